This is an optimization exercise on Yosys and OpenROAD, whose aim is small area, a short achievable clock period and few clock cycles per item, not a production implementation.
RTL that was checked went through simulation tests only; none was proved equivalent to the original.
Runs are listed by start time; runs that overlapped did not see each other's results, and the first one shown may already differ from the original design.
The series may have gaps, and a smaller design here may also do less where the tests do not look.
Only the layout flow was run in runs 2 to 5; the RTL was not checked for function there.
No activity file was given, so power comes from the tool's default toggle rates.

==> flow/design.v <==
`default_nettype none
package smd_pkg;
   localparam int WORD_W = 32;
   localparam int BLOCK_WORDS = 16;
   localparam int ROUNDS = 80;
   localparam int ROUND_STAGE = 20;
   localparam int QUEUE_DEPTH_DEFAULT = 16;
   localparam logic [5*WORD_W-1:0] CHAIN_IV = {
      32'h67452301, 32'hefcdab89, 32'h98badcfe, 32'h10325476, 32'hc3d2e1f0
   };
   localparam logic [4*WORD_W-1:0] ROUND_K = {
      32'h5a827999, 32'h6ed9eba1, 32'h8f1bbcdc, 32'hca62c1d6
   };
   typedef enum logic {
      CMD_WORD,
      CMD_DIGEST
   } cmd_kind_type;
   typedef struct packed {
      cmd_kind_type      kind;
      logic [WORD_W-1:0] word;
   } cmd_type;
   typedef struct packed {
      logic full;
      logic empty;
   } q_status_type;
endpackage
`default_nettype wire
`default_nettype none
module smd_front (
   input  wire logic    clock,
   input  wire logic    reset,
   input  wire logic    req_valid,
   output logic         req_ready,
   input  wire logic [7:0] req_data_byte,
   input  wire logic    req_is_last,
   input  wire logic    req_no_byte,
   input  smd_pkg::q_status_type q_status,
   output logic         push_valid,
   output smd_pkg::cmd_type      push_cmd
);
   typedef enum logic [2:0] {
      F_TAKE,
      F_PAD_MARK,
      F_PAD_ZERO,
      F_LEN_HI,
      F_LEN_LO,
      F_DIGEST
   } fstate_type;
   fstate_type         state_ff, state_in;
   logic [5:0]         pos_ff, pos_in;
   logic [60:0]        count_ff, count_in;
   logic [smd_pkg::WORD_W-1:0]  acc_ff, acc_in;
   logic               space;
   logic               accept;
   logic [4:0]         lane_shift;
   logic [smd_pkg::WORD_W-1:0]  merged;
   logic [smd_pkg::WORD_W-1:0]  mark_word;
   logic [5:0]         next_word_pos;
   assign space         = !q_status.full;
   assign req_ready = (state_ff == F_TAKE) && space;
   assign accept        = req_valid && req_ready;
   assign lane_shift    = {~pos_ff[1:0], 3'b000};
   assign merged        = acc_ff | ({24'b0, req_data_byte} << lane_shift);
   assign mark_word     = acc_ff | (32'h80 << lane_shift);
   assign next_word_pos = {pos_ff[5:2] + 4'd1, 2'b00};
   always_comb begin
      state_in   = state_ff;
      pos_in     = pos_ff;
      count_in   = count_ff;
      acc_in     = acc_ff;
      push_valid = 1'b0;
      push_cmd   = {smd_pkg::CMD_WORD, merged};
      unique case (state_ff)
         F_TAKE: begin
            if (accept) begin
               if (!req_no_byte) begin
                  count_in = count_ff + 61'd1;
                  pos_in   = pos_ff + 6'd1;
                  if (pos_ff[1:0] == 2'b11) begin
                     push_valid = 1'b1;
                     acc_in     = '0;
                  end else begin
                     acc_in = merged;
                  end
               end
               if (req_is_last) begin
                  state_in = F_PAD_MARK;
               end
            end
         end
         F_PAD_MARK: begin
            push_cmd.word = mark_word;
            if (space) begin
               push_valid = 1'b1;
               acc_in     = '0;
               pos_in     = next_word_pos;
               state_in   = F_PAD_ZERO;
            end
         end
         F_PAD_ZERO: begin
            push_cmd.word = '0;
            if (pos_ff[5:2] == 4'd14) begin
               state_in = F_LEN_HI;
            end else if (space) begin
               push_valid = 1'b1;
               pos_in     = next_word_pos;
            end
         end
         F_LEN_HI: begin
            push_cmd.word = count_ff[60:29];
            if (space) begin
               push_valid = 1'b1;
               pos_in     = next_word_pos;
               state_in   = F_LEN_LO;
            end
         end
         F_LEN_LO: begin
            push_cmd.word = {count_ff[28:0], 3'b000};
            if (space) begin
               push_valid = 1'b1;
               pos_in     = next_word_pos;
               state_in   = F_DIGEST;
            end
         end
         F_DIGEST: begin
            push_cmd = {smd_pkg::CMD_DIGEST, 32'b0};
            if (space) begin
               push_valid = 1'b1;
               pos_in     = '0;
               count_in   = '0;
               acc_in     = '0;
               state_in   = F_TAKE;
            end
         end
         default: state_in = F_TAKE;
      endcase
   end
   always_ff @(posedge clock) begin
      if (reset) begin
         state_ff <= F_TAKE;
         pos_ff   <= '0;
         count_ff <= '0;
         acc_ff   <= '0;
      end else begin
         state_ff <= state_in;
         pos_ff   <= pos_in;
         count_ff <= count_in;
         acc_ff   <= acc_in;
      end
   end
endmodule
`default_nettype wire
`default_nettype none
module smd_queue #(
   parameter int DEPTH = smd_pkg::QUEUE_DEPTH_DEFAULT
) (
   input  wire logic    clock,
   input  wire logic    reset,
   input  wire logic    push_valid,
   input  smd_pkg::cmd_type      push_cmd,
   input  wire logic    pop,
   output smd_pkg::cmd_type      head,
   output smd_pkg::q_status_type status
);
   localparam int PTR_W = $clog2(DEPTH);
   localparam int CNT_W = $clog2(DEPTH + 1);
   logic [DEPTH-1:0][smd_pkg::WORD_W:0] mem_ff;
   logic [PTR_W-1:0]    wr_ptr_ff, wr_ptr_in;
   logic [PTR_W-1:0]    rd_ptr_ff, rd_ptr_in;
   logic [CNT_W-1:0]    count_ff, count_in;
   assign head         = mem_ff[rd_ptr_ff];
   assign status.full  = (count_ff == CNT_W'(DEPTH));
   assign status.empty = (count_ff == '0);
   always_comb begin
      wr_ptr_in = wr_ptr_ff;
      rd_ptr_in = rd_ptr_ff;
      count_in  = count_ff;
      if (push_valid) begin
         wr_ptr_in = (wr_ptr_ff == PTR_W'(DEPTH - 1)) ? '0 : wr_ptr_ff + PTR_W'(1);
      end
      if (pop) begin
         rd_ptr_in = (rd_ptr_ff == PTR_W'(DEPTH - 1)) ? '0 : rd_ptr_ff + PTR_W'(1);
      end
      if (push_valid && !pop) begin
         count_in = count_ff + CNT_W'(1);
      end else if (pop && !push_valid) begin
         count_in = count_ff - CNT_W'(1);
      end
   end
   always_ff @(posedge clock) begin
      for (int i = 0; i < DEPTH; i++) begin
         if (push_valid && (wr_ptr_ff == PTR_W'(i))) begin
            mem_ff[i] <= push_cmd;
         end
      end
   end
   always_ff @(posedge clock) begin
      if (reset) begin
         wr_ptr_ff <= '0;
         rd_ptr_ff <= '0;
         count_ff  <= '0;
      end else begin
         wr_ptr_ff <= wr_ptr_in;
         rd_ptr_ff <= rd_ptr_in;
         count_ff  <= count_in;
      end
   end
endmodule
`default_nettype wire
`default_nettype none
module smd_back (
   input  wire logic clock,
   input  wire logic reset,
   input  smd_pkg::cmd_type   head,
   input  wire logic q_empty,
   output logic      pop,
   output logic      rsp_valid,
   input  wire logic rsp_ready,
   output logic [smd_pkg::WORD_W-1:0] rsp_digest_word0,
   output logic [smd_pkg::WORD_W-1:0] rsp_digest_word1,
   output logic [smd_pkg::WORD_W-1:0] rsp_digest_word2,
   output logic [smd_pkg::WORD_W-1:0] rsp_digest_word3,
   output logic [smd_pkg::WORD_W-1:0] rsp_digest_word4
);
   typedef enum logic [1:0] {
      B_LOAD,
      B_ROUND,
      B_ADD
   } bstate_type;
   bstate_type          state_ff, state_in;
   logic [3:0]          widx_ff, widx_in;
   logic [6:0]          round_ff, round_in;
   logic [4:0][smd_pkg::WORD_W-1:0] work_ff;
   logic [4:0][smd_pkg::WORD_W-1:0] work_in;
   logic [4:0][smd_pkg::WORD_W-1:0] chain_ff;
   logic [4:0][smd_pkg::WORD_W-1:0] chain_in;
   logic [smd_pkg::BLOCK_WORDS-1:0][smd_pkg::WORD_W-1:0] win_ff;
   logic [smd_pkg::BLOCK_WORDS-1:0][smd_pkg::WORD_W-1:0] win_in;
   logic [4:0][smd_pkg::WORD_W-1:0] digest_ff;
   logic [4:0][smd_pkg::WORD_W-1:0] digest_in;
   logic                rsp_valid_ff, rsp_valid_in;
   logic                out_free;
   logic [1:0]          stage;
   logic [smd_pkg::WORD_W-1:0]   a, b, c, d, e;
   logic [smd_pkg::WORD_W-1:0]   f;
   logic [smd_pkg::WORD_W-1:0]   mix;
   logic [smd_pkg::WORD_W-1:0]   new_w;
   logic [smd_pkg::WORD_W-1:0]   tmp;
   assign a = work_ff[0];
   assign b = work_ff[1];
   assign c = work_ff[2];
   assign d = work_ff[3];
   assign e = work_ff[4];
   assign out_free = !rsp_valid_ff || rsp_ready;
   assign pop = (state_ff == B_LOAD) && !q_empty &&
                ((head.kind == smd_pkg::CMD_WORD) || out_free);
   always_comb begin
      if (round_ff < 7'(smd_pkg::ROUND_STAGE)) begin
         stage = 2'd0;
      end else if (round_ff < 7'(2 * smd_pkg::ROUND_STAGE)) begin
         stage = 2'd1;
      end else if (round_ff < 7'(3 * smd_pkg::ROUND_STAGE)) begin
         stage = 2'd2;
      end else begin
         stage = 2'd3;
      end
      case (stage)
         2'd0:    f = (b & c) | (~b & d);
         2'd2:    f = (b & c) | (b & d) | (c & d);
         default: f = b ^ c ^ d;
      endcase
   end
   assign mix   = win_ff[13] ^ win_ff[8] ^ win_ff[2] ^ win_ff[0];
   assign new_w = {mix[smd_pkg::WORD_W-2:0], mix[smd_pkg::WORD_W-1]};
   assign tmp   = {a[smd_pkg::WORD_W-6:0], a[smd_pkg::WORD_W-1:smd_pkg::WORD_W-5]} + f + e + win_ff[0] + smd_pkg::ROUND_K[smd_pkg::WORD_W*(3-stage) +: smd_pkg::WORD_W];
   assign rsp_valid        = rsp_valid_ff;
   assign rsp_digest_word0 = digest_ff[0];
   assign rsp_digest_word1 = digest_ff[1];
   assign rsp_digest_word2 = digest_ff[2];
   assign rsp_digest_word3 = digest_ff[3];
   assign rsp_digest_word4 = digest_ff[4];
   always_comb begin
      state_in     = state_ff;
      widx_in      = widx_ff;
      round_in     = round_ff;
      work_in      = work_ff;
      chain_in     = chain_ff;
      win_in       = win_ff;
      digest_in    = digest_ff;
      rsp_valid_in = rsp_valid_ff && !rsp_ready;
      unique case (state_ff)
         B_LOAD: begin
            if (pop) begin
               if (head.kind == smd_pkg::CMD_WORD) begin
                  for (int i = 0; i < smd_pkg::BLOCK_WORDS - 1; i++) begin
                     win_in[i] = win_ff[i+1];
                  end
                  win_in[smd_pkg::BLOCK_WORDS-1] = head.word;
                  widx_in = widx_ff + 4'd1;
                  if (widx_ff == 4'(smd_pkg::BLOCK_WORDS - 1)) begin
                     state_in = B_ROUND;
                     work_in  = chain_ff;
                     round_in = '0;
                  end
               end else begin
                  rsp_valid_in = 1'b1;
                  digest_in    = chain_ff;
                  for (int i = 0; i < 5; i++) begin
                     chain_in[i] = smd_pkg::CHAIN_IV[smd_pkg::WORD_W*(4-i) +: smd_pkg::WORD_W];
                  end
               end
            end
         end
         B_ROUND: begin
            for (int i = 0; i < smd_pkg::BLOCK_WORDS - 1; i++) begin
               win_in[i] = win_ff[i+1];
            end
            win_in[smd_pkg::BLOCK_WORDS-1] = new_w;
            work_in[0] = tmp;
            work_in[1] = a;
            work_in[2] = {b[1:0], b[smd_pkg::WORD_W-1:2]};
            work_in[3] = c;
            work_in[4] = d;
            round_in   = round_ff + 7'd1;
            if (round_ff == 7'(smd_pkg::ROUNDS - 1)) begin
               state_in = B_ADD;
            end
         end
         B_ADD: begin
            for (int i = 0; i < 5; i++) begin
               chain_in[i] = chain_ff[i] + work_ff[i];
            end
            state_in = B_LOAD;
         end
         default: state_in = B_LOAD;
      endcase
   end
   always_ff @(posedge clock) begin
      win_ff    <= win_in;
      digest_ff <= digest_in;
      if (reset) begin
         state_ff     <= B_LOAD;
         widx_ff      <= '0;
         round_ff     <= '0;
         work_ff      <= '0;
         for (int i = 0; i < 5; i++) begin
            chain_ff[i] <= smd_pkg::CHAIN_IV[smd_pkg::WORD_W*(4-i) +: smd_pkg::WORD_W];
         end
         rsp_valid_ff <= 1'b0;
      end else begin
         state_ff     <= state_in;
         widx_ff      <= widx_in;
         round_ff     <= round_in;
         work_ff      <= work_in;
         chain_ff     <= chain_in;
         rsp_valid_ff <= rsp_valid_in;
      end
   end
endmodule
`default_nettype wire
`default_nettype none
module sha1_message_digest_unit #(
   parameter int QUEUE_DEPTH = smd_pkg::QUEUE_DEPTH_DEFAULT
) (
   input  wire logic        clock,
   input  wire logic        reset,
   input  wire logic        req_valid,
   output logic             req_ready,
   input  wire logic [7:0]  req_data_byte,
   input  wire logic        req_is_last,
   input  wire logic        req_no_byte,
   output logic             rsp_valid,
   input  wire logic        rsp_ready,
   output logic [31:0]      rsp_digest_word0,
   output logic [31:0]      rsp_digest_word1,
   output logic [31:0]      rsp_digest_word2,
   output logic [31:0]      rsp_digest_word3,
   output logic [31:0]      rsp_digest_word4
);
   logic         push_valid;
   smd_pkg::cmd_type      push_cmd;
   smd_pkg::cmd_type      head;
   smd_pkg::q_status_type q_status;
   logic         pop;
   smd_front u_front (
      .clock         (clock),
      .reset         (reset),
      .req_valid     (req_valid),
      .req_ready     (req_ready),
      .req_data_byte (req_data_byte),
      .req_is_last   (req_is_last),
      .req_no_byte   (req_no_byte),
      .q_status      (q_status),
      .push_valid    (push_valid),
      .push_cmd      (push_cmd)
   );
   smd_queue #(
      .DEPTH (QUEUE_DEPTH)
   ) u_queue (
      .clock      (clock),
      .reset      (reset),
      .push_valid (push_valid),
      .push_cmd   (push_cmd),
      .pop        (pop),
      .head       (head),
      .status     (q_status)
   );
   smd_back u_back (
      .clock            (clock),
      .reset            (reset),
      .head             (head),
      .q_empty          (q_status.empty),
      .pop              (pop),
      .rsp_valid        (rsp_valid),
      .rsp_ready        (rsp_ready),
      .rsp_digest_word0 (rsp_digest_word0),
      .rsp_digest_word1 (rsp_digest_word1),
      .rsp_digest_word2 (rsp_digest_word2),
      .rsp_digest_word3 (rsp_digest_word3),
      .rsp_digest_word4 (rsp_digest_word4)
   );
endmodule
`default_nettype wire
==> flow/run.sh <==
#!/bin/bash
# synth_recipe.tcl (not shown) runs the flow's synth.tcl, then flattens the netlist and writes it again
# the make line also repeats each setting of config.mk as NAME=value (left out here)
make -C /OpenROAD-flow-scripts/flow DESIGN_CONFIG=/design/flow/config.mk WORK_HOME=/design/flow/orfs CLKGATE_MAP_FILE= SYNTH_SCRIPT=/design/flow/synth_recipe.tcl finish
==> flow/config.mk <==
export PLATFORM = sky130hd
export DESIGN_NAME = sha1_message_digest_unit
export DESIGN_NICKNAME = sha1_message_digest_unit
export VERILOG_FILES = /design/flow/design.v
export SDC_FILE = /design/flow/constraint.sdc
export NUM_CORES = 4
export LEC_CHECK = 0
export CAP_MARGIN = 20
export CORE_MARGIN = 2
export CORE_UTILIZATION = 40
export PLACE_DENSITY = 0.6
export SLEW_MARGIN = 20
==> flow/constraint.sdc <==
create_clock -name core_clock -period 7.5 [get_ports {clock}]
set_input_delay 1.5000 -clock core_clock [delete_from_list [all_inputs] [get_ports {clock}]]
set_output_delay 1.5000 -clock core_clock [all_outputs]
set_load 0.01 [all_outputs]
==> run notes, run 1 <==
* Placer Congestion at 0.907
* Per-cell routed wire length at 22.8 microns
* Final Hold Fails at 0
* Nets at 5949
* Worst slew margin at 0.305
* Pwr/cell area at 350 mW/mm^2
* Synth Net Count at 5753
* Total global routing overflow at 0
* H-Tree Depth at 4
* Yosys top cell by area: edfxtp_1
* Final period util at 0.865
* Num CTS Buffers at 168
* DR vias/cell at 5.51
* Starting Density at 0.401
* Hold_ws at 396 ps
* Syn. warnings at 3
* Port bufs at 175
* Slew Limit Fails at 0
* Die H at 429 microns
* Period minus WS final at 6490 ps
* Num rows at 156
* Startpoint types: flop
* TritonCTS clock tree: done
* Global-route wire length before repair at 277000 microns
* Drt drc at 0
* Detail Placement HPWL at 120000 microns
* EDFF count, synth at 1200
* Main synth FF type: edfxtp_1
* 1st-pass router iterations at 6
* Vias at 44700
* Register area at 0.0450 sq mm
* Crit path to: u_back.work_ff[28]
* Overall routing resource usage at 0.198
* DR WL met2 at 88100 microns
* Worst r2r src: u_back.round_ff[3]
* CTS Buffer Depth at 3
* Post-CTS setup buffer count at 0
* Syn avg cell area at 13.4 sq um
* Synth cell count leaders: edfxtp_1, dfxtp_1, a21oi_1
* Io pins at 176
* Post-synthesis sequential area ratio at 0.623
* Syn Std Cell Area at 0.0723 sq mm
* Worst Hold Class: flop to flop
* R2R Path End: u_back.work_ff[28]
* Dominant cells by area after synthesis: edfxtp_1, dfxtp_1, mux4_2, ha_1, fa_1
* Final setup viols at 0
* Area of the multi-input gates at 0.0256 sq mm
* Hold Buf Count CTS at 0
* Number of global-route vias before repair at 43400
* Final core occ at 0.460
* Placed Instance Area at 0.0771 sq mm
* Cts repair resizes at 0
* Final WS setup at 1010 ps
* Count leader, synth: edfxtp_1
* Final wirelength at 185000 microns
* Metal-1 WL at 81500 microns
* CP required at 8220 ps
* Met3 wire length at 9930 microns
* Clk sink count at 1649
* Post-route ant nets at 0
* R2R Setup Slk at 1010 ps
* Area delta synth->final at 14.5%
* RSZ-0062 raised after global routing: no
* DR iter-0 viols at 4180
* # fillers at 16000
* Later-pin clock latency in the skew report at 820 ps
* Tot Pwr at 29.0 mW
* Design Area, Final at 0.0828 sq mm
* Largest net degree at the start of global routing at 190
* Die ar. at 0.184 sq mm
* Crit path from: u_back.round_ff[3]
* Static leakage at 29.4 nW
* R2R cell count at 20
* Synthesized flop and latch total at 1649
* Placeable Area at 0.180 sq mm
* Die W at 429 microns
* Crit-path max FO at 6
* Max cap viols at 0
* Peak supply drop at 0.336 mV
* Clk pin slew, worst setup/hold paths at 60 ps
* Root Driver: clkbuf_16
* Pre-CTS setup slack at 972 ps
* Fraction of layout cells with a size suffix above 1 at 0.104
* Top routing layer used: met4
* Top-area cell type share of the netlist area at 0.498
* Status: complete, no violations
* Worst Tran Pin Value at 1040 ps
* Critical path class: flop to flop
* Initial antenna violation count at 0
* Distinct cells, synth at 90
* Clk_skew at 40.9 ps
* Highest clock rate at 0.154 GHz
* Crit end category: flop
* Gate Count Post-Synth at 5404
* Arrival time worst endpoint at 7200 ps
* FFs w/ async S/R, synth at 0
[cells by family after synthesis]
kind of cell | count (synthesis) | share of synthesized area
muxes | 204 | 0.0566
buffers and inverters | 501 | 0.0262
and+or+nand+nor | 1143 | 0.0724
AOI/OAI and AO/OA | 1251 | 0.112
DFF | 1649 | 0.623
xor gates and xnor gates | 321 | 0.0389
adders and majority gates | 335 | 0.0710
[worst min-delay path by stage]
stage                             from            endpoint  depth (start not counted)
floorplan            u_back.win_ff[32]    u_back.win_ff[0]                          0
global placement    u_back.win_ff[115]   u_back.win_ff[83]                          0
detailed placement  u_back.win_ff[133]  u_back.win_ff[101]                          0
CTS                  u_back.win_ff[36]    u_back.win_ff[4]                          0
global route         u_back.win_ff[36]    u_back.win_ff[4]                          0
finish               u_back.win_ff[36]    u_back.win_ff[4]                          0
[through the flow]
stage / cells / setup TNS [ps]
global placement: 7799 / 0
global route: 8112 / 0
finish: 8115 / 0
floorplan: 5404 / -1044930
detailed placement: 7800 / 0
CTS: 8112 / 0
[final cells by class]
class | count | area share
clock inverters | 105 | 0.0144
well taps | 2370 | 0.0358
repair buffers | 266 | 0.0302
clock buffers | 207 | 0.0539
flip-flops and latches | 1649 | 0.544
diodes | 3 | 0.0000907
multi-input cells | 3254 | 0.310
inverters | 261 | 0.0118
[critical path: stages (launching register included)]
cell       delay (ps)
dfxtp_1           360
o21ai_0           480
nor2b_1           420
o21ai_0           330
inv_1             350
fa_1              530
fa_1              550
inv_1              50
fa_1              530
inv_1              40
ha_1              330
and4_1            230
o21ai_0           180
a2111oi_0         610
o21ai_0           190
buf_4             190
o21ai_0           370
a31oi_1           200
xnor2_1           190
nor2_1             60
a211oi_1          210
[layer usage]
layer,vias up,global-route usage
met5,-,0
met4,0,0.0611
met3,279,0.0279
met2,1309,0.323
met1,22500,0.274
li1,20600,-
[report_power, final]
group          internal [mW]  switching, mW  total [mW]
clock network           4.89           3.63        8.52
logic                   2.48           4.20        6.68
registers               12.9          0.848        13.8
[registers in the layout (all words and copies together), names as in the netlist]
register             cells
u_back.chain_ff        160
u_back.digest_ff       160
u_back.round_ff          7
u_back.rsp_valid_ff      1
u_back.state_ff          2
u_back.widx_ff           4
u_back.win_ff          512
u_back.work_ff         160
u_front.acc_ff          32
u_front.count_ff        61
u_front.pos_ff           6
u_front.state_ff         3
u_queue.count_ff         5
u_queue.mem_ff         528
u_queue.rd_ptr_ff        4
u_queue.wr_ptr_ff        4
[placed cells by master, fill, tap and decap left out, types with 36 or more instances in the layout]
cell type        instances
xnor2_1                200
clkdlybuf4s50_1        174
nand2b_1                84
edfxtp_1              1200
nand4_1                 36
and3_1                  38
clkbuf_16              171
xor2_1                 121
mux4_2                 164
ha_1                   209
nand3_1                 66
nor3_1                  62
dfxtp_1                443
a211oi_1                37
inv_1                  259
o22ai_1                 55
nand2_1                361
mux2i_1                 39
a22oi_1                206
a21oi_1                401
buf_4                   86
o21ai_0                178
nor2_1                 352
a21o_1                 115
fa_1                   126
Testbench counts, summed over its fixed seeds: cycles 71,631, bytes 35,318.
==> run 2: changes to the inputs <==
==> flow/design.v (replaced) <==
`default_nettype none
package smd_pkg;
   localparam int R  = 2;
   localparam int SW = 32 * R;
   localparam int NS = 16 / R;
   localparam int SB = 4 * R;           
   localparam int STEPS = 80 / R;
   localparam logic [159:0] CHAIN_IV = {
      32'h67452301, 32'hefcdab89, 32'h98badcfe, 32'h10325476, 32'hc3d2e1f0
   };
   localparam logic [127:0] ROUND_K = {
      32'h5a827999, 32'h6ed9eba1, 32'h8f1bbcdc, 32'hca62c1d6
   };
endpackage
`default_nettype wire
`default_nettype none
module smd_front (
   input  wire logic    clock,
   input  wire logic    reset,
   input  wire logic    req_valid,
   output logic         req_ready,
   input  wire logic [7:0] req_data_byte,
   input  wire logic    req_is_last,
   input  wire logic    req_no_byte,
   input  wire logic    push_ok,         
   input  wire logic    push_ok_nx,      
   output logic         push,
   output logic [smd_pkg::SW-1:0] push_data,
   output logic         push_final
);
   localparam int LW = $clog2(smd_pkg::SB);
   localparam int PW = $clog2(smd_pkg::NS);
   localparam int LENPOS = smd_pkg::NS - 64 / smd_pkg::SW;
   typedef enum logic [1:0] {
      F_TAKE,
      F_PAD,       
      F_ZERO,      
      F_LEN        
   } fstate_type;
   fstate_type       state_ff, state_in;
   logic [60:0]      cnt_ff, cnt_in;       
   logic [PW-1:0]    ppos_ff, ppos_in;     
   logic [smd_pkg::SB-1:0][7:0] acc_ff;
   logic             full_ff, full_in;     
   logic             rdy_ff, rdy_in;
   logic             accept, take_byte;
   logic [LW-1:0]    lane;
   logic [smd_pkg::SW-1:0] pad_slot;
   logic [63:0]      len_bits;
   assign req_ready = rdy_ff;
   assign accept    = req_valid && rdy_ff;
   assign take_byte = accept && !req_no_byte;
   assign lane      = cnt_ff[LW-1:0];
   assign len_bits  = {cnt_ff, 3'b000};
   always_comb begin
      for (int i = 0; i < smd_pkg::SB; i++) begin
         if (i < lane)       pad_slot[8*(smd_pkg::SB-1-i) +: 8] = acc_ff[smd_pkg::SB-1-i];
         else if (i == lane) pad_slot[8*(smd_pkg::SB-1-i) +: 8] = 8'h80;
         else                pad_slot[8*(smd_pkg::SB-1-i) +: 8] = 8'h00;
      end
   end
   always_comb begin
      state_in   = state_ff;
      cnt_in     = cnt_ff;
      ppos_in    = ppos_ff;
      full_in    = full_ff;
      push       = 1'b0;
      push_final = 1'b0;
      push_data  = acc_ff;
      unique case (state_ff)
         F_TAKE: begin
            if (full_ff) begin
               push = 1'b1;
               if (push_ok) begin
                  full_in = 1'b0;
                  ppos_in = ppos_ff + PW'(1);
               end
            end
            if (take_byte) begin
               cnt_in = cnt_ff + 61'd1;
               if (lane == LW'(smd_pkg::SB - 1)) full_in = 1'b1;
            end
            if (accept && req_is_last) state_in = F_PAD;
         end
         F_PAD: begin
            push = 1'b1;
            if (full_ff) begin
               if (push_ok) begin
                  full_in = 1'b0;
                  ppos_in = ppos_ff + PW'(1);
               end
            end else begin
               push_data = pad_slot;
               if (push_ok) begin
                  ppos_in  = ppos_ff + PW'(1);
                  state_in = (ppos_in == PW'(LENPOS)) ? F_LEN : F_ZERO;
               end
            end
         end
         F_ZERO: begin
            push_data = '0;
            push = 1'b1;
            if (push_ok) begin
               ppos_in = ppos_ff + PW'(1);
               if (ppos_in == PW'(LENPOS)) state_in = F_LEN;
            end
         end
         F_LEN: begin
            push = 1'b1;
            if (smd_pkg::SW == 64) begin
               push_data  = len_bits[smd_pkg::SW-1:0];
               push_final = 1'b1;
            end else if (ppos_ff == PW'(LENPOS)) begin
               push_data  = len_bits[63:32];
            end else begin
               push_data  = len_bits[31:0];
               push_final = 1'b1;
            end
            if (push_ok) begin
               ppos_in = ppos_ff + PW'(1);
               if (push_final) begin
                  state_in = F_TAKE;
                  cnt_in   = '0;
               end
            end
         end
         default: state_in = F_TAKE;
      endcase
   end
   always_comb begin
      rdy_in = 1'b0;
      if (state_in == F_TAKE) begin
         rdy_in = !full_in || push_ok_nx;
      end
   end
   always_ff @(posedge clock) begin
      if (take_byte) acc_ff[smd_pkg::SB-1-lane] <= req_data_byte;
   end
   always_ff @(posedge clock) begin
      if (reset) begin
         state_ff <= F_TAKE;
         cnt_ff   <= '0;
         ppos_ff  <= '0;
         full_ff  <= 1'b0;
         rdy_ff   <= 1'b1;
      end else begin
         state_ff <= state_in;
         cnt_ff   <= cnt_in;
         ppos_ff  <= ppos_in;
         full_ff  <= full_in;
         rdy_ff   <= rdy_in;
      end
   end
endmodule
`default_nettype wire
`default_nettype none
module smd_queue (
   input  wire logic    clock,
   input  wire logic    reset,
   input  wire logic    push,
   input  wire logic [smd_pkg::SW-1:0] push_data,
   input  wire logic    push_final,
   output logic         push_ok,
   output logic         push_ok_nx,
   input  wire logic    xfer,         
   input  wire logic    xlast,        
   input  wire logic    xbusy_in,     
   input  wire logic    xlast_nx,     
   output logic         b_full,
   output logic         b_last,       
   output logic [smd_pkg::SW-1:0] head
);
   localparam int CW = $clog2(smd_pkg::NS + 1);
   logic [smd_pkg::NS-1:0][smd_pkg::SW-1:0] buf_ff;
   logic [CW-1:0] bcnt_ff, bcnt_in;
   logic          last_ff, last_in;
   logic          taken;
   assign b_full  = (bcnt_ff == CW'(smd_pkg::NS));
   assign push_ok = (!xfer && !b_full) || xlast;
   assign taken   = push && push_ok;
   assign head    = buf_ff[0];
   assign b_last  = last_ff;
   always_comb begin
      bcnt_in = bcnt_ff;
      last_in = last_ff;
      if (xfer) begin
         bcnt_in = '0;
         if (xlast) last_in = 1'b0;
      end
      if (taken) begin
         bcnt_in = bcnt_in + CW'(1);
         if (push_final) last_in = 1'b1;
      end
   end
   assign push_ok_nx = xbusy_in ? xlast_nx : (bcnt_in != CW'(smd_pkg::NS));
   always_ff @(posedge clock) begin
      if (taken || xfer) begin
         for (int i = 0; i < smd_pkg::NS - 1; i++) buf_ff[i] <= buf_ff[i+1];
         buf_ff[smd_pkg::NS-1] <= push_data;
      end
   end
   always_ff @(posedge clock) begin
      if (reset) begin
         bcnt_ff <= '0;
         last_ff <= 1'b0;
      end else begin
         bcnt_ff <= bcnt_in;
         last_ff <= last_in;
      end
   end
endmodule
`default_nettype wire
`default_nettype none
module smd_back (
   input  wire logic clock,
   input  wire logic reset,
   input  wire logic b_full,
   input  wire logic b_last,
   input  wire logic [smd_pkg::SW-1:0] head,
   output logic      xfer,
   output logic      xlast,
   output logic      xbusy_in,
   output logic      xlast_nx,
   output logic      rsp_valid,
   input  wire logic rsp_ready,
   output logic [31:0] rsp_digest_word0,
   output logic [31:0] rsp_digest_word1,
   output logic [31:0] rsp_digest_word2,
   output logic [31:0] rsp_digest_word3,
   output logic [31:0] rsp_digest_word4
);
   localparam int R     = smd_pkg::R;
   localparam int NS    = smd_pkg::NS;
   localparam int STEPS = smd_pkg::STEPS;
   localparam int XW    = $clog2(NS);
   localparam int SWD   = $clog2(STEPS + 1);
   localparam int XSTART = STEPS - NS + 1;
   function automatic logic [31:0] rotl(input logic [31:0] x, input int n);
      rotl = (x << n) | (x >> (32 - n));
   endfunction
   function automatic logic [31:0] fsel(input logic [2:0] sel, input logic [31:0] b,
                                        input logic [31:0] c, input logic [31:0] d);
      logic [31:0] r;
      r = '0;
      if (sel[0]) r = r | ((b & c) | (~b & d));
      if (sel[1]) r = r | (b ^ c ^ d);
      if (sel[2]) r = r | ((b & c) | (b & d) | (c & d));
      fsel = r;
   endfunction
   logic [15:0][31:0] w_ff;
   logic [R-1:0][31:0] w_tail;
   logic [4:0][31:0] work_ff, work_in;      
   logic [4:0][31:0] chain_ff;
   logic [R-1:0][31:0] p_ff, p_in;          
   logic [2:0]       fsel_ff, fsel_in;      
   logic             run_ff, run_in;
   logic [SWD-1:0]   step_ff, step_in;
   logic             addp_ff, addp_in;      
   logic             first_ff, first_in;    
   logic             blast_ff, blast_in;    
   logic             xbusy_ff;
   logic [XW-1:0]    xcnt_ff, xcnt_in;
   logic             rv_ff, rv_in;
   logic             add_now, xgo, wready;
   logic [SWD-1:0]   nstep;
   logic [4:0][31:0] s, step_out;
   logic [R-1:0][31:0] k_next;
   logic [31:0] a, b, c, d, e;
   assign a = work_ff[0];
   assign b = work_ff[1];
   assign c = work_ff[2];
   assign d = work_ff[3];
   assign e = work_ff[4];
   assign add_now = addp_ff && !(first_ff && rv_ff);
   assign wready  = (!run_ff && !addp_ff) ||
                    (run_ff && (step_ff >= SWD'(XSTART)) && !(first_ff && rv_ff));
   assign xgo     = !xbusy_ff && b_full && wready;
   assign xfer    = xgo || xbusy_ff;
   assign xlast   = xfer && (xcnt_ff == XW'(NS - 1));
   assign xbusy_in = xfer && !xlast;
   assign xcnt_in  = xbusy_in ? xcnt_ff + XW'(1) : '0;
   assign xlast_nx = xbusy_in && (xcnt_in == XW'(NS - 1));
   always_comb begin
      run_in   = run_ff;
      step_in  = step_ff;
      addp_in  = addp_ff;
      first_in = first_ff;
      blast_in = blast_ff;
      rv_in    = rv_ff && !rsp_ready;
      if (run_ff) begin
         step_in = step_ff + SWD'(1);
         if (step_ff == SWD'(STEPS - 1)) begin
            run_in  = 1'b0;
            addp_in = 1'b1;
         end
      end
      if (add_now) begin
         addp_in  = 1'b0;
         first_in = blast_ff;
         if (blast_ff) rv_in = 1'b1;
      end
      if (xlast) begin
         run_in   = 1'b1;
         step_in  = '0;
         blast_in = b_last;
      end
   end
   assign nstep = run_in ? step_in : '0;
   always_comb begin
      fsel_in = 3'b000;
      for (int j = 0; j < R; j++) k_next[j] = smd_pkg::ROUND_K[32*3 +: 32];
      if (nstep < SWD'(20 / R)) begin
         fsel_in = 3'b001;
      end else if (nstep < SWD'(40 / R)) begin
         fsel_in = 3'b010;
         for (int j = 0; j < R; j++) k_next[j] = smd_pkg::ROUND_K[32*2 +: 32];
      end else if (nstep < SWD'(60 / R)) begin
         fsel_in = 3'b100;
         for (int j = 0; j < R; j++) k_next[j] = smd_pkg::ROUND_K[32*1 +: 32];
      end else begin
         fsel_in = 3'b010;
         for (int j = 0; j < R; j++) k_next[j] = smd_pkg::ROUND_K[32*0 +: 32];
      end
   end
   generate
      if (R == 1) begin : g_r1
         logic [31:0] t1;
         assign t1 = rotl(a, 5) + fsel(fsel_ff, b, c, d) + p_ff[0];
         assign step_out[0] = t1;
         assign step_out[1] = a;
         assign step_out[2] = rotl(b, 30);
         assign step_out[3] = c;
         assign step_out[4] = d;
         assign w_tail[0] = rotl(w_ff[13] ^ w_ff[8] ^ w_ff[2] ^ w_ff[0], 1);
      end else begin : g_r2
         logic [31:0] t1, s2, t2;
         assign t1 = rotl(a, 5) + fsel(fsel_ff, b, c, d) + p_ff[0];
         assign s2 = fsel(fsel_ff, a, rotl(b, 30), c) + p_ff[1];
         assign t2 = rotl(t1, 5) + s2;
         assign step_out[0] = t2;
         assign step_out[1] = t1;
         assign step_out[2] = rotl(a, 30);
         assign step_out[3] = rotl(b, 30);
         assign step_out[4] = c;
         assign w_tail[0] = rotl(w_ff[13] ^ w_ff[8] ^ w_ff[2] ^ w_ff[0], 1);
         assign w_tail[1] = rotl(w_ff[14] ^ w_ff[9] ^ w_ff[3] ^ w_ff[1], 1);
      end
   endgenerate
   always_comb begin
      for (int i = 0; i < 5; i++) begin
         s[i] = (first_ff ? smd_pkg::CHAIN_IV[32*(4-i) +: 32] : chain_ff[i]) + work_ff[i];
      end
   end
   always_comb begin
      if (run_ff) begin
         work_in = step_out;
      end else if (add_now ? blast_ff : first_ff) begin
         for (int i = 0; i < 5; i++) work_in[i] = smd_pkg::CHAIN_IV[32*(4-i) +: 32];
      end else if (add_now) begin
         work_in = s;
      end else begin
         work_in = work_ff;
      end
   end
   generate
      if (R == 1) begin : g_p1
         assign p_in[0] = work_in[4] + k_next[0] + w_ff[1];
      end else begin : g_p2
         assign p_in[0] = work_in[4] + k_next[0] + w_ff[2];
         assign p_in[1] = work_in[3] + k_next[1] + w_ff[3];
      end
   endgenerate
   assign rsp_valid        = rv_ff;
   assign rsp_digest_word0 = chain_ff[0];
   assign rsp_digest_word1 = chain_ff[1];
   assign rsp_digest_word2 = chain_ff[2];
   assign rsp_digest_word3 = chain_ff[3];
   assign rsp_digest_word4 = chain_ff[4];
   always_ff @(posedge clock) begin
      for (int i = 0; i < 16 - R; i++) w_ff[i] <= w_ff[i+R];
      for (int j = 0; j < R; j++) begin
         w_ff[16-R+j] <= xfer ? head[32*(R-1-j) +: 32] : w_tail[j];
      end
      work_ff <= work_in;
      p_ff    <= p_in;
      fsel_ff <= fsel_in;
      if (add_now) chain_ff <= s;
   end
   always_ff @(posedge clock) begin
      if (reset) begin
         run_ff   <= 1'b0;
         step_ff  <= '0;
         addp_ff  <= 1'b0;
         first_ff <= 1'b1;
         blast_ff <= 1'b0;
         xbusy_ff <= 1'b0;
         xcnt_ff  <= '0;
         rv_ff    <= 1'b0;
      end else begin
         run_ff   <= run_in;
         step_ff  <= step_in;
         addp_ff  <= addp_in;
         first_ff <= first_in;
         blast_ff <= blast_in;
         xbusy_ff <= xbusy_in;
         xcnt_ff  <= xcnt_in;
         rv_ff    <= rv_in;
      end
   end
endmodule
`default_nettype wire
`default_nettype none
module sha1_message_digest_unit (
   input  wire logic        clock,
   input  wire logic        reset,
   input  wire logic        req_valid,
   output logic             req_ready,
   input  wire logic [7:0]  req_data_byte,
   input  wire logic        req_is_last,
   input  wire logic        req_no_byte,
   output logic             rsp_valid,
   input  wire logic        rsp_ready,
   output logic [31:0]      rsp_digest_word0,
   output logic [31:0]      rsp_digest_word1,
   output logic [31:0]      rsp_digest_word2,
   output logic [31:0]      rsp_digest_word3,
   output logic [31:0]      rsp_digest_word4
);
   logic                   push, push_final, push_ok, push_ok_nx;
   logic [smd_pkg::SW-1:0] push_data, head;
   logic                   xfer, xlast, xbusy_in, xlast_nx, b_full, b_last;
   smd_front u_front (
      .clock         (clock),
      .reset         (reset),
      .req_valid     (req_valid),
      .req_ready     (req_ready),
      .req_data_byte (req_data_byte),
      .req_is_last   (req_is_last),
      .req_no_byte   (req_no_byte),
      .push_ok       (push_ok),
      .push_ok_nx    (push_ok_nx),
      .push          (push),
      .push_data     (push_data),
      .push_final    (push_final)
   );
   smd_queue u_queue (
      .clock      (clock),
      .reset      (reset),
      .push       (push),
      .push_data  (push_data),
      .push_final (push_final),
      .push_ok    (push_ok),
      .push_ok_nx (push_ok_nx),
      .xfer       (xfer),
      .xlast      (xlast),
      .xbusy_in   (xbusy_in),
      .xlast_nx   (xlast_nx),
      .b_full     (b_full),
      .b_last     (b_last),
      .head       (head)
   );
   smd_back u_back (
      .clock            (clock),
      .reset            (reset),
      .b_full           (b_full),
      .b_last           (b_last),
      .head             (head),
      .xfer             (xfer),
      .xlast            (xlast),
      .xbusy_in         (xbusy_in),
      .xlast_nx         (xlast_nx),
      .rsp_valid        (rsp_valid),
      .rsp_ready        (rsp_ready),
      .rsp_digest_word0 (rsp_digest_word0),
      .rsp_digest_word1 (rsp_digest_word1),
      .rsp_digest_word2 (rsp_digest_word2),
      .rsp_digest_word3 (rsp_digest_word3),
      .rsp_digest_word4 (rsp_digest_word4)
   );
endmodule
`default_nettype wire
==> run notes, run 2 <==
* Synth Net Count at 6114
* Worst path max stage delay at 550 ps
* Post-synthesis sequential area ratio at 0.575
* Nets at 6529
* Synthesized flop and latch total at 1563
* Number of global-route vias before repair at 44100
* Die H at 419 microns
* Final setup viols at 0
* Highest clock rate at 0.138 GHz
* Clk pin slew, worst setup/hold paths at 60 ps
* Total global routing overflow at 0
* Fraction of layout cells with a size suffix above 1 at 0.116
* CP required at 8020 ps
* R2R Path End: u_back.work_ff[31]
* Distinct cells, synth at 90
* Drt drc at 0
* Die W at 419 microns
* DR vias/cell at 5.25
* Worst Hold Class: flop to flop
* Crit-path max FO at 2
* Hold Buf Count CTS at 0
* TritonCTS clock tree: done
* Top flop regs: u_back.w_ff: 512 flops, u_queue.buf_ff: 512 flops
* Area delta synth->final at 17.2%
* Io pins at 176
* Syn Std Cell Area at 0.0689 sq mm
* Placer Congestion at 0.954
* Syn avg cell area at 12.3 sq um
* Final wirelength at 188000 microns
* Final period util at 0.963
* Overall routing resource usage at 0.212
* Status: complete, no violations
* Gate Count Post-Synth at 5609
* Slew Limit Fails at 0
* Starting Density at 0.402
* Clk_skew at 45.5 ps
* Largest net degree at the start of global routing at 186
* Initial antenna violation count at 1
* R2R cell count at 30
* FFs w/ async S/R, synth at 0
* Final WS setup at 276 ps
* 1st-pass router iterations at 8
* Worst r2r src: u_back.work_ff[65]
* Per-cell routed wire length at 22.2 microns
* Leading cell type in the layout, fill and taps excluded: edfxtp_1
* Num rows at 152
* Critical path class: flop to flop
* Dominant cells by area after synthesis: edfxtp_1, dfxtp_1, fa_1, ha_1, xnor2_1
* Arrival time worst endpoint at 7750 ps
* Crit path to: u_back.work_ff[31]
* Synth cell count leaders: edfxtp_1, dfxtp_1, a21oi_1
* Crit path from: u_back.work_ff[65]
* Yosys top cell by area: edfxtp_1
* Clk sink count at 1563
* Global-route wire length before repair at 279000 microns
* Num CTS Buffers at 166
* Detail Placement HPWL at 139000 microns
* Period minus WS final at 7220 ps
* Port bufs at 175
* Pre-CTS setup slack at -283 ps
* Syn. warnings at 3
* Hold_ws at 318 ps
* Top-area cell type share of the netlist area at 0.363
* Final Hold Fails at 0
* Diode count at 0
* Later-pin clock latency in the skew report at 790 ps
* DR iter-0 viols at 3614
* Static leakage at 31.6 nW
* EDFF count, synth at 832
* Most frequent cells in the layout: edfxtp_1, dfxtp_1, a21oi_1
* Vias at 44500
* Crit end category: flop
* Count leader, synth: edfxtp_1
* Die ar. at 0.175 sq mm
* Root Driver: clkbuf_16
* Max cap viols at 0
* Startpoint types: flop
* Post-route ant nets at 0
* Placeable Area at 0.171 sq mm
* H-Tree Depth at 4
* Peak supply drop at 0.521 mV
* Slowest cell on crit path: fa_1
* Worst slew margin at 0.243
* CTS Buffer Depth at 3
* Worst Tran Pin Value at 1140 ps
* Main synth FF type: edfxtp_1
* R2R Setup Slk at 280 ps
* Pwr/cell area at 452 mW/mm^2
-- run 2: cell count changes after synthesis, moves of 138 or more --
| cell | before | now |
|---|---|---|
| edfxtp_1 | 1200 | 832 |
| dfxtp_1 | 449 | 731 |
| xnor2_1 | 200 | 399 |
| a22oi_1 | 206 | 11 |
| mux4_2 | 164 | 0 |
| inv_1 | 259 | 397 |
-- run 2: cell type report --
cell class,instances,area [sq um]
inverter,401,1520
multi-input combinational,3488,27400
clock inverter,93,1040
fill,15300,90700
sequential,1563,39600
timing repair buffer,404,3580
tap,2310,2890
clock buffer,220,4640
-- run 2: worst min-delay path by stage --
stage / startpoint / depth (start not counted) / endpoint
finish: u_back.w_ff[413] / 0 / u_back.w_ff[349]
global route: u_back.w_ff[226] / 0 / u_back.w_ff[162]
CTS: u_back.w_ff[226] / 0 / u_back.w_ff[162]
detailed placement: u_back.w_ff[164] / 0 / u_back.w_ff[100]
global placement: u_back.w_ff[253] / 0 / u_back.w_ff[189]
floorplan: u_back.w_ff[164] / 0 / u_back.w_ff[100]
-- run 2: timing repair --
action,CTS,global route
setup buffers,0,3
cloned,0,0
endpoints found under the setup margin,8,17
resized for setup,9,32
pin swaps,1,27
-- run 2: power by group --
part           internal, mW  switching [mW]  leakage [nW]
clock network          4.75            3.57          2.79
logic                  5.98            8.10          14.9
registers              12.9            1.18          13.9
-- run 2: critical path, delay by kind of cell, from the launching register on --
kind / cells / cell delay (ps)
compound gates: 15 / 2920
fa+ha+maj: 6 / 2370
buf+inv: 5 / 670
flops: 1 / 410
simple gates: 2 / 360
xor+xnor: 2 / 230
-- run 2: metrics by stage --
stage | power, mW | std cells | setup TNS, ps | cell area (sq um) | util
2_1_floorplan | 23.2 | 5609 | 0 | 68900 | -
3_3_place_gp | 27.6 | 8163 | -1050 | 74800 | 0.436
3_5_place_dp | 27.8 | 8163 | -1350 | 74800 | 0.436
4_1_cts | 36.3 | 8476 | -9.06 | 80500 | 0.470
5_1_grt | 38.7 | 8479 | -108 | 80700 | 0.471
6_report | 36.5 | 8479 | 0 | 80700 | 0.471
-- run 2: layer usage --
metal  GRT usage  up-vias  wire (microns)
met5           0        -               0
met4       0.102        0            9620
met3      0.0291      340            9340
met2       0.346     1302           87800
met1       0.277    21900           81300
li1            -    21000               -
-- run 2: cells by family after synthesis --
| group | count (synthesis) | share of synthesized area |
|---|---|---|
| simple gates | 1100 | 0.0788 |
| mux | 92 | 0.0144 |
| fa+ha+maj | 491 | 0.110 |
| buf+inv | 558 | 0.0306 |
| xor+xnor | 514 | 0.0656 |
| flops | 1563 | 0.575 |
| compound gates | 1291 | 0.125 |
==> run 3: changes to the inputs <==
--- a/flow/design.v
+++ b/flow/design.v
@@ -2,3 +2,3 @@
 package smd_pkg;
-   localparam int R  = 2;
+   localparam int R  = 1;
    localparam int SW = 32 * R;
==> run notes, run 3 <==
* Distinct cells, synth at 85
* Num CTS Buffers at 154
* RSZ-0062 raised after global routing: no
* TritonCTS clock tree: done
* Critical path class: flop to flop
* Leading cell type in the layout, fill and taps excluded: edfxtp_1
* Clock share of power at 0.296
* Crit end category: flop
* Vias at 35200
* Final core occ at 0.464
* Dominant cells by area after synthesis: edfxtp_1, dfxtp_1, ha_1, xnor2_1, fa_1
* Main synth FF type: edfxtp_1
* EDFF count, synth at 832
* Status: complete, no violations
* Final wirelength at 134000 microns
* Post-route ant nets at 0
* Area delta synth->final at 15.1%
* CP required at 8210 ps
* Delay-heaviest family, CP: compound AO/OA/AOI/OAI gates
* Max cap viols at 0
* Crit-path max FO at 29
* Initial antenna violation count at 4
* Top-area cell type share of the netlist area at 0.419
* Sw Ratio at 0.275
* Synth cell count leaders: edfxtp_1, dfxtp_1, nand2_1
* Syn avg cell area at 13.0 sq um
* Slowest cell on crit path: dfxtp_4
* Worst path max stage delay at 580 ps
* DR iter-0 viols at 2979
* Largest net degree at the start of global routing at 170
* Hold_ws at 302 ps
* Root Driver: clkbuf_16
* Period minus WS final at 6470 ps
* Worst Hold Class: flop to flop
* Post-synthesis sequential area ratio at 0.644
* Synthesized flop and latch total at 1503
* Num rows at 141
* Worst path bufs/invs at 0
* Diode count at 0
* Overall routing resource usage at 0.176
* Pwr/cell area at 363 mW/mm^2
* Synth Net Count at 4944
* Combinational share of power at 0.179
* Yosys top cell by area: edfxtp_1
* Count leader, synth: edfxtp_1
* Total global routing overflow at 0
* Peak supply drop at 0.358 mV
* Startpoint types: flop
* Syn Std Cell Area at 0.0597 sq mm
* Clk sink count at 1503
* Final period util at 0.863
* CTS Buffer Depth at 3
* Nets at 5193
* Slew Limit Fails at 0
* Syn. warnings at 3
* Port bufs at 175
* Top flop regs: u_back.w_ff: 512 flops, u_queue.buf_ff: 512 flops
* Placeable Area at 0.148 sq mm
* 1st-pass router iterations at 7
* Clk pin slew, worst setup/hold paths at 60 ps
* Sw Pwr at 6.86 mW
* Post-CTS setup buffer count at 0
* Placer Congestion at 0.919
* Final TNS setup at 0 ps
* Final Hold Fails at 0
* Die W at 390 microns
* Final setup viols at 0
* Final Non-Filler Cells at 6904
* Static leakage at 26.2 nW
* Most frequent cells in the layout: edfxtp_1, dfxtp_1, nand2_1
* Hold Buf Count CTS at 0
* Per-cell routed wire length at 19.5 microns
* Fraction of layout cells with a size suffix above 1 at 0.0840
* Drt drc at 0
* H-Tree Depth at 4
* Io pins at 176
* DR vias/cell at 5.09
* FFs w/ async S/R, synth at 0
* Die ar. at 0.152 sq mm
* Arrival time worst endpoint at 7180 ps
* Highest clock rate at 0.155 GHz
* Cell Int Power at 18.1 mW
* Die H at 390 microns
* Global-route wire length before repair at 206000 microns
* Cts repair resizes at 0
* Detail Placement HPWL at 94100 microns
* Sequential share of power at 0.524
* Number of global-route vias before repair at 34100
* Starting Density at 0.404
* Cells after DPL at 6621
* Later-pin clock latency in the skew report at 780 ps
* Clk_skew at 33.9 ps
* Worst Tran Pin Value at 1040 ps
* Worst slew margin at 0.308
* Gate Count Post-Synth at 4598
run 3: cell types whose count changed in the layout (fill, tap and decap cells not counted), sizes merged, moves of 52 or more:
cell and change:
a21oi -163, dfxtp -60, buf -193, xnor2 -139, inv -120, a22o -84, fa -100, nor2 -57
nand2 +52, ha -59
run 3: per-layer routing:
metal	wire length [microns]	global-route usage
met5	0	0
met4	4870	0.0677
met3	7940	0.0328
met2	59000	0.265
met1	62600	0.251
run 3: metrics by stage:
stage | setup WS [ps] | area (sq um) | total power [mW]
floorplan | 344 | 59700 | 16.4
global placement | 1100 | 63700 | 17.6
detailed placement | 1060 | 63700 | 17.7
CTS | 1020 | 68700 | 25.3
global route | 566 | 68700 | 26.3
finish | 1030 | 68700 | 24.9
run 3: logic make-up after synthesis:
family	share of synthesized area
simple gates	0.0825
compound gates	0.103
buf+inv	0.0253
mux	0.00988
flops	0.644
xor+xnor	0.0543
fa+ha+maj	0.0810
run 3: layout make-up:
cell class                      count  area [sq um]
Multi-Input combinational cell   2695         19800
Fill cell                       13200         79200
Sequential cell                  1503         38400
Clock buffer                      211          4300
Inverter                          282          1070
Clock inverter                     72           628
Timing Repair Buffer              211          2060
Tap cell                         1930          2410
run 3: power by group through the flow:
stage	sequential [mW]	combinational [mW]	clock (mW)
6_report	13.1	4.47	7.40
5_1_grt	13.4	5.02	7.95
4_1_cts	13.1	4.51	7.62
3_5_place_dp	13.3	4.46	0
3_3_place_gp	13.2	4.45	0
2_1_floorplan	13.1	3.33	0
run 3: final timing paths:
kind,start,depth (start not counted),endpoint,slack (ps)
worst min-delay path,u_back.w_ff[246],0,u_back.w_ff[214],300
worst min register to register,u_back.w_ff[246],0,u_back.w_ff[214],300
worst max-delay path,u_back.first_ff,26,u_back.p_ff[30],1030
worst max register to register,u_back.first_ff,26,u_back.p_ff[30],1030
==> run 4: changes to the inputs <==
--- a/flow/design.v
+++ b/flow/design.v
@@ -218,3 +218,3 @@
    input  wire logic b_last,
-   input  wire logic [smd_pkg::SW-1:0] head,
+   input  wire logic [31:0] head,
    output logic      xfer,
@@ -231,8 +231,3 @@
 );
-   localparam int R     = smd_pkg::R;
-   localparam int NS    = smd_pkg::NS;
-   localparam int STEPS = smd_pkg::STEPS;
-   localparam int XW    = $clog2(NS);
-   localparam int SWD   = $clog2(STEPS + 1);
-   localparam int XSTART = STEPS - NS + 1;
+   localparam int XSTART = 65;
    function automatic logic [31:0] rotl(input logic [31:0] x, input int n);
@@ -249,10 +244,13 @@
    endfunction
-   logic [15:0][31:0] w_ff;
-   logic [R-1:0][31:0] w_tail;
+   logic [15:0][31:0] w_ff;                 
+   logic [31:0]      w_new;
    logic [4:0][31:0] work_ff, work_in;      
    logic [4:0][31:0] chain_ff;
-   logic [R-1:0][31:0] p_ff, p_in;          
-   logic [2:0]       fsel_ff, fsel_in;      
+   logic [4:0][31:0] hx;
+   logic [31:0]      f_ff, f_in;            
+   logic [31:0]      p_ff, p_in;            
+   logic [2:0]       fs_ff, fs_in;          
+   logic [31:0]      k_ff, k_in;            
    logic             run_ff, run_in;
-   logic [SWD-1:0]   step_ff, step_in;
+   logic [6:0]       rnd_ff, rnd_in;
    logic             addp_ff, addp_in;      
@@ -261,8 +259,9 @@
    logic             xbusy_ff;
-   logic [XW-1:0]    xcnt_ff, xcnt_in;
+   logic [3:0]       xcnt_ff, xcnt_in;
    logic             rv_ff, rv_in;
-   logic             add_now, xgo, wready;
-   logic [SWD-1:0]   nstep;
-   logic [4:0][31:0] s, step_out;
-   logic [R-1:0][31:0] k_next;
+   logic             at79_ff, late_ff;      
+   logic             hold79, r79, add_now, wready, xgo, iv_now;
+   logic [31:0]      t1, s0;
+   logic [4:1][31:0] s14;
+   logic [6:0]       nrnd;
    logic [31:0] a, b, c, d, e;
@@ -273,15 +272,17 @@
    assign e = work_ff[4];
-   assign add_now = addp_ff && !(first_ff && rv_ff);
+   assign hold79  = first_ff && rv_ff;
+   assign r79     = at79_ff && !hold79;
+   assign add_now = addp_ff;
    assign wready  = (!run_ff && !addp_ff) ||
-                    (run_ff && (step_ff >= SWD'(XSTART)) && !(first_ff && rv_ff));
-   assign xgo     = !xbusy_ff && b_full && wready;
-   assign xfer    = xgo || xbusy_ff;
-   assign xlast   = xfer && (xcnt_ff == XW'(NS - 1));
+                    (late_ff && !hold79);
+   assign xgo      = !xbusy_ff && b_full && wready;
+   assign xfer     = xgo || xbusy_ff;
+   assign xlast    = xfer && (xcnt_ff == 4'd15);
    assign xbusy_in = xfer && !xlast;
-   assign xcnt_in  = xbusy_in ? xcnt_ff + XW'(1) : '0;
-   assign xlast_nx = xbusy_in && (xcnt_in == XW'(NS - 1));
+   assign xcnt_in  = xbusy_in ? xcnt_ff + 4'd1 : '0;
+   assign xlast_nx = xbusy_in && (xcnt_in == 4'd15);
    always_comb begin
       run_in   = run_ff;
-      step_in  = step_ff;
-      addp_in  = addp_ff;
+      rnd_in   = rnd_ff;
+      addp_in  = 1'b0;
       first_in = first_ff;
@@ -289,11 +290,10 @@
       rv_in    = rv_ff && !rsp_ready;
-      if (run_ff) begin
-         step_in = step_ff + SWD'(1);
-         if (step_ff == SWD'(STEPS - 1)) begin
-            run_in  = 1'b0;
-            addp_in = 1'b1;
-         end
+      if (run_ff && !at79_ff) begin
+         rnd_in = rnd_ff + 7'd1;
+      end
+      if (r79) begin
+         run_in  = 1'b0;
+         addp_in = 1'b1;
       end
       if (add_now) begin
-         addp_in  = 1'b0;
          first_in = blast_ff;
@@ -303,3 +303,3 @@
          run_in   = 1'b1;
-         step_in  = '0;
+         rnd_in   = '0;
          blast_in = b_last;
@@ -307,55 +307,44 @@
    end
-   assign nstep = run_in ? step_in : '0;
+   assign nrnd = run_in ? rnd_in + 7'd1 : 7'd0;
    always_comb begin
-      fsel_in = 3'b000;
-      for (int j = 0; j < R; j++) k_next[j] = smd_pkg::ROUND_K[32*3 +: 32];
-      if (nstep < SWD'(20 / R)) begin
-         fsel_in = 3'b001;
-      end else if (nstep < SWD'(40 / R)) begin
-         fsel_in = 3'b010;
-         for (int j = 0; j < R; j++) k_next[j] = smd_pkg::ROUND_K[32*2 +: 32];
-      end else if (nstep < SWD'(60 / R)) begin
-         fsel_in = 3'b100;
-         for (int j = 0; j < R; j++) k_next[j] = smd_pkg::ROUND_K[32*1 +: 32];
+      if (nrnd < 7'd20) begin
+         fs_in = 3'b001;
+         k_in  = smd_pkg::ROUND_K[32*3 +: 32];
+      end else if (nrnd < 7'd40) begin
+         fs_in = 3'b010;
+         k_in  = smd_pkg::ROUND_K[32*2 +: 32];
+      end else if (nrnd < 7'd60) begin
+         fs_in = 3'b100;
+         k_in  = smd_pkg::ROUND_K[32*1 +: 32];
       end else begin
-         fsel_in = 3'b010;
-         for (int j = 0; j < R; j++) k_next[j] = smd_pkg::ROUND_K[32*0 +: 32];
+         fs_in = 3'b010;
+         k_in  = smd_pkg::ROUND_K[32*0 +: 32];
       end
    end
-   generate
-      if (R == 1) begin : g_r1
-         logic [31:0] t1;
-         assign t1 = rotl(a, 5) + fsel(fsel_ff, b, c, d) + p_ff[0];
-         assign step_out[0] = t1;
-         assign step_out[1] = a;
-         assign step_out[2] = rotl(b, 30);
-         assign step_out[3] = c;
-         assign step_out[4] = d;
-         assign w_tail[0] = rotl(w_ff[13] ^ w_ff[8] ^ w_ff[2] ^ w_ff[0], 1);
-      end else begin : g_r2
-         logic [31:0] t1, s2, t2;
-         assign t1 = rotl(a, 5) + fsel(fsel_ff, b, c, d) + p_ff[0];
-         assign s2 = fsel(fsel_ff, a, rotl(b, 30), c) + p_ff[1];
-         assign t2 = rotl(t1, 5) + s2;
-         assign step_out[0] = t2;
-         assign step_out[1] = t1;
-         assign step_out[2] = rotl(a, 30);
-         assign step_out[3] = rotl(b, 30);
-         assign step_out[4] = c;
-         assign w_tail[0] = rotl(w_ff[13] ^ w_ff[8] ^ w_ff[2] ^ w_ff[0], 1);
-         assign w_tail[1] = rotl(w_ff[14] ^ w_ff[9] ^ w_ff[3] ^ w_ff[1], 1);
-      end
-   endgenerate
+   assign t1    = rotl(a, 5) + f_ff + p_ff;
+   assign w_new = rotl(w_ff[13] ^ w_ff[8] ^ w_ff[2] ^ w_ff[0], 1);
    always_comb begin
       for (int i = 0; i < 5; i++) begin
-         s[i] = (first_ff ? smd_pkg::CHAIN_IV[32*(4-i) +: 32] : chain_ff[i]) + work_ff[i];
+         hx[i] = first_ff ? smd_pkg::CHAIN_IV[32*(4-i) +: 32] : chain_ff[i];
       end
    end
+   assign s14[1] = hx[1] + a;
+   assign s14[2] = hx[2] + rotl(b, 30);
+   assign s14[3] = hx[3] + c;
+   assign s14[4] = hx[4] + d;
+   assign s0     = hx[0] + a;
+   assign iv_now = add_now ? blast_ff : (!run_ff && first_ff);
    always_comb begin
       if (run_ff) begin
-         work_in = step_out;
-      end else if (add_now ? blast_ff : first_ff) begin
+         work_in[0] = t1;
+         work_in[1] = a;
+         work_in[2] = rotl(b, 30);
+         work_in[3] = c;
+         work_in[4] = d;
+         if (at79_ff && hold79) work_in = work_ff;
+      end else if (iv_now) begin
          for (int i = 0; i < 5; i++) work_in[i] = smd_pkg::CHAIN_IV[32*(4-i) +: 32];
       end else if (add_now) begin
-         work_in = s;
+         work_in[0] = s0;
+         for (int i = 1; i < 5; i++) work_in[i] = chain_ff[i];
       end else begin
@@ -364,10 +353,11 @@
    end
-   generate
-      if (R == 1) begin : g_p1
-         assign p_in[0] = work_in[4] + k_next[0] + w_ff[1];
-      end else begin : g_p2
-         assign p_in[0] = work_in[4] + k_next[0] + w_ff[2];
-         assign p_in[1] = work_in[3] + k_next[1] + w_ff[3];
+   always_comb begin
+      if (at79_ff) begin
+         f_in = f_ff;
+         p_in = p_ff;
+      end else begin
+         f_in = fsel(fs_ff, work_in[1], work_in[2], work_in[3]);
+         p_in = work_in[4] + k_ff + w_ff[1];
       end
-   endgenerate
+   end
    assign rsp_valid        = rv_ff;
@@ -379,10 +369,13 @@
    always_ff @(posedge clock) begin
-      for (int i = 0; i < 16 - R; i++) w_ff[i] <= w_ff[i+R];
-      for (int j = 0; j < R; j++) begin
-         w_ff[16-R+j] <= xfer ? head[32*(R-1-j) +: 32] : w_tail[j];
-      end
+      for (int i = 0; i < 15; i++) w_ff[i] <= w_ff[i+1];
+      w_ff[15] <= xfer ? head : w_new;
       work_ff <= work_in;
+      f_ff    <= f_in;
       p_ff    <= p_in;
-      fsel_ff <= fsel_in;
-      if (add_now) chain_ff <= s;
+      fs_ff   <= fs_in;
+      k_ff    <= k_in;
+      if (r79) begin
+         for (int i = 1; i < 5; i++) chain_ff[i] <= s14[i];
+      end
+      if (add_now) chain_ff[0] <= s0;
    end
@@ -391,3 +384,5 @@
          run_ff   <= 1'b0;
-         step_ff  <= '0;
+         rnd_ff   <= '0;
+         at79_ff  <= 1'b0;
+         late_ff  <= 1'b0;
          addp_ff  <= 1'b0;
@@ -400,3 +395,5 @@
          run_ff   <= run_in;
-         step_ff  <= step_in;
+         rnd_ff   <= rnd_in;
+         at79_ff  <= run_in && (rnd_in == 7'd79);
+         late_ff  <= run_in && (rnd_in >= 7'(XSTART));
          addp_ff  <= addp_in;
--- a/flow/config.mk
+++ b/flow/config.mk
@@ -11,2 +11,3 @@
 export PLACE_DENSITY = 0.6
+export SETUP_SLACK_MARGIN = 2.0
 export SLEW_MARGIN = 20
==> run notes, run 4 <==
* Status: complete, no violations
* Hold_ws at 299 ps
* EDFF count, synth at 800
* CP required at 7990 ps
* Clk_skew at 49.8 ps
* Static leakage at 26.7 nW
* Worst Tran Pin Value at 1080 ps
* Count leader, synth: edfxtp_1
* Final period util at 0.698
* Hold Buf Count CTS at 0
* Startpoint types: flop
* Total global routing overflow at 0
* Clk sink count at 1547
* Nets at 5515
* Syn Std Cell Area at 0.0617 sq mm
* Hold Path Origin: u_back.w_ff[250]
* Starting Density at 0.402
* Drt drc at 0
* Later-pin clock latency in the skew report at 790 ps
* Placeable Area at 0.154 sq mm
* Worst r2r src: u_back.addp_ff
* Fraction of layout cells with a size suffix above 1 at 0.0872
* Die ar. at 0.157 sq mm
* H-Tree Depth at 4
* Top-area cell type share of the netlist area at 0.390
* Final setup viols at 0
* Gate Count Post-Synth at 4939
* Area of the multi-input gates at 0.0212 sq mm
* # fillers at 13800
* Synth cell count leaders: edfxtp_1, dfxtp_1, nor2_1
* CTS Buffer Depth at 3
* DR iter-0 viols at 3011
* Area delta synth->final at 15.8%
* Diode count at 0
* Detail Placement HPWL at 110000 microns
* Worst Hold Class: flop to flop
* Sw Pwr at 6.89 mW
* Root Driver: clkbuf_16
* Crit-path max FO at 28
* Die W at 397 microns
* Peak supply drop at 0.256 mV
* Distinct cells, synth at 96
* Synthesized flop and latch total at 1547
* Dominant cells by area after synthesis: edfxtp_1, dfxtp_1, ha_1, xnor2_1, fa_1
* Placed Instance Area at 0.0658 sq mm
* Critical path class: flop to flop
* Sequential share of power at 0.530
* Num rows at 144
* Design Area, Final at 0.0714 sq mm
* Syn. warnings at 3
* Pwr/cell area at 364 mW/mm^2
* Top flop regs: u_back.w_ff: 512 flops, u_queue.buf_ff: 512 flops
* Yosys top cell by area: edfxtp_1
* Post-route ant nets at 0
* TritonCTS clock tree: done
* Tot Pwr at 26.0 mW
* Register area at 0.0390 sq mm
* Sw Ratio at 0.265
* Crit path from: u_back.addp_ff
* 1st-pass router iterations at 8
* Synth Net Count at 5284
* Largest net degree at the start of global routing at 200
* Post-synthesis sequential area ratio at 0.632
* Period minus WS final at 5240 ps
* Vias at 38600
* Num CTS Buffers at 158
* Max cap viols at 0
* Arrival time worst endpoint at 5730 ps
* RSZ-0062 raised after global routing: no
* Number of global-route vias before repair at 36800
* Leading cell type in the layout, fill and taps excluded: edfxtp_1
* Clock share of power at 0.310
* Clk pin slew, worst setup/hold paths at 60 ps
* Final Hold Fails at 0
* Initial antenna violation count at 10
* FFs w/ async S/R, synth at 0
* Crit end category: flop
* Final TNS setup at 0 ps
* Overall routing resource usage at 0.194
* Worst slew margin at 0.280
* Cell Int Power at 19.1 mW
* Placer Congestion at 0.927
* Highest clock rate at 0.191 GHz
* Final Non-Filler Cells at 7352
* Final wirelength at 155000 microns
* Global-route wire length before repair at 231000 microns
* DR vias/cell at 5.25
* Slew Limit Fails at 0
* Per-cell routed wire length at 21.1 microns
* Die H at 397 microns
* Cells after DPL at 7051
* Io pins at 176
* Most frequent cells in the layout: edfxtp_1, dfxtp_1, nor2_1
* Combinational share of power at 0.160
* Syn avg cell area at 12.5 sq um
* Port bufs at 175
* Main synth FF type: edfxtp_1
## run 4: changes by cell type in the layout (fill, tap and decap cells not counted), sizes merged, moves of 30 or more
cell     change
a21o        -48
nor2        +62
o22ai       +61
nor3        +38
dfxtp       +76
edfxtp      -32
o21ai      +127
inv         -32
a22oi       +41
a22o        -32
a2bb2oi     -30
## run 4: per-stage QoR
stage                     setup slack [ps]   util
after CTS                             2120  0.465
after global placement                1430  0.428
after global routing                  1940  0.465
after floorplan                       2000      -
final                                 2260  0.465
after detailed placement              1360  0.428
## run 4: path summary, 6_finish.rpt
| kind | slack [ps] | end | depth (start not counted) |
|---|---|---|---|
| worst max-delay path | 2260 | u_back.p_ff[30] | 21 |
| worst min-delay path | 300 | u_back.w_ff[218] | 0 |
| worst max register to register | 2260 | u_back.p_ff[30] | 21 |
| worst min register to register | 300 | u_back.w_ff[218] | 0 |
## run 4: timing repair
action	CTS	global route
endpoints found under the setup margin	13	5
setup buffers	3	0
gates resized for setup	4	9
## run 4: power by group through the flow
stage | clock [mW] | sequential (mW) | combinational [mW]
floorplan | 0 | 13.7 | 3.04
global placement | 0 | 13.9 | 4.09
detailed placement | 0 | 14.0 | 4.10
CTS | 8.27 | 13.9 | 4.14
global route | 8.60 | 14.1 | 4.62
finish | 8.07 | 13.8 | 4.16
## run 4: routing by layer
metal / vias up / global-route usage / wire, microns
li1: 18200 / - / -
met1: 18900 / 0.270 / 69700
met2: 1218 / 0.299 / 69400
met3: 288 / 0.0376 / 10400
met4: 0 / 0.0751 / 5870
met5: - / 0 / 0
## run 4: cells by family after synthesis
group	Yosys count	share of synthesized area
buffers and inverters	402	0.0248
multiplexers	60	0.0102
AO/OA/AOI/OAI	1101	0.114
adder cells (fa/ha/maj)	332	0.0791
XOR/XNOR	325	0.0462
flip-flops	1547	0.632
AND/OR/NAND/NOR	1172	0.0929
## run 4: layout make-up
class | count | share of cell area
Clock buffer | 231 | 0.0644
Clock inverter | 67 | 0.0125
Inverter | 257 | 0.0136
Multi-Input combinational cell | 2990 | 0.297
Sequential cell | 1547 | 0.546
Tap cell | 2044 | 0.0358
Timing Repair Buffer | 216 | 0.0301
## run 4: critical path: stages (launching register included)
cell      delay [ps]
dfxtp_4          550
nand2_1          220
nand2_1          130
nor2_1            50
buf_4            230
nand2_4          340
buf_6            320
o22a_1           180
o21a_1           130
inv_1             60
fa_1             530
inv_1             40
ha_1             360
nand2_1          160
nor2_1            60
a221oi_1         380
a41oi_2          250
o41ai_2          370
o21ai_1          160
nor4_1           190
nor3_1            90
xor2_1           140
==> run 5: changes to the inputs <==
--- a/flow/config.mk
+++ b/flow/config.mk
@@ -11,3 +11,3 @@
 export PLACE_DENSITY = 0.6
-export SETUP_SLACK_MARGIN = 2.0
+export SETUP_SLACK_MARGIN = 3.5
 export SLEW_MARGIN = 20
==> run notes, run 5 <==
* Drt drc at 0
* Hold_ws at 293 ps
* Final period util at 0.577
* Worst Hold Class: flop to flop
* Count leader, synth: edfxtp_1
* Critical path class: flop to flop
* Initial antenna violation count at 6
* Detail Placement HPWL at 109000 microns
* Leading cell type in the layout, fill and taps excluded: edfxtp_1
* Die W at 397 microns
* Worst Tran Pin Value at 1200 ps
* Cells after DPL at 7041
* Slew Limit Fails at 0
* Clk_skew at 58.4 ps
* Syn. warnings at 3
* Worst slew margin at 0.197
* Crit-path max FO at 5
* Num rows at 144
* Crit end category: flop
* Vias at 39200
* Nets at 5612
* Startpoint types: flop
* Max cap viols at 0
* Die ar. at 0.157 sq mm
* Static leakage at 27.5 nW
* Main synth FF type: edfxtp_1
* Highest clock rate at 0.231 GHz
* Overall routing resource usage at 0.198
* Area delta synth->final at 19.0%
* Dominant cells by area after synthesis: edfxtp_1, dfxtp_1, ha_1, xnor2_1, fa_1
* Most frequent cells in the layout: edfxtp_1, dfxtp_1, nor2_1
* Syn avg cell area at 12.5 sq um
* Total global routing overflow at 0
* Starting Density at 0.402
* Final setup viols at 0
* Synth Net Count at 5284
* Largest net degree at the start of global routing at 202
* Later-pin clock latency in the skew report at 800 ps
* EDFF count, synth at 800
* Post-synthesis sequential area ratio at 0.632
* Final Non-Filler Cells at 7450
* DR vias/cell at 5.26
* Final core occ at 0.478
* Final wirelength at 159000 microns
* FFs w/ async S/R, synth at 0
* Number of global-route vias before repair at 37200
* Synth cell count leaders: edfxtp_1, dfxtp_1, nor2_1
* RSZ-0062 raised after global routing: yes
* Clk sink count at 1547
* Die H at 397 microns
* 1st-pass router iterations at 6
* Syn Std Cell Area at 0.0617 sq mm
* Per-cell routed wire length at 21.4 microns
* Peak supply drop at 0.278 mV
* Pwr/cell area at 366 mW/mm^2
* Num CTS Buffers at 159
* Root Driver: clkbuf_16
* Post-route ant nets at 0
* Hold Buf Count CTS at 0
* Distinct cells, synth at 96
* Period minus WS final at 4330 ps
* Final Hold Fails at 0
* Gate Count Post-Synth at 4939
* DR iter-0 viols at 3549
* Status: complete, no violations
* H-Tree Depth at 4
* Global-route wire length before repair at 234000 microns
* Clk pin slew, worst setup/hold paths at 60 ps
* Placer Congestion at 0.929
* Yosys top cell by area: edfxtp_1
* Top flop regs: u_back.w_ff: 512 flops, u_queue.buf_ff: 512 flops
* CTS Buffer Depth at 3
* Fraction of layout cells with a size suffix above 1 at 0.127
* CP required at 8000 ps
* Final TNS setup at 0 ps
* TritonCTS clock tree: done
* Synthesized flop and latch total at 1547
* Top-area cell type share of the netlist area at 0.390
* Arrival time worst endpoint at 4830 ps
* Placeable Area at 0.154 sq mm
* Io pins at 176
* Port bufs at 175
-- run 5: cell counts after synthesis --
Identical to the previous run, type by type.
-- run 5: kinds of logic after synthesis --
kind of cell | Yosys count | synth area share
AOI/OAI and AO/OA | 1101 | 0.114
xor gates and xnor gates | 325 | 0.0462
adders and majority gates | 332 | 0.0791
buffers and inverters | 402 | 0.0248
DFF | 1547 | 0.632
muxes | 60 | 0.0102
and+or+nand+nor | 1172 | 0.0929
-- run 5: final timing paths --
check / slack [ps] / startpoint / to / depth (start not counted)
max: 3170 / u_back.run_ff / u_back.p_ff[28] / 22
min: 290 / u_back.w_ff[474] / u_back.w_ff[442] / 0
max reg2reg: 3170 / u_back.run_ff / u_back.p_ff[28] / 22
min reg2reg: 290 / u_back.w_ff[474] / u_back.w_ff[442] / 0
-- run 5: metrics by stage --
stage / area [sq um] / worst slack (ps) / total power, mW
6_report: 73400 / 3170 / 26.8
5_1_grt: 73400 / 3040 / 28.2
4_1_cts: 72800 / 3310 / 26.9
3_5_place_dp: 65900 / 1600 / 18.2
3_3_place_gp: 65900 / 1690 / 18.1
2_1_floorplan: 62100 / 2160 / 16.9
-- run 5: worst max-delay path: stages (launching register included) --
cell and delay, ps:
dfxtp_4 370, buf_12 140, buf_12 120, nor2_4 250, nor2b_4 120, buf_4 160
buf_6 100, o221a_4 220, inv_4 60, fa_1 420, inv_2 80, ha_4 210
buf_4 140, nand3_1 70, o211ai_1 190, a22oi_2 250, a41oi_2 210, o41ai_4 400
o21ai_2 120, buf_4 140, buf_4 130, nor2_4 70, xnor2_1 80
-- run 5: metal layers --
layer | GRT usage | up-vias | part of all wire
li1 | - | 18400 | -
met1 | 0.274 | 19200 | 0.45
met2 | 0.304 | 1198 | 0.45
met3 | 0.0399 | 281 | 0.070
met4 | 0.0775 | 0 | 0.038
met5 | 0 | - | 0
-- run 5: area by class of cell --
| type | count | area, sq um |
|---|---|---|
| repair buffers | 306 | 3030 |
| clock buffers | 231 | 4780 |
| repair inverters | 2 | 17.5 |
| flip-flops and latches | 1547 | 39000 |
| multi-input cells | 2994 | 22200 |
| clock inverters | 68 | 827 |
| well taps | 2044 | 2560 |
| inverters | 257 | 1000 |
| diodes | 1 | 2.50 |
| fillers | 13600 | 80100 |
-- run 5: power by group --
group          total, mW  switching, mW  internal, mW
Combinational       4.80           2.84          1.96
Sequential          13.8          0.984          12.8
Clock               8.24           3.38          4.86
-- run 5: what timing repair did --
| action | 4_1_cts | 5_1_grt |
|---|---|---|
| setup buffers | 63 | 37 |
| gates cloned | 7 | 2 |
| gates resized for setup | 115 | 55 |
| pin swaps | 47 | 32 |
| setup endpoints to repair | 325 | 233 |
==> run 6: changes to the inputs <==
--- a/flow/design.v
+++ b/flow/design.v
@@ -40,3 +40,5 @@
    fstate_type       state_ff, state_in;
-   logic [60:0]      cnt_ff, cnt_in;       
+   logic [60-LW:0]   hi_ff, hi_in;
+   logic [LW-1:0]    lane_ff, lane_in;
+   logic             bump_ff, bump_in;
    logic [PW-1:0]    ppos_ff, ppos_in;     
@@ -52,4 +54,4 @@
    assign take_byte = accept && !req_no_byte;
-   assign lane      = cnt_ff[LW-1:0];
-   assign len_bits  = {cnt_ff, 3'b000};
+   assign lane      = lane_ff;
+   assign len_bits  = {hi_ff, lane_ff, 3'b000};
    always_comb begin
@@ -63,3 +65,5 @@
       state_in   = state_ff;
-      cnt_in     = cnt_ff;
+      hi_in      = bump_ff ? hi_ff + (61-LW)'(1) : hi_ff;
+      lane_in    = lane_ff;
+      bump_in    = 1'b0;
       ppos_in    = ppos_ff;
@@ -79,4 +83,7 @@
             if (take_byte) begin
-               cnt_in = cnt_ff + 61'd1;
-               if (lane == LW'(smd_pkg::SB - 1)) full_in = 1'b1;
+               lane_in = lane_ff + LW'(1);
+               if (lane == LW'(smd_pkg::SB - 1)) begin
+                  full_in = 1'b1;
+                  bump_in = 1'b1;
+               end
             end
@@ -122,3 +129,4 @@
                   state_in = F_TAKE;
-                  cnt_in   = '0;
+                  hi_in    = '0;
+                  lane_in  = '0;
                end
@@ -141,3 +149,5 @@
          state_ff <= F_TAKE;
-         cnt_ff   <= '0;
+         hi_ff    <= '0;
+         lane_ff  <= '0;
+         bump_ff  <= 1'b0;
          ppos_ff  <= '0;
@@ -147,3 +157,5 @@
          state_ff <= state_in;
-         cnt_ff   <= cnt_in;
+         hi_ff    <= hi_in;
+         lane_ff  <= lane_in;
+         bump_ff  <= bump_in;
          ppos_ff  <= ppos_in;
@@ -252,3 +264,2 @@
    logic [2:0]       fs_ff, fs_in;          
-   logic [31:0]      k_ff, k_in;            
    logic             run_ff, run_in;
@@ -262,3 +273,9 @@
    logic             at79_ff, late_ff;      
-   logic             hold79, r79, add_now, wready, xgo, iv_now;
+   logic             civ_ff, civ_in;        
+   logic             m_step, m_iv, m_add;   
+   logic             ms_ff, mi_ff, ma_ff;
+   logic             ivld;                  
+   logic [31:0]      kw_ff, kw_in;          
+   logic [31:0]      kk_ff, kk_in;
+   logic             hold79, r79, add_now, wready, xgo;
    logic [31:0]      t1, s0;
@@ -272,3 +289,3 @@
    assign e = work_ff[4];
-   assign hold79  = first_ff && rv_ff;
+   assign hold79  = first_ff && !civ_ff;
    assign r79     = at79_ff && !hold79;
@@ -309,14 +326,17 @@
    always_comb begin
+      if (!run_in || rnd_in >= 7'd78 || rnd_in < 7'd18) kk_in = smd_pkg::ROUND_K[32*3 +: 32];
+      else if (rnd_in < 7'd38) kk_in = smd_pkg::ROUND_K[32*2 +: 32];
+      else if (rnd_in < 7'd58) kk_in = smd_pkg::ROUND_K[32*1 +: 32];
+      else kk_in = smd_pkg::ROUND_K[32*0 +: 32];
+   end
+   assign kw_in = kk_ff + w_ff[2];
+   always_comb begin
       if (nrnd < 7'd20) begin
          fs_in = 3'b001;
-         k_in  = smd_pkg::ROUND_K[32*3 +: 32];
       end else if (nrnd < 7'd40) begin
          fs_in = 3'b010;
-         k_in  = smd_pkg::ROUND_K[32*2 +: 32];
       end else if (nrnd < 7'd60) begin
          fs_in = 3'b100;
-         k_in  = smd_pkg::ROUND_K[32*1 +: 32];
       end else begin
          fs_in = 3'b010;
-         k_in  = smd_pkg::ROUND_K[32*0 +: 32];
       end
@@ -325,7 +345,5 @@
    assign w_new = rotl(w_ff[13] ^ w_ff[8] ^ w_ff[2] ^ w_ff[0], 1);
-   always_comb begin
-      for (int i = 0; i < 5; i++) begin
-         hx[i] = first_ff ? smd_pkg::CHAIN_IV[32*(4-i) +: 32] : chain_ff[i];
-      end
-   end
+   assign ivld   = first_ff && !rv_ff && !civ_ff && !addp_ff;
+   assign civ_in = (civ_ff || ivld) && !r79;
+   assign hx     = chain_ff;
    assign s14[1] = hx[1] + a;
@@ -335,5 +353,7 @@
    assign s0     = hx[0] + a;
-   assign iv_now = add_now ? blast_ff : (!run_ff && first_ff);
+   assign m_step = run_in && !(run_in && rnd_in == 7'd79 && first_in && !civ_in);
+   assign m_iv   = !run_in && (addp_in ? blast_in : first_in);
+   assign m_add  = !run_in && addp_in && !blast_in;
    always_comb begin
-      if (run_ff) begin
+      if (ms_ff) begin
          work_in[0] = t1;
@@ -343,6 +363,5 @@
          work_in[4] = d;
-         if (at79_ff && hold79) work_in = work_ff;
-      end else if (iv_now) begin
+      end else if (mi_ff) begin
          for (int i = 0; i < 5; i++) work_in[i] = smd_pkg::CHAIN_IV[32*(4-i) +: 32];
-      end else if (add_now) begin
+      end else if (ma_ff) begin
          work_in[0] = s0;
@@ -359,3 +378,3 @@
          f_in = fsel(fs_ff, work_in[1], work_in[2], work_in[3]);
-         p_in = work_in[4] + k_ff + w_ff[1];
+         p_in = work_in[4] + kw_ff;
       end
@@ -375,7 +394,11 @@
       fs_ff   <= fs_in;
-      k_ff    <= k_in;
+      kw_ff   <= kw_in;
+      kk_ff   <= kk_in;
       if (r79) begin
          for (int i = 1; i < 5; i++) chain_ff[i] <= s14[i];
+      end else if (ivld) begin
+         for (int i = 1; i < 5; i++) chain_ff[i] <= smd_pkg::CHAIN_IV[32*(4-i) +: 32];
       end
       if (add_now) chain_ff[0] <= s0;
+      else if (ivld) chain_ff[0] <= smd_pkg::CHAIN_IV[32*4 +: 32];
    end
@@ -387,4 +410,8 @@
          late_ff  <= 1'b0;
+         ms_ff    <= 1'b0;
+         mi_ff    <= 1'b1;
+         ma_ff    <= 1'b0;
          addp_ff  <= 1'b0;
          first_ff <= 1'b1;
+         civ_ff   <= 1'b0;
          blast_ff <= 1'b0;
@@ -397,2 +424,5 @@
          at79_ff  <= run_in && (rnd_in == 7'd79);
+         ms_ff    <= m_step;
+         mi_ff    <= m_iv;
+         ma_ff    <= m_add;
          late_ff  <= run_in && (rnd_in >= 7'(XSTART));
@@ -400,2 +430,3 @@
          first_ff <= first_in;
+         civ_ff   <= civ_in;
          blast_ff <= blast_in;
--- a/flow/config.mk
+++ b/flow/config.mk
@@ -11,3 +11,3 @@
 export PLACE_DENSITY = 0.6
-export SETUP_SLACK_MARGIN = 3.5
+export SETUP_SLACK_MARGIN = 4.5
 export SLEW_MARGIN = 20
==> run notes, run 6 <==
* Status: complete, no violations
* Later-pin clock latency in the skew report at 790 ps
* Global-route wire length before repair at 252000 microns
* Io pins at 176
* Detail Placement HPWL at 115000 microns
* FFs w/ async S/R, synth at 0
* 1st-pass router iterations at 6
* Syn Std Cell Area at 0.0629 sq mm
* Worst slew margin at 0.341
* # fillers at 13200
* Highest clock rate at 0.275 GHz
* Hold_ws at 303 ps
* Count leader, synth: edfxtp_1
* Worst path max stage delay at 580 ps
* Final core occ at 0.510
* Cell Chain, Critical Path: fa_1 > ha_4 > o211ai_1 > o211ai_1 > a31o_2 > a2111o_1 > o221a_2 > a41o_1 > buf_6 > o21a_1 > o211ai_1 > a32oi_1
* Placer Congestion at 0.918
* R2R cell count at 12
* Max cap viols at 0
* Main synth FF type: edfxtp_1
* Most frequent cell on the critical path: o211ai_1
* TritonCTS clock tree: done
* Placed Instance Area at 0.0672 sq mm
* Final Hold Fails at 0
* Nets at 6029
* Syn. warnings at 3
* Root Driver: clkbuf_16
* Peak supply drop at 0.252 mV
* Clk_skew at 59.7 ps
* Crit end category: flop
* Synth cell count leaders: edfxtp_1, dfxtp_1, nand2_1
* Synth Net Count at 5329
* Arrival time worst endpoint at 4110 ps
* Area of the multi-input gates at 0.0249 sq mm
* H-Tree Depth at 4
* Synthesized flop and latch total at 1587
* EDFF count, synth at 800
* DR vias/cell at 5.39
* Design Area, Final at 0.0797 sq mm
* Pwr/cell area at 366 mW/mm^2
* Number of global-route vias before repair at 39600
* Per-cell routed wire length at 22.0 microns
* DR iter-0 viols at 4285
* CP required at 7970 ps
* Yosys top cell by area: edfxtp_1
* Hold Buf Count CTS at 0
* Leading cell type in the layout, fill and taps excluded: edfxtp_1
* Worst Tran Pin Value at 989 ps
* Num CTS Buffers at 165
* Initial antenna violation count at 10
* Placeable Area at 0.156 sq mm
* Critical path class: flop to flop
* Gate Count Post-Synth at 4985
* Register area at 0.0398 sq mm
* Die ar. at 0.160 sq mm
* Slew Limit Fails at 0
* Hold Crit Depth at 0
* Post-synthesis sequential area ratio at 0.633
* Final Non-Filler Cells at 7888
* Most frequent cells in the layout: edfxtp_1, dfxtp_1, buf_4
* Worst Hold Class: flop to flop
* Vias at 42500
* Port bufs at 175
* Syn avg cell area at 12.6 sq um
* Clk sink count at 1587
* Dominant cells by area after synthesis: edfxtp_1, dfxtp_1, ha_1, xnor2_1, nand2_1
* Num rows at 145
* Cells after DPL at 7125
* Final wirelength at 174000 microns
* Clk pin slew, worst setup/hold paths at 70 ps
* Post-route ant nets at 0
* Die W at 400 microns
* Largest net degree at the start of global routing at 180
* Fraction of layout cells with a size suffix above 1 at 0.236
* Total global routing overflow at 0
* Top-area cell type share of the netlist area at 0.382
* Die H at 400 microns
* Period minus WS final at 3630 ps
* CTS Buffer Depth at 3
* Final setup viols at 0
* Distinct cells, synth at 86
* Startpoint types: flop
* Drt drc at 0
* Slowest cell on crit path: fa_1
* Area delta synth->final at 26.7%
* Static leakage at 29.7 nW
* Crit-path max FO at 2
* Final TNS setup at 0 ps
* RSZ-0062 raised after global routing: yes
* Final period util at 0.485
* Top flop regs: u_back.w_ff: 512 flops, u_queue.buf_ff: 512 flops
* Overall routing resource usage at 0.208
* Starting Density at 0.403
-- run 6: changes by cell type after synthesis, moves of 40 or more --
cell       change
a2bb2oi_1     +55
mux2i_1       +90
nor2b_1       -70
nand2_1      +103
dfxtp_1       +40
or2_2         -85
inv_1         -64
o22ai_1       -51
-- run 6: cell families after synthesis --
group	after synthesis	share of synthesized area
simple gates	1139	0.0848
xor+xnor	335	0.0467
buf+inv	327	0.0196
flops	1587	0.633
compound gates	1106	0.116
fa+ha+maj	331	0.0743
mux	160	0.0262
-- run 6: worst paths after layout --
| kind | startpoint | end | slack (ps) |
|---|---|---|---|
| min reg2reg | u_back.w_ff[337] | u_back.w_ff[305] | 300 |
| max reg2reg | u_back.f_ff[15] | u_back.work_ff[29] | 3870 |
| max | u_back.f_ff[15] | u_back.work_ff[29] | 3870 |
| min | u_back.w_ff[337] | u_back.w_ff[305] | 300 |
-- run 6: final cells by class --
cell class | instances | area share
timing repair inverter | 1 | 0.000110
clock buffer | 225 | 0.0591
sequential | 1587 | 0.500
tap | 2058 | 0.0323
multi-input combinational | 3073 | 0.312
antenna | 1 | 0.0000314
timing repair buffer | 663 | 0.0725
clock inverter | 86 | 0.0147
inverter | 194 | 0.00935
-- run 6: critical path, delay by kind of cell (launching register included) --
| kind | cells | cell delay (ps) |
|---|---|---|
| AOI/OAI and AO/OA | 9 | 1900 |
| adders and majority gates | 2 | 790 |
| buffers and inverters | 1 | 130 |
| DFF | 1 | 510 |
-- run 6: power breakdown --
| part | total [mW] | internal (mW) | switching (mW) |
|---|---|---|---|
| combinational | 6.42 | 2.65 | 3.77 |
| clock | 8.62 | 5.12 | 3.50 |
| sequential | 14.1 | 13.0 | 1.12 |
| total | 29.1 | 20.8 | 8.39 |
-- run 6: repair_timing --
action | in CTS | in global routing
cloned | 9 | 3
resized for setup | 1027 | 286
pin swaps | 166 | 156
setup buffers | 351 | 88
setup endpoints to repair | 766 | 620
-- run 6: per-stage QoR --
step	worst slack (ps)	power, mW
floorplan	3900	17.5
global placement	2930	19.2
detailed placement	2880	19.3
CTS	3920	28.9
global route	3790	30.5
finish	3870	29.1
-- run 6: routing by layer --
metal / up-vias / global-route usage / part of all wire
met1: 20900 / 0.320 / 0.47
met4: 2 / 0.0625 / 0.028
met3: 303 / 0.0482 / 0.096
met2: 1668 / 0.286 / 0.41
li1: 19600 / - / -
met5: - / 0 / 0.000075
Testbench counts for the RTL of run 6, summed over its fixed seeds: cycles 59,823, bytes 35,318.
==> run 7: changes to the inputs <==
--- a/flow/config.mk
+++ b/flow/config.mk
@@ -11,3 +11,3 @@
 export PLACE_DENSITY = 0.6
-export SETUP_SLACK_MARGIN = 4.5
+export SETUP_SLACK_MARGIN = 5
 export SLEW_MARGIN = 20
==> run notes, run 7 <==
* Worst r2r src: u_back.work_ff[9]
* Most frequent cells in the layout: edfxtp_1, dfxtp_1, buf_4
* Top-area cell type share of the netlist area at 0.382
* Period minus WS final at 3690 ps
* Main synth FF type: edfxtp_1
* 1st-pass router iterations at 6
* Register area at 0.0399 sq mm
* Static leakage at 31.6 nW
* Clk pin slew, worst setup/hold paths at 70 ps
* Worst Tran Pin Value at 898 ps
* Synthesized flop and latch total at 1587
* Pwr/cell area at 352 mW/mm^2
* Gate Count Post-Synth at 4985
* Final setup viols at 0
* Die H at 400 microns
* CTS Buffer Depth at 3
* Die ar. at 0.160 sq mm
* Largest net degree at the start of global routing at 90
* Slew Limit Fails at 0
* Top flop regs: u_back.w_ff: 512 flops, u_queue.buf_ff: 512 flops
* H-Tree Depth at 4
* Port bufs at 175
* Crit end category: flop
* Root Driver: clkbuf_16
* Synth Net Count at 5329
* Io pins at 176
* Final Hold Fails at 0
* Number of global-route vias before repair at 41300
* Final wirelength at 185000 microns
* Final TNS setup at 0 ps
* CP required at 7980 ps
* Placer Congestion at 0.918
* Yosys top cell by area: edfxtp_1
* Peak supply drop at 0.263 mV
* Distinct cells, synth at 86
* Post-synthesis sequential area ratio at 0.633
* Crit-path max FO at 2
* Area delta synth->final at 34.4%
* Detail Placement HPWL at 115000 microns
* Tot Pwr at 29.7 mW
* Dominant cells by area after synthesis: edfxtp_1, dfxtp_1, ha_1, xnor2_1, nand2_1
* Vias at 44100
* Num rows at 145
* Count leader, synth: edfxtp_1
* Syn avg cell area at 12.6 sq um
* Crit path from: u_back.work_ff[9]
* Fraction of layout cells with a size suffix above 1 at 0.317
* Per-cell routed wire length at 22.8 microns
* Hold Path Origin: u_back.w_ff[337]
* Synth cell count leaders: edfxtp_1, dfxtp_1, nand2_1
* Worst slew margin at 0.386
* Final period util at 0.492
* Initial antenna violation count at 10
* DR vias/cell at 5.43
* Worst Hold Class: flop to flop
* Post-route ant nets at 0
* Leading cell type in the layout, fill and taps excluded: edfxtp_1
* Total global routing overflow at 0
* Max cap viols at 0
* Placeable Area at 0.156 sq mm
* Overall routing resource usage at 0.220
* Arrival time worst endpoint at 4180 ps
* Starting Density at 0.403
* Global-route wire length before repair at 265000 microns
* Die W at 400 microns
* Nets at 6253
* Later-pin clock latency in the skew report at 800 ps
* Drt drc at 0
* Status: complete, no violations
* DR iter-0 viols at 4418
* Highest clock rate at 0.271 GHz
* RSZ-0062 raised after global routing: yes
* Num CTS Buffers at 165
* EDFF count, synth at 800
* Clk_skew at 59.8 ps
* # fillers at 12600
* Syn Std Cell Area at 0.0629 sq mm
* TritonCTS clock tree: done
* Syn. warnings at 3
* Clk sink count at 1587
* FFs w/ async S/R, synth at 0
* Startpoint types: flop
* Area of the multi-input gates at 0.0272 sq mm
* Critical path class: flop to flop
run 7: cell counts after synthesis:
Identical to the previous run, type by type.
run 7: report_power, final:
part           internal (mW)  total, mW  leakage, nW  switching (mW)
logic                   3.01       6.98         14.7            3.97
registers               13.0       14.1         14.1            1.14
clock network           5.12       8.64         2.85            3.52
run 7: what timing repair did:
action / 4_1_cts / 5_1_grt
endpoints found under the setup margin: 971 / 485
setup buffers: 474 / 173
hold buffers: 0 / 0
gates cloned: 26 / 2
pin swaps: 368 / 320
resized for setup: 1576 / 456
run 7: worst max-delay path: stages (launching register included):
cell      delay (ps)
edfxtp_1         500
fa_1             600
ha_4             220
a211oi_2         260
o211ai_1         110
a31o_2           230
a2111o_1         370
o221a_2          280
a41o_1           210
buf_4            140
o21a_1           170
o211ai_1         180
a32oi_1          120
run 7: cells by family after synthesis:
logic type / Yosys count / synth area share
xor+xnor: 335 / 0.0467
flops: 1587 / 0.633
buf+inv: 327 / 0.0196
mux: 160 / 0.0262
compound gates: 1106 / 0.116
simple gates: 1139 / 0.0848
fa+ha+maj: 331 / 0.0743
run 7: final cells by class:
cell class	instances	area share
multi-input cells	3078	0.322
repair inverters	1	0.000104
well taps	2058	0.0305
clock inverters	86	0.0139
diodes	1	0.0000296
inverters	194	0.00881
flip-flops and latches	1587	0.471
clock buffers	225	0.0557
repair buffers	882	0.0980
run 7: metal layers:
metal	up-vias	GRT usage	wire, microns
li1	20100	-	-
met1	21800	0.327	83100
met2	1806	0.309	77000
met3	350	0.0606	19200
met4	8	0.0646	5770
met5	-	0	55
run 7: worst paths after layout:
check,to,slack [ps],depth (start not counted)
setup reg to reg,u_back.work_ff[29],3810,12
hold reg to reg,u_back.w_ff[305],300,0
setup / recovery,u_back.work_ff[29],3810,12
hold / removal,u_back.w_ff[305],300,0
run 7: per-stage QoR:
| stage | hold slack (ps) | util | instance area, sq um | worst slack (ps) | std cells |
|---|---|---|---|---|---|
| 2_1_floorplan | 310 | - | 63200 | 3900 | 4985 |
| 3_3_place_gp | 310 | 0.431 | 67200 | 2930 | 7125 |
| 3_5_place_dp | 312 | 0.431 | 67200 | 2880 | 7125 |
| 4_1_cts | 304 | 0.519 | 81100 | 3920 | 7936 |
| 5_1_grt | 309 | 0.541 | 84500 | 3740 | 8111 |
| 6_report | 301 | 0.541 | 84500 | 3810 | 8112 |
==> run 8: changes to the inputs <==
--- a/flow/design.v
+++ b/flow/design.v
@@ -243,3 +243,3 @@
 );
-   localparam int XSTART = 65;
+   localparam int XSTART = 66;
    function automatic logic [31:0] rotl(input logic [31:0] x, input int n);
@@ -256,9 +256,14 @@
    endfunction
+   function automatic logic [31:0] iv(input int i);
+      iv = smd_pkg::CHAIN_IV[32*(4-i) +: 32];
+   endfunction
    logic [15:0][31:0] w_ff;                 
    logic [31:0]      w_new;
-   logic [4:0][31:0] work_ff, work_in;      
+   logic [31:0]      a_ff, a_in;
+   logic [4:1][31:0] bcde_ff, bcde_in;      
    logic [4:0][31:0] chain_ff;
-   logic [4:0][31:0] hx;
-   logic [31:0]      f_ff, f_in;            
-   logic [31:0]      p_ff, p_in;            
+   logic [31:0]      q_ff, q_in;            
+   logic [31:0]      pp_ff, pp_in;          
+   logic [31:0]      kw_ff, kw_in;          
+   logic [31:0]      kk_ff, kk_in;          
    logic [2:0]       fs_ff, fs_in;          
@@ -266,2 +271,3 @@
    logic [6:0]       rnd_ff, rnd_in;
+   logic             at79_ff, late_ff;      
    logic             addp_ff, addp_in;      
@@ -269,2 +275,3 @@
    logic             blast_ff, blast_in;    
+   logic             civ_ff, civ_in;        
    logic             xbusy_ff;
@@ -272,24 +279,18 @@
    logic             rv_ff, rv_in;
-   logic             at79_ff, late_ff;      
-   logic             civ_ff, civ_in;        
-   logic             m_step, m_iv, m_add;   
-   logic             ms_ff, mi_ff, ma_ff;
-   logic             ivld;                  
-   logic [31:0]      kw_ff, kw_in;          
-   logic [31:0]      kk_ff, kk_in;
-   logic             hold79, r79, add_now, wready, xgo;
+   logic             m_rnd, m_px, m_py, m_idle;
+   logic             mr_ff, mx_ff, my_ff, mi_ff, mh_ff;
+   logic             hold79, r79, wready, xgo, xpx, nf;
    logic [31:0]      t1, s0;
    logic [4:1][31:0] s14;
-   logic [6:0]       nrnd;
+   logic [4:0][31:0] h;                     
+   logic [31:0]      nh3, nh4;              
    logic [31:0] a, b, c, d, e;
-   assign a = work_ff[0];
-   assign b = work_ff[1];
-   assign c = work_ff[2];
-   assign d = work_ff[3];
-   assign e = work_ff[4];
-   assign hold79  = first_ff && !civ_ff;
-   assign r79     = at79_ff && !hold79;
-   assign add_now = addp_ff;
-   assign wready  = (!run_ff && !addp_ff) ||
-                    (late_ff && !hold79);
+   assign a = a_ff;
+   assign b = bcde_ff[1];
+   assign c = bcde_ff[2];
+   assign d = bcde_ff[3];
+   assign e = bcde_ff[4];
+   assign hold79   = first_ff && !civ_ff;
+   assign r79      = at79_ff && !hold79;
+   assign wready   = (!run_ff && !addp_ff) || (late_ff && !hold79);
    assign xgo      = !xbusy_ff && b_full && wready;
@@ -297,2 +298,3 @@
    assign xlast    = xfer && (xcnt_ff == 4'd15);
+   assign xpx      = xfer && (xcnt_ff == 4'd14);
    assign xbusy_in = xfer && !xlast;
@@ -314,3 +316,3 @@
       end
-      if (add_now) begin
+      if (addp_ff) begin
          first_in = blast_ff;
@@ -324,59 +326,54 @@
    end
-   assign nrnd = run_in ? rnd_in + 7'd1 : 7'd0;
+   assign civ_in = (civ_ff || (first_ff && !rv_ff && !addp_ff)) && !r79;
+   assign m_rnd  = run_in && !(rnd_in == 7'd79 && first_in && !civ_in);
+   assign m_px   = xbusy_in && (xcnt_in == 4'd14);
+   assign m_py   = xlast_nx;
+   assign m_idle = !run_in && !m_px && !m_py;
    always_comb begin
-      if (!run_in || rnd_in >= 7'd78 || rnd_in < 7'd18) kk_in = smd_pkg::ROUND_K[32*3 +: 32];
-      else if (rnd_in < 7'd38) kk_in = smd_pkg::ROUND_K[32*2 +: 32];
-      else if (rnd_in < 7'd58) kk_in = smd_pkg::ROUND_K[32*1 +: 32];
+      if (!run_in || rnd_in >= 7'd77 || rnd_in < 7'd17) kk_in = smd_pkg::ROUND_K[32*3 +: 32];
+      else if (rnd_in < 7'd37) kk_in = smd_pkg::ROUND_K[32*2 +: 32];
+      else if (rnd_in < 7'd57) kk_in = smd_pkg::ROUND_K[32*1 +: 32];
       else kk_in = smd_pkg::ROUND_K[32*0 +: 32];
+      if (!run_in || rnd_in < 7'd19 || rnd_in >= 7'd79) fs_in = 3'b001;
+      else if (rnd_in < 7'd39) fs_in = 3'b010;
+      else if (rnd_in < 7'd59) fs_in = 3'b100;
+      else fs_in = 3'b010;
    end
-   assign kw_in = kk_ff + w_ff[2];
-   always_comb begin
-      if (nrnd < 7'd20) begin
-         fs_in = 3'b001;
-      end else if (nrnd < 7'd40) begin
-         fs_in = 3'b010;
-      end else if (nrnd < 7'd60) begin
-         fs_in = 3'b100;
-      end else begin
-         fs_in = 3'b010;
-      end
-   end
-   assign t1    = rotl(a, 5) + f_ff + p_ff;
+   assign t1    = rotl(a, 5) + q_ff;
    assign w_new = rotl(w_ff[13] ^ w_ff[8] ^ w_ff[2] ^ w_ff[0], 1);
-   assign ivld   = first_ff && !rv_ff && !civ_ff && !addp_ff;
-   assign civ_in = (civ_ff || ivld) && !r79;
-   assign hx     = chain_ff;
-   assign s14[1] = hx[1] + a;
-   assign s14[2] = hx[2] + rotl(b, 30);
-   assign s14[3] = hx[3] + c;
-   assign s14[4] = hx[4] + d;
-   assign s0     = hx[0] + a;
-   assign m_step = run_in && !(run_in && rnd_in == 7'd79 && first_in && !civ_in);
-   assign m_iv   = !run_in && (addp_in ? blast_in : first_in);
-   assign m_add  = !run_in && addp_in && !blast_in;
+   assign s14[1] = chain_ff[1] + a;
+   assign s14[2] = chain_ff[2] + rotl(b, 30);
+   assign s14[3] = chain_ff[3] + c;
+   assign s14[4] = chain_ff[4] + d;
+   assign s0     = chain_ff[0] + a;
+   assign nf = addp_ff ? blast_ff : first_ff;
    always_comb begin
-      if (ms_ff) begin
-         work_in[0] = t1;
-         work_in[1] = a;
-         work_in[2] = rotl(b, 30);
-         work_in[3] = c;
-         work_in[4] = d;
-      end else if (mi_ff) begin
-         for (int i = 0; i < 5; i++) work_in[i] = smd_pkg::CHAIN_IV[32*(4-i) +: 32];
-      end else if (ma_ff) begin
-         work_in[0] = s0;
-         for (int i = 1; i < 5; i++) work_in[i] = chain_ff[i];
-      end else begin
-         work_in = work_ff;
-      end
-   end
+      for (int i = 0; i < 5; i++) h[i] = nf ? iv(i) : chain_ff[i];
+      nh3 = blast_ff ? iv(3) : s14[3];
+      nh4 = blast_ff ? iv(4) : s14[4];
+   end
+   assign a_in = ({32{mr_ff}} & t1) |
+                 ({32{mx_ff}} & h[1]) |
+                 ({32{my_ff}} & h[0]) |
+                 ({32{mh_ff}} & a_ff);
    always_comb begin
-      if (at79_ff) begin
-         f_in = f_ff;
-         p_in = p_ff;
-      end else begin
-         f_in = fsel(fs_ff, work_in[1], work_in[2], work_in[3]);
-         p_in = work_in[4] + kw_ff;
+      bcde_in = bcde_ff;
+      if (mr_ff || mx_ff || my_ff) begin
+         bcde_in[1] = a;
+         bcde_in[2] = rotl(b, 30);
+         bcde_in[3] = c;
+         bcde_in[4] = d;
+         if (mr_ff && at79_ff) begin
+            bcde_in[1] = rotl(nh3, 2);
+            bcde_in[2] = nh4;
+         end
+         if (mx_ff) bcde_in[1] = rotl(h[2], 2);
+      end else if (mi_ff) begin
+         bcde_in[1] = rotl(h[3], 2);
+         bcde_in[2] = h[4];
       end
    end
+   assign q_in  = (at79_ff && !r79) ? q_ff : fsel(fs_ff, a, rotl(b, 30), c) + pp_ff;
+   assign pp_in = c + kw_ff;
+   assign kw_in = kk_ff + w_ff[3];
    assign rsp_valid        = rv_ff;
@@ -390,15 +387,16 @@
       w_ff[15] <= xfer ? head : w_new;
-      work_ff <= work_in;
-      f_ff    <= f_in;
-      p_ff    <= p_in;
-      fs_ff   <= fs_in;
+      a_ff    <= a_in;
+      bcde_ff <= bcde_in;
+      q_ff    <= q_in;
+      pp_ff   <= pp_in;
       kw_ff   <= kw_in;
       kk_ff   <= kk_in;
+      fs_ff   <= fs_in;
       if (r79) begin
          for (int i = 1; i < 5; i++) chain_ff[i] <= s14[i];
-      end else if (ivld) begin
-         for (int i = 1; i < 5; i++) chain_ff[i] <= smd_pkg::CHAIN_IV[32*(4-i) +: 32];
+      end else if (civ_in && !civ_ff) begin
+         for (int i = 1; i < 5; i++) chain_ff[i] <= iv(i);
       end
-      if (add_now) chain_ff[0] <= s0;
-      else if (ivld) chain_ff[0] <= smd_pkg::CHAIN_IV[32*4 +: 32];
+      if (addp_ff) chain_ff[0] <= s0;
+      else if (civ_in && !civ_ff) chain_ff[0] <= iv(0);
    end
@@ -410,9 +408,6 @@
          late_ff  <= 1'b0;
-         ms_ff    <= 1'b0;
-         mi_ff    <= 1'b1;
-         ma_ff    <= 1'b0;
          addp_ff  <= 1'b0;
          first_ff <= 1'b1;
-         civ_ff   <= 1'b0;
          blast_ff <= 1'b0;
+         civ_ff   <= 1'b0;
          xbusy_ff <= 1'b0;
@@ -420,2 +415,7 @@
          rv_ff    <= 1'b0;
+         mr_ff    <= 1'b0;
+         mx_ff    <= 1'b0;
+         my_ff    <= 1'b0;
+         mi_ff    <= 1'b1;
+         mh_ff    <= 1'b0;
       end else begin
@@ -424,5 +424,2 @@
          at79_ff  <= run_in && (rnd_in == 7'd79);
-         ms_ff    <= m_step;
-         mi_ff    <= m_iv;
-         ma_ff    <= m_add;
          late_ff  <= run_in && (rnd_in >= 7'(XSTART));
@@ -430,4 +427,4 @@
          first_ff <= first_in;
-         civ_ff   <= civ_in;
          blast_ff <= blast_in;
+         civ_ff   <= civ_in;
          xbusy_ff <= xbusy_in;
@@ -435,2 +432,7 @@
          rv_ff    <= rv_in;
+         mr_ff    <= m_rnd;
+         mx_ff    <= m_px;
+         my_ff    <= m_py;
+         mi_ff    <= m_idle;
+         mh_ff    <= !m_rnd && !m_px && !m_py;
       end
--- a/flow/config.mk
+++ b/flow/config.mk
@@ -11,3 +11,3 @@
 export PLACE_DENSITY = 0.6
-export SETUP_SLACK_MARGIN = 5
+export SETUP_SLACK_MARGIN = 3.5
 export SLEW_MARGIN = 20
==> run notes, run 8 <==
* Worst Tran Pin Value at 1060 ps
* Total global routing overflow at 0
* CP Depth at 14
* Sequential share of power at 0.527
* Sw Ratio at 0.281
* Starting Density at 0.403
* Worst path bufs/invs at 1
* Syn. warnings at 3
* Critical path class: flop to flop
* Nets at 5567
* Clk sink count at 1557
* Number of global-route vias before repair at 38400
* Diode count at 0
* Area delta synth->final at 16.6%
* EDFF count, synth at 832
* Detail Placement HPWL at 108000 microns
* Num CTS Buffers at 155
* Fraction of layout cells with a size suffix above 1 at 0.0885
* R2R Path End: u_back.q_ff[29]
* Syn avg cell area at 12.6 sq um
* H-Tree Depth at 4
* Placeable Area at 0.154 sq mm
* DR iter-0 viols at 3470
* Final period util at 0.538
* Worst slew margin at 0.274
* Post-synthesis sequential area ratio at 0.638
* R2R Setup Slk at 3460 ps
* Final WS setup at 3460 ps
* CP required at 8030 ps
* Num rows at 144
* DR vias/cell at 5.37
* RSZ-0062 raised after global routing: yes
* Period minus WS final at 4040 ps
* Worst r2r src: u_back.bcde_ff[4]
* Final TNS setup at 0 ps
* Gate Count Post-Synth at 4911
* Static leakage at 26.8 nW
* Cell Chain, Critical Path: fa_1 > a222oi_1 > inv_1 > ha_4 > o21a_1 > a211oi_4 > o41ai_4 > a2111oi_4 > o21ai_2 > a211oi_2 > nor3_2 > and3_4 > nor4_2 > a211oi_2
* Peak supply drop at 0.277 mV
* Worst path max stage delay at 500 ps
* Sw Pwr at 7.54 mW
* Final wirelength at 155000 microns
* Most frequent cell on the critical path: a211oi_2
* Clock share of power at 0.288
* Synthesized flop and latch total at 1557
* Top flop regs: u_back.w_ff: 512 flops, u_queue.buf_ff: 512 flops, u_back.chain_ff: 160 flops
* Crit-path max FO at 4
* Slowest cell on crit path: fa_1
* Later-pin clock latency in the skew report at 790 ps
* Cells after DPL at 7061
* Die W at 398 microns
* Vias at 39600
* Delay-heaviest family, CP: compound AO/OA/AOI/OAI gates
* Yosys top cell by area: edfxtp_1
* Crit end category: flop
* CTS Buffer Depth at 3
* Top-area cell type share of the netlist area at 0.403
* WHS Endpoint: u_back.w_ff[196]
* Status: complete, no violations
* Highest clock rate at 0.248 GHz
* Main synth FF type: edfxtp_1
* Placed Instance Area at 0.0662 sq mm
* Placer Congestion at 0.927
* Clk_skew at 52.2 ps
* Final setup viols at 0
* Arrival time worst endpoint at 4570 ps
* Worst Hold Class: flop to flop
* Count leader, synth: edfxtp_1
* 1st-pass router iterations at 7
* # fillers at 13800
* Drt drc at 0
* Hold Path Origin: u_back.w_ff[228]
* Per-cell routed wire length at 20.9 microns
* Final Hold Fails at 0
* Max cap viols at 0
* Hold Crit Depth at 0
* Startpoint types: flop
* FFs w/ async S/R, synth at 0
* Syn Std Cell Area at 0.0619 sq mm
* Initial antenna violation count at 8
* Clk pin slew, worst setup/hold paths at 60 ps
* Overall routing resource usage at 0.191
* Distinct cells, synth at 93
* Slew Limit Fails at 0
* Global-route wire length before repair at 232000 microns
* R2R cell count at 14
* Synth Net Count at 5259
* Largest net degree at the start of global routing at 157
* Io pins at 176
* Post-route ant nets at 0
* Die H at 398 microns
* Final Non-Filler Cells at 7388
* Die ar. at 0.158 sq mm
* Cell Int Power at 19.3 mW
* Port bufs at 175
* Pre-CTS setup slack at 2810 ps
* Synth cell count leaders: edfxtp_1, dfxtp_1, nand2_1
* Root Driver: clkbuf_16
* Combinational share of power at 0.186
* Dominant cells by area after synthesis: edfxtp_1, dfxtp_1, ha_1, xnor2_1, o21ai_0
* Leading cell type in the layout, fill and taps excluded: edfxtp_1
* Most frequent cells in the layout: edfxtp_1, dfxtp_1, nand2_1
* Pwr/cell area at 372 mW/mm^2
* Hold Buf Count CTS at 0
* Design Area, Final at 0.0722 sq mm
* TritonCTS clock tree: done
## run 8: worst register-to-register path, stage by stage, from the launching register on
cell,delay [ps]
edfxtp_1,450
fa_1,500
a222oi_1,460
inv_1,150
ha_4,280
o21a_1,220
a211oi_4,310
o41ai_4,150
a2111oi_4,360
o21ai_2,110
a211oi_2,250
nor3_2,100
and3_4,170
nor4_2,190
a211oi_2,80
## run 8: cell type report
cell class | count | area [sq um] | area share
flip-flops and latches | 1557 | 39500 | 0.547
repair buffers | 262 | 2440 | 0.0337
inverters | 160 | 603 | 0.00835
clock buffers | 213 | 4250 | 0.0588
well taps | 2044 | 2560 | 0.0354
multi-input cells | 3083 | 21900 | 0.304
clock inverters | 69 | 907 | 0.0126
## run 8: worst max path at each step
stage,from,to,slack (ps)
detailed placement,u_back.a_ff[9],u_back.q_ff[27],2810
floorplan,u_back.bcde_ff[3],u_back.q_ff[29],3560
CTS,u_back.bcde_ff[39],u_back.q_ff[29],3430
global placement,u_back.bcde_ff[3],u_back.q_ff[29],2810
finish,u_back.bcde_ff[4],u_back.q_ff[29],3460
global route,u_back.bcde_ff[33],u_back.q_ff[29],3270
## run 8: per-layer routing
| layer | wire, microns | GRT usage | vias to the layer above |
|---|---|---|---|
| li1 | - | - | 18600 |
| met2 | 68600 | 0.294 | 1256 |
| met4 | 5320 | 0.0703 | 2 |
| met5 | 10 | 0 | - |
| met1 | 71300 | 0.270 | 19400 |
| met3 | 9530 | 0.0342 | 298 |
## run 8: power by group through the flow
| stage | combinational, mW | sequential (mW) | clock, mW |
|---|---|---|---|
| after floorplan | 3.56 | 13.8 | 0 |
| after global placement | 4.70 | 14.3 | 0 |
| after detailed placement | 4.72 | 14.3 | 0 |
| after CTS | 4.93 | 14.2 | 7.93 |
| after global routing | 5.55 | 14.4 | 8.24 |
| final | 4.99 | 14.2 | 7.73 |
## run 8: per-stage QoR
| step | utilization | hold WS (ps) | total power, mW |
|---|---|---|---|
| floorplan | - | 310 | 17.4 |
| global placement | 0.430 | 310 | 19.0 |
| detailed placement | 0.431 | 312 | 19.1 |
| CTS | 0.467 | 285 | 27.1 |
| global route | 0.469 | 298 | 28.2 |
| finish | 0.469 | 284 | 26.9 |
## run 8: logic make-up (layout without fill, tap and decap cells)
kind of cell | count (synthesis) | in the layout | synth area share
flops | 1557 | 1557 | 0.638
compound gates | 1170 | 1170 | 0.123
simple gates | 1134 | 1135 | 0.0865
xor+xnor | 403 | 403 | 0.0570
fa+ha+maj | 334 | 334 | 0.0724
buf+inv | 272 | 704 | 0.0166
mux | 41 | 41 | 0.00729
## run 8: timing repair
item,in CTS,in global routing
pin swaps,31,29
setup buffers,31,13
endpoints found under the setup margin,285,452
hold endpoints to repair,0,0
gates resized for setup,56,47
gates cloned,0,1
Testbench counts for the RTL of run 8, summed over its fixed seeds: cycles 60,550, bytes 35,318.
==> run 9: changes to the inputs <==
--- a/flow/config.mk
+++ b/flow/config.mk
@@ -11,3 +11,3 @@
 export PLACE_DENSITY = 0.6
-export SETUP_SLACK_MARGIN = 3.5
+export SETUP_SLACK_MARGIN = 4.5
 export SLEW_MARGIN = 20
==> run notes, run 9 <==
* Nets at 5948
* Critical path class: flop to flop
* Syn. warnings at 3
* Placer Congestion at 0.928
* Per-cell routed wire length at 22.2 microns
* FFs w/ async S/R, synth at 0
* Diode count at 0
* Static leakage at 29.4 nW
* Max cap viols at 0
* Met3 wire length at 11500 microns
* Post-synthesis sequential area ratio at 0.638
* Die W at 398 microns
* Final setup viols at 0
* Top routing layer used: met5
* Sw Ratio at 0.286
* Worst slew margin at 0.234
* Highest clock rate at 0.243 GHz
* Peak supply drop at 0.245 mV
* Combinational share of power at 0.204
* Crit-path max FO at 3
* Io pins at 176
* Die ar. at 0.158 sq mm
* Top-area cell type share of the netlist area at 0.403
* Startpoint types: flop
* EDFF count, synth at 832
* Detail Placement HPWL at 117000 microns
* Pwr/cell area at 356 mW/mm^2
* Starting Density at 0.403
* CP required at 8040 ps
* CTS Buffer Depth at 3
* Syn avg cell area at 12.6 sq um
* Fraction of layout cells with a size suffix above 1 at 0.230
* Slew Limit Fails at 0
* Status: complete, no violations
* Leading cell type in the layout, fill and taps excluded: edfxtp_1
* Num CTS Buffers at 157
* H-Tree Depth at 4
* Hold Buf Count CTS at 0
* Worst Hold Class: flop to flop
* Synth Net Count at 5259
* # fillers at 13300
* Clk sink count at 1557
* Number of global-route vias before repair at 40300
* Post-route ant nets at 0
* Most frequent cells in the layout: edfxtp_1, dfxtp_1, buf_4
* Placeable Area at 0.154 sq mm
* Register area at 0.0396 sq mm
* Port bufs at 175
* Sequential share of power at 0.511
* Metal-1 WL at 76200 microns
* DR iter-0 viols at 3539
* Root Driver: clkbuf_16
* Final Hold Fails at 0
* Total global routing overflow at 0
* RSZ-0062 raised after global routing: yes
* TritonCTS clock tree: done
* Yosys top cell by area: edfxtp_1
* DR vias/cell at 5.35
* Dominant cells by area after synthesis: edfxtp_1, dfxtp_1, ha_1, xnor2_1, o21ai_0
* Worst Tran Pin Value at 1150 ps
* Vias at 41600
* Die H at 398 microns
* Distinct cells, synth at 93
* Area of the multi-input gates at 0.0241 sq mm
* Synth cell count leaders: edfxtp_1, dfxtp_1, nand2_1
* Later-pin clock latency in the skew report at 800 ps
* Area delta synth->final at 25.1%
* Crit end category: flop
* Arrival time worst endpoint at 4660 ps
* Sw Pwr at 7.91 mW
* Global-route wire length before repair at 255000 microns
* Period minus WS final at 4120 ps
* Clk_skew at 47.1 ps
* Final wirelength at 173000 microns
* Syn Std Cell Area at 0.0619 sq mm
* Cell Int Power at 19.7 mW
* Overall routing resource usage at 0.214
* Final period util at 0.549
* Gate Count Post-Synth at 4911
* Final TNS setup at 0 ps
* Num rows at 144
* DR WL met2 at 79400 microns
* Clock share of power at 0.285
* Top flop regs: u_back.w_ff: 512 flops, u_queue.buf_ff: 512 flops, u_back.chain_ff: 160 flops
* Drt drc at 0
* Synthesized flop and latch total at 1557
* Tot Pwr at 27.6 mW
* Largest net degree at the start of global routing at 90
* Initial antenna violation count at 4
* Count leader, synth: edfxtp_1
* Main synth FF type: edfxtp_1
* Clk pin slew, worst setup/hold paths at 60 ps
* 1st-pass router iterations at 9
==> run 9: logic make-up after synthesis <==
group                    after synthesis  share of synthesized area
flip-flops                          1557                      0.638
AO/OA/AOI/OAI                       1170                      0.123
AND/OR/NAND/NOR                     1134                     0.0865
XOR/XNOR                             403                     0.0570
adder cells (fa/ha/maj)              334                     0.0724
buffers and inverters                272                     0.0166
multiplexers                          41                    0.00729
==> run 9: critical path: stages, from the launching register on <==
cell	delay, ps
edfxtp_1	480
fa_1	500
a222oi_1	430
inv_1	160
ha_4	240
a211o_1	310
a211oi_4	280
o41ai_4	150
a2111oi_4	420
o21ai_2	120
a211oi_2	230
nor3_2	100
buf_4	140
buf_4	120
o21ai_2	120
xnor2_1	80
==> run 9: layer usage <==
layer,global-route usage,vias to the layer above
li1,-,19400
met1,0.294,20500
met2,0.338,1297
met3,0.0414,325
met4,0.0734,2
met5,0,-
==> run 9: what timing repair did <==
item / in CTS / in global routing
gates cloned: 3 / 1
gates resized for setup: 1135 / 256
setup buffers: 308 / 111
setup endpoints to repair: 932 / 609
pin swaps: 162 / 215
==> run 9: cell type report <==
| class | instances | share of cell area |
|---|---|---|
| clock inverters | 73 | 0.0111 |
| well taps | 2044 | 0.0330 |
| inverters | 160 | 0.00780 |
| repair buffers | 639 | 0.0695 |
| multi-input cells | 3085 | 0.311 |
| flip-flops and latches | 1557 | 0.511 |
| clock buffers | 214 | 0.0569 |
==> run 9: worst paths after layout <==
kind,from,to,slack [ps],cells after the start
min,u_back.w_ff[344],u_back.w_ff[312],310,0
min reg2reg,u_back.w_ff[344],u_back.w_ff[312],310,0
max,u_back.bcde_ff[3],u_back.q_ff[31],3380,15
max reg2reg,u_back.bcde_ff[3],u_back.q_ff[31],3380,15
==> run 9: power by group through the flow <==
stage,logic (mW),clock network (mW),registers [mW]
after detailed placement,4.83,0,14.3
after CTS,5.30,8.05,14.2
after floorplan,3.58,0,13.8
after global placement,4.81,0,14.3
after global routing,6.22,8.38,14.4
final,5.64,7.87,14.1
==> run 9: through the flow <==
stage                     cell area [sq um]  cells  setup slack [ps]  utilization  hold slack [ps]
after global routing                  77500   7772              3290        0.504              327
after detailed placement              66500   7060              2760        0.432              312
after global placement                66500   7059              2860        0.432              310
after floorplan                       62200   4911              3640            -              310
final                                 77500   7772              3380        0.504              310
after CTS                             75400   7658              3460        0.490              316
==> run 10: changes to the inputs <==
--- a/flow/design.v
+++ b/flow/design.v
@@ -269,2 +269,4 @@
    logic [2:0]       fs_ff, fs_in;          
+   logic [31:0]      f0_ff, f0_in;          
+   logic [31:0]      f1_ff, f1_in;          
    logic             run_ff, run_in;
@@ -279,4 +281,6 @@
    logic             rv_ff, rv_in;
-   logic             m_rnd, m_px, m_py, m_idle;
-   logic             mr_ff, mx_ff, my_ff, mi_ff, mh_ff;
+   logic             m_rnd, m_px, m_py, m_idle, m_stall, m_79;
+   logic             mr_ff, mx_ff, my_ff, mi_ff, mh_ff, mw_ff, m79_ff;
+   logic             ld_sh, ld_c;           
+   logic             civld;                 
    logic             hold79, r79, wready, xgo, xpx, nf;
@@ -326,3 +330,4 @@
    end
-   assign civ_in = (civ_ff || (first_ff && !rv_ff && !addp_ff)) && !r79;
+   assign civld  = first_ff && !rv_ff && !addp_ff && !civ_ff;
+   assign civ_in = (civ_ff || civld) && !r79;
    assign m_rnd  = run_in && !(rnd_in == 7'd79 && first_in && !civ_in);
@@ -330,3 +335,5 @@
    assign m_py   = xlast_nx;
-   assign m_idle = !run_in && !m_px && !m_py;
+   assign m_idle  = !run_in && !m_px && !m_py;
+   assign m_stall = run_in && !m_rnd;
+   assign m_79    = m_rnd && rnd_in == 7'd79;
    always_comb begin
@@ -336,5 +343,5 @@
       else kk_in = smd_pkg::ROUND_K[32*0 +: 32];
-      if (!run_in || rnd_in < 7'd19 || rnd_in >= 7'd79) fs_in = 3'b001;
-      else if (rnd_in < 7'd39) fs_in = 3'b010;
-      else if (rnd_in < 7'd59) fs_in = 3'b100;
+      if (!run_in || rnd_in < 7'd18 || rnd_in >= 7'd78) fs_in = 3'b001;
+      else if (rnd_in < 7'd38) fs_in = 3'b010;
+      else if (rnd_in < 7'd58) fs_in = 3'b100;
       else fs_in = 3'b010;
@@ -348,3 +355,4 @@
    assign s0     = chain_ff[0] + a;
-   assign nf = addp_ff ? blast_ff : first_ff;
+   logic nf_ff;
+   assign nf = nf_ff;
    always_comb begin
@@ -358,20 +366,26 @@
                  ({32{mh_ff}} & a_ff);
+   assign ld_sh = (mr_ff && !m79_ff) || my_ff;
+   assign ld_c  = ld_sh || mx_ff;
    always_comb begin
-      bcde_in = bcde_ff;
-      if (mr_ff || mx_ff || my_ff) begin
-         bcde_in[1] = a;
-         bcde_in[2] = rotl(b, 30);
-         bcde_in[3] = c;
-         bcde_in[4] = d;
-         if (mr_ff && at79_ff) begin
-            bcde_in[1] = rotl(nh3, 2);
-            bcde_in[2] = nh4;
-         end
-         if (mx_ff) bcde_in[1] = rotl(h[2], 2);
-      end else if (mi_ff) begin
-         bcde_in[1] = rotl(h[3], 2);
-         bcde_in[2] = h[4];
-      end
+      bcde_in[1] = ({32{ld_sh}}  & a) |
+                   ({32{mx_ff}}  & rotl(h[2], 2)) |
+                   ({32{m79_ff}} & rotl(nh3, 2)) |
+                   ({32{mi_ff}}  & rotl(h[3], 2)) |
+                   ({32{mw_ff}}  & b);
+      bcde_in[2] = ({32{ld_c}}   & rotl(b, 30)) |
+                   ({32{m79_ff}} & nh4) |
+                   ({32{mi_ff}}  & h[4]) |
+                   ({32{mw_ff}}  & c);
+      bcde_in[3] = (mr_ff || mx_ff || my_ff) ? c : d;
+      bcde_in[4] = (mr_ff || mx_ff || my_ff) ? d : e;
+   end
+   always_comb begin
+      logic [31:0] y, z;
+      y = mx_ff ? h[2] : rotl(a, 30);
+      z = rotl(b, 30);
+      f0_in = ({32{fs_ff[0]}} & z) | ({32{fs_ff[1]}} & (y ^ z)) | ({32{fs_ff[2]}} & (y & z));
+      f1_in = ({32{fs_ff[0]}} & y) | ({32{fs_ff[1]}} & ~(y ^ z)) | ({32{fs_ff[2]}} & (y | z));
    end
-   assign q_in  = (at79_ff && !r79) ? q_ff : fsel(fs_ff, a, rotl(b, 30), c) + pp_ff;
+   assign q_in  = ({32{!mw_ff}} & (((a & f1_ff) | (~a & f0_ff)) + pp_ff)) |
+                  ({32{mw_ff}} & q_ff);
    assign pp_in = c + kw_ff;
@@ -394,9 +408,10 @@
       fs_ff   <= fs_in;
-      if (r79) begin
-         for (int i = 1; i < 5; i++) chain_ff[i] <= s14[i];
-      end else if (civ_in && !civ_ff) begin
-         for (int i = 1; i < 5; i++) chain_ff[i] <= iv(i);
+      f0_ff   <= f0_in;
+      f1_ff   <= f1_in;
+      for (int i = 1; i < 5; i++) begin
+         chain_ff[i] <= ({32{r79}} & s14[i]) | ({32{civld}} & iv(i)) |
+                        ({32{!r79 && !civld}} & chain_ff[i]);
       end
-      if (addp_ff) chain_ff[0] <= s0;
-      else if (civ_in && !civ_ff) chain_ff[0] <= iv(0);
+      chain_ff[0] <= ({32{addp_ff}} & s0) | ({32{civld}} & iv(0)) |
+                     ({32{!addp_ff && !civld}} & chain_ff[0]);
    end
@@ -419,3 +434,6 @@
          mi_ff    <= 1'b1;
-         mh_ff    <= 1'b0;
+         mh_ff    <= 1'b1;
+         mw_ff    <= 1'b0;
+         m79_ff   <= 1'b0;
+         nf_ff    <= 1'b1;
       end else begin
@@ -437,2 +455,5 @@
          mh_ff    <= !m_rnd && !m_px && !m_py;
+         mw_ff    <= m_stall;
+         m79_ff   <= m_79;
+         nf_ff    <= addp_in ? blast_in : first_in;
       end
--- a/flow/config.mk
+++ b/flow/config.mk
@@ -11,3 +11,3 @@
 export PLACE_DENSITY = 0.6
-export SETUP_SLACK_MARGIN = 4.5
+export SETUP_SLACK_MARGIN = 4.0
 export SLEW_MARGIN = 20
==> run notes, run 10 <==
* Status: complete, no violations
* Arrival time worst endpoint at 1940 ps
* Main synth FF type: dfxtp_1
* Highest clock rate at 0.291 GHz
* CP Depth at 1
* Synth cell count leaders: dfxtp_1, edfxtp_1, nand2_1
* Slew Limit Fails at 0
* Most frequent cells in the layout: dfxtp_1, edfxtp_1, nand2_1
* Detail Placement HPWL at 115000 microns
* Crit path to: rsp_digest_word2[27]
* Clk pin slew, worst setup/hold paths at 60 ps
* Root Driver: clkbuf_16
* Critical path class: flop to output port
* Top-area cell type share of the netlist area at 0.320
* Number of global-route vias before repair at 40400
* H-Tree Depth at 4
* Global-route wire length before repair at 249000 microns
* Final setup viols at 0
* Pre-CTS setup slack at 3350 ps
* Static leakage at 28.6 nW
* Final Hold Fails at 0
* Syn Std Cell Area at 0.0636 sq mm
* Drt drc at 0
* Worst Hold Class: flop to flop
* Die W at 403 microns
* Final TNS setup at 0 ps
* Pwr/cell area at 382 mW/mm^2
* RSZ-0062 raised after global routing: yes
* Fraction of layout cells with a size suffix above 1 at 0.0854
* FFs w/ async S/R, synth at 0
* Dominant cells by area after synthesis: dfxtp_1, edfxtp_1, ha_1, xnor2_1, o21ai_0
* 1st-pass router iterations at 8
* Placeable Area at 0.158 sq mm
* Hold Buf Count CTS at 0
* Post-route ant nets at 0
* R2R Setup Slk at 4090 ps
* Final wirelength at 165000 microns
* Vias at 42600
* Startpoint types: flop
* Design Area, Final at 0.0739 sq mm
* Synthesized flop and latch total at 1624
* Worst path bufs/invs at 1
* Top flop regs: u_back.w_ff: 512 flops, u_queue.buf_ff: 512 flops, u_back.chain_ff: 160 flops
* Count leader, synth: dfxtp_1
* Overall routing resource usage at 0.200
* Placed Instance Area at 0.0677 sq mm
* Final Non-Filler Cells at 7879
* R2R cell count at 12
* Synth Net Count at 5818
* Delay-heaviest family, CP: buffers and inverters
* Clk sink count at 1624
* Io pins at 176
* Period minus WS final at 3440 ps
* Final core occ at 0.468
* Tot Pwr at 28.2 mW
* Worst r2r src: u_back.a_ff[3]
* TritonCTS clock tree: done
* Port bufs at 175
* Cell Chain, Critical Path: clkdlybuf4s50_1
* Yosys top cell by area: dfxtp_1
* EDFF count, synth at 608
* DR vias/cell at 5.40
* Distinct cells, synth at 78
* Syn. warnings at 3
* Starting Density at 0.402
* Die H at 403 microns
* Num rows at 146
* Worst slew margin at 0.231
* Final period util at 0.459
* Total global routing overflow at 0
* Clk_skew at 52.2 ps
* Post-synthesis sequential area ratio at 0.607
* Initial antenna violation count at 7
* Nets at 6040
* Slowest cell on crit path: clkdlybuf4s50_1
* Largest net degree at the start of global routing at 203
* Num CTS Buffers at 168
* Later-pin clock latency in the skew report at 790 ps
* CP required at 6000 ps
* Syn avg cell area at 11.7 sq um
* CTS Buffer Depth at 3
* Peak supply drop at 0.408 mV
* Worst path max stage delay at 620 ps
* Crit-path max FO at 4
* Hold_ws at 319 ps
* DR iter-0 viols at 3879
* Diode count at 0
* Leading cell type in the layout, fill and taps excluded: dfxtp_1
* Area delta synth->final at 16.2%
* Placer Congestion at 0.951
* Die ar. at 0.162 sq mm
* Max cap viols at 0
* Crit path from: u_back.chain_ff[91]
* Cells after DPL at 7554
* Final WS setup at 4060 ps
* Gate Count Post-Synth at 5440
* Per-cell routed wire length at 21.0 microns
* Worst Tran Pin Value at 1150 ps
* Crit end category: output port
-- run 10: how the worst min path moves through the flow --
stage	cells after the start	endpoint	slack [ps]	startpoint
2_1_floorplan	0	u_back.w_ff[0]	310	u_back.w_ff[32]
3_3_place_gp	0	u_back.w_ff[200]	310	u_back.w_ff[232]
3_5_place_dp	0	u_back.w_ff[114]	310	u_back.w_ff[146]
4_1_cts	0	u_back.w_ff[273]	320	u_back.w_ff[305]
5_1_grt	0	u_back.w_ff[273]	320	u_back.w_ff[305]
6_report	0	u_back.w_ff[471]	320	u_back.w_ff[503]
-- run 10: cell type report --
cell class	count	area [sq um]
Clock buffer	247	5000
Inverter	260	980
Sequential cell	1624	38700
Tap cell	2072	2590
Timing Repair Buffer	227	2170
Multi-Input combinational cell	3381	23800
Clock inverter	68	684
Fill cell	14200	84100
-- run 10: per-layer routing --
metal	vias up	global-route usage	part of all wire
met2	1293	0.303	0.43
li1	20300	-	-
met5	-	0	0.000048
met1	20700	0.282	0.46
met4	2	0.0733	0.034
met3	295	0.0401	0.070
-- run 10: report_power, final --
group / total (mW) / leakage, nW / switching [mW] / internal [mW]
clock network: 8.41 / 2.80 / 3.48 / 4.93
registers: 14.3 / 14.1 / 1.19 / 13.1
logic: 5.53 / 11.6 / 3.35 / 2.19
total: 28.2 / 28.6 / 8.01 / 20.2
-- run 10: cell families (layout without fill, tap and decap cells) --
logic type | count (synthesis) | count (layout) | share of synthesized area
adders and majority gates | 364 | 364 | 0.0727
DFF | 1624 | 1624 | 0.607
AOI/OAI and AO/OA | 1384 | 1384 | 0.145
xor gates and xnor gates | 407 | 407 | 0.0561
buffers and inverters | 436 | 802 | 0.0258
muxes | 43 | 43 | 0.00740
and+or+nand+nor | 1182 | 1183 | 0.0855
-- run 10: repair_timing --
| action | in CTS | in global routing |
|---|---|---|
| pin swaps | 3 | 14 |
| gates cloned | 0 | 1 |
| endpoints found under the setup margin | 299 | 468 |
| setup buffers | 1 | 8 |
| gates resized for setup | 57 | 75 |
Testbench counts for the RTL of run 10, summed over its fixed seeds: cycles 60,550, bytes 35,318.
==> run 11: changes to the inputs <==
--- a/flow/config.mk
+++ b/flow/config.mk
@@ -9,4 +9,4 @@
 export CORE_MARGIN = 2
-export CORE_UTILIZATION = 40
-export PLACE_DENSITY = 0.6
+export CORE_UTILIZATION = 60
+export PLACE_DENSITY = 0.75
 export SETUP_SLACK_MARGIN = 4.0
==> run notes, run 11 <==
* Top-area cell type share of the netlist area at 0.320
* Arrival time worst endpoint at 1960 ps
* Worst path bufs/invs at 1
* Worst Tran Pin Value at 1210 ps
* Num rows at 119
* Combinational share of power at 0.205
* Count leader, synth: dfxtp_1
* Io pins at 176
* Worst path max stage delay at 630 ps
* Cells after DPL at 6882
* Worst Hold Class: flop to flop
* Syn Std Cell Area at 0.0636 sq mm
* Sw Pwr at 8.29 mW
* Port bufs at 175
* H-Tree Depth at 4
* R2R Path End: u_back.chain_ff[26]
* Global-route wire length before repair at 242000 microns
* Final TNS setup at 0 ps
* Nets at 6044
* Placeable Area at 0.105 sq mm
* Highest clock rate at 0.289 GHz
* DR iter-0 viols at 5028
* Num CTS Buffers at 158
* Design Area, Final at 0.0728 sq mm
* Sw Ratio at 0.292
* Clk_skew at 31.3 ps
* WHS Endpoint: u_back.w_ff[373]
* Final wirelength at 162000 microns
* Die ar. at 0.109 sq mm
* Placer Congestion at 1.00
* TritonCTS clock tree: done
* Total global routing overflow at 0
* Die H at 329 microns
* Dominant cells by area after synthesis: dfxtp_1, edfxtp_1, ha_1, xnor2_1, o21ai_0
* Post-route ant nets at 0
* Post-synthesis sequential area ratio at 0.607
* Startpoint types: flop
* Hold_ws at 323 ps
* Fraction of layout cells with a size suffix above 1 at 0.0798
* Distinct cells, synth at 78
* Worst slew margin at 0.193
* Hold Crit Depth at 0
* Drt drc at 0
* Cell Int Power at 20.1 mW
* CP required at 6000 ps
* Slowest cell on crit path: clkdlybuf4s50_1
* Most frequent cells in the layout: dfxtp_1, edfxtp_1, nand2_1
* Pre-CTS setup slack at 3300 ps
* R2R Setup Slk at 4060 ps
* Sequential share of power at 0.508
* Syn. warnings at 3
* Placed Instance Area at 0.0669 sq mm
* # fillers at 7497
* DR vias/cell at 6.05
* Yosys top cell by area: dfxtp_1
* Later-pin clock latency in the skew report at 760 ps
* Root Driver: clkbuf_16
* Crit-path max FO at 5
* Crit end category: output port
* Final core occ at 0.692
* Overall routing resource usage at 0.292
* RSZ-0062 raised after global routing: yes
* Final period util at 0.461
* Clk pin slew, worst setup/hold paths at 60 ps
* Synth Net Count at 5818
* Area delta synth->final at 14.5%
* Vias at 43500
* Initial antenna violation count at 9
* Final Hold Fails at 0
* Static leakage at 28.4 nW
* Final Non-Filler Cells at 7195
* Top flop regs: u_back.w_ff: 512 flops, u_queue.buf_ff: 512 flops, u_back.chain_ff: 160 flops
* CTS Buffer Depth at 3
* Peak supply drop at 0.401 mV
* EDFF count, synth at 608
* Hold Path Origin: u_back.w_ff[405]
* Synthesized flop and latch total at 1624
* R2R cell count at 14
* Status: complete, no violations
* Number of global-route vias before repair at 40900
* Die W at 329 microns
* Clock share of power at 0.287
* Tot Pwr at 28.4 mW
* Max cap viols at 0
* FFs w/ async S/R, synth at 0
* Delay-heaviest family, CP: buffers and inverters
* Starting Density at 0.605
* Largest net degree at the start of global routing at 147
* Detail Placement HPWL at 109000 microns
* Period minus WS final at 3460 ps
* Final setup viols at 0
* 1st-pass router iterations at 7
* Main synth FF type: dfxtp_1
* Gate Count Post-Synth at 5440
* Critical path class: flop to output port
* Worst r2r src: u_back.a_ff[0]
* Final WS setup at 4040 ps
* Syn avg cell area at 11.7 sq um
* Leading cell type in the layout, fill and taps excluded: dfxtp_1
* Pwr/cell area at 390 mW/mm^2
* Clk sink count at 1624
* Slew Limit Fails at 0
* Cell Chain, Critical Path: clkdlybuf4s50_1
* Synth cell count leaders: dfxtp_1, edfxtp_1, nand2_1
* Per-cell routed wire length at 22.5 microns
## run 11: power groups by stage
stage | logic [mW] | clock network, mW | registers, mW
3_3_place_gp | 5.37 | 0 | 14.3
2_1_floorplan | 4.12 | 0 | 14.1
4_1_cts | 5.63 | 8.26 | 14.4
6_report | 5.82 | 8.14 | 14.4
3_5_place_dp | 5.46 | 0 | 14.5
5_1_grt | 6.40 | 8.60 | 14.7
## run 11: layout make-up
cell class                      instances  area, sq um  area share
Sequential cell                      1624        38700       0.531
Tap cell                             1391         1740      0.0239
Timing Repair Buffer                  239         2300      0.0316
Antenna cell                            2         5.00   0.0000688
Multi-Input combinational cell       3382        23700       0.326
Clock buffer                          223         4470      0.0615
Timing Repair inverter                  1         5.00   0.0000688
Inverter                              260          980      0.0135
Clock inverter                         73          888      0.0122
## run 11: worst max path at each step
stage               slack [ps]           startpoint  depth (start not counted)              endpoint
floorplan                 2190    u_back.xcnt_ff[0]                          7     u_queue.buf_ff[0]
global placement          3220       u_back.a_ff[1]                         13                  flop
detailed placement        3300       u_back.a_ff[1]                         13                  flop
CTS                       3920       u_back.a_ff[1]                         13                  flop
global route              3890       u_back.a_ff[0]                         14   u_back.chain_ff[26]
finish                    4040  u_back.chain_ff[74]                          1  rsp_digest_word2[10]
## run 11: logic make-up after synthesis
| group | count (synthesis) | share of synthesized area |
|---|---|---|
| xor gates and xnor gates | 407 | 0.0561 |
| adders and majority gates | 364 | 0.0727 |
| and+or+nand+nor | 1182 | 0.0855 |
| AOI/OAI and AO/OA | 1384 | 0.145 |
| muxes | 43 | 0.00740 |
| DFF | 1624 | 0.607 |
| buffers and inverters | 436 | 0.0258 |
## run 11: per-layer routing
layer	track usage	part of all wire	up-vias
met3	0.0598	0.093	384
met4	0.109	0.037	6
met5	0	0.00028	-
li1	-	-	20300
met2	0.445	0.44	1895
met1	0.414	0.43	21000
## run 11: what timing repair did
item                                    4_1_cts  5_1_grt
setup buffers                                 2        9
resized for setup                            40       59
hold buffers                                  0        0
pin swaps                                     4       13
cloned                                        2        2
endpoints found under the setup margin      293      229
==> run 12: changes to the inputs <==
--- a/flow/config.mk
+++ b/flow/config.mk
@@ -9,5 +9,5 @@
 export CORE_MARGIN = 2
-export CORE_UTILIZATION = 60
-export PLACE_DENSITY = 0.75
-export SETUP_SLACK_MARGIN = 4.0
+export CORE_UTILIZATION = 40
+export PLACE_DENSITY = 0.6
+export SETUP_SLACK_MARGIN = 4.5
 export SLEW_MARGIN = 20
==> run notes, run 12 <==
* Max cap viols at 0
* Synth Net Count at 5818
* Dominant cells by area after synthesis: dfxtp_1, edfxtp_1, ha_1, xnor2_1, o21ai_0
* Most frequent cells in the layout: dfxtp_1, edfxtp_1, nand2_1
* Final WS setup at 4340 ps
* Fraction of layout cells with a size suffix above 1 at 0.175
* Num rows at 146
* CTS Buffer Depth at 3
* Leading cell type in the layout, fill and taps excluded: dfxtp_1
* Root Driver: clkbuf_16
* RSZ-0062 raised after global routing: yes
* Synth cell count leaders: dfxtp_1, edfxtp_1, nand2_1
* Count leader, synth: dfxtp_1
* Post-synthesis sequential area ratio at 0.607
* Gate Count Post-Synth at 5440
* Metal-1 WL at 76300 microns
* Area delta synth->final at 20.2%
* DR WL met2 at 75000 microns
* 1st-pass router iterations at 8
* Final period util at 0.422
* R2R Setup Slk at 4340 ps
* Die W at 403 microns
* Worst Hold Class: flop to flop
* Period minus WS final at 3160 ps
* Detail Placement HPWL at 115000 microns
* Io pins at 176
* Total global routing overflow at 0
* Startpoint types: flop
* Crit path to: u_back.a_ff[6]
* Port bufs at 175
* Static leakage at 29.5 nW
* Number of global-route vias before repair at 41600
* Crit end category: flop
* DR vias/cell at 5.45
* Crit-path max FO at 2
* FFs w/ async S/R, synth at 0
* Overall routing resource usage at 0.202
* Top-area cell type share of the netlist area at 0.320
* CP required at 8250 ps
* Worst slew margin at 0.286
* Global-route wire length before repair at 252000 microns
* Placeable Area at 0.158 sq mm
* Hold Buf Count CTS at 0
* Final wirelength at 170000 microns
* R2R cell count at 23
* Largest family of logic cells by synthesized area: compound AO/OA/AOI/OAI gates
* Pwr/cell area at 377 mW/mm^2
* Critical path class: flop to flop
* Die ar. at 0.162 sq mm
* Arrival time worst endpoint at 3910 ps
* Multiplexer share of the synthesized area at 0.00740
* Hold_ws at 303 ps
* XOR/XNOR share of the synthesized area at 0.0561
* Compound-Gate Fraction of Synth Area at 0.145
* Yosys top cell by area: dfxtp_1
* DR iter-0 viols at 4006
* Largest net degree at the start of global routing at 93
* Highest clock rate at 0.316 GHz
* Synthesized flop and latch total at 1624
* Placer Congestion at 0.936
* TritonCTS clock tree: done
* Final core occ at 0.484
* R2R Path End: u_back.a_ff[6]
* Top flop regs: u_back.w_ff: 512 flops, u_queue.buf_ff: 512 flops, u_back.chain_ff: 160 flops
* EDFF count, synth at 608
* Pre-CTS setup slack at 3620 ps
* H-Tree Depth at 4
* Syn. warnings at 3
* Top routing layer used: met4
* Final Hold Fails at 0
* Initial antenna violation count at 3
* Final TNS setup at 0 ps
* Main synth FF type: dfxtp_1
* Slew Limit Fails at 0
* Later-pin clock latency in the skew report at 820 ps
* Final setup viols at 0
* Syn Std Cell Area at 0.0636 sq mm
* Post-route ant nets at 0
* Adder-Cell Fraction of Synth Area at 0.0727
* Distinct cells, synth at 78
* Worst Tran Pin Value at 1070 ps
* Vias at 43600
* Clk pin slew, worst setup/hold paths at 60 ps
* Met3 wire length at 11900 microns
* # fillers at 14000
* Peak supply drop at 0.252 mV
* Syn avg cell area at 11.7 sq um
* Nets at 6167
* Num CTS Buffers at 168
* Drt drc at 0
* Clk_skew at 78.6 ps
* Simple-gate area share of the yosys netlist at 0.0855
* Die H at 403 microns
* Starting Density at 0.402
* Clk sink count at 1624
* Per-cell routed wire length at 21.2 microns
* Status: complete, no violations
[run 12: area by class of cell]
class                   instances  area [sq um]  share of cell area
flip-flops and latches       1624         39100               0.511
multi-input cells            3384         25000               0.328
clock buffers                 234          4740              0.0620
repair buffers                350          3050              0.0399
well taps                    2072          2590              0.0339
inverters                     260           980              0.0128
clock inverters                78           925              0.0121
diodes                          3          7.51           0.0000983
repair inverters                1          5.00           0.0000655
[run 12: routing by layer]
metal	vias to the layer above	track usage
li1	20500	-
met1	21300	0.279
met2	1451	0.310
met3	328	0.0409
met4	0	0.0838
met5	-	0
[run 12: logic make-up after synthesis]
kind of cell,Yosys count
mux,43
flops,1624
xor+xnor,407
compound gates,1384
buf+inv,436
fa+ha+maj,364
simple gates,1182
[run 12: worst max-delay path: stages, from the launching register on]
cell and delay [ps]:
edfxtp_1 420, ha_4 190, fa_2 360, a211o_1 270, o211ai_1 150, buf_4 180
buf_6 90, buf_6 80, buf_6 80, buf_6 80, buf_6 80, buf_6 80
buf_6 90, buf_6 80, buf_6 80, buf_6 80, buf_6 80, buf_6 80
buf_6 100, nand2_4 50, a21oi_2 130, xnor2_1 120, nand2_1 100, nand2_1 80
[run 12: stage by stage]
| stage | cell area (sq um) | total power, mW | cells |
|---|---|---|---|
| 2_1_floorplan | 63600 | 18.2 | 5440 |
| 3_3_place_gp | 67700 | 19.7 | 7557 |
| 3_5_place_dp | 67700 | 19.9 | 7557 |
| 4_1_cts | 75300 | 28.8 | 7953 |
| 5_1_grt | 76400 | 30.3 | 8003 |
| 6_report | 76400 | 28.8 | 8006 |
[run 12: worst min path at each step]
stage / from / endpoint / slack [ps] / cells past startpoint
floorplan: u_back.w_ff[32] / u_back.w_ff[0] / 310 / 0
global placement: u_back.w_ff[228] / u_back.w_ff[196] / 310 / 0
detailed placement: u_back.w_ff[292] / u_back.w_ff[260] / 310 / 0
CTS: u_back.w_ff[213] / u_back.w_ff[181] / 300 / 0
global route: u_back.w_ff[213] / u_back.w_ff[181] / 320 / 0
finish: u_back.w_ff[213] / u_back.w_ff[181] / 300 / 0
[run 12: where the power goes]
group	switching, mW	leakage, nW	internal (mW)
Combinational	3.57	12.6	2.59
Sequential	1.22	14.2	13.1
Clock	3.55	2.74	4.79
[run 12: timing repair]
action / 4_1_cts / 5_1_grt
setup endpoints to repair: 907 / 333
setup buffers: 80 / 48
gates resized for setup: 913 / 190
cloned: 4 / 2
pin swaps: 87 / 107
==> run 13: changes to the inputs <==
--- a/flow/config.mk
+++ b/flow/config.mk
@@ -11,3 +11,3 @@
 export PLACE_DENSITY = 0.6
-export SETUP_SLACK_MARGIN = 4.5
+export SETUP_SLACK_MARGIN = 5.0
 export SLEW_MARGIN = 20
==> run notes, run 13 <==
* Pwr/cell area at 364 mW/mm^2
* Total global routing overflow at 0
* Synth cell count leaders: dfxtp_1, edfxtp_1, nand2_1
* Starting Density at 0.402
* Overall routing resource usage at 0.218
* RSZ-0062 raised after global routing: yes
* Fraction of layout cells with a size suffix above 1 at 0.284
* DR vias/cell at 5.43
* Num rows at 146
* Port bufs at 175
* Top flop regs: u_back.w_ff: 512 flops, u_queue.buf_ff: 512 flops, u_back.chain_ff: 160 flops
* Later-pin clock latency in the skew report at 810 ps
* FFs w/ async S/R, synth at 0
* Io pins at 176
* Cell Chain, Critical Path: ha_4 > fa_2 > a211o_1 > o211ai_1 > a21oi_2 > a2111o_1 > a221oi_4 > buf_4 > o31ai_4 > a21boi_2 > o21ai_1 > xnor2_1 > o211ai_1
* Post-route ant nets at 0
* Synthesized flop and latch total at 1624
* Worst slew margin at 0.384
* Die W at 403 microns
* Per-cell routed wire length at 21.9 microns
* EDFF count, synth at 608
* Largest net degree at the start of global routing at 71
* Worst path max stage delay at 430 ps
* Initial antenna violation count at 3
* Die H at 403 microns
* Crit-path max FO at 3
* Peak supply drop at 0.220 mV
* Area delta synth->final at 30.3%
* Placer Congestion at 0.924
* Pre-CTS setup slack at 3670 ps
* Worst Tran Pin Value at 917 ps
* Hold_ws at 307 ps
* Final Hold Fails at 0
* Die ar. at 0.162 sq mm
* R2R Setup Slk at 4200 ps
* CP required at 8120 ps
* Clk sink count at 1624
* Final TNS setup at 0 ps
* Status: complete, no violations
* Startpoint types: flop
* TritonCTS clock tree: done
* Count leader, synth: dfxtp_1
* Final WS setup at 4200 ps
* DR iter-0 viols at 3849
* Final wirelength at 183000 microns
* Crit end category: flop
* Final setup viols at 0
* Placed Instance Area at 0.0685 sq mm
* Clk pin slew, worst setup/hold paths at 60 ps
* Yosys top cell by area: dfxtp_1
* Num CTS Buffers at 165
* Register area at 0.0394 sq mm
* Syn avg cell area at 11.7 sq um
* Synth Net Count at 5818
* Syn. warnings at 3
* Drt drc at 0
* Clk_skew at 33.7 ps
* Highest clock rate at 0.303 GHz
* Hold Buf Count CTS at 0
* Distinct cells, synth at 78
* Vias at 45400
* Final period util at 0.440
* Root Driver: clkbuf_16
* Period minus WS final at 3300 ps
* Number of global-route vias before repair at 43500
* Detail Placement HPWL at 119000 microns
* Leading cell type in the layout, fill and taps excluded: dfxtp_1
* Most frequent cell on the critical path: o211ai_1
* Main synth FF type: dfxtp_1
* 1st-pass router iterations at 8
* Dominant cells by area after synthesis: dfxtp_1, edfxtp_1, ha_1, xnor2_1, o21ai_0
* Slew Limit Fails at 0
* Syn Std Cell Area at 0.0636 sq mm
* Max cap viols at 0
* Critical path class: flop to flop
* Worst path bufs/invs at 1
* Worst Hold Class: flop to flop
* Delay-heaviest family, CP: compound AO/OA/AOI/OAI gates
* CTS Buffer Depth at 3
* Static leakage at 32.3 nW
* Nets at 6525
* # fillers at 13300
* Area of the multi-input gates at 0.0274 sq mm
* Arrival time worst endpoint at 3920 ps
* Global-route wire length before repair at 269000 microns
* Placeable Area at 0.158 sq mm
* Gate Count Post-Synth at 5440
* Slowest cell on crit path: a2111o_1
* Design Area, Final at 0.0828 sq mm
* Top-area cell type share of the netlist area at 0.320
* Most frequent cells in the layout: dfxtp_1, edfxtp_1, nand2_1
* Post-synthesis sequential area ratio at 0.607
* H-Tree Depth at 4
## run 13: final timing paths
check        depth (start not counted)                to             start
max                                 13   u_back.a_ff[26]              flop
min                                  0  u_back.w_ff[199]  u_back.w_ff[231]
max reg2reg                         13   u_back.a_ff[26]              flop
min reg2reg                          0  u_back.w_ff[199]  u_back.w_ff[231]
## run 13: layer usage
metal / global-route usage / vias up / routed length (microns)
met1: 0.304 / 22200 / 81100
met3: 0.0489 / 350 / 14500
met4: 0.0765 / 0 / 6260
met2: 0.333 / 1621 / 81000
li1: - / 21300 / -
met5: 0 / - / 0
## run 13: where the power goes
part / internal, mW / switching, mW / leakage [nW] / total, mW
sequential: 13.0 / 1.22 / 14.2 / 14.3
clock: 4.83 / 3.51 / 2.74 / 8.33
combinational: 3.38 / 4.16 / 15.3 / 7.54
## run 13: kinds of logic (layout without fill, tap and decap cells)
kind of cell             after synthesis  after routing  synth area share
AO/OA/AOI/OAI                       1384           1384             0.145
XOR/XNOR                             407            407            0.0561
adder cells (fa/ha/maj)              364            364            0.0727
buffers and inverters                436           1278            0.0258
flip-flops                          1624           1624             0.607
multiplexers                          43             43           0.00740
other                                  0              1                 0
AND/OR/NAND/NOR                     1182           1187            0.0855
## run 13: layout make-up
type | count | share of cell area
flip-flops and latches | 1624 | 0.476
multi-input cells | 3385 | 0.332
repair buffers | 710 | 0.0817
clock buffers | 227 | 0.0569
well taps | 2072 | 0.0313
inverters | 260 | 0.0119
clock inverters | 80 | 0.0111
repair inverters | 1 | 0.0000605
diodes | 1 | 0.0000302
## run 13: worst reg2reg max path, cell delays in order, from the launching register on
cell      delay (ps)
edfxtp_1         410
ha_4             190
fa_2             350
a211o_1          280
o211ai_1         160
a21oi_2          110
a2111o_1         430
a221oi_4         380
buf_4            190
o31ai_4           80
a21boi_2         190
o21ai_1           90
xnor2_1          190
o211ai_1         100
## run 13: what timing repair did
| item | CTS | global route |
|---|---|---|
| pin swaps | 300 | 291 |
| setup buffers | 354 | 130 |
| gates resized for setup | 1826 | 315 |
| gates cloned | 12 | 0 |
| setup endpoints to repair | 1032 | 708 |
## run 13: through the flow
stage | utilization | instances | power [mW]
after floorplan | - | 5440 | 18.4
after global placement | 0.433 | 7556 | 20.0
after detailed placement | 0.433 | 7556 | 20.1
after CTS | 0.508 | 8229 | 29.7
after global routing | 0.524 | 8360 | 31.6
final | 0.524 | 8360 | 30.1
==> run 14: changes to the inputs <==
--- a/flow/config.mk
+++ b/flow/config.mk
@@ -11,3 +11,4 @@
 export PLACE_DENSITY = 0.6
-export SETUP_SLACK_MARGIN = 5.0
+export SETUP_SLACK_MARGIN = 4.5
 export SLEW_MARGIN = 20
+export TNS_END_PERCENT = 10
==> run notes, run 14 <==
* Leading cell type in the layout, fill and taps excluded: dfxtp_1
* Clk sink count at 1624
* Starting Density at 0.402
* Placed Instance Area at 0.0677 sq mm
* CP required at 8160 ps
* Hold Buf Count CTS at 0
* R2R cell count at 13
* Port bufs at 175
* Top flop regs: u_back.w_ff: 512 flops, u_queue.buf_ff: 512 flops, u_back.chain_ff: 160 flops
* 1st-pass router iterations at 10
* Placer Congestion at 0.938
* FFs w/ async S/R, synth at 0
* DR iter-0 viols at 4200
* Crit end category: flop
* Count leader, synth: dfxtp_1
* Root Driver: clkbuf_16
* Sw Ratio at 0.286
* Nets at 6118
* Total global routing overflow at 0
* Sw Pwr at 8.28 mW
* Final TNS setup at 0 ps
* # fillers at 14100
* Dominant cells by area after synthesis: dfxtp_1, edfxtp_1, ha_1, xnor2_1, o21ai_0
* Design Area, Final at 0.0758 sq mm
* Hold Crit Depth at 0
* Number of global-route vias before repair at 40800
* Max cap viols at 0
* R2R Setup Slk at 4310 ps
* Final wirelength at 168000 microns
* Crit-path max FO at 3
* Most frequent cells in the layout: dfxtp_1, edfxtp_1, nand2_1
* Sequential share of power at 0.493
* Clock share of power at 0.301
* Register area at 0.0389 sq mm
* Die W at 403 microns
* Worst slew margin at 0.278
* Overall routing resource usage at 0.202
* WHS Endpoint: u_back.w_ff[133]
* Syn. warnings at 3
* Largest net degree at the start of global routing at 128
* Synth Net Count at 5818
* Later-pin clock latency in the skew report at 810 ps
* R2R Path End: u_back.a_ff[24]
* RSZ-0062 raised after global routing: yes
* Status: complete, no violations
* Gate Count Post-Synth at 5440
* Synthesized flop and latch total at 1624
* Yosys top cell by area: dfxtp_1
* Die H at 403 microns
* Initial antenna violation count at 8
* Worst Hold Class: flop to flop
* Slew Limit Fails at 0
* Top-area cell type share of the netlist area at 0.320
* Final WS setup at 4310 ps
* Clk_skew at 59.5 ps
* TritonCTS clock tree: done
* Die ar. at 0.162 sq mm
* Arrival time worst endpoint at 3850 ps
* Post-synthesis sequential area ratio at 0.607
* Detail Placement HPWL at 115000 microns
* Syn Std Cell Area at 0.0636 sq mm
* Synth cell count leaders: dfxtp_1, edfxtp_1, nand2_1
* Critical path class: flop to flop
* H-Tree Depth at 4
* Final setup viols at 0
* Vias at 43100
* CTS Buffer Depth at 3
* Num CTS Buffers at 170
* Io pins at 176
* Peak supply drop at 0.267 mV
* Distinct cells, synth at 78
* Fraction of layout cells with a size suffix above 1 at 0.139
* Global-route wire length before repair at 251000 microns
* Worst Tran Pin Value at 1080 ps
* Final Hold Fails at 0
* EDFF count, synth at 608
* Placeable Area at 0.158 sq mm
* Drt drc at 0
* Period minus WS final at 3190 ps
* Startpoint types: flop
* Final period util at 0.425
* Main synth FF type: dfxtp_1
* Cell Int Power at 20.7 mW
* DR vias/cell at 5.42
* Combinational share of power at 0.206
* Num rows at 146
* Static leakage at 29.4 nW
* Per-cell routed wire length at 21.1 microns
* Pre-CTS setup slack at 3370 ps
* Hold Path Origin: u_back.w_ff[165]
* Clk pin slew, worst setup/hold paths at 70 ps
* Post-route ant nets at 0
* Syn avg cell area at 11.7 sq um
* Pwr/cell area at 382 mW/mm^2
* Highest clock rate at 0.313 GHz
* Area delta synth->final at 19.3%
* Area of the multi-input gates at 0.0248 sq mm
[run 14: cell counts after synthesis]
No cell type changed its count.
[run 14: layout make-up]
class	instances	share of cell area
tap	2072	0.0342
sequential	1624	0.513
inverter	260	0.0129
multi-input combinational	3382	0.327
clock inverter	80	0.0144
clock buffer	235	0.0637
antenna	4	0.000132
timing repair buffer	302	0.0347
[run 14: worst max path at each step]
stage	endpoint	startpoint	slack, ps	cells past startpoint
CTS	rsp_digest_word1[11]	u_back.chain_ff[43]	4240	1
global route	u_back.a_ff[26]	flop	4170	13
global placement	flop	u_back.a_ff[1]	3280	13
finish	u_back.a_ff[24]	flop	4310	13
floorplan	u_queue.buf_ff[0]	u_back.xcnt_ff[0]	2190	7
detailed placement	flop	u_back.a_ff[1]	3370	13
[run 14: layer usage]
metal	track usage	vias to the layer above	part of all wire
met2	0.310	1372	0.44
met4	0.0658	0	0.030
li1	-	20500	-
met3	0.0390	299	0.070
met1	0.285	21000	0.46
met5	0	-	0
[run 14: per-stage QoR]
stage	std cells	util	total power [mW]	hold WS (ps)
global route	7955	0.480	30.5	317
floorplan	5440	-	18.2	310
CTS	7917	0.474	29.1	312
finish	7959	0.480	29.0	312
global placement	7554	0.428	19.8	309
detailed placement	7554	0.428	19.9	312
[run 14: timing repair]
item,CTS,global route
hold endpoints to repair,0,0
setup endpoints to repair,840,814
gates resized for setup,511,168
setup buffers,46,36
pin swaps,70,59
cloned,2,2
[run 14: critical path, cell delays in order (launching register included)]
cell and delay [ps]:
edfxtp_1 410, ha_4 190, fa_2 360, a211o_1 260, o211ai_1 140, a21oi_2 130, a2111o_1 430, a221oi_4 340
buf_4 180, o31ai_4 70, a21boi_2 190, buf_4 130, xor2_1 140, o211ai_1 90
[run 14: power groups by stage]
stage / registers [mW] / clock network (mW) / logic [mW]
floorplan: 14.1 / 0 / 4.12
global placement: 14.4 / 0 / 5.39
detailed placement: 14.5 / 0 / 5.41
CTS: 14.3 / 8.94 / 5.79
global route: 14.6 / 9.31 / 6.63
finish: 14.3 / 8.73 / 5.97
[run 14: cells by family after synthesis]
logic type	synth area share
buffers and inverters	0.0258
adder cells (fa/ha/maj)	0.0727
XOR/XNOR	0.0561
AND/OR/NAND/NOR	0.0855
AO/OA/AOI/OAI	0.145
flip-flops	0.607
multiplexers	0.00740
==> run 15: changes to the inputs <==
--- a/flow/config.mk
+++ b/flow/config.mk
@@ -10,2 +10,3 @@
 export CORE_UTILIZATION = 40
+export CTS_BUF_LIST = sky130_fd_sc_hd__clkbuf_8
 export PLACE_DENSITY = 0.6
@@ -13,2 +14 @@
 export SLEW_MARGIN = 20
-export TNS_END_PERCENT = 10
==> run notes, run 15 <==
* Adder-Cell Fraction of Synth Area at 0.0727
* Die ar. at 0.162 sq mm
* Worst Tran Pin Value at 1070 ps
* Status: complete, no violations
* Die W at 403 microns
* Hold Buf Count CTS at 0
* Port bufs at 175
* Final core occ at 0.493
* Count leader, synth: dfxtp_1
* Largest net degree at the start of global routing at 185
* CTS Buffer Depth at 4
* Clk pin slew, worst setup/hold paths at 60 ps
* Placeable Area at 0.158 sq mm
* GR peak layer: met2
* DR vias/cell at 5.38
* Fraction of layout cells with a size suffix above 1 at 0.223
* Worst Hold Class: flop to flop
* Per-cell routed wire length at 20.9 microns
* Period minus WS final at 3190 ps
* Cells after DPL at 7557
* Number of global-route vias before repair at 43100
* Yosys top cell by area: dfxtp_1
* Root Driver: clkbuf_8
* Post-route ant nets at 0
* Gate Count Post-Synth at 5440
* Num rows at 146
* Top-area cell type share of the netlist area at 0.320
* Slew Limit Fails at 0
* Arrival time worst endpoint at 4090 ps
* Placed Instance Area at 0.0677 sq mm
* EDFF count, synth at 608
* Multiplexer share of the synthesized area at 0.00740
* Leading cell type in the layout, fill and taps excluded: dfxtp_1
* Highest clock rate at 0.313 GHz
* Io pins at 176
* Die H at 403 microns
* Syn. warnings at 3
* DR iter-0 viols at 4034
* GRT met2 Usage at 0.315
* Num CTS Buffers at 286
* Overall routing resource usage at 0.207
* CP required at 8400 ps
* Synthesized flop and latch total at 1624
* Clk sink count at 1624
* Global-route wire length before repair at 258000 microns
* Simple-gate area share of the yosys netlist at 0.0855
* GRT met3 Usage at 0.0463
* Total global routing overflow at 0
* Main synth FF type: dfxtp_1
* Clk_skew at 113 ps
* Drt drc at 0
* Peak supply drop at 0.244 mV
* XOR/XNOR share of the synthesized area at 0.0561
* Design Area, Final at 0.0779 sq mm
* Later-pin clock latency in the skew report at 990 ps
* Critical path class: flop to flop
* Final Non-Filler Cells at 8335
* RSZ-0062 raised after global routing: yes
* TritonCTS clock tree: done
* Area of the multi-input gates at 0.0253 sq mm
* Syn Std Cell Area at 0.0636 sq mm
* Syn avg cell area at 11.7 sq um
* Dominant cells by area after synthesis: dfxtp_1, edfxtp_1, ha_1, xnor2_1, o21ai_0
* Vias at 44900
* Placer Congestion at 0.936
* Starting Density at 0.402
* Final period util at 0.426
* Largest family of logic cells by synthesized area: compound AO/OA/AOI/OAI gates
* Static leakage at 30.8 nW
* # fillers at 14000
* Most frequent cells in the layout: dfxtp_1, edfxtp_1, nand2_1
* Synth cell count leaders: dfxtp_1, edfxtp_1, nand2_1
* Grt met1 use at 0.281
* FFs w/ async S/R, synth at 0
* H-Tree Depth at 5
* Final WS setup at 4310 ps
* Hold_ws at 294 ps
* Crit end category: flop
* Post-synthesis sequential area ratio at 0.607
* 1st-pass router iterations at 7
* Synth Net Count at 5818
* Crit-path max FO at 5
* Final setup viols at 0
* Detail Placement HPWL at 115000 microns
* Top flop regs: u_back.w_ff: 512 flops, u_queue.buf_ff: 512 flops, u_back.chain_ff: 160 flops
* Initial antenna violation count at 3
* Nets at 6441
* Pwr/cell area at 362 mW/mm^2
* Compound-Gate Fraction of Synth Area at 0.145
* Area delta synth->final at 22.6%
* Distinct cells, synth at 78
* Worst slew margin at 0.284
* Final wirelength at 174000 microns
* Register area at 0.0392 sq mm
* Startpoint types: flop
* Tot Pwr at 28.2 mW
* Pre-CTS setup slack at 3620 ps
* Final Hold Fails at 0
* Final TNS setup at 0 ps
* Max cap viols at 0
[run 15: logic make-up after synthesis]
kind of cell | count (synthesis)
AO/OA/AOI/OAI | 1384
AND/OR/NAND/NOR | 1182
buffers and inverters | 436
XOR/XNOR | 407
multiplexers | 43
flip-flops | 1624
adder cells (fa/ha/maj) | 364
[run 15: timing repair]
item                                    4_1_cts  5_1_grt
resized for setup                          1388      212
pin swaps                                    82      119
cloned                                        3        2
endpoints found under the setup margin      912      534
setup buffers                               223       62
[run 15: layout make-up]
cell class                 instances  area share
sequential                      1624       0.504
multi-input combinational       3383       0.324
clock buffer                     337      0.0595
timing repair buffer             507      0.0577
tap                             2072      0.0333
inverter                         260      0.0126
clock inverter                   148     0.00914
antenna                            3   0.0000963
timing repair inverter             1   0.0000642
[run 15: report_power, final]
| part | leakage (nW) | internal (mW) | switching (mW) |
|---|---|---|---|
| Clock | 3.08 | 4.19 | 3.47 |
| Sequential | 14.2 | 13.1 | 1.21 |
| Combinational | 13.5 | 2.65 | 3.62 |
| Total | 30.8 | 19.9 | 8.30 |
[run 15: per-layer routing]
layer	vias up	part of all wire	routed length (microns)
met1	21700	0.44	76400
li1	21100	-	-
met4	2	0.043	7490
met2	1615	0.44	76500
met5	-	0.000075	13
met3	421	0.078	13500
[run 15: final timing paths]
check / to / slack [ps] / cells past startpoint / from
setup / recovery: u_back.chain_ff[26] / 4310 / 13 / u_back.chain_ff[2]
hold / removal: u_back.w_ff[222] / 290 / 0 / u_back.w_ff[254]
setup reg to reg: u_back.chain_ff[26] / 4310 / 13 / u_back.chain_ff[2]
hold reg to reg: u_back.w_ff[222] / 290 / 0 / u_back.w_ff[254]
[run 15: critical path: stages (launching register included)]
cell	delay, ps
dfxtp_4	350
buf_4	140
ha_2	320
nor2b_2	180
o2111ai_2	210
and3_4	230
nor4_4	50
o31a_1	360
o21ai_4	340
nor4_4	70
buf_4	140
o41a_1	380
a31o_2	230
a21oi_1	120

afterwards: timing with drivers on the ports:
The results above use ideal ports. As a check the final layouts listed here were re-extracted and re-timed, cells and wires unchanged. Step 1 sets driving cells, clkbuf_16 on the clock port and buf_2 on the other inputs (assumed; they add their load-dependent delay and slew). Step 2, shift: input delay + t, output delay - t, t = (earliest + latest rising clock arrival at the registers) / 2. This alone moves slack from input paths to output paths. Slacks: ideal ports / drivers / drivers and shift; pairs: ideal ports / drivers.
run	t, ns	setup WS [ns]	worst hold slack (ns)	worst setup path at the end	pins driven straight from the clock port
run 1	0.881	1.012 / 1.012 / 1.012	0.396 / 0.396 / 0.396	register to register	1
run 2	0.845	0.276 / 0.276 / 0.276	0.318 / 0.318 / 0.318	register to register	1
run 3	0.836	1.028 / 1.028 / 1.028	0.302 / 0.302 / 0.302	register to register	1
run 4	0.841	2.262 / 2.262 / 2.262	0.299 / 0.299 / 0.299	register to register	1
run 5	0.850	3.173 / 3.173 / 2.845	0.293 / 0.293 / 0.293	input to register	1
run 6	0.838	3.865 / 3.865 / 3.865	0.303 / 0.303 / 0.303	register to register	1
run 7	0.845	3.808 / 3.808 / 3.808	0.301 / 0.301 / 0.301	register to register	1
run 8	0.841	3.462 / 3.462 / 3.462	0.284 / 0.284 / 0.284	register to register	1
run 9	0.866	3.382 / 3.382 / 3.382	0.310 / 0.310 / 0.310	register to register	1
run 10	0.847	4.061 / 3.982 / 3.740	0.319 / 0.319 / 0.319	input to register	1
run 11	0.815	4.043 / 3.972 / 4.060	0.323 / 0.323 / 0.323	register to register	1
run 12	0.855	4.339 / 4.339 / 3.891	0.303 / 0.303 / 0.303	input to register	1
run 13	0.875	4.201 / 4.201 / 4.201	0.307 / 0.307 / 0.307	register to register	1
run 14	0.857	4.309 / 4.247 / 3.725	0.312 / 0.312 / 0.312	input to register	1
run 15	1.008	4.308 / 4.308 / 3.674	0.294 / 0.294 / 0.294	input to register	1
After both steps setup and hold are still met in every run listed. For run 15, which loses most, drivers alone change the setup slack by 0.000 ns; drivers and shift together by -0.634 ns.
